This design comes from an exercise in tuning for small area, a short achievable clock period and few clock cycles per item on the open sky130 flow, not from production work. RTL that was checked went through simulation tests only; none was proved equivalent to the original. Order is by start time. A run may have started before the one above it ended, and the first run may already hold edits. Not every run is shown, and edits may drop behaviour that the tests do not exercise. The RTL of runs 2 to 4, 7 to 13 and 21 was laid out without a check of its function. The flow treats the clock pin as an ideal source, which a real chip does not have.

## flow/run.sh

```bash
#!/bin/bash
# synth_recipe.tcl (not shown) runs the flow's synth.tcl, then flattens the netlist and writes it again
# the make line also repeats each setting of config.mk as NAME=value (left out here)
make -C /OpenROAD-flow-scripts/flow DESIGN_CONFIG=/design/flow/config.mk WORK_HOME=/design/flow/orfs CLKGATE_MAP_FILE= SYNTH_SCRIPT=/design/flow/synth_recipe.tcl finish
```

## flow/config.mk

```make
export PLATFORM = sky130hd
export DESIGN_NAME = rho_pi_inv_serial
export DESIGN_NICKNAME = rho_pi_inv_serial
export VERILOG_FILES = /design/flow/design.v
export SDC_FILE = /design/flow/constraint.sdc
export NUM_CORES = 4
export LEC_CHECK = 0
export CAP_MARGIN = 20
export CORE_MARGIN = 2
export CORE_UTILIZATION = 40
export SETUP_SLACK_MARGIN = 0.3
export SLEW_MARGIN = 20
```

## flow/constraint.sdc

```tcl
create_clock -name core_clock -period 7.0 [get_ports {clk}]
set_input_delay 1.4000 -clock core_clock [delete_from_list [all_inputs] [get_ports {clk}]]
set_output_delay 1.4000 -clock core_clock [all_outputs]
set_load 0.01 [all_outputs]
```

## flow/design.v

```verilog
module rho_pi_inv_serial #(
    parameter bit BYPASS_RHO = 1'b0
) (
    input  logic        clk,
    input  logic        rst_n,
    input  logic        s_valid,
    output logic        s_ready,
    input  logic [63:0] s_data,
    output logic        m_valid,
    input  logic        m_ready,
    output logic [63:0] m_data,
    output logic        m_last,
    output logic        busy
);
    function automatic logic [4:0] pos(input logic [4:0] j);
        logic [4:0] p;
        case (j)
            5'd0:  p = 5'd24;  5'd1:  p = 5'd0;   5'd2:  p = 5'd18;  5'd3:  p = 5'd6;
            5'd4:  p = 5'd12;  5'd5:  p = 5'd7;   5'd6:  p = 5'd23;  5'd7:  p = 5'd2;
            5'd8:  p = 5'd9;   5'd9:  p = 5'd22;  5'd10: p = 5'd1;   5'd11: p = 5'd3;
            5'd12: p = 5'd17;  5'd13: p = 5'd16;  5'd14: p = 5'd20;  5'd15: p = 5'd13;
            5'd16: p = 5'd8;   5'd17: p = 5'd4;   5'd18: p = 5'd5;   5'd19: p = 5'd15;
            5'd20: p = 5'd19;  5'd21: p = 5'd10;  5'd22: p = 5'd21;  5'd23: p = 5'd14;
            5'd24: p = 5'd11;
            default: p = 5'd24;
        endcase
        pos = p;
    endfunction
    function automatic logic [4:0] addr(input logic [4:0] j, input logic [4:0] g);
        logic [4:0] p;
        logic [5:0] s;
        p = pos(j);
        s = {1'b0, p} + {1'b0, g};
        if (p == 5'd24)      addr = 5'd24;
        else if (s >= 6'd24) addr = 5'(s - 6'd24);
        else                 addr = s[4:0];
    endfunction
    function automatic logic [5:0] rot_amt(input logic [4:0] m);
        logic [5:0] k;
        case (m)
            5'd0:  k = 6'd0;   5'd1:  k = 6'd1;   5'd2:  k = 6'd62;  5'd3:  k = 6'd28;
            5'd4:  k = 6'd27;  5'd5:  k = 6'd36;  5'd6:  k = 6'd44;  5'd7:  k = 6'd6;
            5'd8:  k = 6'd55;  5'd9:  k = 6'd20;  5'd10: k = 6'd3;   5'd11: k = 6'd10;
            5'd12: k = 6'd43;  5'd13: k = 6'd25;  5'd14: k = 6'd39;  5'd15: k = 6'd41;
            5'd16: k = 6'd45;  5'd17: k = 6'd15;  5'd18: k = 6'd21;  5'd19: k = 6'd8;
            5'd20: k = 6'd18;  5'd21: k = 6'd2;   5'd22: k = 6'd61;  5'd23: k = 6'd56;
            5'd24: k = 6'd14;
            default: k = 6'd0;
        endcase
        rot_amt = BYPASS_RHO ? 6'd0 : k;
    endfunction
    function automatic logic [63:0] rotr(input logic [63:0] x, input logic [5:0] k);
        logic [127:0] d;
        d = {x, x} >> k;
        rotr = d[63:0];
    endfunction
    logic [63:0] lanes [25];
    logic [4:0]  gen;         
    logic [4:0]  wr_idx;      
    logic [4:0]  wr_addr;     
    logic        rd_active;   
    logic [4:0]  rd_idx;      
    logic [4:0]  rd_addr;     
    logic [5:0]  rd_rot;      
    logic        out_valid;
    logic        out_last;
    logic [63:0] out_data;
    logic        free_q;      
    logic        tie_q;       
    logic        busy_q;
    logic        ld;
    logic        in_hs;
    logic        wr_ok;
    assign ld      = rd_active && (!out_valid || m_ready);
    assign wr_ok   = free_q || (tie_q && m_ready);
    assign in_hs   = s_valid && wr_ok;
    assign s_ready = rst_n && wr_ok;
    assign m_valid = rst_n && out_valid;
    assign busy    = rst_n && busy_q;
    assign m_last  = out_last;
    assign m_data  = out_data;
    always_ff @(posedge clk) begin
        if (in_hs) begin
            lanes[wr_addr] <= s_data;
        end
    end
    always_ff @(posedge clk) begin
        if (ld) begin
            out_data <= rotr(lanes[rd_addr], rd_rot);
            out_last <= (rd_idx == 5'd24);
        end
    end
    logic [4:0] gen_n, wr_idx_n, rd_idx_n;
    logic       rd_active_n, out_valid_n;
    always_comb begin
        gen_n       = gen;
        wr_idx_n    = wr_idx;
        rd_idx_n    = rd_idx;
        rd_active_n = rd_active;
        out_valid_n = out_valid;
        if (ld) begin
            out_valid_n = 1'b1;
            if (rd_idx == 5'd24) begin
                rd_active_n = 1'b0;
                rd_idx_n    = 5'd0;
            end else begin
                rd_idx_n = rd_idx + 5'd1;
            end
        end else if (m_ready) begin
            out_valid_n = 1'b0;
        end
        if (in_hs) begin
            if (wr_idx == 5'd24) begin
                wr_idx_n    = 5'd0;
                gen_n       = (gen == 5'd23) ? 5'd0 : gen + 5'd1;
                rd_active_n = 1'b1;
                rd_idx_n    = 5'd0;
            end else begin
                wr_idx_n = wr_idx + 5'd1;
            end
        end
    end
    always_ff @(posedge clk) begin
        if (!rst_n) begin
            gen       <= 5'd0;
            wr_idx    <= 5'd0;
            wr_addr   <= 5'd24;
            rd_active <= 1'b0;
            rd_idx    <= 5'd0;
            rd_addr   <= 5'd24;
            rd_rot    <= 6'd0;
            out_valid <= 1'b0;
            free_q    <= 1'b1;
            tie_q     <= 1'b0;
            busy_q    <= 1'b0;
        end else begin
            gen       <= gen_n;
            wr_idx    <= wr_idx_n;
            wr_addr   <= addr(wr_idx_n, gen_n);
            rd_active <= rd_active_n;
            rd_idx    <= rd_idx_n;
            rd_addr   <= addr(rd_idx_n, gen_n);
            rd_rot    <= rot_amt(rd_idx_n);
            out_valid <= out_valid_n;
            free_q    <= !rd_active_n || (wr_idx_n < rd_idx_n) ||
                         (wr_idx_n == rd_idx_n && !out_valid_n);
            tie_q     <= rd_active_n && (wr_idx_n == rd_idx_n) && out_valid_n;
            busy_q    <= (wr_idx_n != 5'd0) || rd_active_n || out_valid_n;
        end
    end
endmodule
```

==> results.ini, run 1 <==
[global_routing]
antenna_found_initial = 15
grt_usage = 0.229
grt_max_degree = 74
grt_pass1_wl_um = 304000
grt_overflow_total = 0
first_global_vias = 40600

[routing]
routed_wl_um = 214000
vias = 41500
drc = 0
dr.pass1.iters = 8
via_per_inst = 6.06
detail_route.wl_per_cell_um = 31.2
initialDrtViolationCount = 5208
ant_nets = 0

[clocking]
cts.sinks = 1701
numCtsBuffers = 175
root_buffer = clkbuf_16
cts_tree = built
insertion_delay_ns = 0.84
path_clk_slew_ns = 0.06
h-tree-depth = 4
cts_setup_buffers = 0
clockBufferDepth = 3
cts_resized = 0
ctsHoldBuffers = 0

[floorplan]
die_w_um = 429
die_y_um = 429
die_area_sq_um = 184000
initial_core_util = 0.401
rows = 156
io_pins = 136
core-area_sq_um = 180000

[timing]
drv_slew = 0
fin_setup_tns_ns = 0
setup_viol = 0
worstMarginPinSlew_ns = 1.23
fin_crit_ns = 5.26
max_freq_ghz = 0.190
maxSlewHeadroom = 0.178
hold_viol = 0
rsz0062_at_grt = false
skew_ns = 0.0538
final.period_utilization = 0.751

[yosys]
synthFlopType = edfxtp_1
synthDistinctLibCells = 94
async_flop_share = 0
ys_seq_area_frac = 0.701
synth_edf_count = 1665
synth-seq-cells = 1701
syn_area_sq_um = 72300
postSynthCellCount = 4138
syn-num-nets = 4243
syn_avg_cell_area_sq_um = 17.5
ys_warn_count = 1

[critical_path]
path_class = register to register
crit_slowest_cell = a211oi_1
cpMostUsedCell = a211oi_1
startpoint_type = register
arrival_ns = 5.83
cp_max_fo = 73
cp-end-kind = register
path_delay_family = compound AO/OA/AOI/OAI gates
critPathRequiredTime_ns = 7.57
slowest_delay_ns = 0.88
cp_num_buf_inv = 1
path_cells = buf_12, mux2i_1, a221o_1, a211oi_1, o21ai_0, and2_1, mux4_2, mux2_2, a22o_1, a211oi_1

[place]
gp_congestion = 0.936
port_buffers = 135
dp.final_hpwl_um = 129000

[flow_run]
drv_cap = 0

[cells_and_area]
drive_gt1_frac = 0.191
final_common_cell = edfxtp_1
layout.nets = 4441
area_growth_pct = 14.2
final_cell_mix = 1665 x edfxtp_1, 375 x mux2i_1, 280 x mux4_2

[hold_path]
hold_start = rd_active
hold_class = register to register

[outcome]
status = finished clean

[worst paths after layout]
check | cells past startpoint | slack, ns | endpoint
hold reg to reg | 2 | 0.73 | out_valid
setup reg to reg | 10 | 1.74 | out_data[0]
setup / recovery | 10 | 1.74 | out_data[0]
hold / removal | 2 | 0.73 | out_valid
[worst reg2reg max path: cells and delay by family (launching register included)]
kind	cells	cell delay, ns
buffers and inverters	1	0.56
muxes	3	1.19
DFF	1	0.72
AOI/OAI and AO/OA	5	2.21
and+or+nand+nor	1	0.36
[metal layers]
layer,vias up,GRT usage,part of all wire
met5,-,0,0.00041
met1,21800,0.315,0.41
li1,17400,-,-
met2,1928,0.364,0.47
met4,12,0.0783,0.035
met3,365,0.0477,0.083
[flip-flops by register name (all words and copies together) (netlist names), named ones only]
signal     count
tie_q          1
gen            5
wr_idx         5
rd_rot         6
rd_active      1
out_valid      1
rd_idx         5
out_data      64
wr_addr        5
free_q         1
lanes       1600
out_last       1
busy_q         1
[cells in the mapped netlist, types with 12 or more instances]
cell       number  share of area
a31oi_1        27         0.0023
mux4_2        280          0.087
mux2i_1       375          0.052
inv_1          38         0.0020
dfxtp_1        36          0.010
mux2_2         95          0.015
buf_4          26         0.0027
a21oi_1        60         0.0042
nor2b_1        17         0.0015
o221ai_1       20         0.0024
and2_1         30         0.0026
a211oi_1       34         0.0035
nor2_1        154         0.0080
o211ai_1       47         0.0049
a221oi_1       44         0.0053
nor3_1         29         0.0020
a22oi_1       144          0.015
buf_2          78         0.0054
buf_1          25         0.0013
o31a_1         12         0.0015
nand2b_1       14         0.0012
a21o_1         22         0.0023
and3_1         21         0.0018
ha_1           35         0.0061
nand3_1        74         0.0051
a221o_1        34         0.0047
o21a_1         14         0.0015
o22ai_1        55         0.0048
nand2_1       195          0.010
clkbuf_1      101         0.0052
a2bb2oi_1      13         0.0016
or3_1          17         0.0015
a22o_1         19         0.0023
o21ai_0        68         0.0047
buf_6          28         0.0044
edfxtp_1     1665           0.69
[logic make-up (layout without fill, tap and decap cells)]
family / Yosys count / count (layout) / synth area share
compound gates: 723 / 723 / 0.0747
other cells: 0 / 4 / 0
mux: 753 / 753 / 0.154
fa+ha+maj: 37 / 37 / 0.00661
xor+xnor: 8 / 8 / 0.000969
flops: 1701 / 1701 / 0.701
simple gates: 610 / 610 / 0.0399
buf+inv: 306 / 648 / 0.0221
[per-stage QoR]
step	worst slack, ns	util	instance area [sq um]	std cells	hold slack [ns]
4_1_cts	1.78	0.458	82600	6849	0.727
6_report	1.74	0.459	82600	6854	0.731
2_1_floorplan	0.700	-	72300	4138	0.620
3_3_place_gp	1.28	0.427	77000	6526	0.718
5_1_grt	1.56	0.458	82600	6851	0.789
3_5_place_dp	1.14	0.428	77000	6528	0.715
[area by class of cell]
type | count | area [sq um]
antenna | 4 | 10.0
clock buffer | 212 | 4520
clock inverter | 109 | 1050
fill | 15200 | 97500
inverter | 45 | 169
multi-input combinational | 2131 | 20300
sequential | 1701 | 50700
tap | 2370 | 2970
timing repair buffer | 282 | 2860
Testbench counts, summed over its fixed seeds: cycles 8,208, items 320.
Power of run 1 is not shown: the default activity estimate is doubtful for this run.
==> run 2: changes to the inputs <==
--- a/flow/design.v
+++ b/flow/design.v
@@ -14,2 +14,3 @@
 );
+    localparam logic [5:0] WMASK = 6'b111111;
     function automatic logic [4:0] pos(input logic [4:0] j);
@@ -51,2 +52,16 @@
     endfunction
+    function automatic logic [5:0] in_rot_amt(input logic [4:0] j);
+        logic [5:0] k;
+        case (j)
+            5'd0:  k = 6'd0;   5'd1:  k = 6'd44;  5'd2:  k = 6'd43;  5'd3:  k = 6'd21;
+            5'd4:  k = 6'd14;  5'd5:  k = 6'd28;  5'd6:  k = 6'd20;  5'd7:  k = 6'd3;
+            5'd8:  k = 6'd45;  5'd9:  k = 6'd61;  5'd10: k = 6'd1;   5'd11: k = 6'd6;
+            5'd12: k = 6'd25;  5'd13: k = 6'd8;   5'd14: k = 6'd18;  5'd15: k = 6'd27;
+            5'd16: k = 6'd36;  5'd17: k = 6'd10;  5'd18: k = 6'd15;  5'd19: k = 6'd56;
+            5'd20: k = 6'd62;  5'd21: k = 6'd55;  5'd22: k = 6'd39;  5'd23: k = 6'd41;
+            5'd24: k = 6'd2;
+            default: k = 6'd0;
+        endcase
+        in_rot_amt = BYPASS_RHO ? 6'd0 : k;
+    endfunction
     function automatic logic [63:0] rotr(input logic [63:0] x, input logic [5:0] k);
@@ -60,2 +75,3 @@
     logic [4:0]  wr_addr;     
+    logic [5:0]  wr_rot;      
     logic        rd_active;   
@@ -67,3 +83,2 @@
     logic [63:0] out_data;
-    logic        free_q;      
     logic        tie_q;       
@@ -74,3 +89,3 @@
     assign ld      = rd_active && (!out_valid || m_ready);
-    assign wr_ok   = free_q || (tie_q && m_ready);
+    assign wr_ok   = !tie_q || m_ready;
     assign in_hs   = s_valid && wr_ok;
@@ -83,3 +98,3 @@
         if (in_hs) begin
-            lanes[wr_addr] <= s_data;
+            lanes[wr_addr] <= rotr(s_data, wr_rot);
         end
@@ -92,31 +107,31 @@
     end
-    logic [4:0] gen_n, wr_idx_n, rd_idx_n;
+    logic       wr_last, rd_last;
+    logic [4:0] gen_i, wr_idx_i, wr_addr_i, rd_idx_i, rd_addr_i;
+    logic [5:0] wr_rot_i, rd_rot_i;
+    always_comb begin
+        wr_last   = (wr_idx == 5'd24);
+        wr_idx_i  = wr_last ? 5'd0 : wr_idx + 5'd1;
+        gen_i     = !wr_last ? gen : (gen == 5'd23) ? 5'd0 : gen + 5'd1;
+        wr_addr_i = addr(wr_idx_i, gen_i);
+        wr_rot_i  = in_rot_amt(wr_idx_i) & WMASK;
+        rd_last   = (rd_idx == 5'd24);
+        rd_idx_i  = rd_idx + 5'd1;
+        rd_addr_i = addr(rd_idx_i, gen);
+        rd_rot_i  = rot_amt(rd_idx_i) & ~WMASK;
+    end
+    logic [4:0] wr_idx_n, rd_idx_n;
     logic       rd_active_n, out_valid_n;
     always_comb begin
-        gen_n       = gen;
-        wr_idx_n    = wr_idx;
+        wr_idx_n    = in_hs ? wr_idx_i : wr_idx;
         rd_idx_n    = rd_idx;
         rd_active_n = rd_active;
-        out_valid_n = out_valid;
         if (ld) begin
-            out_valid_n = 1'b1;
-            if (rd_idx == 5'd24) begin
-                rd_active_n = 1'b0;
-                rd_idx_n    = 5'd0;
-            end else begin
-                rd_idx_n = rd_idx + 5'd1;
-            end
-        end else if (m_ready) begin
-            out_valid_n = 1'b0;
+            rd_idx_n = rd_idx_i;
+            if (rd_last) rd_active_n = 1'b0;
         end
-        if (in_hs) begin
-            if (wr_idx == 5'd24) begin
-                wr_idx_n    = 5'd0;
-                gen_n       = (gen == 5'd23) ? 5'd0 : gen + 5'd1;
-                rd_active_n = 1'b1;
-                rd_idx_n    = 5'd0;
-            end else begin
-                wr_idx_n = wr_idx + 5'd1;
-            end
+        if (in_hs && wr_last) begin
+            rd_active_n = 1'b1;
+            rd_idx_n    = 5'd0;
         end
+        out_valid_n = ld || (out_valid && !m_ready);
     end
@@ -127,2 +142,3 @@
             wr_addr   <= 5'd24;
+            wr_rot    <= 6'd0;
             rd_active <= 1'b0;
@@ -132,3 +148,2 @@
             out_valid <= 1'b0;
-            free_q    <= 1'b1;
             tie_q     <= 1'b0;
@@ -136,12 +151,18 @@
         end else begin
-            gen       <= gen_n;
-            wr_idx    <= wr_idx_n;
-            wr_addr   <= addr(wr_idx_n, gen_n);
+            if (in_hs) begin
+                gen     <= gen_i;
+                wr_idx  <= wr_idx_i;
+                wr_addr <= wr_addr_i;
+                wr_rot  <= wr_rot_i;
+            end
+            if (in_hs && wr_last) begin
+                rd_addr <= 5'd24;
+                rd_rot  <= 6'd0;
+            end else if (ld) begin
+                rd_addr <= rd_addr_i;
+                rd_rot  <= rd_rot_i;
+            end
             rd_active <= rd_active_n;
             rd_idx    <= rd_idx_n;
-            rd_addr   <= addr(rd_idx_n, gen_n);
-            rd_rot    <= rot_amt(rd_idx_n);
             out_valid <= out_valid_n;
-            free_q    <= !rd_active_n || (wr_idx_n < rd_idx_n) ||
-                         (wr_idx_n == rd_idx_n && !out_valid_n);
             tie_q     <= rd_active_n && (wr_idx_n == rd_idx_n) && out_valid_n;
==> run 2 against run 1 <==
  * Die area decreased by 1.4%
  * Sequential share of layout area grew 1.1 points
  * Hold slack lost 0.19 ns
  * Cell area is 1.8% lower
  * Register-to-register slack worse by 0.02 ns
  * Flip-flop and latch count is 1 lower
  * Core utilization rose by 0.13 points
  * Critical path depth grew 6
  * Non-clock buffer count fell by 77
  * Global-route usage down 4.0 points
  * Wire length decreased by 20%
  * Fmax shrank 0.36%
==> results.ini, run 2 <==
[timing]
drv_slew = 0
worstMarginPinSlew_ns = 1.13
hold_viol = 0
setup_viol = 0
fin_crit_ns = 5.28
rsz0062_at_grt = false
skew_ns = 0.0308
max_freq_ghz = 0.190
maxSlewHeadroom = 0.247
final.period_utilization = 0.754
whs_ns = 0.543
fin_setup_tns_ns = 0

[cells_and_area]
largest_register = lanes
reg.largest.list = lanes: 1600 flops, out_data: 64 flops, wr_rot: 6 flops
fin_area_sq_um = 81200
largest_reg_flops = 1600
final_cell_mix = 1665 x edfxtp_1, 576 x mux4_2, 172 x clkbuf_16
final_common_cell = edfxtp_1
post-route-util = 0.460
layout.nets = 3661
drive_gt1_frac = 0.290
area_growth_pct = 13.9

[clocking]
clockBufferDepth = 3
cts_setup_buffers = 0
h-tree-depth = 4
ctsHoldBuffers = 0
insertion_delay_ns = 0.81
root_buffer = clkbuf_16
cts_tree = built
cts_resized = 0
path_clk_slew_ns = 0.06
cts.sinks = 1700
numCtsBuffers = 169

[yosys]
synthFlopType = edfxtp_1
ys_warn_count = 1
synth_commonest_cells = 1665 x edfxtp_1, 576 x mux4_2, 140 x mux2i_1
syn_area_sq_um = 71300
async_flop_share = 0
synthDistinctLibCells = 91
synth_top_area_frac = 0.702
syn_avg_cell_area_sq_um = 21.0
synth-seq-cells = 1700
synth_edf_count = 1665
syn-num-nets = 3489
synth_top_cell_by_area = edfxtp_1
ys_seq_area_frac = 0.711
postSynthCellCount = 3390
synth_area_leaders = edfxtp_1 70%, mux4_2 18%, mux2_2 2.1%
synthMostInstantiatedCell = edfxtp_1

[global_routing]
antenna_found_initial = 11
grt_max_degree = 116
grt_usage = 0.189
grt_pass1_wl_um = 249000
grt_overflow_total = 0
first_global_vias = 34900

[floorplan]
initial_core_util = 0.404
die_y_um = 426
die_w_um = 426
rows = 154
io_pins = 136
die_area_sq_um = 182000
core-area_sq_um = 176000

[routing]
initialDrtViolationCount = 3619
met3_length_um = 9690
ant_nets = 0
top_layer_used = met4
drt-met1-wl_um = 76000
drc = 0
dr.pass1.iters = 5
detail_route.wl_per_cell_um = 28.2
met2_length_um = 81500
via_per_inst = 5.72
vias = 34600
routed_wl_um = 171000

[critical_path]
path_cells = inv_1, ha_1, nand4b_1, nand2_1, ha_1, or3_1, mux2i_1, o32a_2, ha_1, fa_1, a21o_1, a21oi_1, nor2_1, o311a_1, o31ai_1, a21bo_1
slowest_delay_ns = 0.72
critPathRequiredTime_ns = 7.71
startpoint_type = register
path_class = register to register
cp_max_fo = 19
crit_slowest_cell = dfxtp_1
cp-end-kind = register
cpMostUsedCell = ha_1
arrival_ns = 5.98

[flow_run]
drv_cap = 0

[hold_path]
hold_class = register to register

[place]
place_area_sq_um = 75600
gp_congestion = 0.812
dp.final_hpwl_um = 100000
port_buffers = 135

[outcome]
status = finished clean

-- run 2: area by class of cell --
type                       instances  area [sq um]
multi-input combinational       1401         19400
timing repair buffer             205          2180
antenna                            6          15.0
clock buffer                     211          4460
fill                           14700         95300
inverter                          85           322
sequential                      1700         50700
clock inverter                   100          1100
tap                             2340          2930
-- run 2: kinds of logic (layout without fill, tap and decap cells) --
kind of cell               Yosys count  count (layout)  synth area share
muxes                              846             846             0.222
and+or+nand+nor                    280             280            0.0190
other                                0               6                 0
xor gates and xnor gates            24              24           0.00316
DFF                               1700            1700             0.711
buffers and inverters              289             601            0.0187
adders and majority gates           31              31           0.00565
AOI/OAI and AO/OA                  220             220            0.0198
-- run 2: path summary, 6_finish.rpt --
check / start / slack, ns / endpoint / depth (start not counted)
worst max-delay path: wr_idx[0] / 1.72 / wr_addr[4] / 16
worst min-delay path: gen[0] / 0.54 / gen[0] / 2
worst max register to register: wr_idx[0] / 1.72 / wr_addr[4] / 16
worst min register to register: gen[0] / 0.54 / gen[0] / 2
-- run 2: routing by layer --
| metal | global-route usage | vias to the layer above |
|---|---|---|
| li1 | - | 14600 |
| met1 | 0.276 | 18700 |
| met2 | 0.298 | 1091 |
| met3 | 0.0314 | 209 |
| met4 | 0.0475 | 0 |
| met5 | 0 | - |
-- run 2: per-stage QoR --
step,std cells,setup slack [ns]
final,6048,1.72
after global routing,6046,1.48
after CTS,6042,1.86
after detailed placement,5731,1.86
after global placement,5729,1.95
after floorplan,3390,1.36
-- run 2: critical path: cells and delay by family (launching register included) --
kind	cells	cell delay, ns
mux	1	0.08
simple gates	4	0.97
compound gates	6	1.55
fa+ha+maj	4	1.53
buf+inv	1	0.31
flops	1	0.72
Power of run 2 is not shown: the default activity estimate is doubtful for this run.
==> run 3: changes to the inputs <==
--- a/flow/config.mk
+++ b/flow/config.mk
@@ -7,2 +7,3 @@
 export LEC_CHECK = 0
+export ABC_CLOCK_PERIOD_IN_PS = 3000
 export CAP_MARGIN = 20
@@ -10,3 +11,3 @@
 export CORE_UTILIZATION = 40
-export SETUP_SLACK_MARGIN = 0.3
+export SETUP_SLACK_MARGIN = 3.9
 export SLEW_MARGIN = 20
==> run 3 against run 2 <==
  * Clock-buffer cell count down 3
  * Via count up 8.5%
  * Synthesized cell count unchanged
  * Die area unchanged
==> results.ini, run 3 <==
[outcome]
status = finished clean

[critical_path]
slowest_delay_ns = 0.46
arrival_ns = 4.32
startpoint_type = register
path_delay_family = compound AO/OA/AOI/OAI gates
cp_num_buf_inv = 1
cp-end-kind = register
path_cells = buf_12, ha_4, and2_4, a221o_2, o32a_4, ha_4, fa_2, a21o_1, o31a_1, or4_4, a41oi_2, a21o_1
crit_slowest_cell = a221o_2
cp_max_fo = 7
path_class = register to register
critPathRequiredTime_ns = 7.75
rrSetupSlack_ns = 3.44

[timing]
fin_crit_ns = 3.56
rsz0062_at_grt = true
max_freq_ghz = 0.281
maxSlewHeadroom = 0.306
setup_viol = 0
final.period_utilization = 0.509
fin_setup_tns_ns = 0
drv_slew = 0
worstMarginPinSlew_ns = 1.04
skew_ns = 0.0398
hold_viol = 0

[cells_and_area]
reg.largest.list = lanes: 1600 flops, out_data: 64 flops, wr_rot: 6 flops
final_cell_mix = 1665 x edfxtp_1, 576 x mux4_2, 182 x buf_4
area_growth_pct = 21.8
largest_register = lanes
final_common_cell = edfxtp_1
layout.nets = 4056
largest_reg_flops = 1600
drive_gt1_frac = 0.414

[clocking]
ctsHoldBuffers = 0
numCtsBuffers = 171
clockBufferDepth = 3
cts_tree = built
root_buffer = clkbuf_16
cts.sinks = 1700
insertion_delay_ns = 0.82
path_clk_slew_ns = 0.06
h-tree-depth = 4

[routing]
initialDrtViolationCount = 4119
routed_wl_um = 198000
vias = 37500
via_per_inst = 5.83
detail_route.wl_per_cell_um = 30.7
ant_nets = 0
dr.pass1.iters = 7
drc = 0

[yosys]
ys_seq_area_frac = 0.711
synth_edf_count = 1665
synthFlopType = edfxtp_1
synth_commonest_cells = 1665 x edfxtp_1, 576 x mux4_2, 140 x mux2i_1
syn_avg_cell_area_sq_um = 21.0
synth_area_leaders = edfxtp_1 70%, mux4_2 18%, mux2_2 2.1%
async_flop_share = 0
syn_area_sq_um = 71300
synthDistinctLibCells = 91
ys_warn_count = 1
synthMostInstantiatedCell = edfxtp_1
synth_top_area_frac = 0.702
synth_top_cell_by_area = edfxtp_1
postSynthCellCount = 3390
synth-seq-cells = 1700
syn-num-nets = 3489

[global_routing]
grt_usage = 0.213
grt_max_degree = 123
antenna_found_initial = 18
first_global_vias = 37300
grt_overflow_total = 0
grt_pass1_wl_um = 274000

[floorplan]
die_area_sq_um = 182000
initial_core_util = 0.404
die_y_um = 426
io_pins = 136
die_w_um = 426
rows = 154
core-area_sq_um = 176000

[place]
dp.final_hpwl_um = 102000
gp_congestion = 0.825
port_buffers = 135

[flow_run]
drv_cap = 0

[hold_path]
hold_class = register to register

-- run 3: cell count changes in the layout (fill, tap and decap cells not counted), sizes merged, moves of 3 or more --
cell / delta
buf: +298
clkinvlp: +142
clkdlybuf4s50: -135
dlygate4sd2: +76
inv: -59
clkbuf: +26
clkdlybuf4s15: +25
clkinv: +16
nor2: +13
bufinv: -11
diode: -3
-- run 3: per-layer routing --
layer  vias to the layer above  track usage  share of wire
li1                      15400            -              -
met5                         -            0        0.00012
met3                       255       0.0509          0.088
met4                         4       0.0696          0.031
met1                     20200        0.298           0.41
met2                      1625        0.331           0.47
-- run 3: area by class of cell --
type / count / area [sq um]
Clock inverter: 103 / 796
Fill cell: 14300 / 89700
Antenna cell: 3 / 7.51
Sequential cell: 1700 / 50800
Timing Repair inverter: 85 / 628
Inverter: 85 / 571
Multi-Input combinational cell: 1414 / 20700
Timing Repair Buffer: 500 / 5880
Tap cell: 2340 / 2930
Clock buffer: 208 / 4510
-- run 3: worst min-delay path, cell delays in order (launching register included) --
cell	delay (ns)
dfxtp_1	0.36
nand2_1	0.07
a21oi_1	0.06
-- run 3: what timing repair did --
action                                  4_1_cts  5_1_grt
pin swaps                                    45       26
gates resized for setup                     455      242
setup buffers                               210       79
endpoints found under the setup margin     3196     1555
cloned                                       72       32
-- run 3: per-stage QoR --
step	worst slack, ns	instances	area (sq um)	hold WS [ns]	utilization
CTS	3.38	6323	85000	0.540	0.482
global placement	2.23	5730	75700	0.530	0.429
global route	3.35	6437	86800	0.575	0.492
finish	3.44	6438	86800	0.537	0.492
floorplan	3.11	3390	71700	0.490	-
detailed placement	2.20	5730	75700	0.531	0.429
-- run 3: worst paths after layout --
kind	start	endpoint	depth (start not counted)
hold reg to reg	gen[0]	gen[0]	2
setup / recovery	wr_idx[1]	wr_addr[3]	12
hold / removal	gen[0]	gen[0]	2
setup reg to reg	wr_idx[1]	wr_addr[3]	12
-- run 3: cell families (layout without fill, tap and decap cells) --
family | after synthesis | in the layout | synth area share
DFF | 1700 | 1700 | 0.711
muxes | 846 | 846 | 0.222
buffers and inverters | 289 | 981 | 0.0187
and+or+nand+nor | 280 | 293 | 0.0190
AOI/OAI and AO/OA | 220 | 220 | 0.0198
adders and majority gates | 31 | 31 | 0.00565
xor gates and xnor gates | 24 | 24 | 0.00316
other | 0 | 3 | 0
Power of run 3 is not shown: the default activity estimate is doubtful for this run.
==> run 4: changes to the inputs <==
--- a/flow/design.v
+++ b/flow/design.v
@@ -29,10 +29,15 @@
     endfunction
-    function automatic logic [4:0] addr(input logic [4:0] j, input logic [4:0] g);
+    function automatic logic [24:0] slot_oh(input logic [4:0] j, input logic [2:0] g8,
+                                            input logic [1:0] g3);
         logic [4:0] p;
-        logic [5:0] s;
-        p = pos(j);
-        s = {1'b0, p} + {1'b0, g};
-        if (p == 5'd24)      addr = 5'd24;
-        else if (s >= 6'd24) addr = 5'(s - 6'd24);
-        else                 addr = s[4:0];
+        logic [2:0] a8;
+        logic [1:0] a3;
+        logic [2:0] s3;
+        p  = pos(j);
+        a8 = p[2:0] + g8;
+        s3 = 3'(p % 5'd3) + {1'b0, g3};
+        a3 = (s3 >= 3'd3) ? 2'(s3 - 3'd3) : s3[1:0];
+        slot_oh = '0;
+        if (p == 5'd24) slot_oh[24] = 1'b1;
+        else            slot_oh[{a3, a8}] = 1'b1;
     endfunction
@@ -72,5 +77,6 @@
     logic [63:0] lanes [25];
-    logic [4:0]  gen;         
+    logic [2:0]  g8;          
+    logic [1:0]  g3;          
     logic [4:0]  wr_idx;      
-    logic [4:0]  wr_addr;     
+    logic [24:0] wr_oh;       
     logic [5:0]  wr_rot;      
@@ -78,3 +84,3 @@
     logic [4:0]  rd_idx;      
-    logic [4:0]  rd_addr;     
+    logic [24:0] rd_oh;       
     logic [5:0]  rd_rot;      
@@ -96,5 +102,16 @@
     assign m_data  = out_data;
+    logic [63:0] wr_word;
+    logic [63:0] rd_word;
+    assign wr_word = rotr(s_data, wr_rot);
+    always_comb begin
+        rd_word = '0;
+        for (int s = 0; s < 25; s++) begin
+            rd_word = rd_word | ({64{rd_oh[s]}} & lanes[s]);
+        end
+    end
     always_ff @(posedge clk) begin
-        if (in_hs) begin
-            lanes[wr_addr] <= rotr(s_data, wr_rot);
+        for (int s = 0; s < 25; s++) begin
+            if (in_hs && wr_oh[s]) begin
+                lanes[s] <= wr_word;
+            end
         end
@@ -103,3 +120,3 @@
         if (ld) begin
-            out_data <= rotr(lanes[rd_addr], rd_rot);
+            out_data <= rotr(rd_word, rd_rot);
             out_last <= (rd_idx == 5'd24);
@@ -107,15 +124,19 @@
     end
-    logic       wr_last, rd_last;
-    logic [4:0] gen_i, wr_idx_i, wr_addr_i, rd_idx_i, rd_addr_i;
-    logic [5:0] wr_rot_i, rd_rot_i;
+    logic        wr_last, rd_last;
+    logic [2:0]  g8_i;
+    logic [1:0]  g3_i;
+    logic [4:0]  wr_idx_i, rd_idx_i;
+    logic [24:0] wr_oh_i, rd_oh_i;
+    logic [5:0]  wr_rot_i, rd_rot_i;
     always_comb begin
-        wr_last   = (wr_idx == 5'd24);
-        wr_idx_i  = wr_last ? 5'd0 : wr_idx + 5'd1;
-        gen_i     = !wr_last ? gen : (gen == 5'd23) ? 5'd0 : gen + 5'd1;
-        wr_addr_i = addr(wr_idx_i, gen_i);
-        wr_rot_i  = in_rot_amt(wr_idx_i) & WMASK;
-        rd_last   = (rd_idx == 5'd24);
-        rd_idx_i  = rd_idx + 5'd1;
-        rd_addr_i = addr(rd_idx_i, gen);
-        rd_rot_i  = rot_amt(rd_idx_i) & ~WMASK;
+        wr_last  = (wr_idx == 5'd24);
+        wr_idx_i = wr_last ? 5'd0 : wr_idx + 5'd1;
+        g8_i     = wr_last ? g8 + 3'd1 : g8;
+        g3_i     = !wr_last ? g3 : (g3 == 2'd2) ? 2'd0 : g3 + 2'd1;
+        wr_oh_i  = slot_oh(wr_idx_i, g8_i, g3_i);
+        wr_rot_i = in_rot_amt(wr_idx_i) & WMASK;
+        rd_last  = (rd_idx == 5'd24);
+        rd_idx_i = rd_idx + 5'd1;
+        rd_oh_i  = slot_oh(rd_idx_i, g8, g3);
+        rd_rot_i = rot_amt(rd_idx_i) & ~WMASK;
     end
@@ -139,5 +160,6 @@
         if (!rst_n) begin
-            gen       <= 5'd0;
+            g8        <= 3'd0;
+            g3        <= 2'd0;
             wr_idx    <= 5'd0;
-            wr_addr   <= 5'd24;
+            wr_oh     <= 25'd1 << 24;
             wr_rot    <= 6'd0;
@@ -145,3 +167,3 @@
             rd_idx    <= 5'd0;
-            rd_addr   <= 5'd24;
+            rd_oh     <= 25'd1 << 24;
             rd_rot    <= 6'd0;
@@ -152,13 +174,14 @@
             if (in_hs) begin
-                gen     <= gen_i;
-                wr_idx  <= wr_idx_i;
-                wr_addr <= wr_addr_i;
-                wr_rot  <= wr_rot_i;
+                g8     <= g8_i;
+                g3     <= g3_i;
+                wr_idx <= wr_idx_i;
+                wr_oh  <= wr_oh_i;
+                wr_rot <= wr_rot_i;
             end
             if (in_hs && wr_last) begin
-                rd_addr <= 5'd24;
-                rd_rot  <= 6'd0;
+                rd_oh  <= 25'd1 << 24;
+                rd_rot <= 6'd0;
             end else if (ld) begin
-                rd_addr <= rd_addr_i;
-                rd_rot  <= rd_rot_i;
+                rd_oh  <= rd_oh_i;
+                rd_rot <= rd_rot_i;
             end
==> run 4 against run 3 <==
  * Global-route usage grew 4.7 points
  * Area after synthesis shrank 3.6%
  * Largest cell class unchanged
  * Critical endpoint is now wr_oh[24]
  * Critical path type unchanged
  * Flip-flop and latch count grew 40
  * Sequential share of layout area grew 4.0 points
  * Synthesized cell count grew 19%
  * Die area shrank 3.5%
==> results.ini, run 4 <==
[yosys]
synth_area_leaders = edfxtp_1 73%, a22oi_1 6.3%, mux4_2 4.2%
synth_top_area_frac = 0.728
syn_area_sq_um = 68700
synth_top_cell_by_area = edfxtp_1
synthFlopType = edfxtp_1
syn-num-nets = 4138
synthMostInstantiatedCell = edfxtp_1
synth_commonest_cells = 1665 x edfxtp_1, 577 x a22oi_1, 181 x clkbuf_1
async_flop_share = 0
synth-seq-cells = 1740
ys_seq_area_frac = 0.749
postSynthCellCount = 4034
ys_warn_count = 2
synthDistinctLibCells = 95
syn_avg_cell_area_sq_um = 17.0
synth_edf_count = 1665

[critical_path]
crit_slowest_cell = or4_1
arrival_ns = 7.14
cp_max_fo = 6
startpoint_type = register
path_class = register to register
timing.rr.start = wr_idx[0]
path_delay_family = simple AND/OR/NAND/NOR gates
reg2reg_to = wr_oh[24]
critPathRequiredTime_ns = 7.73
slowest_delay_ns = 0.48
cp-end-kind = register
r2r_cells = 33
cpMostUsedCell = a21oi_2
cp_num_buf_inv = 4
rrSetupSlack_ns = 0.59

[flow_run]
drv_cap = 0

[clocking]
numCtsBuffers = 176
path_clk_slew_ns = 0.07
h-tree-depth = 4
cts.sinks = 1740
insertion_delay_ns = 0.81
cts_tree = built
root_buffer = clkbuf_16
clockBufferDepth = 3

[cells_and_area]
largest_reg_flops = 1600
layout.nets = 4556
n_fill_cell = 14200
final_common_cell = edfxtp_1
multiInputGateArea_sq_um = 17100
final_cell_mix = 1665 x edfxtp_1, 576 x a22oi_1, 181 x clkbuf_16
drive_gt1_frac = 0.242
reg.largest.list = lanes: 1600 flops, out_data: 64 flops
seqCellArea_sq_um = 51600
largest_register = lanes
area_growth_pct = 20.2

[global_routing]
first_global_vias = 42500
grt_max_degree = 66
antenna_found_initial = 4
grt_overflow_total = 0
grt_usage = 0.260
grt_pass1_wl_um = 324000

[place]
dp.final_hpwl_um = 116000
gp_congestion = 0.836
port_buffers = 135

[hold_path]
hold_class = register to register
min_path_cells = 2
hold_start = wr_oh[2]
hold_end = wr_oh[2]

[routing]
routed_wl_um = 231000
via_per_inst = 6.43
dr.pass1.iters = 6
ant_nets = 0
initialDrtViolationCount = 6652
vias = 43900
drc = 0
detail_route.wl_per_cell_um = 33.9

[floorplan]
die_w_um = 418
rows = 152
die_y_um = 418
die_area_sq_um = 175000
io_pins = 136
core-area_sq_um = 171000
initial_core_util = 0.401

[timing]
fin_crit_ns = 6.41
maxSlewHeadroom = 0.312
skew_ns = 0.0527
drv_slew = 0
setup_viol = 0
fin_setup_tns_ns = 0
worstMarginPinSlew_ns = 1.03
hold_viol = 0
max_freq_ghz = 0.156
rsz0062_at_grt = true
final.period_utilization = 0.916

[outcome]
status = finished clean

## run 4: cell types whose count changed after synthesis, moves of 67 or more
cell,before,now
nand4_1,5,132
buf_1,7,74
a22oi_1,1,577
mux2i_1,140,41
nand3_1,13,84
mux4_2,576,129
mux2_2,130,36
a22o_1,1,76
clkbuf_1,105,181
## run 4: worst max-delay path by stage
stage	startpoint	to	cells past startpoint
global route	wr_idx[0]	wr_oh[24]	34
CTS	wr_idx[0]	wr_oh[24]	33
floorplan	wr_idx[0]	wr_oh[24]	38
finish	wr_idx[0]	wr_oh[24]	33
detailed placement	wr_idx[1]	wr_oh[24]	32
global placement	wr_idx[1]	wr_oh[24]	32
## run 4: routing by layer
| metal | routed length, um | vias up | GRT usage |
|---|---|---|---|
| met3 | 27300 | 469 | 0.0600 |
| met2 | 108000 | 2864 | 0.417 |
| met5 | 45 | - | 0 |
| met4 | 8650 | 4 | 0.0852 |
| met1 | 87400 | 22900 | 0.351 |
| li1 | - | 17800 | - |
## run 4: what timing repair did
item                                     CTS  global route
setup buffers                            136            17
resized for setup                        461           120
pin swaps                                 59            23
endpoints found under the setup margin  2759          1677
cloned                                   113            10
endpoints found under the hold margin      0             0
hold buffers                               0             0
## run 4: area by class of cell
class / count / area share
inverter: 100 / 0.00777
clock buffer: 222 / 0.0567
timing repair buffer: 385 / 0.0488
antenna: 2 / 0.0000606
sequential: 1740 / 0.625
tap: 2233 / 0.0338
timing repair inverter: 116 / 0.0103
multi-input combinational: 1933 / 0.207
clock inverter: 105 / 0.0107
## run 4: logic make-up after synthesis
group / count (synthesis) / synth area share
xor+xnor: 35 / 0.00457
compound gates: 1050 / 0.117
mux: 208 / 0.0545
flops: 1740 / 0.749
fa+ha+maj: 36 / 0.00699
buf+inv: 367 / 0.0206
simple gates: 598 / 0.0465
## run 4: per-stage QoR
stage / utilization / cell area (sq um) / hold slack [ns] / setup slack (ns) / std cells
finish: 0.482 / 82600 / 0.449 / 0.590 / 6836
global route: 0.482 / 82600 / 0.474 / 0.264 / 6834
CTS: 0.479 / 81900 / 0.452 / 0.708 / 6807
detailed placement: 0.426 / 73000 / 0.445 / 0.0278 / 6231
global placement: 0.426 / 73000 / 0.437 / 0.147 / 6231
floorplan: - / 69000 / 0.411 / 0.486 / 4034
## run 4: worst reg2reg max path, delay by kind of cell (launching register included)
kind | cells | cell delay (ns)
adders and majority gates | 6 | 1.43
and+or+nand+nor | 10 | 2.09
buffers and inverters | 4 | 0.26
DFF | 1 | 0.40
AOI/OAI and AO/OA | 12 | 2.00
muxes | 1 | 0.12
Power of run 4 is not shown: the default activity estimate is doubtful for this run.
==> run 5: changes to the inputs <==
--- a/flow/design.v
+++ b/flow/design.v
@@ -15,29 +15,29 @@
     localparam logic [5:0] WMASK = 6'b111111;
-    function automatic logic [4:0] pos(input logic [4:0] j);
-        logic [4:0] p;
-        case (j)
-            5'd0:  p = 5'd24;  5'd1:  p = 5'd0;   5'd2:  p = 5'd18;  5'd3:  p = 5'd6;
-            5'd4:  p = 5'd12;  5'd5:  p = 5'd7;   5'd6:  p = 5'd23;  5'd7:  p = 5'd2;
-            5'd8:  p = 5'd9;   5'd9:  p = 5'd22;  5'd10: p = 5'd1;   5'd11: p = 5'd3;
-            5'd12: p = 5'd17;  5'd13: p = 5'd16;  5'd14: p = 5'd20;  5'd15: p = 5'd13;
-            5'd16: p = 5'd8;   5'd17: p = 5'd4;   5'd18: p = 5'd5;   5'd19: p = 5'd15;
-            5'd20: p = 5'd19;  5'd21: p = 5'd10;  5'd22: p = 5'd21;  5'd23: p = 5'd14;
-            5'd24: p = 5'd11;
-            default: p = 5'd24;
+    function automatic logic [5:0] nxt_pos(input logic [4:0] x);
+        logic [5:0] v;
+        case (x)
+            5'd0: v = 6'b000000;  5'd1: v = 6'b000010;  5'd2: v = 6'b000110;  5'd3: v = 6'b000100;
+            5'd4: v = 6'b001111;  5'd5: v = 6'b010111;  5'd6: v = 6'b010010;  5'd7: v = 6'b000001;
+            5'd8: v = 6'b001110;  5'd9: v = 6'b001001;  5'd10: v = 6'b000011;  5'd11: v = 6'b010001;
+            5'd12: v = 6'b001000;  5'd13: v = 6'b010100;  5'd14: v = 6'b001101;  5'd15: v = 6'b010000;
+            5'd16: v = 6'b001100;  5'd17: v = 6'b010101;  5'd18: v = 6'b000111;  5'd19: v = 6'b001011;
+            5'd20: v = 6'b001010;  5'd21: v = 6'b000101;  5'd22: v = 6'b010110;  5'd23: v = 6'b010011;
+            default: v = 6'b100000;
         endcase
-        pos = p;
-    endfunction
-    function automatic logic [24:0] slot_oh(input logic [4:0] j, input logic [2:0] g8,
+        nxt_pos = v;
+    endfunction
+    function automatic logic [1:0] add3(input logic [1:0] a, input logic [1:0] b);
+        logic [2:0] s;
+        s = {1'b0, a} + {1'b0, b};
+        add3 = (s >= 3'd3) ? 2'(s - 3'd3) : s[1:0];
+    endfunction
+    function automatic logic [24:0] slot_oh(input logic [5:0] v, input logic [2:0] g8,
                                             input logic [1:0] g3);
-        logic [4:0] p;
         logic [2:0] a8;
         logic [1:0] a3;
-        logic [2:0] s3;
-        p  = pos(j);
-        a8 = p[2:0] + g8;
-        s3 = 3'(p % 5'd3) + {1'b0, g3};
-        a3 = (s3 >= 3'd3) ? 2'(s3 - 3'd3) : s3[1:0];
+        a8 = v[2:0] + g8;
+        a3 = add3(v[4:3], g3);
         slot_oh = '0;
-        if (p == 5'd24) slot_oh[24] = 1'b1;
-        else            slot_oh[{a3, a8}] = 1'b1;
+        if (v[5]) slot_oh[24] = 1'b1;
+        else      slot_oh[{a3, a8}] = 1'b1;
     endfunction
@@ -89,11 +89,13 @@
     logic [63:0] out_data;
-    logic        tie_q;       
+    logic        ready_q;     
     logic        busy_q;
-    logic        ld;
     logic        in_hs;
-    logic        wr_ok;
-    assign ld      = rd_active && (!out_valid || m_ready);
-    assign wr_ok   = !tie_q || m_ready;
-    assign in_hs   = s_valid && wr_ok;
-    assign s_ready = rst_n && wr_ok;
+    logic        start;       
+    logic        ld;          
+    logic        out_free;
+    assign in_hs    = s_valid && ready_q;
+    assign start    = in_hs && (wr_idx == 5'd24);
+    assign out_free = !out_valid || m_ready;
+    assign ld       = out_free && (rd_active || start);
+    assign s_ready = rst_n && ready_q;
     assign m_valid = rst_n && out_valid;
@@ -128,4 +130,5 @@
     logic [4:0]  wr_idx_i, rd_idx_i;
-    logic [24:0] wr_oh_i, rd_oh_i;
+    logic [24:0] wr_oh_i, rd_oh_i, rd_oh_s;
     logic [5:0]  wr_rot_i, rd_rot_i;
+    logic        eq, eq1;
     always_comb begin
@@ -133,26 +136,31 @@
         wr_idx_i = wr_last ? 5'd0 : wr_idx + 5'd1;
-        g8_i     = wr_last ? g8 + 3'd1 : g8;
-        g3_i     = !wr_last ? g3 : (g3 == 2'd2) ? 2'd0 : g3 + 2'd1;
-        wr_oh_i  = slot_oh(wr_idx_i, g8_i, g3_i);
+        g8_i     = g8 + 3'd1;
+        g3_i     = add3(g3, 2'd1);
+        wr_oh_i  = slot_oh(nxt_pos(wr_idx), g8, g3);
         wr_rot_i = in_rot_amt(wr_idx_i) & WMASK;
         rd_last  = (rd_idx == 5'd24);
-        rd_idx_i = rd_idx + 5'd1;
-        rd_oh_i  = slot_oh(rd_idx_i, g8, g3);
+        rd_idx_i = rd_last ? 5'd0 : rd_idx + 5'd1;
+        rd_oh_i  = slot_oh(nxt_pos(rd_idx), g8, g3);
         rd_rot_i = rot_amt(rd_idx_i) & ~WMASK;
-    end
-    logic [4:0] wr_idx_n, rd_idx_n;
-    logic       rd_active_n, out_valid_n;
+        rd_oh_s  = slot_oh(nxt_pos(5'd0), g8_i, g3_i);
+        eq       = (wr_idx == rd_idx);
+        eq1      = (wr_idx + 5'd1 == rd_idx);
+    end
+    logic rd_active_n, out_valid_n, ready_n, wr_nz_n;
     always_comb begin
-        wr_idx_n    = in_hs ? wr_idx_i : wr_idx;
-        rd_idx_n    = rd_idx;
-        rd_active_n = rd_active;
-        if (ld) begin
-            rd_idx_n = rd_idx_i;
-            if (rd_last) rd_active_n = 1'b0;
-        end
-        if (in_hs && wr_last) begin
+        out_valid_n = ld || (out_valid && !m_ready);
+        wr_nz_n     = in_hs ? !wr_last : (wr_idx != 5'd0);
+        if (start) begin
             rd_active_n = 1'b1;
-            rd_idx_n    = 5'd0;
-        end
-        out_valid_n = ld || (out_valid && !m_ready);
+            ready_n     = ld;
+        end else if (rd_active) begin
+            rd_active_n = !(ld && rd_last);
+            if (ld && rd_last)     ready_n = 1'b1;
+            else if (ld && !in_hs) ready_n = 1'b1;
+            else if (ld == in_hs)  ready_n = !eq;
+            else                   ready_n = !eq && !eq1;
+        end else begin
+            rd_active_n = 1'b0;
+            ready_n     = 1'b1;
+        end
     end
@@ -170,3 +178,3 @@
             out_valid <= 1'b0;
-            tie_q     <= 1'b0;
+            ready_q   <= 1'b1;
             busy_q    <= 1'b0;
@@ -174,4 +182,2 @@
             if (in_hs) begin
-                g8     <= g8_i;
-                g3     <= g3_i;
                 wr_idx <= wr_idx_i;
@@ -180,7 +186,19 @@
             end
-            if (in_hs && wr_last) begin
-                rd_oh  <= 25'd1 << 24;
-                rd_rot <= 6'd0;
+            if (start) begin
+                g8 <= g8_i;
+                g3 <= g3_i;
+            end
+            if (start) begin
+                if (ld) begin
+                    rd_idx <= 5'd1;
+                    rd_oh  <= rd_oh_s;
+                    rd_rot <= rot_amt(5'd1) & ~WMASK;
+                end else begin
+                    rd_idx <= 5'd0;
+                    rd_oh  <= 25'd1 << 24;
+                    rd_rot <= 6'd0;
+                end
             end else if (ld) begin
-                rd_oh  <= rd_oh_i;
+                rd_idx <= rd_idx_i;
+                rd_oh  <= rd_last ? (25'd1 << 24) : rd_oh_i;
                 rd_rot <= rd_rot_i;
@@ -188,6 +206,5 @@
             rd_active <= rd_active_n;
-            rd_idx    <= rd_idx_n;
             out_valid <= out_valid_n;
-            tie_q     <= rd_active_n && (wr_idx_n == rd_idx_n) && out_valid_n;
-            busy_q    <= (wr_idx_n != 5'd0) || rd_active_n || out_valid_n;
+            ready_q   <= ready_n;
+            busy_q    <= wr_nz_n || rd_active_n || out_valid_n;
         end
==> run 5 against run 4 <==
  * Non-clock buffer count is 43 lower
  * Area after synthesis is 0.36% lower
  * Clock skew is 0.0038 ns lower
  * Wire length is 2.9% higher
  * Cell area hardly changed
  * Critical endpoint is now lanes[23][1]
  * Still clean on timing, DRC and antenna
  * Flip-flop and latch count is 12 higher
  * Highest routed layer unchanged
  * Synthesized cell count is 0.45% higher
==> results.ini, run 5 <==
[cells_and_area]
reg.largest.list = lanes: 1600 flops, out_data: 64 flops
largest_reg_flops = 1600
area_growth_pct = 20.7
layout.nets = 4472
final_common_cell = edfxtp_1
final_cell_mix = 1665 x edfxtp_1, 587 x a22oi_1, 181 x clkbuf_16
largest_register = lanes
drive_gt1_frac = 0.191

[critical_path]
slowest_delay_ns = 0.53
rrSetupSlack_ns = 3.93
crit_start = s_data[45]
r2r_cells = 8
cp_max_fo = 13
path_cells = clkdlybuf4s50_1, mux4_2, nand2_1, o21ai_0, o21ai_0, mux2_4, mux2i_4, buf_12
startpoint_type = input pin
cp-end-kind = register
cp_num_buf_inv = 2
path_class = input pin to register
arrival_ns = 3.84
crit_slowest_cell = mux4_2
reg2reg_to = lanes[23][1]
path_delay_family = multiplexers
cpMostUsedCell = o21ai_0
timing.rr.start = wr_rot[0]
critPathRequiredTime_ns = 7.56

[routing]
detail_route.wl_per_cell_um = 35.4
via_per_inst = 6.53
ant_nets = 0
dr.pass1.iters = 6
drc = 0
vias = 44000
initialDrtViolationCount = 7137
routed_wl_um = 238000

[yosys]
postSynthCellCount = 4052
synthDistinctLibCells = 76
ys_seq_area_frac = 0.756
synthMostInstantiatedCell = edfxtp_1
synth_top_cell_by_area = edfxtp_1
synth_edf_count = 1665
syn_area_sq_um = 68500
synth_area_leaders = edfxtp_1 73%, a22oi_1 6.4%, dfxtp_1 2.5%
synth-seq-cells = 1752
synthFlopType = edfxtp_1
ys_warn_count = 2
async_flop_share = 0
synth_commonest_cells = 1665 x edfxtp_1, 588 x a22oi_1, 178 x nand2_1
synth_top_area_frac = 0.730
syn-num-nets = 4159
syn_avg_cell_area_sq_um = 16.9

[place]
port_buffers = 135
gp_congestion = 0.839
dp.final_hpwl_um = 117000

[timing]
drv_slew = 0
skew_ns = 0.0489
final.period_utilization = 0.468
worstMarginPinSlew_ns = 1.27
rsz0062_at_grt = true
max_freq_ghz = 0.305
fin_crit_ns = 3.28
maxSlewHeadroom = 0.155
hold_viol = 0
setup_viol = 0
fin_setup_tns_ns = 0

[floorplan]
die_y_um = 418
die_area_sq_um = 175000
initial_core_util = 0.404
rows = 151
die_w_um = 418
core-area_sq_um = 170000
io_pins = 136

[clocking]
root_buffer = clkbuf_16
h-tree-depth = 4
numCtsBuffers = 177
cts.sinks = 1752
insertion_delay_ns = 0.82
clockBufferDepth = 3
cts_tree = built
path_clk_slew_ns = 0.06

[outcome]
status = finished clean

[global_routing]
antenna_found_initial = 4
first_global_vias = 40800
grt_max_degree = 66
grt_overflow_total = 0
grt_usage = 0.262
grt_pass1_wl_um = 321000

[hold_path]
hold_class = register to register
min_path_cells = 2
hold_end = wr_oh[6]
hold_start = wr_oh[6]

[flow_run]
drv_cap = 0

run 5: changes by cell type after synthesis, sizes merged, moves of 10 or more:
cell and delta:
mux2i +113, mux4 -75, inv -60, mux2 +56
nand2 +40, o21ai -32, a221oi +15, dfxtp +12
nand3 -12, a22oi +11, a32o -11, buf +10
clkbuf -10, o211ai -10
run 5: worst max-delay path by stage:
| stage | end | slack (ns) | depth (start not counted) |
|---|---|---|---|
| floorplan | ready_q | 2.95 | 12 |
| global placement | register | 2.34 | 12 |
| detailed placement | register | 2.31 | 12 |
| CTS | lanes[18][0] | 3.61 | 7 |
| global route | lanes[22][1] | 3.80 | 8 |
| finish | lanes[23][1] | 3.72 | 8 |
run 5: cells by family (layout without fill, tap and decap cells):
logic type | after synthesis | in the layout | synth area share
flops | 1752 | 1752 | 0.756
compound gates | 1003 | 1003 | 0.111
simple gates | 617 | 618 | 0.0474
buf+inv | 307 | 706 | 0.0178
mux | 302 | 359 | 0.0557
fa+ha+maj | 39 | 39 | 0.00757
xor+xnor | 32 | 33 | 0.00450
other cells | 0 | 2 | 0
run 5: repair_timing:
action | CTS | global route
setup buffers | 39 | 65
pin swaps | 8 | 12
hold buffers | 0 | 0
resized for setup | 187 | 127
setup endpoints to repair | 1890 | 1642
cloned | 38 | 24
run 5: per-stage QoR:
step,cells,instance area (sq um),worst slack [ns],hold slack (ns),util
floorplan,4052,69100,2.95,0.416,-
global placement,6236,73200,2.34,0.437,0.431
detailed placement,6238,73200,2.31,0.445,0.432
CTS,6639,80700,3.61,0.460,0.475
global route,6728,82700,3.80,0.480,0.487
finish,6730,82700,3.72,0.458,0.487
run 5: worst reg2reg max path, cell delays in order (launching register included):
cell and delay (ns):
dfxtp_4 0.56, buf_16 0.25, mux4_2 0.59, nand2_1 0.09
o21ai_0 0.14, o21ai_0 0.40, mux2_4 0.43, mux2i_4 0.15
buf_12 0.19
run 5: layer usage:
metal  vias up  part of all wire  global-route usage
met2      3090              0.45               0.400
met5         -            0.0011                   0
met1     22800              0.38               0.371
li1      17600                 -                   -
met4         6             0.032              0.0718
met3       463              0.14              0.0668
run 5: final cells by class:
cell class              instances  area, sq um
fillers                     14000        87000
flip-flops and latches       1752        51900
multi-input cells            2052        18100
clock buffers                 217         4600
repair buffers                342         3960
well taps                    2218         2780
clock inverters               107         1160
inverters                      40          159
diodes                          2         5.00
Testbench counts for the RTL of run 5, summed over its fixed seeds: cycles 8,200, items 320.
Power of run 5 is not shown: the default activity estimate is doubtful for this run.
==> run 6: changes to the inputs <==
--- a/flow/config.mk
+++ b/flow/config.mk
@@ -11,2 +11,4 @@
 export CORE_UTILIZATION = 40
+export CTS_CLUSTER_DIAMETER = 120
+export CTS_CLUSTER_SIZE = 24
 export SETUP_SLACK_MARGIN = 3.9
==> run 6 against run 5 <==
  * Still clean on timing, DRC and antenna
  * Register-to-register slack gained 0.04 ns
  * Global-route usage grew 0.40 points
  * Flip-flop and latch count is the same
  * Hold slack gained 0.0084 ns
  * Synthesized cell count is the same
  * Area after synthesis is the same
  * Fmax grew 3.2%
  * Critical endpoint is now m_valid
==> results.ini, run 6 <==
[routing]
routed_wl_um = 239000
via_per_inst = 6.62
detail_route.wl_per_cell_um = 36.4
ant_nets = 0
drc = 0
initialDrtViolationCount = 7516
vias = 43500
dr.pass1.iters = 7

[timing]
rsz0062_at_grt = true
hold_viol = 0
worstMarginPinSlew_ns = 1.21
fin_crit_ns = 3.18
final.period_utilization = 0.454
skew_ns = 0.0701
max_freq_ghz = 0.315
drv_slew = 0
fin_setup_tns_ns = 0
maxSlewHeadroom = 0.196
setup_viol = 0

[yosys]
synth_top_area_frac = 0.730
async_flop_share = 0
synth-seq-cells = 1752
postSynthCellCount = 4052
synth_commonest_cells = 1665 x edfxtp_1, 588 x a22oi_1, 178 x nand2_1
synth_area_leaders = edfxtp_1 73%, a22oi_1 6.4%, dfxtp_1 2.5%
syn_avg_cell_area_sq_um = 16.9
synth_edf_count = 1665
synth_top_cell_by_area = edfxtp_1
syn_area_sq_um = 68500
synthDistinctLibCells = 76
ys_warn_count = 2
synthFlopType = edfxtp_1
synthMostInstantiatedCell = edfxtp_1
syn-num-nets = 4159
ys_seq_area_frac = 0.756

[place]
dp.final_hpwl_um = 117000
gp_congestion = 0.839
port_buffers = 135

[critical_path]
startpoint_type = input pin
cp-end-kind = output port
path_class = input pin to output port
critPathRequiredTime_ns = 5.60
arrival_ns = 1.78
r2r_cells = 9
cp_max_fo = 5

[clocking]
ctsHoldBuffers = 0
root_buffer = clkbuf_16
cts_tree = built
insertion_delay_ns = 0.75
path_clk_slew_ns = 0.10
clockBufferDepth = 3
h-tree-depth = 3
cts.sinks = 1752
numCtsBuffers = 84

[floorplan]
initial_core_util = 0.404
die_w_um = 418
die_area_sq_um = 175000
io_pins = 136
core-area_sq_um = 170000
rows = 151
die_y_um = 418

[cells_and_area]
largest_reg_flops = 1600
final_cell_mix = 1665 x edfxtp_1, 587 x a22oi_1, 171 x nand2_1
final_common_cell = edfxtp_1
largest_register = lanes
layout.nets = 4428
post-route-util = 0.474
reg.largest.list = lanes: 1600 flops, out_data: 64 flops
drive_gt1_frac = 0.181
area_growth_pct = 17.5

[flow_run]
drv_cap = 0

[global_routing]
grt_overflow_total = 0
antenna_found_initial = 7
grt_usage = 0.266
grt_pass1_wl_um = 324000
grt_max_degree = 66
first_global_vias = 40400

[outcome]
status = finished clean

[hold_path]
hold_class = register to register
min_path_cells = 2

==> run 6: routing by layer <==
layer / global-route usage / wire (um)
met5: 0 / 21
met1: 0.370 / 90700
met2: 0.406 / 108000
met3: 0.0745 / 32900
met4: 0.0781 / 7570
==> run 6: layout make-up <==
cell class,instances,area (sq um)
Timing Repair Buffer,391,4920
Multi-Input combinational cell,2052,18400
Clock buffer,105,2270
Inverter,40,164
Antenna cell,2,5.00
Fill cell,14200,89200
Tap cell,2218,2780
Clock inverter,6,104
Sequential cell,1752,51900
==> run 6: worst paths after layout <==
kind / start / endpoint / slack, ns
worst max-delay path: rst_n / m_valid / 3.82
worst min-delay path: wr_oh[6] / wr_oh[6] / 0.47
worst max register to register: wr_rot[0] / lanes[21][1] / 3.97
worst min register to register: wr_oh[6] / wr_oh[6] / 0.47
==> run 6: logic make-up after synthesis <==
logic type	count (synthesis)	synth area share
simple gates	617	0.0474
compound gates	1003	0.111
mux	302	0.0557
fa+ha+maj	39	0.00757
flops	1752	0.756
xor+xnor	32	0.00450
buf+inv	307	0.0178
==> run 6: what timing repair did <==
action | CTS | global route
setup buffers | 83 | 67
gates resized for setup | 206 | 176
setup endpoints to repair | 1948 | 1712
pin swaps | 7 | 17
cloned | 56 | 9
==> run 6: worst max-delay path, cell delays in order <==
cell and delay [ns]:
buf_12 0.11, and2_4 0.15, buf_6 0.11
==> run 6: through the flow <==
step	setup WS, ns	area (sq um)	hold slack, ns	instances
global placement	2.34	73200	0.437	6236
finish	3.82	80500	0.466	6566
floorplan	2.95	69100	0.416	4052
CTS	3.71	78600	0.469	6488
detailed placement	2.31	73200	0.445	6238
global route	3.82	80500	0.491	6564
Power of run 6 is not shown: the default activity estimate is doubtful for this run.
==> run 7: changes to the inputs <==
--- a/flow/design.v
+++ b/flow/design.v
@@ -14,3 +14,3 @@
 );
-    localparam logic [5:0] WMASK = 6'b111111;
+    localparam logic [5:0] WMASK = 6'b111000;
     function automatic logic [5:0] nxt_pos(input logic [4:0] x);
@@ -32,2 +32,6 @@
         add3 = (s >= 3'd3) ? 2'(s - 3'd3) : s[1:0];
+    endfunction
+    function automatic logic [5:0] slot_a(input logic [5:0] v, input logic [2:0] g8,
+                                          input logic [1:0] g3);
+        slot_a = {v[5], add3(v[4:3], g3), v[2:0] + g8};
     endfunction
@@ -80,3 +84,3 @@
     logic [4:0]  wr_idx;      
-    logic [24:0] wr_oh;       
+    logic [5:0]  wr_a;        
     logic [5:0]  wr_rot;      
@@ -113,5 +117,11 @@
     end
+    logic [24:0] wr_sel;
+    always_comb begin
+        wr_sel = '0;
+        if (wr_a[5]) wr_sel[24] = 1'b1;
+        else         wr_sel[wr_a[4:0]] = 1'b1;
+    end
     always_ff @(posedge clk) begin
         for (int s = 0; s < 25; s++) begin
-            if (in_hs && wr_oh[s]) begin
+            if (in_hs && wr_sel[s]) begin
                 lanes[s] <= wr_word;
@@ -130,3 +140,4 @@
     logic [4:0]  wr_idx_i, rd_idx_i;
-    logic [24:0] wr_oh_i, rd_oh_i, rd_oh_s;
+    logic [5:0]  wr_a_i;
+    logic [24:0] rd_oh_i, rd_oh_s;
     logic [5:0]  wr_rot_i, rd_rot_i;
@@ -138,3 +149,3 @@
         g3_i     = add3(g3, 2'd1);
-        wr_oh_i  = slot_oh(nxt_pos(wr_idx), g8, g3);
+        wr_a_i   = slot_a(nxt_pos(wr_idx), g8, g3);
         wr_rot_i = in_rot_amt(wr_idx_i) & WMASK;
@@ -171,3 +182,3 @@
             wr_idx    <= 5'd0;
-            wr_oh     <= 25'd1 << 24;
+            wr_a      <= 6'b100000;
             wr_rot    <= 6'd0;
@@ -183,3 +194,3 @@
                 wr_idx <= wr_idx_i;
-                wr_oh  <= wr_oh_i;
+                wr_a   <= wr_a_i;
                 wr_rot <= wr_rot_i;
==> run 7 against run 6 <==
  * Still clean
  * Wire length is 3.2% lower
  * Synthesized cell count is 5.7% lower
  * Sequential share of layout area grew 2.1 points
  * Global-route usage shrank 0.55 points
  * Area after synthesis fell by 0.68%
  * Core utilization fell by 1.7 points
  * Clock skew shrank 0.0036 ns
  * Die area is 0.67% lower
  * Flip-flop and latch count down 19
  * Setup slack gained 0.037 ns
  * Hold slack gained 0.0086 ns
  * Highest routed layer unchanged
==> results.ini, run 7 <==
[outcome]
status = finished clean

[global_routing]
antenna_found_initial = 9
grt_usage = 0.260
grt_pass1_wl_um = 316000
first_global_vias = 39200
grt_overflow_total = 0
grt_max_degree = 67

[clocking]
numCtsBuffers = 82
path_clk_slew_ns = 0.10
root_buffer = clkbuf_16
ctsHoldBuffers = 0
cts.sinks = 1733
insertion_delay_ns = 0.75
h-tree-depth = 3
cts_tree = built
clockBufferDepth = 3

[yosys]
synth_xor_area_frac = 0.00454
synth_comb_area_leader = compound AO/OA/AOI/OAI gates
syn-num-nets = 3936
async_flop_share = 0
synthDistinctLibCells = 80
ys_seq_area_frac = 0.755
synth_commonest_cells = 1665 x edfxtp_1, 580 x a22oi_1, 130 x mux2_2, 130 x nand4_1
syn_area_sq_um = 68000
syn_avg_cell_area_sq_um = 17.8
synth_top_area_frac = 0.735
synth_top_cell_by_area = edfxtp_1
synthMostInstantiatedCell = edfxtp_1
synthMuxAreaShare = 0.0653
synth_edf_count = 1665
yosys.area_share.simple = 0.0401
synthFlopType = edfxtp_1
synth-seq-cells = 1733
synth_area_leaders = edfxtp_1 74%, a22oi_1 6.4%, mux4_2 4.3%
synthAdderAreaFrac = 0.00872
ys_warn_count = 2
synth_compound_area_frac = 0.108
postSynthCellCount = 3823

[critical_path]
r2r_cells = 6
endpoint = busy
arrival_ns = 1.74
rrSetupSlack_ns = 3.87
reg2reg_to = out_data[18]
critPathRequiredTime_ns = 5.60
startpoint_type = input pin
timing.rr.start = rd_oh[20]
path_class = input pin to output port
cp-end-kind = output port
crit_start = rst_n
cp_max_fo = 4

[cells_and_area]
final_cell_mix = 1665 x edfxtp_1, 578 x a22oi_1, 130 x mux2_2, 130 x nand4_1
largest_reg_flops = 1600
largest_register = lanes
area_growth_pct = 13.8
layout.nets = 4119
final_common_cell = edfxtp_1
reg.largest.list = lanes: 1600 flops, out_data: 64 flops, rd_oh: 25 flops
drive_gt1_frac = 0.187

[place]
dp.final_hpwl_um = 120000
port_buffers = 135
gp_congestion = 0.805

[routing]
routed_wl_um = 231000
drc = 0
dr.pass1.iters = 6
initialDrtViolationCount = 7152
ant_nets = 0
via_per_inst = 6.65
detail_route.wl_per_cell_um = 37.1
vias = 41500

[floorplan]
die_w_um = 416
initial_core_util = 0.402
rows = 151
die_area_sq_um = 173000
io_pins = 136
core-area_sq_um = 169000
die_y_um = 416

[timing]
final.period_utilization = 0.449
setup_viol = 0
fin_crit_ns = 3.14
worstMarginPinSlew_ns = 1.12
max_freq_ghz = 0.318
drv_slew = 0
skew_ns = 0.0665
hold_viol = 0
rsz0062_at_grt = true
fin_setup_tns_ns = 0
maxSlewHeadroom = 0.247

[flow_run]
drv_cap = 0

[hold_path]
hold_class = register to register

[run 7: cell types whose count changed after synthesis, sizes merged, moves of 28 or more]
cell and delta:
nand2 -120, mux2i -148, clkbuf -42, o21ai -40
buf +28, mux4 +75, mux2 +37
[run 7: metrics by stage]
stage	utilization	setup WS, ns	instances	hold slack (ns)	cell area [sq um]
after floorplan	-	2.66	3823	0.417	68200
after global placement	0.427	1.99	6003	0.447	72200
after detailed placement	0.427	2.00	6003	0.457	72200
after CTS	0.454	3.86	6214	0.481	76800
after global routing	0.457	3.83	6239	0.494	77400
final	0.458	3.86	6243	0.475	77400
[run 7: worst max-delay path: stages]
cell,delay [ns]
buf_8,0.10
and2_4,0.13
buf_6,0.11
[run 7: cell families after synthesis]
logic type      Yosys count
compound gates          950
xor+xnor                 32
fa+ha+maj                45
buf+inv                 298
flops                  1733
mux                     266
simple gates            499
[run 7: worst min-delay path by stage]
| stage | startpoint | end | slack (ns) | depth (start not counted) |
|---|---|---|---|---|
| after CTS | wr_a_i[5] | wr_a[5] | 0.48 | 2 |
| after detailed placement | wr_a_i[5] | wr_a[5] | 0.46 | 2 |
| after floorplan | wr_a_i[5] | wr_a[5] | 0.42 | 2 |
| after global routing | wr_a_i[5] | wr_a[5] | 0.49 | 2 |
| final | wr_a_i[5] | wr_a[5] | 0.48 | 2 |
| after global placement | wr_a_i[5] | wr_a[5] | 0.45 | 2 |
[run 7: final cells by class]
class                           instances  area (sq um)
Antenna cell                            4          10.0
Clock buffer                           93          2160
Clock inverter                          6          88.8
Fill cell                           14200         91700
Inverter                               45           174
Multi-Input combinational cell       1800         16400
Sequential cell                      1733         51500
Tap cell                             2218          2780
Timing Repair Buffer                  344          4310
[run 7: layer usage]
metal	vias to the layer above	global-route usage	routed length (um)
met5	-	0	57
met4	8	0.0903	9160
met3	406	0.0537	28500
met2	2833	0.407	107000
met1	21800	0.362	87100
li1	16400	-	-
[run 7: timing repair]
item,CTS,global route
setup endpoints to repair,1697,683
pin swaps,47,27
gates resized for setup,218,57
hold endpoints to repair,0,0
gates cloned,18,1
setup buffers,94,24
Power of run 7 is not shown: the default activity estimate is doubtful for this run.
==> run 8: changes to the inputs <==
--- a/flow/config.mk
+++ b/flow/config.mk
@@ -10,5 +10,5 @@
 export CORE_MARGIN = 2
-export CORE_UTILIZATION = 40
-export CTS_CLUSTER_DIAMETER = 120
-export CTS_CLUSTER_SIZE = 24
+export CORE_UTILIZATION = 60
+export CTS_CLUSTER_DIAMETER = 100
+export CTS_CLUSTER_SIZE = 30
 export SETUP_SLACK_MARGIN = 3.9
==> run 8 against run 7 <==
  * Area after synthesis did not move
  * Wire length fell by 0.48%
  * Clock skew fell by 0.028 ns
  * Via count rose by 1.4%
  * Clock-buffer cell count fell by 12
  * Die area fell by 33%
  * Non-clock buffer count fell by 5
  * Global-route usage rose by 13 points
  * Fmax fell by 3.9%
==> results.ini, run 8 <==
[yosys]
synth_top_area_frac = 0.735
ys_warn_count = 2
synthDistinctLibCells = 80
synthFlopType = edfxtp_1
syn-num-nets = 3936
synth-seq-cells = 1733
synth_area_leaders = edfxtp_1 74%, a22oi_1 6.4%, mux4_2 4.3%
synth_commonest_cells = 1665 x edfxtp_1, 580 x a22oi_1, 130 x mux2_2, 130 x nand4_1
synth_top_cell_by_area = edfxtp_1
syn_avg_cell_area_sq_um = 17.8
ys_seq_area_frac = 0.755
synthMostInstantiatedCell = edfxtp_1
synth_edf_count = 1665
syn_area_sq_um = 68000
postSynthCellCount = 3823
async_flop_share = 0

[cells_and_area]
largest_register = lanes
drive_gt1_frac = 0.183
reg.largest.list = lanes: 1600 flops, out_data: 64 flops, rd_oh: 25 flops
final_cell_mix = 1665 x edfxtp_1, 579 x a22oi_1, 130 x nand4_1
largest_reg_flops = 1600
layout.nets = 4105
fin_area_sq_um = 75900
area_growth_pct = 11.6
final_common_cell = edfxtp_1

[timing]
max_freq_ghz = 0.306
skew_ns = 0.0388
fin_crit_ns = 3.27
final.period_utilization = 0.467
hold_viol = 0
fin_setup_tns_ns = 0
maxSlewHeadroom = 0.269
rsz0062_at_grt = true
whs_ns = 0.468
worstMarginPinSlew_ns = 1.10
setup_viol = 0
drv_slew = 0

[critical_path]
critPathRequiredTime_ns = 5.60
path_delay_family = buffers and inverters
path_class = input pin to output port
rrSetupSlack_ns = 3.85
path_cells = buf_8, buf_12, and2_4, clkbuf_2
slowest_delay_ns = 0.12
arrival_ns = 1.87
r2r_cells = 6
startpoint_type = input pin
timing.rr.start = rd_oh[8]
reg2reg_to = out_data[52]
crit_slowest_cell = buf_12
cp_num_buf_inv = 3
crit_start = rst_n
cp_max_fo = 4
cp-end-kind = output port

[global_routing]
grt_usage = 0.390
grt_pass1_wl_um = 313000
grt_overflow_total = 0
grt_max_degree = 66
first_global_vias = 39900
antenna_found_initial = 6

[place]
port_buffers = 135
place_area_sq_um = 71300
dp.final_hpwl_um = 120000
gp_congestion = 0.904

[clocking]
h-tree-depth = 3
cts.sinks = 1733
clockBufferDepth = 3
ctsHoldBuffers = 0
insertion_delay_ns = 0.70
cts_tree = built
root_buffer = clkbuf_16
path_clk_slew_ns = 0.12
numCtsBuffers = 70

[routing]
drc = 0
routed_wl_um = 230000
via_per_inst = 7.63
dr.pass1.iters = 8
detail_route.wl_per_cell_um = 41.8
vias = 42100
initialDrtViolationCount = 8064
ant_nets = 0

[hold_path]
hold_start = wr_a_i[5]
min_path_cells = 2
hold_end = wr_a[5]
hold_class = register to register

[floorplan]
die_y_um = 341
die_w_um = 341
rows = 123
io_pins = 136
core-area_sq_um = 112000
die_area_sq_um = 116000
initial_core_util = 0.605

[flow_run]
drv_cap = 0

[outcome]
status = finished clean

[run 8: changes by cell type in the layout (fill, tap and decap cells not counted), moves of 4 or more]
cell and delta:
or3_4 -6, a221oi_1 +4, a221oi_4 -4, or3_1 +6
buf_6 -11, clkbuf_16 -8, o21ai_1 -4, buf_4 +18
buf_8 -13, o21ai_0 +4
[run 8: logic make-up after synthesis]
group                    Yosys count  synth area share
multiplexers                     266            0.0653
AND/OR/NAND/NOR                  499            0.0401
AO/OA/AOI/OAI                    950             0.108
flip-flops                      1733             0.755
XOR/XNOR                          32           0.00454
buffers and inverters            298            0.0179
adder cells (fa/ha/maj)           45           0.00872
[run 8: metrics by stage]
step,setup WS (ns),util,cells
global placement,2.07,0.633,5273
global route,3.73,0.675,5512
CTS,3.63,0.668,5469
finish,3.73,0.675,5517
floorplan,2.66,-,3823
detailed placement,1.99,0.634,5274
[run 8: final cells by class]
| type | count | area, sq um |
|---|---|---|
| Sequential cell | 1733 | 51500 |
| Clock inverter | 11 | 161 |
| Fill cell | 7421 | 36600 |
| Timing Repair Buffer | 339 | 4110 |
| Multi-Input combinational cell | 1803 | 16300 |
| Clock buffer | 81 | 1840 |
| Antenna cell | 5 | 12.5 |
| Inverter | 45 | 174 |
| Tap cell | 1500 | 1880 |
[run 8: how the worst max path moves through the flow]
stage                   end  slack (ns)  cells after the start
2_1_floorplan       ready_q        2.66                     11
3_3_place_gp   lanes[2][21]        2.07                      7
3_5_place_dp    lanes[2][6]        1.99                      7
4_1_cts                busy        3.63                      4
5_1_grt                busy        3.73                      4
6_report               busy        3.73                      4
[run 8: layer usage]
| metal | GRT usage | part of all wire | up-vias |
|---|---|---|---|
| li1 | - | - | 16400 |
| met1 | 0.552 | 0.35 | 21500 |
| met2 | 0.602 | 0.45 | 3618 |
| met3 | 0.0823 | 0.15 | 572 |
| met4 | 0.158 | 0.053 | 8 |
| met5 | 0 | 0.00023 | - |
[run 8: timing repair]
item	in CTS	in global routing
cloned	17	6
gates resized for setup	168	57
setup endpoints to repair	1748	349
setup buffers	86	37
pin swaps	43	20
[run 8: tightest hold or removal path: stages (launching register included)]
cell,delay [ns]
dfxtp_1,0.33
nand2_1,0.05
nand3_1,0.07
Power of run 8 is not shown: the default activity estimate is doubtful for this run.
==> run 9: changes to the inputs <==
--- a/flow/config.mk
+++ b/flow/config.mk
@@ -11,4 +11,4 @@
 export CORE_UTILIZATION = 60
-export CTS_CLUSTER_DIAMETER = 100
-export CTS_CLUSTER_SIZE = 30
+export CTS_CLUSTER_DIAMETER = 120
+export CTS_CLUSTER_SIZE = 24
 export SETUP_SLACK_MARGIN = 3.9
==> run 9 against run 8 <==
  * Register-to-register slack is essentially flat
  * Hold slack lost 0.013 ns
  * Clock-buffer cell count grew 16
  * Wire length grew 2.9%
  * Sequential share of layout area shrank 0.66 points
  * Global-route usage grew 1.1 points
  * Cell area grew 0.98%
  * First-iteration DRC count shrank 3.3%
  * Critical path depth is the same
  * Core utilization grew 0.66 points
  * Largest cell class unchanged
==> results.ini, run 9 <==
[floorplan]
rows = 123
die_area_sq_um = 116000
die_y_um = 341
die_w_um = 341
io_pins = 136
initial_core_util = 0.605
core-area_sq_um = 112000

[clocking]
cts_tree = built
cts.sinks = 1733
clockBufferDepth = 3
path_clk_slew_ns = 0.10
ctsHoldBuffers = 0
root_buffer = clkbuf_16
h-tree-depth = 3
numCtsBuffers = 82
insertion_delay_ns = 0.74

[cells_and_area]
final_common_cell = edfxtp_1
layoutNonFillerInstCount = 5536
largest_reg_flops = 1600
multiInputGateArea_sq_um = 16400
area_growth_pct = 12.7
final_cell_mix = 1665 x edfxtp_1, 578 x a22oi_1, 130 x nand4_1
drive_gt1_frac = 0.189
layout.nets = 4125
largest_register = lanes
post-route-util = 0.682
n_fill_cell = 7281
seqCellArea_sq_um = 51500
reg.largest.list = lanes: 1600 flops, out_data: 64 flops, rd_oh: 25 flops

[yosys]
yosys.area_share.simple = 0.0401
synth_xor_area_frac = 0.00454
ys_warn_count = 2
syn_avg_cell_area_sq_um = 17.8
synth_comb_area_leader = compound AO/OA/AOI/OAI gates
synth_commonest_cells = 1665 x edfxtp_1, 580 x a22oi_1, 130 x mux2_2, 130 x nand4_1
synth-seq-cells = 1733
synth_compound_area_frac = 0.108
synth_edf_count = 1665
synth_top_area_frac = 0.735
synthFlopType = edfxtp_1
synthAdderAreaFrac = 0.00872
async_flop_share = 0
synthDistinctLibCells = 80
synthMostInstantiatedCell = edfxtp_1
synth_top_cell_by_area = edfxtp_1
syn-num-nets = 3936
synth_area_leaders = edfxtp_1 74%, a22oi_1 6.4%, mux4_2 4.3%
synthMuxAreaShare = 0.0653
postSynthCellCount = 3823
syn_area_sq_um = 68000
ys_seq_area_frac = 0.755

[critical_path]
startpoint_type = input pin
r2r_cells = 6
arrival_ns = 1.86
critPathRequiredTime_ns = 5.60
path_class = input pin to output port
cp-end-kind = output port
cp_max_fo = 4

[timing]
max_freq_ghz = 0.306
hold_viol = 0
maxSlewHeadroom = 0.184
worstMarginPinSlew_ns = 1.21
fin_setup_tns_ns = 0
skew_ns = 0.0239
fin_crit_ns = 3.26
setup_viol = 0
final.period_utilization = 0.466
rsz0062_at_grt = true
drv_slew = 0
setup_ws_ns = 3.74

[outcome]
status = finished clean

[global_routing]
grt_overflow_total = 0
antenna_found_initial = 5
busiest_layer = met2
grtUsageMet2 = 0.610
met1_usage = 0.558
grtUsageMet3 = 0.0974
grt_max_degree = 66
first_global_vias = 40400
grt_pass1_wl_um = 320000
grt_usage = 0.402

[place]
dp.final_hpwl_um = 120000
place_ws_ns = 1.99
gp_congestion = 0.904
port_buffers = 135
dp.cells = 5274

[routing]
vias = 42700
initialDrtViolationCount = 7798
drc = 0
via_per_inst = 7.72
detail_route.wl_per_cell_um = 42.8
ant_nets = 0
dr.pass1.iters = 8
routed_wl_um = 237000

[hold_path]
hold_class = register to register
min_path_cells = 2

[flow_run]
drv_cap = 0

[run 9: area by class of cell]
class	count	area share
Timing Repair Buffer	347	0.0590
Inverter	45	0.00230
Antenna cell	4	0.000131
Multi-Input combinational cell	1803	0.214
Sequential cell	1733	0.671
Clock inverter	7	0.00108
Tap cell	1500	0.0245
Clock buffer	97	0.0281
[run 9: stage by stage]
stage | instance area [sq um] | hold WS (ns)
after floorplan | 68200 | 0.417
final | 76700 | 0.455
after CTS | 75900 | 0.470
after detailed placement | 71300 | 0.440
after global placement | 71200 | 0.439
after global routing | 76700 | 0.505
[run 9: layer usage]
layer	vias to the layer above	wire, um
met1	21700	80100
met4	0	14500
met2	3902	106000
met5	-	0
li1	16500	-
met3	671	36800
[run 9: kinds of logic after synthesis]
group	after synthesis
DFF	1733
muxes	266
xor gates and xnor gates	32
AOI/OAI and AO/OA	950
buffers and inverters	298
adders and majority gates	45
and+or+nand+nor	499
[run 9: final timing paths]
path	slack (ns)	startpoint	end
setup / recovery	3.74	rst_n	busy
hold / removal	0.45	wr_a_i[5]	wr_a[5]
setup reg to reg	3.85	rd_oh[13]	out_data[39]
hold reg to reg	0.45	wr_a_i[5]	wr_a[5]
[run 9: timing repair]
action | CTS | global route
setup buffers | 91 | 31
pin swaps | 43 | 24
gates resized for setup | 198 | 69
cloned | 25 | 7
endpoints found under the setup margin | 1750 | 504
[run 9: worst max-delay path, cell delays in order]
cell and delay [ns]:
buf_8 0.10, buf_12 0.12, and2_4 0.13, buf_6 0.11
Power of run 9 is not shown: the default activity estimate is doubtful for this run.
==> run 10: changes to the inputs <==
==> flow/flow/run.sh (new file) <==
#!/bin/bash
# The standard layout, with the port buffers that buffer_ports inserts made
# plain buffers (buf_2) instead of the library's default pick (a delay cell).
set -euo pipefail
export BUFFER_PORTS_ARGS="-buffer_cell sky130_fd_sc_hd__buf_2"
bash standard.sh > standard_flow.log 2>&1
==> flow/standard.sh (new file) <==
#!/bin/bash
# synth_recipe.tcl (not shown) runs the flow's synth.tcl, then flattens the netlist and writes it again
# the make line also repeats each setting of config.mk as NAME=value (left out here)
make -C /OpenROAD-flow-scripts/flow DESIGN_CONFIG=/design/flow/config.mk WORK_HOME=/design/flow/orfs CLKGATE_MAP_FILE= SYNTH_SCRIPT=/design/flow/synth_recipe.tcl "${@:-finish}"
--- a/flow/config.mk
+++ b/flow/config.mk
@@ -10,3 +10,3 @@
 export CORE_MARGIN = 2
-export CORE_UTILIZATION = 60
+export CORE_UTILIZATION = 40
 export CTS_CLUSTER_DIAMETER = 120
removed: flow/run.sh
==> run 10 against run 9 <==
  * Synthesized cell count unchanged
  * Largest cell class unchanged
  * Register-to-register slack worse by 0.02 ns
  * Fmax up 2.9%
  * Die area up 49%
==> results.ini, run 10 <==
[yosys]
postSynthCellCount = 3823
syn_area_sq_um = 68000
synth_edf_count = 1665
synth_area_leaders = edfxtp_1 74%, a22oi_1 6.4%, mux4_2 4.3%
synth_commonest_cells = 1665 x edfxtp_1, 580 x a22oi_1, 130 x mux2_2, 130 x nand4_1
async_flop_share = 0
syn_avg_cell_area_sq_um = 17.8
synthDistinctLibCells = 80
synthFlopType = edfxtp_1
ys_warn_count = 2
syn-num-nets = 3936
synth_top_cell_by_area = edfxtp_1
synth-seq-cells = 1733
synthMostInstantiatedCell = edfxtp_1
ys_seq_area_frac = 0.755
synth_top_area_frac = 0.735

[clocking]
insertion_delay_ns = 0.75
clockBufferDepth = 3
cts.sinks = 1733
path_clk_slew_ns = 0.10
root_buffer = clkbuf_16
h-tree-depth = 3
numCtsBuffers = 83
cts_tree = built

[place]
gp_congestion = 0.813
place_ws_ns = 2.55
port_buffers = 135
dp.final_hpwl_um = 117000
place_area_sq_um = 71500

[outcome]
status = finished clean

[routing]
routed_wl_um = 223000
ant_nets = 0
vias = 41000
detail_route.wl_per_cell_um = 35.9
initialDrtViolationCount = 6598
drc = 0
dr.pass1.iters = 8
via_per_inst = 6.59

[timing]
rsz0062_at_grt = true
hold_viol = 0
setup_viol = 0
fin_crit_ns = 3.17
drv_slew = 0
skew_ns = 0.0489
max_freq_ghz = 0.315
fin_setup_tns_ns = 0
setup_ws_ns = 3.83
maxSlewHeadroom = 0.241
worstMarginPinSlew_ns = 1.13
final.period_utilization = 0.453

[global_routing]
antenna_found_initial = 11
grt_max_degree = 67
grt_overflow_total = 0
grt_pass1_wl_um = 305000
grt_usage = 0.249
first_global_vias = 38700

[floorplan]
io_pins = 136
initial_core_util = 0.402
die_y_um = 416
die_area_sq_um = 173000
die_w_um = 416
core-area_sq_um = 169000
rows = 151

[critical_path]
path_cells = buf_8, a222oi_1, nand4_1, or3_4, mux4_2, mux2_2
slowest_delay_ns = 0.65
startpoint_type = register
cp_max_fo = 45
critPathRequiredTime_ns = 7.49
path_class = register to register
arrival_ns = 3.67
crit_slowest_cell = a222oi_1
r2r_cells = 6
cp-end-kind = register

[cells_and_area]
area_growth_pct = 12.0
reg.largest.list = lanes: 1600 flops, out_data: 64 flops, rd_oh: 25 flops
layout.nets = 4092
largest_reg_flops = 1600
post-route-util = 0.450
final_cell_mix = 1665 x edfxtp_1, 577 x a22oi_1, 131 x buf_2
final_common_cell = edfxtp_1
largest_register = lanes
fin_area_sq_um = 76200
drive_gt1_frac = 0.215

[hold_path]
min_path_cells = 2
hold_class = register to register

[flow_run]
drv_cap = 0

run 10: cell counts after synthesis:
Identical to the previous run, type by type.
run 10: area by class of cell:
class / count / area (sq um)
antenna: 2 / 5.00
clock buffer: 92 / 2130
clock inverter: 9 / 120
fill: 14300 / 92900
inverter: 45 / 174
multi-input combinational: 1798 / 16300
sequential: 1733 / 51500
tap: 2218 / 2780
timing repair buffer: 318 / 3200
run 10: metal layers:
layer	global-route usage	vias up	routed length, um
met1	0.349	21600	85700
met5	0	-	59
met4	0.0857	8	8410
li1	-	16400	-
met3	0.0437	367	25500
met2	0.394	2611	104000
run 10: kinds of logic after synthesis:
group           synth area share
compound gates             0.108
flops                      0.755
mux                       0.0653
simple gates              0.0401
xor+xnor                 0.00454
buf+inv                   0.0179
fa+ha+maj                0.00872
run 10: per-stage QoR:
stage | hold slack [ns] | std cells
5_1_grt | 0.486 | 6214
2_1_floorplan | 0.417 | 3823
6_report | 0.463 | 6215
3_5_place_dp | 0.445 | 6002
4_1_cts | 0.469 | 6181
3_3_place_gp | 0.438 | 5999
run 10: repair_timing:
action / in CTS / in global routing
setup buffers: 69 / 27
cloned: 9 / 5
pin swaps: 33 / 37
endpoints found under the setup margin: 1347 / 784
resized for setup: 137 / 96
hold buffers: 0 / 0
run 10: critical path, delay by kind of cell, from the launching register on:
family | cells | cell delay [ns]
multiplexers | 2 | 0.78
AO/OA/AOI/OAI | 1 | 0.65
AND/OR/NAND/NOR | 2 | 0.61
flip-flops | 1 | 0.49
buffers and inverters | 1 | 0.32
run 10: worst paths after layout:
path                   from           end  slack [ns]
setup / recovery  rd_oh[23]  out_data[54]        3.83
hold / removal    wr_a_i[5]       wr_a[5]        0.46
setup reg to reg  rd_oh[23]  out_data[54]        3.83
hold reg to reg   wr_a_i[5]       wr_a[5]        0.46
Power of run 10 is not shown: the default activity estimate is doubtful for this run.
==> run 11: changes to the inputs <==
==> flow/run.sh (new file) <==
#!/bin/bash
# synth_recipe.tcl (not shown) runs the flow's synth.tcl, then flattens the netlist and writes it again
# the make line also repeats each setting of config.mk as NAME=value (left out here)
make -C /OpenROAD-flow-scripts/flow DESIGN_CONFIG=/design/flow/config.mk WORK_HOME=/design/flow/orfs CLKGATE_MAP_FILE= SYNTH_SCRIPT=/design/flow/synth_recipe.tcl finish
--- a/flow/config.mk
+++ b/flow/config.mk
@@ -13,3 +13,3 @@
 export CTS_CLUSTER_SIZE = 24
-export SETUP_SLACK_MARGIN = 3.9
+export SETUP_SLACK_MARGIN = 3.85
 export SLEW_MARGIN = 20
removed: flow/flow/run.sh
removed: flow/standard.sh
==> run 11 against run 10 <==
  * Sequential share of layout area shrank 1.2 points
  * Core utilization increased by 0.79 points
  * Via count increased by 1.6%
  * Clock skew up 0.0034 ns
  * Highest routed layer unchanged
==> results.ini, run 11 <==
[outcome]
status = finished clean

[critical_path]
cp_max_fo = 4
slowest_delay_ns = 0.13
r2r_cells = 6
arrival_ns = 1.85
cpMostUsedCell = buf_12
reg2reg_to = out_data[21]
cp_num_buf_inv = 3
rrSetupSlack_ns = 3.79
critPathRequiredTime_ns = 5.60
timing.rr.start = rd_oh[23]
startpoint_type = input pin
cp-end-kind = output port
crit_slowest_cell = and2_4
path_cells = buf_12, buf_12, and2_4, buf_6
endpoint = m_valid
cp.depth = 4
path_class = input pin to output port
path_delay_family = buffers and inverters
crit_start = rst_n

[floorplan]
initial_core_util = 0.402
die_w_um = 416
die_area_sq_um = 173000
die_y_um = 416
core-area_sq_um = 169000
io_pins = 136
rows = 151

[clocking]
root_buffer = clkbuf_16
ctsHoldBuffers = 0
cts.sinks = 1733
clockBufferDepth = 3
h-tree-depth = 3
numCtsBuffers = 83
cts_tree = built
path_clk_slew_ns = 0.10
insertion_delay_ns = 0.76

[yosys]
syn_area_sq_um = 68000
synth_edf_count = 1665
synth_area_leaders = edfxtp_1 74%, a22oi_1 6.4%, mux4_2 4.3%
postSynthCellCount = 3823
synthDistinctLibCells = 80
syn_avg_cell_area_sq_um = 17.8
synth_commonest_cells = 1665 x edfxtp_1, 580 x a22oi_1, 130 x mux2_2, 130 x nand4_1
synthMostInstantiatedCell = edfxtp_1
syn-num-nets = 3936
synth_top_cell_by_area = edfxtp_1
ys_seq_area_frac = 0.755
ys_warn_count = 2
async_flop_share = 0
synth-seq-cells = 1733
synth_top_area_frac = 0.735
synthFlopType = edfxtp_1

[global_routing]
grt_max_degree = 67
grt_pass1_wl_um = 316000
first_global_vias = 39700
antenna_found_initial = 8
grt_usage = 0.260
grt_overflow_total = 0

[cells_and_area]
largest_reg_flops = 1600
area_growth_pct = 14.0
drive_gt1_frac = 0.184
layout.nets = 4132
largest_register = lanes
reg.largest.list = lanes: 1600 flops, out_data: 64 flops, rd_oh: 25 flops
final_cell_mix = 1665 x edfxtp_1, 579 x a22oi_1, 130 x nand4_1, 130 x clkdlybuf4s50_1, 129 x mux4_2
layoutNonFillerInstCount = 6264
post-route-util = 0.458
final_common_cell = edfxtp_1

[timing]
fin_crit_ns = 3.25
final.period_utilization = 0.465
maxSlewHeadroom = 0.290
rsz0062_at_grt = true
setup_viol = 0
fin_setup_tns_ns = 0
max_freq_ghz = 0.307
worstMarginPinSlew_ns = 1.06
skew_ns = 0.0522
hold_viol = 0
drv_slew = 0

[place]
port_buffers = 135
dp.cells = 5997
dp.final_hpwl_um = 119000
gp_congestion = 0.812

[routing]
dr.pass1.iters = 6
ant_nets = 0
drc = 0
initialDrtViolationCount = 7427
detail_route.wl_per_cell_um = 36.8
via_per_inst = 6.65
routed_wl_um = 230000
vias = 41600

[flow_run]
drv_cap = 0

[hold_path]
hold_class = register to register

-- run 11: cell counts after synthesis --
No cell type changed its count.
-- run 11: kinds of logic after synthesis --
kind of cell | synth area share
compound gates | 0.108
xor+xnor | 0.00454
fa+ha+maj | 0.00872
buf+inv | 0.0179
flops | 0.755
mux | 0.0653
simple gates | 0.0401
-- run 11: worst register-to-register path: cells and delay by family, from the launching register on --
| family | cells | cell delay (ns) |
|---|---|---|
| flip-flops | 1 | 0.51 |
| AND/OR/NAND/NOR | 2 | 0.92 |
| AO/OA/AOI/OAI | 1 | 0.48 |
| multiplexers | 2 | 0.79 |
| buffers and inverters | 1 | 0.25 |
-- run 11: layer usage --
layer | up-vias | share of wire | global-route usage | wire length [um]
li1 | 16500 | - | - | -
met1 | 21800 | 0.38 | 0.363 | 86600
met2 | 2924 | 0.46 | 0.405 | 105000
met3 | 413 | 0.12 | 0.0482 | 28400
met4 | 2 | 0.044 | 0.0997 | 10200
met5 | - | 0.000056 | 0 | 13
-- run 11: area by class of cell --
type,count,area [sq um]
well taps,2218,2780
flip-flops and latches,1733,51500
inverters,45,176
repair buffers,358,4580
multi-input cells,1798,16200
diodes,7,17.5
fillers,14200,91600
clock inverters,10,164
clock buffers,95,2140
-- run 11: worst min path at each step --
stage,slack (ns),start,endpoint,cells past startpoint
5_1_grt,0.49,wr_a_i[5],wr_a[5],2
3_5_place_dp,0.45,wr_a_i[5],wr_a[5],2
2_1_floorplan,0.42,wr_a_i[5],wr_a[5],2
6_report,0.47,wr_a_i[5],wr_a[5],2
4_1_cts,0.48,wr_a_i[5],wr_a[5],2
3_3_place_gp,0.44,rd_rot[2],rd_rot[2],1
-- run 11: timing repair --
item | CTS | global route
pin swaps | 45 | 20
resized for setup | 181 | 53
cloned | 25 | 0
setup endpoints to repair | 1675 | 923
setup buffers | 110 | 19
-- run 11: metrics by stage --
step,hold slack (ns),setup slack (ns),instance area [sq um]
5_1_grt,0.493,3.74,77500
6_report,0.473,3.75,77500
3_5_place_dp,0.454,2.08,72200
2_1_floorplan,0.417,2.66,68200
3_3_place_gp,0.445,1.95,72200
4_1_cts,0.481,3.74,77000
Power of run 11 is not shown: the default activity estimate is doubtful for this run.
==> run 12: changes to the inputs <==
--- a/flow/design.v
+++ b/flow/design.v
@@ -14,3 +14,3 @@
 );
-    localparam logic [5:0] WMASK = 6'b111000;
+    localparam logic [5:0] WMASK = 6'b111100;
     function automatic logic [5:0] nxt_pos(input logic [4:0] x);
==> flow/flow/run.sh (new file) <==
#!/bin/bash
# The standard layout, with the port buffers that buffer_ports inserts made
# plain buffers (buf_2) instead of the library's default pick (a delay cell).
set -euo pipefail
export BUFFER_PORTS_ARGS="-buffer_cell sky130_fd_sc_hd__buf_2"
bash standard.sh > standard_flow.log 2>&1
==> flow/standard.sh (new file) <==
#!/bin/bash
# synth_recipe.tcl (not shown) runs the flow's synth.tcl, then flattens the netlist and writes it again
# the make line also repeats each setting of config.mk as NAME=value (left out here)
make -C /OpenROAD-flow-scripts/flow DESIGN_CONFIG=/design/flow/config.mk WORK_HOME=/design/flow/orfs CLKGATE_MAP_FILE= SYNTH_SCRIPT=/design/flow/synth_recipe.tcl "${@:-finish}"
--- a/flow/config.mk
+++ b/flow/config.mk
@@ -13,3 +13,3 @@
 export CTS_CLUSTER_SIZE = 24
-export SETUP_SLACK_MARGIN = 3.85
+export SETUP_SLACK_MARGIN = 3.9
 export SLEW_MARGIN = 20
removed: flow/run.sh
==> run 12 against run 11 <==
  * Register-to-register slack about the same
  * Core utilization down 1.4 points
  * Fmax up 1.6%
  * Flip-flop and latch count did not move
  * Critical endpoint is now out_data[16]
  * Highest routed layer is now met4
==> results.ini, run 12 <==
[routing]
detail_route.wl_per_cell_um = 36.7
vias = 41300
routed_wl_um = 227000
initialDrtViolationCount = 7301
dr.pass1.iters = 6
drc = 0
via_per_inst = 6.67
ant_nets = 0

[clocking]
h-tree-depth = 3
cts.sinks = 1733
clockBufferDepth = 3
path_clk_slew_ns = 0.10
cts_tree = built
numCtsBuffers = 82
insertion_delay_ns = 0.72
ctsHoldBuffers = 0
root_buffer = clkbuf_16

[critical_path]
cpMostUsedCell = nand4_1
arrival_ns = 3.58
critPathRequiredTime_ns = 7.38
path_delay_family = simple AND/OR/NAND/NOR gates
startpoint_type = register
crit_slowest_cell = dfxtp_4
cp-end-kind = register
path_cells = buf_4, a22oi_1, nand4_1, nor2_1, nand4_1, mux2i_4, mux2i_1
path_class = register to register
cp_num_buf_inv = 1
cp_max_fo = 24
slowest_delay_ns = 0.57

[yosys]
synth_top_area_frac = 0.737
synth-seq-cells = 1733
postSynthCellCount = 3831
synthDistinctLibCells = 74
ys_seq_area_frac = 0.758
synth_commonest_cells = 1665 x edfxtp_1, 454 x a22oi_1, 187 x clkbuf_1
syn_avg_cell_area_sq_um = 17.7
syn-num-nets = 3945
synth_top_cell_by_area = edfxtp_1
synthMostInstantiatedCell = edfxtp_1
syn_area_sq_um = 67800
ys_warn_count = 2
synth_edf_count = 1665
synthFlopType = edfxtp_1
async_flop_share = 0
synth_area_leaders = edfxtp_1 74%, a22oi_1 5.0%, mux4_2 4.3%

[place]
place_ws_ns = 2.31
place_area_sq_um = 71600
port_buffers = 135
gp_congestion = 0.830
dp.final_hpwl_um = 127000

[cells_and_area]
area_growth_pct = 10.7
seqCellArea_sq_um = 51500
n_fill_cell = 14600
largest_register = lanes
layout.nets = 4074
fin_area_sq_um = 75100
reg.largest.list = lanes: 1600 flops, out_data: 64 flops, rd_oh: 25 flops
largest_reg_flops = 1600
multiInputGateArea_sq_um = 15800
drive_gt1_frac = 0.163
final_cell_mix = 1665 x edfxtp_1, 453 x a22oi_1, 134 x mux2i_1, 134 x a221oi_1, 132 x buf_2
final_common_cell = edfxtp_1

[floorplan]
io_pins = 136
initial_core_util = 0.401
rows = 151
die_w_um = 416
core-area_sq_um = 169000
die_y_um = 416
die_area_sq_um = 173000

[global_routing]
grt_pass1_wl_um = 311000
first_global_vias = 38500
grt_max_degree = 66
antenna_found_initial = 8
grt_overflow_total = 0
grt_usage = 0.256

[timing]
maxSlewHeadroom = 0.292
fin_crit_ns = 3.20
skew_ns = 0.0409
fin_setup_tns_ns = 0
final.period_utilization = 0.457
setup_viol = 0
max_freq_ghz = 0.312
rsz0062_at_grt = true
worstMarginPinSlew_ns = 1.06
hold_viol = 0
setup_ws_ns = 3.80
whs_ns = 0.485
drv_slew = 0

[outcome]
status = finished clean

[flow_run]
drv_cap = 0

[hold_path]
hold_class = register to register

[run 12: what timing repair did]
action / 4_1_cts / 5_1_grt
setup buffers: 36 / 26
endpoints found under the hold margin: 0 / 0
pin swaps: 18 / 10
gates resized for setup: 56 / 51
gates cloned: 12 / 3
setup endpoints to repair: 2925 / 1343
[run 12: area by class of cell]
class	instances	share of cell area
clock inverter	7	0.00117
inverter	41	0.00223
tap	2218	0.0370
multi-input combinational	1806	0.211
clock buffer	89	0.0280
timing repair buffer	296	0.0353
sequential	1733	0.686
antenna	4	0.000133
[run 12: per-layer routing]
metal / GRT usage / vias up / part of all wire
li1: - / 16300 / -
met1: 0.372 / 21600 / 0.39
met2: 0.390 / 2981 / 0.45
met3: 0.0508 / 355 / 0.13
met4: 0.0733 / 0 / 0.032
met5: 0 / - / 0
[run 12: metrics by stage]
step                 util  instances
floorplan               -       3831
global placement    0.423       6013
detailed placement  0.424       6016
CTS                 0.442       6160
global route        0.444       6190
finish              0.445       6194
[run 12: final timing paths]
path	slack, ns	cells past startpoint	startpoint	endpoint
setup / recovery	3.80	7	rd_oh[9]	out_data[16]
hold / removal	0.49	2	wr_a_i[5]	wr_a[5]
setup reg to reg	3.80	7	rd_oh[9]	out_data[16]
hold reg to reg	0.49	2	wr_a_i[5]	wr_a[5]
[run 12: worst reg2reg max path, cell delays in order (launching register included)]
cell and delay (ns):
dfxtp_4 0.57, buf_4 0.38, a22oi_1 0.31, nand4_1 0.34, nor2_1 0.29, nand4_1 0.37, mux2i_4 0.37, mux2i_1 0.23
[run 12: logic make-up (layout without fill, tap and decap cells)]
kind of cell    Yosys count  in the layout  share of synthesized area
compound gates          960            960                      0.110
xor+xnor                 28             28                    0.00432
fa+ha+maj                46             46                    0.00893
buf+inv                 299            433                     0.0169
flops                  1733           1733                      0.758
mux                     277            277                     0.0646
other cells               0              4                          0
simple gates            488            495                     0.0378
Power of run 12 is not shown: the default activity estimate is doubtful for this run.
==> run 13: changes to the inputs <==
==> flow/run.sh (new file) <==
#!/bin/bash
# synth_recipe.tcl (not shown) runs the flow's synth.tcl, then flattens the netlist and writes it again
# the make line also repeats each setting of config.mk as NAME=value (left out here)
make -C /OpenROAD-flow-scripts/flow DESIGN_CONFIG=/design/flow/config.mk WORK_HOME=/design/flow/orfs CLKGATE_MAP_FILE= SYNTH_SCRIPT=/design/flow/synth_recipe.tcl finish
removed: flow/flow/run.sh
removed: flow/standard.sh
==> run 13 against run 12 <==
  * Final cell count rose by 0.16%
  * Largest cell class unchanged
  * Critical path type is now input pin to output port
  * Via count fell by 0.37%
  * Synthesized cell count unchanged
  * Sequential share of layout area fell by 0.57 points
  * Highest routed layer is now met5
  * Global-route usage is 0.053 points higher
  * Cell area increased by 0.83%
  * Still clean
  * Die area did not move
==> results.ini, run 13 <==
[outcome]
status = finished clean

[timing]
maxSlewHeadroom = 0.316
skew_ns = 0.0370
fin_crit_ns = 3.25
setup_viol = 0
max_freq_ghz = 0.307
worstMarginPinSlew_ns = 1.03
hold_viol = 0
final.period_utilization = 0.465
fin_setup_tns_ns = 0
rsz0062_at_grt = true
drv_slew = 0

[clocking]
cts.sinks = 1733
h-tree-depth = 3
path_clk_slew_ns = 0.10
numCtsBuffers = 82
ctsHoldBuffers = 0
insertion_delay_ns = 0.71
cts_tree = built
root_buffer = clkbuf_16
clockBufferDepth = 3

[global_routing]
grt_usage = 0.256
antenna_found_initial = 14
grt_max_degree = 66
first_global_vias = 38800
grt_overflow_total = 0
grt_pass1_wl_um = 311000

[yosys]
syn-num-nets = 3945
synthDistinctLibCells = 74
ys_warn_count = 2
syn_area_sq_um = 67800
syn_avg_cell_area_sq_um = 17.7
synth-seq-cells = 1733
async_flop_share = 0
synth_commonest_cells = 1665 x edfxtp_1, 454 x a22oi_1, 187 x clkbuf_1
synthMostInstantiatedCell = edfxtp_1
synthFlopType = edfxtp_1
synth_area_leaders = edfxtp_1 74%, a22oi_1 5.0%, mux4_2 4.3%
synth_edf_count = 1665
postSynthCellCount = 3831
ys_seq_area_frac = 0.758
synth_top_area_frac = 0.737
synth_top_cell_by_area = edfxtp_1

[floorplan]
rows = 151
die_area_sq_um = 173000
core-area_sq_um = 169000
die_w_um = 416
initial_core_util = 0.401
die_y_um = 416
io_pins = 136

[critical_path]
critPathRequiredTime_ns = 5.60
cp_max_fo = 4
cp_num_buf_inv = 3
path_cells = buf_8, buf_12, and2_4, buf_6
path_delay_family = buffers and inverters
path_class = input pin to output port
arrival_ns = 1.85
crit_slowest_cell = and2_4
cp-end-kind = output port
slowest_delay_ns = 0.13
startpoint_type = input pin

[hold_path]
hold_class = register to register

[cells_and_area]
largest_reg_flops = 1600
final_cell_mix = 1665 x edfxtp_1, 454 x a22oi_1, 134 x a221oi_1
final_common_cell = edfxtp_1
area_growth_pct = 11.7
largest_register = lanes
layout.nets = 4075
drive_gt1_frac = 0.130
reg.largest.list = lanes: 1600 flops, out_data: 64 flops, rd_oh: 25 flops

[flow_run]
drv_cap = 0

[routing]
drc = 0
dr.pass1.iters = 8
initialDrtViolationCount = 7143
vias = 41100
via_per_inst = 6.63
routed_wl_um = 226000
detail_route.wl_per_cell_um = 36.5
ant_nets = 0

[place]
gp_congestion = 0.846
port_buffers = 135
dp.final_hpwl_um = 127000

## run 13: what timing repair did
| action | CTS | global route |
|---|---|---|
| endpoints found under the hold margin | 0 | 0 |
| endpoints found under the setup margin | 2965 | 907 |
| setup buffers | 47 | 16 |
| resized for setup | 79 | 38 |
| pin swaps | 21 | 6 |
| cloned | 12 | 0 |
## run 13: metal layers
metal / GRT usage / part of all wire / vias to the layer above
li1: - / - / 16300
met1: 0.370 / 0.39 / 21600
met2: 0.403 / 0.46 / 2850
met3: 0.0470 / 0.12 / 302
met4: 0.0612 / 0.026 / 8
met5: 0 / 0.00026 / -
## run 13: per-stage QoR
step	setup WS, ns	instances	util	hold WS, ns	instance area [sq um]
4_1_cts	3.73	6180	0.446	0.495	75400
2_1_floorplan	2.93	3831	-	0.415	68100
5_1_grt	3.74	6197	0.448	0.542	75700
3_5_place_dp	2.01	6020	0.428	0.473	72200
3_3_place_gp	1.93	6020	0.428	0.472	72200
6_report	3.75	6204	0.448	0.495	75700
## run 13: cell type report
class / instances / area [sq um]
Clock inverter: 5 / 58.8
Antenna cell: 8 / 20.0
Clock buffer: 96 / 2100
Multi-Input combinational cell: 1806 / 15900
Timing Repair Buffer: 297 / 3200
Inverter: 41 / 171
Fill cell: 14500 / 93200
Sequential cell: 1733 / 51500
Tap cell: 2218 / 2780
## run 13: worst paths after layout
kind              from      endpoint  slack, ns  depth (start not counted)
min reg2reg  wr_a_i[5]       wr_a[5]       0.49                          2
max reg2reg  rd_oh[23]  out_data[62]       3.84                          5
min          wr_a_i[5]       wr_a[5]       0.49                          2
max              rst_n          busy       3.75                          4
## run 13: cells by family (layout without fill, tap and decap cells)
logic type	after synthesis	count (layout)	share of synthesized area
compound gates	960	960	0.110
xor+xnor	28	28	0.00432
fa+ha+maj	46	46	0.00893
buf+inv	299	439	0.0169
flops	1733	1733	0.758
mux	277	277	0.0646
other cells	0	8	0
simple gates	488	495	0.0378
## run 13: worst register-to-register path, stage by stage, from the launching register on
cell      delay [ns]
dfxtp_4         0.49
buf_4           0.37
a221oi_1        0.58
nand4_1         0.60
mux2i_4         0.50
mux2i_1         0.31
Power of run 13 is not shown: the default activity estimate is doubtful for this run.
==> run 14: changes to the inputs <==
--- a/flow/design.v
+++ b/flow/design.v
@@ -119,5 +119,6 @@
     always_comb begin
-        wr_sel = '0;
-        if (wr_a[5]) wr_sel[24] = 1'b1;
-        else         wr_sel[wr_a[4:0]] = 1'b1;
+        for (int s = 0; s < 24; s++) begin
+            wr_sel[s] = !wr_a[5] && (wr_a[4:3] == 2'(s / 8)) && (wr_a[2:0] == 3'(s % 8));
+        end
+        wr_sel[24] = wr_a[5];
     end
==> flow/flow/run.sh (new file) <==
#!/bin/bash
# The standard layout, with the port buffers that buffer_ports inserts made
# plain buffers (buf_2) instead of the library's default pick (a delay cell).
set -euo pipefail
export BUFFER_PORTS_ARGS="-buffer_cell sky130_fd_sc_hd__buf_2"
bash standard.sh > standard_flow.log 2>&1
==> flow/standard.sh (new file) <==
#!/bin/bash
# synth_recipe.tcl (not shown) runs the flow's synth.tcl, then flattens the netlist and writes it again
# the make line also repeats each setting of config.mk as NAME=value (left out here)
make -C /OpenROAD-flow-scripts/flow DESIGN_CONFIG=/design/flow/config.mk WORK_HOME=/design/flow/orfs CLKGATE_MAP_FILE= SYNTH_SCRIPT=/design/flow/synth_recipe.tcl "${@:-finish}"
removed: flow/run.sh
==> run 14 against run 13 <==
  * Still clean
  * Clock skew fell by 0.0052 ns
  * Via count fell by 0.72%
  * Die area shrank 0.13%
  * First-iteration DRC count decreased by 5.5%
  * Register-to-register slack better by 0.09 ns
  * Critical endpoint is now m_valid
  * Synthesized cell count rose by 0.26%
  * Setup slack worse by 0.00093 ns
  * Wire length down 3.2%
==> results.ini, run 14 <==
[routing]
met3_length_um = 25900
ant_nets = 0
detail_route.wl_per_cell_um = 35.5
initialDrtViolationCount = 6747
vias = 40800
top_layer_used = met5
met2_length_um = 100000
drc = 0
routed_wl_um = 219000
via_per_inst = 6.63
dr.pass1.iters = 6
drt-met1-wl_um = 87400

[cells_and_area]
largest_reg_flops = 1600
final_common_cell = edfxtp_1
reg.largest.list = lanes: 1600 flops, out_data: 64 flops, rd_oh: 25 flops
largest_register = lanes
n_fill_cell = 14300
layout.nets = 4049
layoutNonFillerInstCount = 6161
drive_gt1_frac = 0.153
final_cell_mix = 1665 x edfxtp_1, 448 x a22oi_1, 133 x mux2i_1
area_growth_pct = 9.62

[critical_path]
cpMostUsedCell = buf_12
crit_slowest_cell = and2_4
slowest_delay_ns = 0.13
crit_start = rst_n
path_class = input pin to output port
reg2reg_to = out_data[30]
critPathRequiredTime_ns = 5.60
cp_max_fo = 4
cp-end-kind = output port
arrival_ns = 1.85
timing.rr.start = rd_oh[9]
rrSetupSlack_ns = 3.93
r2r_cells = 7
path_cells = buf_12, buf_12, and2_4, buf_6
startpoint_type = input pin

[floorplan]
initial_core_util = 0.404
die_w_um = 415
core-area_sq_um = 168000
die_y_um = 415
die_area_sq_um = 173000
rows = 150
io_pins = 136

[yosys]
synthMostInstantiatedCell = edfxtp_1
synth-seq-cells = 1733
synthAdderAreaFrac = 0.00820
syn-num-nets = 3951
synthMuxAreaShare = 0.0635
syn_area_sq_um = 67700
ys_seq_area_frac = 0.759
yosys.area_share.simple = 0.0388
synth_comb_area_leader = compound AO/OA/AOI/OAI gates
synth_top_cell_by_area = edfxtp_1
synth_edf_count = 1665
synth_top_area_frac = 0.738
synth_area_leaders = edfxtp_1 74%, a22oi_1 5.0%, mux4_2 4.3%
synth_commonest_cells = 1665 x edfxtp_1, 448 x a22oi_1, 182 x clkbuf_1
postSynthCellCount = 3841
async_flop_share = 0
synth_compound_area_frac = 0.110
ys_warn_count = 2
synth_xor_area_frac = 0.00347
syn_avg_cell_area_sq_um = 17.6
synthDistinctLibCells = 74
synthFlopType = edfxtp_1

[timing]
fin_crit_ns = 3.25
setup_viol = 0
hold_viol = 0
drv_slew = 0
worstMarginPinSlew_ns = 1.13
maxSlewHeadroom = 0.244
final.period_utilization = 0.465
rsz0062_at_grt = true
skew_ns = 0.0318
fin_setup_tns_ns = 0
max_freq_ghz = 0.307

[global_routing]
grt_usage = 0.248
grt_overflow_total = 0
antenna_found_initial = 9
first_global_vias = 38200
grt_max_degree = 68
grt_pass1_wl_um = 303000

[clocking]
h-tree-depth = 3
clockBufferDepth = 3
numCtsBuffers = 82
insertion_delay_ns = 0.75
root_buffer = clkbuf_16
cts_tree = built
cts.sinks = 1733
ctsHoldBuffers = 0
path_clk_slew_ns = 0.09

[place]
dp.final_hpwl_um = 119000
port_buffers = 135
dp.cells = 5997
gp_congestion = 0.817

[flow_run]
drv_cap = 0

[hold_path]
hold_class = register to register
hold_start = wr_a_i[5]
min_path_cells = 2
hold_end = wr_a[5]

[outcome]
status = finished clean

run 14: cell count changes in the layout (fill, tap and decap cells not counted), moves of 7 or more:
cell	delta
a21oi_1	-10
buf_6	-8
clkdlybuf4s50_1	-130
diode_2	-7
o21ai_0	+9
mux2i_4	-8
nor2_1	+19
a31oi_1	+15
buf_12	-10
buf_2	+131
run 14: what timing repair did:
item	4_1_cts	5_1_grt
cloned	9	0
endpoints found under the setup margin	2328	499
pin swaps	18	4
resized for setup	29	21
setup buffers	38	15
run 14: logic make-up (layout without fill, tap and decap cells):
logic type	count (synthesis)	in the layout
flip-flops	1733	1733
AO/OA/AOI/OAI	965	965
AND/OR/NAND/NOR	505	512
buffers and inverters	301	409
multiplexers	269	269
adder cells (fa/ha/maj)	42	42
XOR/XNOR	26	26
other	0	1
run 14: how the worst max path moves through the flow:
| stage | endpoint | cells past startpoint |
|---|---|---|
| floorplan | ready_q | 8 |
| global placement | lanes[12][2] | 8 |
| detailed placement | lanes[12][2] | 8 |
| CTS | m_valid | 4 |
| global route | m_valid | 4 |
| finish | m_valid | 4 |
run 14: layout make-up:
| type | count | area, sq um | area share |
|---|---|---|---|
| Antenna cell | 1 | 2.50 | 0.0000337 |
| Clock buffer | 93 | 2090 | 0.0282 |
| Clock inverter | 8 | 101 | 0.00137 |
| Inverter | 40 | 150 | 0.00202 |
| Multi-Input combinational cell | 1814 | 15600 | 0.211 |
| Sequential cell | 1733 | 51500 | 0.694 |
| Tap cell | 2204 | 2760 | 0.0372 |
| Timing Repair Buffer | 268 | 1990 | 0.0268 |
run 14: through the flow:
stage	utilization	cell area, sq um	worst slack (ns)	hold WS [ns]
after CTS	0.442	74000	3.74	0.457
after detailed placement	0.425	71300	2.46	0.434
after floorplan	-	68100	2.76	0.415
after global placement	0.425	71300	2.50	0.421
after global routing	0.443	74200	3.73	0.494
final	0.443	74200	3.75	0.457
run 14: per-layer routing:
metal | global-route usage | vias to the layer above
met4 | 0.0602 | 6
met2 | 0.387 | 2739
li1 | - | 16300
met3 | 0.0399 | 295
met1 | 0.362 | 21500
met5 | 0 | -
run 14: worst max-delay path: cells and delay by family:
kind | cells | cell delay (ns)
buf+inv | 3 | 0.32
simple gates | 1 | 0.13
Testbench counts for the RTL of run 14, summed over its fixed seeds: cycles 8,200, items 320.
Power of run 14 is not shown: the default activity estimate is doubtful for this run.
==> run 15: changes to the inputs <==
--- a/flow/design.v
+++ b/flow/design.v
@@ -85,2 +85,3 @@
     logic [5:0]  wr_a;        
+    logic [24:0] wr_go;       
     logic [5:0]  wr_rot;      
@@ -117,12 +118,5 @@
     end
-    logic [24:0] wr_sel;
-    always_comb begin
-        for (int s = 0; s < 24; s++) begin
-            wr_sel[s] = !wr_a[5] && (wr_a[4:3] == 2'(s / 8)) && (wr_a[2:0] == 3'(s % 8));
-        end
-        wr_sel[24] = wr_a[5];
-    end
     always_ff @(posedge clk) begin
         for (int s = 0; s < 25; s++) begin
-            if (in_hs && wr_sel[s]) begin
+            if (s_valid && wr_go[s]) begin
                 lanes[s] <= wr_word;
@@ -161,4 +155,7 @@
     logic rd_active_n, out_valid_n, ready_n, wr_nz_n;
+    logic [5:0] wr_a_n;
+    logic [24:0] wr_go_n;
     always_comb begin
         out_valid_n = ld || (out_valid && !m_ready);
+        wr_a_n      = in_hs ? wr_a_i : wr_a;
         wr_nz_n     = in_hs ? !wr_last : (wr_idx != 5'd0);
@@ -177,2 +174,5 @@
         end
+        wr_go_n = '0;
+        if (wr_a_n[5]) wr_go_n[24] = ready_n;
+        else           wr_go_n[wr_a_n[4:0]] = ready_n;
     end
@@ -184,2 +184,3 @@
             wr_a      <= 6'b100000;
+            wr_go     <= 25'd1 << 24;
             wr_rot    <= 6'd0;
@@ -220,2 +221,3 @@
             ready_q   <= ready_n;
+            wr_go     <= wr_go_n;
             busy_q    <= wr_nz_n || rd_active_n || out_valid_n;
==> run 15 against run 14 <==
  * Cell area grew 1.0%
  * Setup slack improved by 0.11 ns
  * Fmax is 3.4% higher
  * Global-route usage down 0.47 points
  * Die area increased by 1.7%
  * Clock-buffer cell count rose by 3
  * Final cell count increased by 2.4%
  * Critical path depth shrank 1
  * Synthesized cell count is 1.7% higher
  * First-iteration DRC count decreased by 5.0%
  * Core utilization fell by 0.53 points
  * Sequential share of layout area about the same
  * Critical path type unchanged
  * Critical endpoint unchanged
==> results.ini, run 15 <==
[global_routing]
grt_overflow_total = 0
antenna_found_initial = 8
grt_usage = 0.243
first_global_vias = 38600
grt_max_degree = 66
grt_pass1_wl_um = 301000

[critical_path]
rrSetupSlack_ns = 3.87
timing.rr.start = rd_oh[15]
cp-end-kind = output port
critPathRequiredTime_ns = 5.60
reg2reg_to = out_data[26]
path_class = input pin to output port
endpoint = m_valid
arrival_ns = 1.75
r2r_cells = 6
cp_max_fo = 4
startpoint_type = input pin
crit_start = rst_n

[outcome]
status = finished clean

[yosys]
synth_top_cell_by_area = edfxtp_1
synth_commonest_cells = 1665 x edfxtp_1, 452 x a22oi_1, 170 x clkbuf_1
synthFlopType = edfxtp_1
ys_seq_area_frac = 0.753
syn_avg_cell_area_sq_um = 17.6
synth_edf_count = 1665
synth_area_leaders = edfxtp_1 73%, a22oi_1 4.9%, mux4_2 4.2%
synth_top_area_frac = 0.726
async_flop_share = 0
synth-seq-cells = 1758
syn_area_sq_um = 68800
synthMostInstantiatedCell = edfxtp_1
postSynthCellCount = 3907
syn-num-nets = 4018
ys_warn_count = 2
synthDistinctLibCells = 103

[timing]
skew_ns = 0.0387
fin_crit_ns = 3.15
setup_viol = 0
drv_slew = 0
max_freq_ghz = 0.318
fin_setup_tns_ns = 0
whs_ns = 0.509
final.period_utilization = 0.450
worstMarginPinSlew_ns = 1.13
rsz0062_at_grt = true
hold_viol = 0
maxSlewHeadroom = 0.244

[floorplan]
die_w_um = 419
core-area_sq_um = 171000
io_pins = 136
die_y_um = 419
rows = 152
initial_core_util = 0.402
die_area_sq_um = 175000

[cells_and_area]
n_fill_cell = 14800
reg.largest.list = lanes: 1600 flops, out_data: 64 flops
layout.nets = 4087
largest_reg_flops = 1600
fin_area_sq_um = 75000
final_cell_mix = 1665 x edfxtp_1, 452 x a22oi_1, 139 x mux2i_1
final_common_cell = edfxtp_1
drive_gt1_frac = 0.149
area_growth_pct = 8.91
largest_register = lanes

[routing]
via_per_inst = 6.49
dr.pass1.iters = 6
detail_route.wl_per_cell_um = 34.3
ant_nets = 0
vias = 41000
routed_wl_um = 216000
initialDrtViolationCount = 6408
drc = 0

[clocking]
clockBufferDepth = 3
root_buffer = clkbuf_16
h-tree-depth = 3
cts_tree = built
path_clk_slew_ns = 0.10
numCtsBuffers = 83
cts.sinks = 1758
insertion_delay_ns = 0.76

[hold_path]
hold_class = register to register

[flow_run]
drv_cap = 0

[place]
place_area_sq_um = 72100
dp.final_hpwl_um = 119000
gp_congestion = 0.835
port_buffers = 135

## run 15: cell count changes in the layout (fill, tap and decap cells not counted), sizes merged, moves of 11 or more
cell,delta
buf,-33
and2,+25
dfxtp,+25
a21oi,+21
nor2,-20
a31oi,-18
o211ai,+11
## run 15: worst min path at each step
stage,startpoint,to,slack (ns),depth (start not counted)
after floorplan,g3[1],g3[1],0.45,2
after global placement,g3[1],g3[1],0.49,2
after detailed placement,g3[1],g3[1],0.49,2
after CTS,g3[1],g3[1],0.51,2
after global routing,g3[0],g3[0],0.54,2
final,g3[1],g3[1],0.51,2
## run 15: kinds of logic after synthesis
group                      synth area share
adders and majority gates           0.00825
muxes                                0.0643
and+or+nand+nor                      0.0406
buffers and inverters                0.0171
xor gates and xnor gates            0.00373
AOI/OAI and AO/OA                     0.113
DFF                                   0.753
## run 15: critical path, stage by stage
cell	delay (ns)
buf_16	0.11
and2_4	0.13
buf_6	0.11
## run 15: layout make-up
| class | instances | area, sq um | area share |
|---|---|---|---|
| inverters | 38 | 145 | 0.00194 |
| clock inverters | 9 | 163 | 0.00217 |
| repair buffers | 235 | 1570 | 0.0210 |
| diodes | 3 | 7.51 | 0.000100 |
| multi-input cells | 1860 | 16100 | 0.215 |
| clock buffers | 96 | 2130 | 0.0284 |
| well taps | 2310 | 2890 | 0.0385 |
| flip-flops and latches | 1758 | 52000 | 0.693 |
## run 15: metal layers
layer | track usage | vias up | wire length (um)
li1 | - | 16500 | -
met4 | 0.0455 | 2 | 3530
met3 | 0.0409 | 241 | 25300
met1 | 0.360 | 21600 | 88500
met5 | 0 | - | 13
met2 | 0.380 | 2655 | 99100
## run 15: timing repair
item / CTS / global route
endpoints found under the setup margin: 1412 / 949
hold buffers: 0 / 0
pin swaps: 7 / 7
gates cloned: 3 / 0
setup buffers: 16 / 16
resized for setup: 20 / 39
## run 15: per-stage QoR
step | setup slack, ns | instances | util
floorplan | 2.64 | 3907 | -
global placement | 2.53 | 6165 | 0.421
detailed placement | 2.49 | 6165 | 0.421
CTS | 3.83 | 6289 | 0.436
global route | 3.84 | 6306 | 0.438
finish | 3.85 | 6309 | 0.438
Testbench counts for the RTL of run 15, summed over its fixed seeds: cycles 8,200, items 320.
Power of run 15 is not shown: the default activity estimate is doubtful for this run.
==> run 16: changes to the inputs <==
--- a/flow/design.v
+++ b/flow/design.v
@@ -85,3 +85,2 @@
     logic [5:0]  wr_a;        
-    logic [24:0] wr_go;       
     logic [5:0]  wr_rot;      
@@ -118,5 +117,12 @@
     end
+    logic [24:0] wr_sel;
+    always_comb begin
+        for (int s = 0; s < 24; s++) begin
+            wr_sel[s] = !wr_a[5] && (wr_a[4:3] == 2'(s / 8)) && (wr_a[2:0] == 3'(s % 8));
+        end
+        wr_sel[24] = wr_a[5];
+    end
     always_ff @(posedge clk) begin
         for (int s = 0; s < 25; s++) begin
-            if (s_valid && wr_go[s]) begin
+            if (in_hs && wr_sel[s]) begin
                 lanes[s] <= wr_word;
@@ -155,7 +161,4 @@
     logic rd_active_n, out_valid_n, ready_n, wr_nz_n;
-    logic [5:0] wr_a_n;
-    logic [24:0] wr_go_n;
     always_comb begin
         out_valid_n = ld || (out_valid && !m_ready);
-        wr_a_n      = in_hs ? wr_a_i : wr_a;
         wr_nz_n     = in_hs ? !wr_last : (wr_idx != 5'd0);
@@ -174,5 +177,2 @@
         end
-        wr_go_n = '0;
-        if (wr_a_n[5]) wr_go_n[24] = ready_n;
-        else           wr_go_n[wr_a_n[4:0]] = ready_n;
     end
@@ -184,3 +184,2 @@
             wr_a      <= 6'b100000;
-            wr_go     <= 25'd1 << 24;
             wr_rot    <= 6'd0;
@@ -221,3 +220,2 @@
             ready_q   <= ready_n;
-            wr_go     <= wr_go_n;
             busy_q    <= wr_nz_n || rd_active_n || out_valid_n;
==> flow/flow/run.sh (replaced) <==
#!/bin/bash
# The standard layout, with two changes that keep the circuit the same:
#  - the port buffers that buffer_ports inserts are plain buffers (buf_2)
#    instead of the default pick (a delay cell);
#  - before detailed placement and after CTS, rst_direct.tcl lets the rst_n
#    input buffer drive the gates of s_ready, m_valid and busy directly (see
#    the file).
set -euo pipefail
here="$(pwd)"
export BUFFER_PORTS_ARGS="-buffer_cell sky130_fd_sc_hd__buf_2"
export PRE_DETAIL_PLACE_TCL="$here/flow/rst_direct.tcl"
export POST_CTS_TCL="$here/flow/rst_direct.tcl"
bash standard.sh > standard_flow.log 2>&1
==> flow/flow/rst_direct.tcl (new file) <==
# Let the input buffer of rst_n drive the gates that make s_ready, m_valid and
# busy directly: a buffer that placement-time repair put between them only
# adds delay to the input-to-output paths. Buffers that end up with no load
# are removed.
proc rd_is_buf {inst} {
  set m [[$inst getMaster] getName]
  return [regexp {^sky130_fd_sc_hd__(buf|clkbuf|dlygate|clkdlybuf|dlymetal)[a-z0-9]*_[0-9]+$} $m]
}
proc rd_out_iterm {inst} {
  foreach it [$inst getITerms] {
    if {[$it isOutputSignal]} { return $it }
  }
  return ""
}
proc rd_in_iterm {inst} {
  foreach it [$inst getITerms] {
    if {[$it isInputSignal]} { return $it }
  }
  return ""
}
proc rd_driver {net} {
  foreach it [$net getITerms] {
    if {[$it isOutputSignal]} { return $it }
  }
  return ""
}
set rd_block [ord::get_db_block]
set rd_port_net [[$rd_block findBTerm rst_n] getNet]
set rd_ibuf ""
foreach it [$rd_port_net getITerms] { set rd_ibuf [$it getInst] }
set rd_src [[rd_out_iterm $rd_ibuf] getNet]
puts "rst_direct: rst_n input buffer [$rd_ibuf getName] drives [$rd_src getName]"
foreach port {s_ready m_valid busy} {
  set onet [[$rd_block findBTerm $port] getNet]
  set obuf [[rd_driver $onet] getInst]
  set gnet [[rd_in_iterm $obuf] getNet]
  set gate [[rd_driver $gnet] getInst]
  foreach it [$gate getITerms] {
    if {![$it isInputSignal]} { continue }
    set n [$it getNet]
    if {$n eq "NULL" || $n eq ""} { continue }
    # Walk back through buffers only.
    set chain {}
    while {$n ne $rd_src} {
      set d [rd_driver $n]
      if {$d eq ""} { break }
      set di [$d getInst]
      if {![rd_is_buf $di]} { break }
      lappend chain $di
      set n [[rd_in_iterm $di] getNet]
    }
    if {$n eq $rd_src && [llength $chain] > 0} {
      puts "rst_direct: $port gate [$gate getName] pin [[$it getMTerm] getName]: bypass [llength $chain] buffer(s)"
      $it disconnect
      $it connect $rd_src
      foreach b $chain {
        set bo [[rd_out_iterm $b] getNet]
        if {[llength [$bo getITerms]] == 1 && [llength [$bo getBTerms]] == 0} {
          set bi [[rd_in_iterm $b] getNet]
          puts "rst_direct: remove [$b getName]"
          odb::dbInst_destroy $b
          odb::dbNet_destroy $bo
        }
      }
    }
  }
}
==> run 16 against run 15 <==
  * Global-route usage grew 0.49 points
  * Highest routed layer unchanged
  * Non-clock buffer count grew 29
  * Cell area shrank 0.99%
  * Register-to-register slack gained 0.06 ns
  * Final cell count shrank 2.3%
  * Hold slack lost 0.056 ns
  * Largest cell class unchanged
  * First-iteration DRC count shrank 0.61%
==> results.ini, run 16 <==
[outcome]
status = finished clean

[cells_and_area]
n_fill_cell = 14400
largest_register = lanes
largest_reg_flops = 1600
post-route-util = 0.443
drive_gt1_frac = 0.154
final_common_cell = edfxtp_1
reg.largest.list = lanes: 1600 flops, out_data: 64 flops, rd_oh: 25 flops
final_cell_mix = 1665 x edfxtp_1, 448 x a22oi_1, 134 x mux2i_1
fin_area_sq_um = 74200
layout.nets = 4045
area_growth_pct = 9.64

[yosys]
async_flop_share = 0
synth_commonest_cells = 1665 x edfxtp_1, 448 x a22oi_1, 182 x clkbuf_1
synth_area_leaders = edfxtp_1 74%, a22oi_1 5.0%, mux4_2 4.3%
syn_avg_cell_area_sq_um = 17.6
ys_warn_count = 2
ys_seq_area_frac = 0.759
postSynthCellCount = 3841
synthDistinctLibCells = 74
synth-seq-cells = 1733
synthFlopType = edfxtp_1
synthMostInstantiatedCell = edfxtp_1
syn_area_sq_um = 67700
synth_top_cell_by_area = edfxtp_1
synth_edf_count = 1665
syn-num-nets = 3951
synth_top_area_frac = 0.738

[routing]
vias = 40700
drc = 0
routed_wl_um = 219000
initialDrtViolationCount = 6369
dr.pass1.iters = 6
detail_route.wl_per_cell_um = 35.5
ant_nets = 0
via_per_inst = 6.60

[timing]
setup_ws_ns = 3.86
hold_viol = 0
drv_slew = 0
max_freq_ghz = 0.318
final.period_utilization = 0.449
skew_ns = 0.0304
fin_crit_ns = 3.14
worstMarginPinSlew_ns = 1.12
setup_viol = 0
maxSlewHeadroom = 0.253
rsz0062_at_grt = true
fin_setup_tns_ns = 0

[global_routing]
busiest_layer = met2
grtUsageMet3 = 0.0380
grt_usage = 0.248
grt_pass1_wl_um = 303000
first_global_vias = 38400
met1_usage = 0.363
grt_overflow_total = 0
grt_max_degree = 68
antenna_found_initial = 4
grtUsageMet2 = 0.393

[critical_path]
r2r_cells = 8
path_cells = buf_8, and2_4, buf_6
crit_start = rst_n
slowest_delay_ns = 0.13
startpoint_type = input pin
critPathRequiredTime_ns = 5.60
cp_max_fo = 4
rrSetupSlack_ns = 3.93
endpoint = m_valid
arrival_ns = 1.74
timing.rr.start = rd_oh[11]
reg2reg_to = out_data[26]
cp-end-kind = output port
path_class = input pin to output port
crit_slowest_cell = and2_4

[place]
place_ws_ns = 2.45
dp.final_hpwl_um = 120000
port_buffers = 135
place_area_sq_um = 71300
gp_congestion = 0.817

[floorplan]
core-area_sq_um = 168000
die_y_um = 415
rows = 150
initial_core_util = 0.404
io_pins = 136
die_w_um = 415
die_area_sq_um = 173000

[hold_path]
hold_class = register to register

[clocking]
path_clk_slew_ns = 0.10
cts.sinks = 1733
cts_tree = built
insertion_delay_ns = 0.73

[flow_run]
drv_cap = 0

[run 16: cell types whose count changed after synthesis, moves of 5 or more]
| cell | before | now |
|---|---|---|
| o21ai_0 | 52 | 59 |
| clkbuf_1 | 170 | 182 |
| a31oi_1 | 15 | 34 |
| mux2i_1 | 143 | 137 |
| nor2_1 | 128 | 144 |
| and2_1 | 32 | 10 |
| buf_6 | 7 | 1 |
| o211ai_1 | 13 | 6 |
| dfxtp_1 | 93 | 68 |
| nand3b_1 | 7 | 12 |
| inv_1 | 32 | 37 |
| a211oi_1 | 3 | 8 |
| a21oi_1 | 60 | 43 |
[run 16: worst min path at each step]
stage / from / to / slack (ns) / depth (start not counted)
3_3_place_gp: wr_a_i[5] / wr_a[5] / 0.42 / 2
3_5_place_dp: wr_a_i[5] / wr_a[5] / 0.43 / 2
2_1_floorplan: wr_a_i[5] / wr_a[5] / 0.42 / 2
6_report: wr_a_i[5] / wr_a[5] / 0.45 / 2
5_1_grt: wr_a_i[5] / wr_a[5] / 0.50 / 2
[run 16: critical path, delay by kind of cell]
family	cells	cell delay [ns]
buffers and inverters	2	0.21
and+or+nand+nor	1	0.13
[run 16: per-stage QoR]
step / hold WS, ns / instances
5_1_grt: 0.500 / 6157
2_1_floorplan: 0.415 / 3841
3_3_place_gp: 0.421 / 5997
6_report: 0.454 / 6161
3_5_place_dp: 0.433 / 5997
[run 16: cell type report]
type / instances / area (sq um) / share of cell area
repair buffers: 264 / 1910 / 0.0257
well taps: 2204 / 2760 / 0.0371
diodes: 4 / 10.0 / 0.000135
multi-input cells: 1814 / 15700 / 0.211
clock buffers: 94 / 2120 / 0.0285
flip-flops and latches: 1733 / 51500 / 0.694
inverters: 40 / 150 / 0.00202
clock inverters: 8 / 144 / 0.00194
[run 16: logic make-up after synthesis]
family / after synthesis / synth area share
flip-flops: 1733 / 0.759
AO/OA/AOI/OAI: 965 / 0.110
AND/OR/NAND/NOR: 505 / 0.0388
buffers and inverters: 301 / 0.0173
multiplexers: 269 / 0.0635
adder cells (fa/ha/maj): 42 / 0.00820
XOR/XNOR: 26 / 0.00347
[run 16: layer usage]
layer / vias to the layer above / wire (um)
li1: 16300 / -
met1: 21600 / 88200
met2: 2571 / 101000
met3: 260 / 25200
met4: 4 / 4380
met5: - / 28
Testbench counts for the RTL of run 16, summed over its fixed seeds: cycles 8,200, items 320.
Power of run 16 is not shown: the default activity estimate is doubtful for this run.
==> run 17: changes to the inputs <==
--- a/flow/config.mk
+++ b/flow/config.mk
@@ -12,4 +12,4 @@
 export CTS_CLUSTER_DIAMETER = 120
-export CTS_CLUSTER_SIZE = 24
-export SETUP_SLACK_MARGIN = 3.9
+export CTS_CLUSTER_SIZE = 26
+export SETUP_SLACK_MARGIN = 3.86
 export SLEW_MARGIN = 20
==> run 17 against run 16 <==
  * Area after synthesis did not move
  * Die area did not move
  * Synthesized cell count did not move
  * Final cell count fell by 0.11%
  * Clock-buffer cell count fell by 4
  * Clock skew rose by 0.0054 ns
  * Cell area fell by 0.20%
  * Wire length fell by 1.2%
  * Setup slack got worse by 0.019 ns
  * Global-route usage fell by 0.28 points
  * Still clean on timing, DRC and antenna
  * Critical endpoint is now out_data[36]
  * Critical path type is now register to register
==> results.ini, run 17 <==
[cells_and_area]
drive_gt1_frac = 0.150
seqCellArea_sq_um = 51500
area_growth_pct = 9.42
multiInputGateArea_sq_um = 15600
largest_register = lanes
final_cell_mix = 1665 x edfxtp_1, 448 x a22oi_1, 136 x mux2i_1
layoutNonFillerInstCount = 6154
final_common_cell = edfxtp_1
n_fill_cell = 14500
layout.nets = 4036
reg.largest.list = lanes: 1600 flops, out_data: 64 flops, rd_oh: 25 flops
largest_reg_flops = 1600

[global_routing]
antenna_found_initial = 9
grt_pass1_wl_um = 300000
grt_usage = 0.245
grt_overflow_total = 0
first_global_vias = 38600
grt_max_degree = 68

[yosys]
synth_comb_area_leader = compound AO/OA/AOI/OAI gates
synth_area_leaders = edfxtp_1 74%, a22oi_1 5.0%, mux4_2 4.3%
yosys.area_share.simple = 0.0388
syn-num-nets = 3951
synthAdderAreaFrac = 0.00820
synthMostInstantiatedCell = edfxtp_1
synth_top_cell_by_area = edfxtp_1
synth_compound_area_frac = 0.110
synth_commonest_cells = 1665 x edfxtp_1, 448 x a22oi_1, 182 x clkbuf_1
synth_xor_area_frac = 0.00347
synth_top_area_frac = 0.738
ys_seq_area_frac = 0.759
syn_area_sq_um = 67700
synthDistinctLibCells = 74
synth_edf_count = 1665
ys_warn_count = 2
synthFlopType = edfxtp_1
postSynthCellCount = 3841
synth-seq-cells = 1733
async_flop_share = 0
synthMuxAreaShare = 0.0635
syn_avg_cell_area_sq_um = 17.6

[critical_path]
r2r_cells = 7
cp_num_buf_inv = 1
crit_start = rd_oh[6]
crit_slowest_cell = dfxtp_4
cp_max_fo = 37
path_delay_family = simple AND/OR/NAND/NOR gates
startpoint_type = register
rrSetupSlack_ns = 3.84
path_cells = buf_4, a22oi_1, nand3_1, nor2_1, nand4_1, mux2i_1, mux2i_1
arrival_ns = 3.59
critPathRequiredTime_ns = 7.43
cp-end-kind = register
slowest_delay_ns = 0.57
timing.rr.start = rd_oh[6]
path_class = register to register
reg2reg_to = out_data[36]
cpMostUsedCell = mux2i_1
cp.depth = 7
endpoint = out_data[36]

[routing]
dr.pass1.iters = 6
routed_wl_um = 216000
initialDrtViolationCount = 6799
ant_nets = 0
vias = 40500
via_per_inst = 6.58
drc = 0
detail_route.wl_per_cell_um = 35.1

[floorplan]
die_w_um = 415
initial_core_util = 0.404
core-area_sq_um = 168000
die_area_sq_um = 173000
die_y_um = 415
rows = 150
io_pins = 136

[timing]
max_freq_ghz = 0.316
worstMarginPinSlew_ns = 1.14
fin_crit_ns = 3.16
final.period_utilization = 0.452
drv_slew = 0
hold_viol = 0
rsz0062_at_grt = true
fin_setup_tns_ns = 0
skew_ns = 0.0358
maxSlewHeadroom = 0.241
setup_viol = 0

[clocking]
cts.sinks = 1733
cts_tree = built
path_clk_slew_ns = 0.10
insertion_delay_ns = 0.72

[outcome]
status = finished clean

[hold_path]
hold_class = register to register
min_path_cells = 2

[place]
gp_congestion = 0.806
dp.cells = 5994
port_buffers = 135
dp.final_hpwl_um = 120000

[flow_run]
drv_cap = 0

## run 17: cell counts after synthesis
Identical to the previous run, type by type.
## run 17: worst min path at each step
stage | endpoint | slack, ns | startpoint
after global placement | wr_a[5] | 0.43 | wr_a_i[5]
final | wr_a[5] | 0.46 | wr_a_i[5]
after global routing | wr_a[5] | 0.50 | wr_a_i[5]
after floorplan | wr_a[5] | 0.42 | wr_a_i[5]
after detailed placement | wr_a[5] | 0.45 | wr_a_i[5]
## run 17: cell type report
class / instances / area share
clock buffers: 90 / 0.0272
flip-flops and latches: 1733 / 0.695
diodes: 6 / 0.000203
repair buffers: 263 / 0.0264
clock inverters: 7 / 0.00123
well taps: 2204 / 0.0372
multi-input cells: 1811 / 0.211
inverters: 40 / 0.00213
## run 17: cells by family (layout without fill, tap and decap cells)
logic type,count (synthesis),after routing
buffers and inverters,301,400
and+or+nand+nor,505,509
muxes,269,269
AOI/OAI and AO/OA,965,965
adders and majority gates,42,42
other,0,6
DFF,1733,1733
xor gates and xnor gates,26,26
## run 17: worst register-to-register path, stage by stage (launching register included)
cell and delay, ns:
dfxtp_4 0.57, buf_4 0.52, a22oi_1 0.32, nand3_1 0.10, nor2_1 0.22, nand4_1 0.55, mux2i_1 0.49, mux2i_1 0.14
## run 17: per-layer routing
layer / up-vias / routed length, um / GRT usage
li1: 16200 / - / -
met1: 21300 / 88000 / 0.361
met2: 2615 / 98300 / 0.381
met3: 326 / 24700 / 0.0446
met4: 12 / 5190 / 0.0509
met5: - / 105 / 0
## run 17: stage by stage
stage / hold slack [ns] / setup WS [ns] / utilization / instance area (sq um)
final: 0.464 / 3.84 / 0.442 / 74100
after global routing: 0.498 / 3.80 / 0.442 / 74100
after detailed placement: 0.445 / 2.26 / 0.425 / 71300
after floorplan: 0.415 / 2.76 / - / 68100
after global placement: 0.434 / 2.27 / 0.425 / 71200
Power of run 17 is not shown: the default activity estimate is doubtful for this run.
==> run 18: changes to the inputs <==
--- a/flow/flow/run.sh
+++ b/flow/flow/run.sh
@@ -2,3 +2,3 @@
 # The standard layout, with two changes that keep the circuit the same:
-#  - the port buffers that buffer_ports inserts are plain buffers (buf_2)
+#  - the port buffers that buffer_ports inserts are plain buffers (buf_1)
 #    instead of the default pick (a delay cell);
@@ -9,3 +9,3 @@
 here="$(pwd)"
-export BUFFER_PORTS_ARGS="-buffer_cell sky130_fd_sc_hd__buf_2"
+export BUFFER_PORTS_ARGS="-buffer_cell sky130_fd_sc_hd__buf_1"
 export PRE_DETAIL_PLACE_TCL="$here/flow/rst_direct.tcl"
--- a/flow/config.mk
+++ b/flow/config.mk
@@ -11,5 +11,5 @@
 export CORE_UTILIZATION = 40
-export CTS_CLUSTER_DIAMETER = 120
-export CTS_CLUSTER_SIZE = 26
-export SETUP_SLACK_MARGIN = 3.86
+export CTS_CLUSTER_DIAMETER = 60
+export CTS_CLUSTER_SIZE = 30
+export SETUP_SLACK_MARGIN = 3.9
 export SLEW_MARGIN = 20
==> run 18 against run 17 <==
  * Cell area is 2.9% higher
  * Global-route usage rose by 0.29 points
  * Hold slack worse by 0.011 ns
  * Non-clock buffer count shrank 2
  * Clock-buffer cell count up 38
  * Final cell count rose by 2.1%
  * Still clean
==> results.ini, run 18 <==
[outcome]
status = finished clean

[clocking]
cts.sinks = 1733
path_clk_slew_ns = 0.09
insertion_delay_ns = 0.79
cts_tree = built

[yosys]
syn-num-nets = 3951
synthMostInstantiatedCell = edfxtp_1
synthDistinctLibCells = 74
synth_comb_area_leader = compound AO/OA/AOI/OAI gates
synth-seq-cells = 1733
synth_area_leaders = edfxtp_1 74%, a22oi_1 5.0%, mux4_2 4.3%
synth_commonest_cells = 1665 x edfxtp_1, 448 x a22oi_1, 182 x clkbuf_1
ys_warn_count = 2
postSynthCellCount = 3841
syn_avg_cell_area_sq_um = 17.6
synth_compound_area_frac = 0.110
synth_top_area_frac = 0.738
synthFlopType = edfxtp_1
syn_area_sq_um = 67700
synth_xor_area_frac = 0.00347
synthMuxAreaShare = 0.0635
ys_seq_area_frac = 0.759
synthAdderAreaFrac = 0.00820
synth_edf_count = 1665
async_flop_share = 0
yosys.area_share.simple = 0.0388
synth_top_cell_by_area = edfxtp_1

[routing]
initialDrtViolationCount = 6432
dr.pass1.iters = 6
routed_wl_um = 221000
drc = 0
ant_nets = 0
vias = 40800
via_per_inst = 6.50
detail_route.wl_per_cell_um = 35.1

[timing]
fin_setup_tns_ns = 0
drv_slew = 0
worstMarginPinSlew_ns = 1.18
hold_viol = 0
setup_viol = 0
skew_ns = 0.0507
maxSlewHeadroom = 0.211
setup_ws_ns = 3.83
final.period_utilization = 0.452
rsz0062_at_grt = true
max_freq_ghz = 0.316
fin_crit_ns = 3.17

[critical_path]
startpoint_type = input pin
cp_max_fo = 4
arrival_ns = 1.77
cp-end-kind = output port
critPathRequiredTime_ns = 5.60
path_class = input pin to output port

[floorplan]
rows = 150
io_pins = 136
die_w_um = 415
die_area_sq_um = 173000
die_y_um = 415
core-area_sq_um = 168000
initial_core_util = 0.404

[cells_and_area]
area_growth_pct = 12.6
drive_gt1_frac = 0.150
largest_register = lanes
layout.nets = 4081
final_common_cell = edfxtp_1
layoutNonFillerInstCount = 6284
largest_reg_flops = 1600
reg.largest.list = lanes: 1600 flops, out_data: 64 flops, rd_oh: 25 flops
fin_area_sq_um = 76300
final_cell_mix = 1665 x edfxtp_1, 448 x a22oi_1, 131 x mux2i_1, 131 x nand4_1

[flow_run]
drv_cap = 0

[global_routing]
grt_max_degree = 68
grt_usage = 0.248
antenna_found_initial = 13
grt_pass1_wl_um = 303000
grt_overflow_total = 0
first_global_vias = 38700

[place]
place_area_sq_um = 71100
dp.final_hpwl_um = 119000
port_buffers = 135
place_ws_ns = 2.29
gp_congestion = 0.817
dp.cells = 5989

[hold_path]
hold_class = register to register

run 18: cell count changes in the layout (fill, tap and decap cells not counted), moves of 7 or more:
cell / previous run / this run
clkinv_4: 0 / 11
inv_6: 3 / 28
clkinvlp_4: 2 / 9
clkbuf_16: 79 / 124
bufinv_16: 0 / 9
inv_12: 1 / 8
buf_1: 0 / 130
clkinv_2: 0 / 11
clkinv_8: 3 / 12
inv_8: 0 / 11
buf_2: 131 / 0
run 18: critical path, stage by stage:
cell	delay, ns
clkbuf_16	0.13
and2_4	0.13
buf_6	0.11
run 18: cells by family after synthesis:
group / count (synthesis)
buffers and inverters: 301
XOR/XNOR: 26
AO/OA/AOI/OAI: 965
AND/OR/NAND/NOR: 505
multiplexers: 269
adder cells (fa/ha/maj): 42
flip-flops: 1733
run 18: through the flow:
stage,hold slack (ns),utilization
floorplan,0.415,-
global placement,0.422,0.424
detailed placement,0.429,0.424
global route,0.472,0.455
finish,0.453,0.455
run 18: cell type report:
type / instances / area [sq um]
repair buffers: 261 / 1840
multi-input cells: 1814 / 15700
well taps: 2204 / 2760
flip-flops and latches: 1733 / 51500
clock buffers: 128 / 3100
fillers: 14300 / 91300
diodes: 2 / 5.00
clock inverters: 102 / 1240
inverters: 40 / 158
run 18: per-layer routing:
metal	share of wire	track usage	up-vias
met2	0.45	0.385	2682
met4	0.022	0.0583	10
met5	0.00034	0	-
met1	0.40	0.358	21300
li1	-	-	16500
met3	0.13	0.0522	316
run 18: final timing paths:
path | start | end | slack (ns) | cells after the start
min reg2reg | wr_a_i[5] | wr_a[5] | 0.45 | 2
max reg2reg | rd_oh[17] | out_data[50] | 3.93 | 7
min | wr_a_i[5] | wr_a[5] | 0.45 | 2
max | rst_n | m_valid | 3.83 | 3
Power of run 18 is not shown: the default activity estimate is doubtful for this run.
==> run 19: changes to the inputs <==
--- a/flow/flow/run.sh
+++ b/flow/flow/run.sh
@@ -2,3 +2,3 @@
 # The standard layout, with two changes that keep the circuit the same:
-#  - the port buffers that buffer_ports inserts are plain buffers (buf_1)
+#  - the port buffers that buffer_ports inserts are plain buffers (buf_2)
 #    instead of the default pick (a delay cell);
@@ -9,3 +9,3 @@
 here="$(pwd)"
-export BUFFER_PORTS_ARGS="-buffer_cell sky130_fd_sc_hd__buf_1"
+export BUFFER_PORTS_ARGS="-buffer_cell sky130_fd_sc_hd__buf_2"
 export PRE_DETAIL_PLACE_TCL="$here/flow/rst_direct.tcl"
--- a/flow/config.mk
+++ b/flow/config.mk
@@ -11,4 +11,5 @@
 export CORE_UTILIZATION = 40
-export CTS_CLUSTER_DIAMETER = 60
-export CTS_CLUSTER_SIZE = 30
+export CTS_CLUSTER_DIAMETER = 120
+export CTS_CLUSTER_SIZE = 24
+export PLACE_DENSITY = 0.8
 export SETUP_SLACK_MARGIN = 3.9
==> run 19 against run 18 <==
  * Setup slack got worse by 0.12 ns
  * First-iteration DRC count increased by 28%
  * Largest cell class unchanged
  * Core utilization decreased by 1.0 points
  * Highest routed layer unchanged
  * Clock-buffer cell count decreased by 26
  * Critical path depth increased by 3
  * Area after synthesis unchanged
==> results.ini, run 19 <==
[routing]
ant_nets = 0
drc = 0
dr.pass1.iters = 8
met3_length_um = 39500
routed_wl_um = 207000
detail_route.wl_per_cell_um = 33.4
initialDrtViolationCount = 8212
via_per_inst = 6.74
met2_length_um = 89000
vias = 41800
top_layer_used = met5
drt-met1-wl_um = 69700

[cells_and_area]
final_cell_mix = 1665 x edfxtp_1, 448 x a22oi_1, 135 x mux2i_1
largest_reg_flops = 1600
drive_gt1_frac = 0.159
largest_register = lanes
reg.largest.list = lanes: 1600 flops, out_data: 64 flops, rd_oh: 25 flops
layout.nets = 4072
area_growth_pct = 10.1
final_common_cell = edfxtp_1
n_fill_cell = 13600
fin_area_sq_um = 74600

[place]
dp.final_hpwl_um = 115000
place_area_sq_um = 71300
port_buffers = 135
gp_congestion = 0.858

[yosys]
ys_warn_count = 2
synthFlopType = edfxtp_1
synth-seq-cells = 1733
synth_edf_count = 1665
synth_top_area_frac = 0.738
postSynthCellCount = 3841
synthMostInstantiatedCell = edfxtp_1
async_flop_share = 0
syn-num-nets = 3951
syn_avg_cell_area_sq_um = 17.6
ys_seq_area_frac = 0.759
synth_area_leaders = edfxtp_1 74%, a22oi_1 5.0%, mux4_2 4.3%
syn_area_sq_um = 67700
synth_commonest_cells = 1665 x edfxtp_1, 448 x a22oi_1, 182 x clkbuf_1
synthDistinctLibCells = 74
synth_top_cell_by_area = edfxtp_1

[clocking]
insertion_delay_ns = 0.72
cts_tree = built
path_clk_slew_ns = 0.10
cts.sinks = 1733

[timing]
maxSlewHeadroom = 0.221
rsz0062_at_grt = true
skew_ns = 0.0453
final.period_utilization = 0.469
drv_slew = 0
setup_viol = 0
fin_setup_tns_ns = 0
worstMarginPinSlew_ns = 1.17
hold_viol = 0
max_freq_ghz = 0.305
fin_crit_ns = 3.28

[global_routing]
antenna_found_initial = 9
first_global_vias = 40100
grt_usage = 0.233
grt_max_degree = 68
grt_pass1_wl_um = 290000
grt_overflow_total = 0

[hold_path]
hold_class = register to register

[critical_path]
startpoint_type = register
cp_max_fo = 52
path_class = register to register
critPathRequiredTime_ns = 7.41
cp-end-kind = register
arrival_ns = 3.70

[floorplan]
initial_core_util = 0.404
die_area_sq_um = 173000
die_y_um = 415
io_pins = 136
core-area_sq_um = 168000
die_w_um = 415
rows = 150

[outcome]
status = finished clean

[flow_run]
drv_cap = 0

run 19: cell counts after synthesis:
No cell type changed its count.
run 19: final cells by class:
type,count,area (sq um),area share
Timing Repair Buffer,289,2190,0.0294
Sequential cell,1733,51500,0.690
Clock buffer,102,2190,0.0294
Clock inverter,6,85.1,0.00114
Inverter,40,151,0.00203
Antenna cell,8,20.0,0.000269
Tap cell,2204,2760,0.0370
Multi-Input combinational cell,1816,15700,0.210
run 19: final timing paths:
path / from / end / slack, ns / depth (start not counted)
max: rd_oh[8] / out_data[7] / 3.72 / 6
min reg2reg: wr_a_i[5] / wr_a[5] / 0.48 / 2
max reg2reg: rd_oh[8] / out_data[7] / 3.72 / 6
min: wr_a_i[5] / wr_a[5] / 0.48 / 2
run 19: worst max-delay path: stages (launching register included):
cell and delay [ns]:
dfxtp_4 0.44, buf_4 0.46, a22o_1 0.38, a221oi_1 0.42, nand4_1 0.63, mux2i_1 0.43
mux2i_1 0.13
run 19: layer usage:
metal	global-route usage	vias to the layer above
met5	0	-
met4	0.0807	6
met3	0.0847	655
met2	0.344	4381
met1	0.317	20400
li1	-	16300
run 19: kinds of logic (layout without fill, tap and decap cells):
| logic type | after synthesis | count (layout) | synth area share |
|---|---|---|---|
| xor+xnor | 26 | 26 | 0.00347 |
| mux | 269 | 269 | 0.0635 |
| fa+ha+maj | 42 | 42 | 0.00820 |
| flops | 1733 | 1733 | 0.759 |
| simple gates | 505 | 514 | 0.0388 |
| buf+inv | 301 | 437 | 0.0173 |
| compound gates | 965 | 965 | 0.110 |
| other cells | 0 | 8 | 0 |
run 19: through the flow:
step	instances	utilization	setup WS (ns)	hold WS, ns
global route	6190	0.445	3.78	0.491
finish	6198	0.445	3.72	0.478
detailed placement	5992	0.425	2.34	0.444
floorplan	3841	-	2.76	0.415
global placement	5989	0.425	2.41	0.424
Power of run 19 is not shown: the default activity estimate is doubtful for this run.
==> run 20: changes to the inputs <==
--- a/flow/config.mk
+++ b/flow/config.mk
@@ -12,4 +12,3 @@
 export CTS_CLUSTER_DIAMETER = 120
-export CTS_CLUSTER_SIZE = 24
-export PLACE_DENSITY = 0.8
+export CTS_CLUSTER_SIZE = 28
 export SETUP_SLACK_MARGIN = 3.9
==> run 20 against run 19 <==
  * Sequential share of layout area grew 0.55 points
  * Largest cell class unchanged
  * Clock skew down 0.0082 ns
  * Hold slack lost 0.024 ns
==> results.ini, run 20 <==
[cells_and_area]
reg.largest.list = lanes: 1600 flops, out_data: 64 flops, rd_oh: 25 flops
drive_gt1_frac = 0.152
final_common_cell = edfxtp_1
final_cell_mix = 1665 x edfxtp_1, 448 x a22oi_1, 134 x mux2i_1
n_fill_cell = 14400
largest_register = lanes
layout.nets = 4037
largest_reg_flops = 1600
area_growth_pct = 9.25

[yosys]
synthDistinctLibCells = 74
ys_seq_area_frac = 0.759
postSynthCellCount = 3841
synth_top_cell_by_area = edfxtp_1
synth_area_leaders = edfxtp_1 74%, a22oi_1 5.0%, mux4_2 4.3%
synthMostInstantiatedCell = edfxtp_1
async_flop_share = 0
synth_edf_count = 1665
syn-num-nets = 3951
ys_warn_count = 2
syn_avg_cell_area_sq_um = 17.6
yosys.area_share.simple = 0.0388
syn_area_sq_um = 67700
synthMuxAreaShare = 0.0635
synth_compound_area_frac = 0.110
synth_top_area_frac = 0.738
synthFlopType = edfxtp_1
synth_xor_area_frac = 0.00347
synthAdderAreaFrac = 0.00820
synth_comb_area_leader = compound AO/OA/AOI/OAI gates
synth_commonest_cells = 1665 x edfxtp_1, 448 x a22oi_1, 182 x clkbuf_1
synth-seq-cells = 1733

[critical_path]
critPathRequiredTime_ns = 7.32
rrSetupSlack_ns = 3.88
timing.rr.start = rd_oh[23]
path_class = input pin to register
cp-end-kind = register
arrival_ns = 3.50
cp_max_fo = 37
r2r_cells = 7
reg2reg_to = out_data[2]
startpoint_type = input pin

[timing]
setup_viol = 0
max_freq_ghz = 0.314
hold_viol = 0
worstMarginPinSlew_ns = 1.12
final.period_utilization = 0.454
rsz0062_at_grt = true
drv_slew = 0
maxSlewHeadroom = 0.251
skew_ns = 0.0371
fin_crit_ns = 3.18
fin_setup_tns_ns = 0

[routing]
vias = 40800
routed_wl_um = 219000
initialDrtViolationCount = 6491
dr.pass1.iters = 6
via_per_inst = 6.63
detail_route.wl_per_cell_um = 35.6
ant_nets = 0
drc = 0

[flow_run]
drv_cap = 0

[global_routing]
grt_max_degree = 68
first_global_vias = 38300
grt_pass1_wl_um = 303000
grt_usage = 0.248
grt_overflow_total = 0
antenna_found_initial = 8

[floorplan]
die_y_um = 415
io_pins = 136
die_w_um = 415
initial_core_util = 0.404
core-area_sq_um = 168000
rows = 150
die_area_sq_um = 173000

[outcome]
status = finished clean

[hold_path]
hold_start = wr_a_i[5]
min_path_cells = 2
hold_class = register to register
hold_end = wr_a[5]

[place]
gp_congestion = 0.817
dp.final_hpwl_um = 120000
port_buffers = 135

[clocking]
path_clk_slew_ns = 0.11
cts_tree = built
insertion_delay_ns = 0.71
cts.sinks = 1733

## run 20: how the worst max path moves through the flow
| stage | from | end | slack [ns] |
|---|---|---|---|
| 2_1_floorplan | s_valid | ready_q | 2.76 |
| 3_3_place_gp | s_valid | lanes[12][2] | 2.50 |
| 3_5_place_dp | s_valid | lanes[12][2] | 2.45 |
| 5_1_grt | rst_n | m_valid | 3.84 |
| 6_report | s_valid | lanes[11][49] | 3.82 |
## run 20: routing by layer
metal | GRT usage | share of wire | vias to the layer above | wire [um]
met5 | 0 | 0.00024 | - | 52
met4 | 0.0497 | 0.020 | 6 | 4370
met3 | 0.0379 | 0.12 | 254 | 25200
met1 | 0.365 | 0.40 | 21600 | 88100
met2 | 0.391 | 0.46 | 2634 | 101000
li1 | - | - | 16200 | -
## run 20: cell families after synthesis
kind of cell / Yosys count
AOI/OAI and AO/OA: 965
xor gates and xnor gates: 26
adders and majority gates: 42
buffers and inverters: 301
DFF: 1733
muxes: 269
and+or+nand+nor: 505
## run 20: area by class of cell
class | instances | area [sq um] | area share
clock buffers | 83 | 1890 | 0.0255
clock inverters | 7 | 114 | 0.00154
flip-flops and latches | 1733 | 51500 | 0.696
well taps | 2204 | 2760 | 0.0373
diodes | 6 | 15.0 | 0.000203
inverters | 40 | 150 | 0.00203
repair buffers | 266 | 1900 | 0.0257
multi-input cells | 1814 | 15700 | 0.212
## run 20: critical path: stages
cell and delay [ns]:
buf_2 0.14, and2_4 0.23, nand4b_1 0.57, nor2_4 0.28, buf_4 0.80
## run 20: stage by stage
step / hold slack (ns) / instances / instance area, sq um / util / setup WS [ns]
finish: 0.454 / 6153 / 74000 / 0.441 / 3.82
global placement: 0.421 / 5997 / 71300 / 0.425 / 2.50
global route: 0.502 / 6147 / 74000 / 0.441 / 3.84
floorplan: 0.415 / 3841 / 68100 / - / 2.76
detailed placement: 0.433 / 5997 / 71300 / 0.425 / 2.45
Power of run 20 is not shown: the default activity estimate is doubtful for this run.
==> run 21: changes to the inputs <==
--- a/flow/design.v
+++ b/flow/design.v
@@ -85,2 +85,3 @@
     logic [5:0]  wr_a;        
+    logic [5:0]  wr_an;       
     logic [5:0]  wr_rot;      
@@ -124,7 +125,15 @@
     end
+    logic [24:0] wr_seln;
+    logic [24:0] wr_we, wr_hold;
+    always_comb begin
+        for (int s = 0; s < 24; s++) begin
+            wr_seln[s] = wr_an[5] && (~wr_an[4:3] == 2'(s / 8)) && (~wr_an[2:0] == 3'(s % 8));
+        end
+        wr_seln[24] = !wr_an[5];
+        wr_we   = {25{in_hs}} & wr_sel;
+        wr_hold = ~({25{in_hs}} & wr_seln);
+    end
     always_ff @(posedge clk) begin
         for (int s = 0; s < 25; s++) begin
-            if (in_hs && wr_sel[s]) begin
-                lanes[s] <= wr_word;
-            end
+            lanes[s] <= ({64{wr_we[s]}} & wr_word) | ({64{wr_hold[s]}} & lanes[s]);
         end
@@ -184,2 +193,3 @@
             wr_a      <= 6'b100000;
+            wr_an     <= 6'b011111;
             wr_rot    <= 6'd0;
@@ -196,2 +206,3 @@
                 wr_a   <= wr_a_i;
+                wr_an  <= ~wr_a_i;
                 wr_rot <= wr_rot_i;
--- a/flow/config.mk
+++ b/flow/config.mk
@@ -12,3 +12,3 @@
 export CTS_CLUSTER_DIAMETER = 120
-export CTS_CLUSTER_SIZE = 28
+export CTS_CLUSTER_SIZE = 24
 export SETUP_SLACK_MARGIN = 3.9
==> run 21 against run 20 <==
  * Synthesized cell count is 99% higher
  * Still clean on timing, DRC and antenna
  * Final cell count is 56% higher
  * Via count is 54% higher
  * Largest cell class unchanged
  * Global-route usage is 9.1 points higher
  * Sequential share of layout area is 22 points lower
==> results.ini, run 21 <==
[clocking]
cts.sinks = 1739
insertion_delay_ns = 0.76
cts_tree = built
path_clk_slew_ns = 0.10

[floorplan]
die_w_um = 416
io_pins = 136
initial_core_util = 0.401
die_y_um = 416
core-area_sq_um = 169000
rows = 151
die_area_sq_um = 173000

[yosys]
synthMostInstantiatedCell = nand2_1
synth_commonest_cells = 1765 x nand2_1, 1674 x dfxtp_1, 1578 x o21ai_0
synthFlopType = dfxtp_1
synth_area_leaders = dfxtp_1 49%, o21ai_0 12%, nand2_1 9.8%
synth-seq-cells = 1739
synth_edf_count = 65
synthDistinctLibCells = 81
async_flop_share = 0
ys_seq_area_frac = 0.523
postSynthCellCount = 7626
syn-num-nets = 7736
synth_top_area_frac = 0.494
ys_warn_count = 2
syn_area_sq_um = 67800
synth_top_cell_by_area = dfxtp_1
syn_avg_cell_area_sq_um = 8.89

[cells_and_area]
drive_gt1_frac = 0.103
area_growth_pct = 9.17
reg.largest.list = lanes: 1600 flops, out_data: 64 flops, rd_oh: 25 flops
final_common_cell = nand2_1
final_cell_mix = 1714 x nand2_1, 1638 x dfxtp_1, 1576 x o21ai_0
layout.nets = 7454
layoutNonFillerInstCount = 9590
largest_reg_flops = 1600
largest_register = lanes

[routing]
via_per_inst = 6.55
routed_wl_um = 306000
initialDrtViolationCount = 9766
drc = 0
vias = 62800
ant_nets = 0
dr.pass1.iters = 7
detail_route.wl_per_cell_um = 31.9

[global_routing]
grt_usage = 0.338
first_global_vias = 57900
grt_pass1_wl_um = 427000
grt_overflow_total = 0
antenna_found_initial = 17
grt_max_degree = 66

[critical_path]
critPathRequiredTime_ns = 7.46
arrival_ns = 3.72
startpoint_type = register
cp_max_fo = 35
path_class = register to register
cp-end-kind = register

[timing]
skew_ns = 0.0286
max_freq_ghz = 0.307
maxSlewHeadroom = 0.128
fin_setup_tns_ns = 0
fin_crit_ns = 3.25
final.period_utilization = 0.465
worstMarginPinSlew_ns = 1.31
rsz0062_at_grt = true
hold_viol = 0
drv_slew = 0
setup_viol = 0

[flow_run]
drv_cap = 0

[place]
port_buffers = 135
gp_congestion = 0.876
dp.cells = 9423
dp.final_hpwl_um = 168000

[outcome]
status = finished clean

[hold_path]
hold_class = register to register

run 21: final cells by class:
type,count,area [sq um]
Sequential cell,1739,35600
Multi-Input combinational cell,5159,30800
Fill cell,16500,94900
Antenna cell,9,22.5
Clock buffer,96,2150
Clock inverter,7,80.1
Tap cell,2218,2780
Timing Repair Buffer,322,2390
Inverter,40,154
run 21: through the flow:
stage               cell area (sq um)  hold WS [ns]  setup WS, ns   util
floorplan                       67900         0.425          2.97      -
global placement                70000         0.432          2.09  0.414
detailed placement              70100         0.442          2.11  0.415
global route                    74000         0.471          3.84  0.438
finish                          74000         0.456          3.75  0.438
run 21: logic make-up after synthesis:
kind of cell,synth area share
AND/OR/NAND/NOR,0.132
AO/OA/AOI/OAI,0.236
XOR/XNOR,0.00336
multiplexers,0.0530
buffers and inverters,0.0441
adder cells (fa/ha/maj),0.00820
flip-flops,0.523
run 21: worst paths after layout:
path / start / cells after the start / endpoint / slack, ns
max: rd_oh[15] / 7 / out_data[20] / 3.75
min: lanes[16][13] / 2 / lanes[16][13] / 0.46
max reg2reg: rd_oh[15] / 7 / out_data[20] / 3.75
min reg2reg: lanes[16][13] / 2 / lanes[16][13] / 0.46
run 21: per-layer routing:
layer / track usage / vias to the layer above / part of all wire
li1: - / 26500 / -
met1: 0.432 / 30400 / 0.37
met2: 0.513 / 4683 / 0.42
met3: 0.0827 / 1232 / 0.13
met4: 0.212 / 10 / 0.077
met5: 0 / - / 0.00076
run 21: critical path, cell delays in order, from the launching register on:
cell	delay [ns]
dfxtp_4	0.65
buf_4	0.45
a22oi_1	0.25
nand4_1	0.15
nor2_1	0.15
nand4_1	0.39
mux2i_4	0.70
mux2i_1	0.16
Power of run 21 is not shown: the default activity estimate is doubtful for this run.

## re-timing with driven ports
How much do the figures lean on ideal ports? The routed layouts below were timed once more, with nothing changed but the port constraints. Step 1 (the two cells are an assumption about what drives the block):
set clk [get_ports {clk}]
set_driving_cell -lib_cell sky130_fd_sc_hd__clkbuf_16 $clk
set_driving_cell -lib_cell sky130_fd_sc_hd__buf_2 [delete_from_list [all_inputs] $clk]
Step 2 moves the port delays by t, midway between the first and last clock arrival at a register: inputs arrive t later, outputs are due t later. That takes back most of the time a late clock gives input paths. Three values: no drivers, after step 1, after step 2; two values: the first two.
| run | t, ns | setup slack, ns | slew at the worst register clock pin (ns) |
|---|---|---|---|
| run 1 | 0.903 | 1.743 / 1.743 / 1.113 | 0.06 / 0.06 |
| run 2 | 0.879 | 1.724 / 1.724 / 1.724 | 0.07 / 0.07 |
| run 3 | 0.876 | 3.436 / 3.436 / 2.993 | 0.07 / 0.07 |
| run 4 | 0.876 | 0.590 / 0.590 / 0.590 | 0.07 / 0.07 |
| run 5 | 0.886 | 3.721 / 3.776 / 2.895 | 0.07 / 0.07 |
| run 6 | 0.806 | 3.823 / 3.777 / 3.116 | 0.10 / 0.10 |
| run 7 | 0.801 | 3.860 / 3.821 / 3.166 | 0.10 / 0.10 |
| run 8 | 0.768 | 3.734 / 3.692 / 3.378 | 0.12 / 0.12 |
| run 9 | 0.800 | 3.736 / 3.697 / 3.172 | 0.11 / 0.11 |
| run 10 | 0.803 | 3.827 / 3.721 / 3.194 | 0.10 / 0.10 |
| run 11 | 0.822 | 3.745 / 3.700 / 3.192 | 0.11 / 0.11 |
| run 12 | 0.778 | 3.798 / 3.694 / 3.068 | 0.10 / 0.10 |
| run 13 | 0.770 | 3.748 / 3.706 / 3.112 | 0.10 / 0.10 |
| run 14 | 0.806 | 3.747 / 3.700 / 3.147 | 0.10 / 0.10 |
| run 15 | 0.814 | 3.853 / 3.691 / 3.215 | 0.11 / 0.11 |
| run 16 | 0.792 | 3.858 / 3.819 / 3.191 | 0.10 / 0.10 |
| run 17 | 0.794 | 3.839 / 3.821 / 3.088 | 0.11 / 0.11 |
| run 18 | 0.845 | 3.835 / 3.795 / 3.194 | 0.10 / 0.10 |
| run 19 | 0.769 | 3.716 / 3.688 / 3.134 | 0.11 / 0.11 |
| run 20 | 0.768 | 3.820 / 3.819 / 3.104 | 0.11 / 0.11 |
| run 21 | 0.841 | 3.748 / 3.748 / 3.125 | 0.11 / 0.11 |
After both steps every run listed still meets setup and hold. For run 5, which loses most, drivers alone change the setup slack by +0.055 ns; drivers and shift together by -0.826 ns.
